Context: an optimization exercise on an open-source flow, tuned for small area. The choices shown serve that exercise and are no tape-out recipe.
Only simulation tests tie the RTL to the original design; equivalence was not proved.
The runs stand in the order in which they began. Some may have run side by side, so a run need not build on the results above it, and the first need not be the original design.
The series may have gaps, and a smaller design here may also do less where the tests do not look.
No activity file was given, so power comes from the tool's default toggle rates.

`config.mk`:
```
export PLATFORM = sky130hd
export DESIGN_NAME = analog_axis_key_repeater_top
export DESIGN_NICKNAME = analog_axis_key_repeater_top
export VERILOG_FILES = /design/flow/design.v
export SDC_FILE = /design/flow/constraint.sdc
export NUM_CORES = 4
export LEC_CHECK = 0
export CAP_MARGIN = 20
export CORE_MARGIN = 2
export CORE_UTILIZATION = 40
export SLEW_MARGIN = 20
```
`constraint.sdc`:
```
create_clock -name core_clock -period 10.0 [get_ports {clk}]
set_input_delay 2.0000 -clock core_clock [delete_from_list [all_inputs] [get_ports {clk}]]
set_output_delay 2.0000 -clock core_clock [all_outputs]
set_load 0.01 [all_outputs]
```
`design.v`:
```
package akr_pkg;
    localparam int TIME_BITS   = 48;
    localparam int NUM_AXES    = 6;
    localparam int NUM_ENTRIES = 10;
    localparam int ENTRY_BITS  = 4;
    localparam int AXIS_BITS   = 3;
    localparam int LEVEL_BITS  = 16;
    localparam int KEY_BITS    = 3;
    localparam int CFG_BITS    = 16;
    localparam int CFG_IDX_BITS = 3;
    localparam int OUTQ_DEPTH    = 4;
    localparam int OUTQ_PTR_BITS = 2;
    localparam int INQ_DEPTH     = 2;
    localparam logic [CFG_IDX_BITS-1:0] CFG_STICK_PRESS   = 3'd0;
    localparam logic [CFG_IDX_BITS-1:0] CFG_STICK_RELEASE = 3'd1;
    localparam logic [CFG_IDX_BITS-1:0] CFG_TRIG_PRESS    = 3'd2;
    localparam logic [CFG_IDX_BITS-1:0] CFG_TRIG_RELEASE  = 3'd3;
    localparam logic [CFG_IDX_BITS-1:0] CFG_REPEAT_DELAY  = 3'd4;
    localparam logic [CFG_IDX_BITS-1:0] CFG_REPEAT_PERIOD = 3'd5;
    localparam logic [CFG_BITS-1:0] RST_STICK_PRESS   = 16'd16000;
    localparam logic [CFG_BITS-1:0] RST_STICK_RELEASE = 16'd9000;
    localparam logic [CFG_BITS-1:0] RST_TRIG_PRESS    = 16'd20000;
    localparam logic [CFG_BITS-1:0] RST_TRIG_RELEASE  = 16'd8000;
    localparam logic [CFG_BITS-1:0] RST_REPEAT_DELAY  = 16'd400;
    localparam logic [CFG_BITS-1:0] RST_REPEAT_PERIOD = 16'd140;
    localparam logic [KEY_BITS-1:0] KEY_LEFT  = 3'd0;
    localparam logic [KEY_BITS-1:0] KEY_RIGHT = 3'd1;
    localparam logic [KEY_BITS-1:0] KEY_UP    = 3'd2;
    localparam logic [KEY_BITS-1:0] KEY_DOWN  = 3'd3;
    localparam logic [KEY_BITS-1:0] KEY_PRIOR = 3'd4;
    localparam logic [KEY_BITS-1:0] KEY_NEXT  = 3'd5;
    typedef struct packed {
        logic [CFG_BITS-1:0] stick_press;
        logic [CFG_BITS-1:0] stick_release;
        logic [CFG_BITS-1:0] trig_press;
        logic [CFG_BITS-1:0] trig_release;
        logic [CFG_BITS-1:0] repeat_delay;
        logic [CFG_BITS-1:0] repeat_period;
    } cfg_t;
    typedef struct packed {
        logic                         is_tick;
        logic [AXIS_BITS-1:0]         axis;
        logic signed [LEVEL_BITS-1:0] level;
        logic [TIME_BITS-1:0]         time_ms;
    } op_t;
    typedef struct packed {
        logic [ENTRY_BITS-1:0] entry_index;
        logic [KEY_BITS-1:0]   key_code;
        logic                  is_release;
        logic                  last_of_run;
    } result_t;
    typedef struct packed {
        logic [AXIS_BITS-1:0] axis;
        logic                 negative;
        logic [KEY_BITS-1:0]  key;
        logic                 trigger;
    } entry_def_t;
    function automatic entry_def_t entry_def(input logic [ENTRY_BITS-1:0] idx);
        entry_def_t d;
        unique case (idx)
            4'd0:    d = {3'd0, 1'b1, KEY_LEFT, 1'b0};
            4'd1:    d = {3'd0, 1'b0, KEY_RIGHT, 1'b0};
            4'd2:    d = {3'd1, 1'b1, KEY_UP, 1'b0};
            4'd3:    d = {3'd1, 1'b0, KEY_DOWN, 1'b0};
            4'd4:    d = {3'd2, 1'b1, KEY_LEFT, 1'b0};
            4'd5:    d = {3'd2, 1'b0, KEY_RIGHT, 1'b0};
            4'd6:    d = {3'd3, 1'b1, KEY_UP, 1'b0};
            4'd7:    d = {3'd3, 1'b0, KEY_DOWN, 1'b0};
            4'd8:    d = {3'd4, 1'b0, KEY_PRIOR, 1'b1};
            4'd9:    d = {3'd5, 1'b0, KEY_NEXT, 1'b1};
            default: d = {3'd0, 1'b0, KEY_LEFT, 1'b0};
        endcase
        entry_def = d;
    endfunction
endpackage
module akr_front (
    input  logic                                  clk,
    input  logic                                  rst_n,
    input  logic                                  push,
    output logic                                  full,
    input  logic                                  cmd,
    input  logic [akr_pkg::AXIS_BITS-1:0]         axis_number,
    input  logic signed [akr_pkg::LEVEL_BITS-1:0] axis_level,
    input  logic [akr_pkg::TIME_BITS-1:0]         time_ms,
    output logic                                  op_valid,
    output akr_pkg::op_t                          op,
    input  logic                                  op_take
);
    logic [67:0] q_reg [0:1];
    logic       wr_ptr_reg, wr_ptr_next;
    logic       rd_ptr_reg, rd_ptr_next;
    logic [1:0] count_reg, count_next;
    logic       accept;
    logic       keep;
    logic       enq;
    logic       deq;
    assign full     = (count_reg == 2'(akr_pkg::INQ_DEPTH));
    assign accept   = push && !full;
    assign keep     = cmd || (axis_number < 3'd6);
    assign enq      = accept && keep;
    assign op_valid = (count_reg != 2'd0);
    assign deq      = op_valid && op_take;
    assign op       = q_reg[rd_ptr_reg];
    always_comb
    begin
        wr_ptr_next = enq ? !wr_ptr_reg : wr_ptr_reg;
        rd_ptr_next = deq ? !rd_ptr_reg : rd_ptr_reg;
        count_next  = count_reg;
        if (enq && !deq)
        begin
            count_next = count_reg + 2'd1;
        end
        else if (deq && !enq)
        begin
            count_next = count_reg - 2'd1;
        end
    end
    always_ff @(posedge clk or negedge rst_n)
    begin
        if (!rst_n)
        begin
            wr_ptr_reg <= 1'b0;
            rd_ptr_reg <= 1'b0;
            count_reg  <= 2'd0;
        end
        else
        begin
            wr_ptr_reg <= wr_ptr_next;
            rd_ptr_reg <= rd_ptr_next;
            count_reg  <= count_next;
        end
    end
    always_ff @(posedge clk)
    begin
        if (enq)
        begin
            q_reg[wr_ptr_reg] <= {cmd, axis_number, axis_level, time_ms};
        end
    end
endmodule
module akr_outq (
    input  logic             clk,
    input  logic             rst_n,
    input  logic             wr_en,
    input  akr_pkg::result_t wr_data,
    output logic             full,
    output logic             empty,
    input  logic             pop,
    output akr_pkg::result_t rd_data
);
    logic [8:0]                        mem_reg [0:3];
    logic [akr_pkg::OUTQ_PTR_BITS-1:0] wr_ptr_reg, wr_ptr_next;
    logic [akr_pkg::OUTQ_PTR_BITS-1:0] rd_ptr_reg, rd_ptr_next;
    logic [akr_pkg::OUTQ_PTR_BITS:0]   count_reg, count_next;
    logic                     enq;
    logic                     deq;
    assign full    = (count_reg == 3'd4);
    assign empty   = (count_reg == '0);
    assign enq     = wr_en && !full;
    assign deq     = pop && !empty;
    assign rd_data = mem_reg[rd_ptr_reg];
    always_comb
    begin
        wr_ptr_next = enq ? wr_ptr_reg + 1'b1 : wr_ptr_reg;
        rd_ptr_next = deq ? rd_ptr_reg + 1'b1 : rd_ptr_reg;
        count_next  = count_reg;
        if (enq && !deq)
        begin
            count_next = count_reg + 1'b1;
        end
        else if (deq && !enq)
        begin
            count_next = count_reg - 1'b1;
        end
    end
    always_ff @(posedge clk or negedge rst_n)
    begin
        if (!rst_n)
        begin
            wr_ptr_reg <= '0;
            rd_ptr_reg <= '0;
            count_reg  <= '0;
        end
        else
        begin
            wr_ptr_reg <= wr_ptr_next;
            rd_ptr_reg <= rd_ptr_next;
            count_reg  <= count_next;
        end
    end
    always_ff @(posedge clk)
    begin
        if (enq)
        begin
            mem_reg[wr_ptr_reg] <= wr_data;
        end
    end
endmodule
module akr_scan (
    input  logic             clk,
    input  logic             rst_n,
    input  akr_pkg::cfg_t    cfg,
    input  logic             op_valid,
    input  akr_pkg::op_t     op,
    output logic             op_take,
    input  logic             outq_full,
    output logic             res_push,
    output akr_pkg::result_t res
);
    localparam logic [1:0] ST_IDLE  = 2'd0;
    localparam logic [1:0] ST_SCAN  = 2'd1;
    localparam logic [1:0] ST_FLUSH = 2'd2;
    logic [1:0]                   state_reg, state_next;
    logic [akr_pkg::ENTRY_BITS-1:0]        idx_reg, idx_next;
    logic [akr_pkg::TIME_BITS-1:0]         now_reg, now_next;
    logic [5:0][akr_pkg::LEVEL_BITS-1:0]   axis_reg;
    logic [5:0][akr_pkg::LEVEL_BITS-1:0]   axis_next;
    logic [akr_pkg::NUM_ENTRIES-1:0]       held_reg, held_next;
    logic [9:0][akr_pkg::TIME_BITS-1:0]    fire_reg;
    logic [9:0][akr_pkg::TIME_BITS-1:0]    fire_next;
    logic                         pend_valid_reg, pend_valid_next;
    akr_pkg::result_t                      pend_reg, pend_next;
    akr_pkg::entry_def_t                   def;
    logic signed [akr_pkg::LEVEL_BITS-1:0] lvl;
    logic signed [akr_pkg::LEVEL_BITS+1:0] defl;
    logic signed [akr_pkg::LEVEL_BITS+1:0] press_w;
    logic signed [akr_pkg::LEVEL_BITS+1:0] release_w;
    logic [akr_pkg::CFG_BITS-1:0]          step_ms;
    logic [akr_pkg::TIME_BITS-1:0]         sum_ms;
    logic                         due;
    logic                         advance;
    logic                         fired;
    logic                         rel;
    logic                         last_idx;
    assign def      = akr_pkg::entry_def(idx_reg);
    assign lvl      = axis_reg[def.axis];
    assign defl     = def.negative ? -{{2{lvl[15]}}, lvl} : {{2{lvl[15]}}, lvl};
    assign press_w  = signed'({2'b00, def.trigger ? cfg.trig_press : cfg.stick_press});
    assign release_w = signed'({2'b00, def.trigger ? cfg.trig_release : cfg.stick_release});
    assign step_ms  = held_reg[idx_reg] ? cfg.repeat_period : cfg.repeat_delay;
    assign sum_ms   = now_reg + {32'd0, step_ms};
    assign due      = (now_reg >= fire_reg[idx_reg]);
    assign advance  = (state_reg == ST_SCAN) && !outq_full;
    assign last_idx = (idx_reg == 4'd9);
    assign op_take  = (state_reg == ST_IDLE) && op_valid;
    always_comb
    begin
        fired = 1'b0;
        rel   = 1'b0;
        if (!held_reg[idx_reg])
        begin
            fired = (defl >= press_w);
        end
        else if (defl <= release_w)
        begin
            fired = 1'b1;
            rel   = 1'b1;
        end
        else if (!def.trigger && due)
        begin
            fired = 1'b1;
        end
    end
    assign res_push = (advance && fired && pend_valid_reg)
                   || ((state_reg == ST_FLUSH) && pend_valid_reg && !outq_full);
    always_comb
    begin
        res             = pend_reg;
        res.last_of_run = (state_reg == ST_FLUSH);
    end
    always_comb
    begin
        state_next      = state_reg;
        idx_next        = idx_reg;
        now_next        = now_reg;
        axis_next       = axis_reg;
        held_next       = held_reg;
        fire_next       = fire_reg;
        pend_valid_next = pend_valid_reg;
        pend_next       = pend_reg;
        unique case (state_reg)
            ST_IDLE:
            begin
                if (op_valid)
                begin
                    if (op.is_tick)
                    begin
                        now_next   = op.time_ms;
                        idx_next   = '0;
                        state_next = ST_SCAN;
                    end
                    else
                    begin
                        axis_next[op.axis] = op.level;
                    end
                end
            end
            ST_SCAN:
            begin
                if (advance)
                begin
                    if (fired)
                    begin
                        held_next[idx_reg] = !rel;
                        if (!rel)
                        begin
                            fire_next[idx_reg] = sum_ms;
                        end
                        pend_valid_next = 1'b1;
                        pend_next = {idx_reg, def.key, rel, 1'b0};
                    end
                    if (last_idx)
                    begin
                        state_next = ST_FLUSH;
                    end
                    else
                    begin
                        idx_next = idx_reg + 1'b1;
                    end
                end
            end
            ST_FLUSH:
            begin
                if (!pend_valid_reg)
                begin
                    state_next = ST_IDLE;
                end
                else if (!outq_full)
                begin
                    pend_valid_next = 1'b0;
                    state_next      = ST_IDLE;
                end
            end
            default:
            begin
                state_next = ST_IDLE;
            end
        endcase
    end
    always_ff @(posedge clk or negedge rst_n)
    begin
        if (!rst_n)
        begin
            state_reg      <= ST_IDLE;
            idx_reg        <= '0;
            held_reg       <= '0;
            pend_valid_reg <= 1'b0;
            axis_reg       <= '0;
            fire_reg       <= '0;
        end
        else
        begin
            state_reg      <= state_next;
            idx_reg        <= idx_next;
            held_reg       <= held_next;
            pend_valid_reg <= pend_valid_next;
            axis_reg       <= axis_next;
            fire_reg       <= fire_next;
        end
    end
    always_ff @(posedge clk)
    begin
        now_reg  <= now_next;
        pend_reg <= pend_next;
    end
endmodule
module analog_axis_key_repeater_top (
    input  logic                                  clk,
    input  logic                                  rst_n,
    input  logic                                  push,
    output logic                                  full,
    input  logic                                  cmd,
    input  logic [akr_pkg::AXIS_BITS-1:0]         axis_number,
    input  logic signed [akr_pkg::LEVEL_BITS-1:0] axis_level,
    input  logic [akr_pkg::TIME_BITS-1:0]         time_ms,
    input  logic                                  cfg_we,
    input  logic [akr_pkg::CFG_IDX_BITS-1:0]      cfg_addr,
    input  logic [akr_pkg::CFG_BITS-1:0]          cfg_wdata,
    output logic                                  empty,
    input  logic                                  pop,
    output logic [akr_pkg::ENTRY_BITS-1:0]        entry_index,
    output logic [akr_pkg::KEY_BITS-1:0]          key_code,
    output logic                                  is_release,
    output logic                                  last_of_run
);
    akr_pkg::cfg_t    cfg_reg, cfg_next;
    logic    op_valid;
    akr_pkg::op_t     op;
    logic    op_take;
    logic    outq_full;
    logic    res_push;
    akr_pkg::result_t res;
    akr_pkg::result_t head;
    always_comb
    begin
        cfg_next = cfg_reg;
        if (cfg_we)
        begin
            unique case (cfg_addr)
                akr_pkg::CFG_STICK_PRESS:   cfg_next.stick_press   = cfg_wdata;
                akr_pkg::CFG_STICK_RELEASE: cfg_next.stick_release = cfg_wdata;
                akr_pkg::CFG_TRIG_PRESS:    cfg_next.trig_press    = cfg_wdata;
                akr_pkg::CFG_TRIG_RELEASE:  cfg_next.trig_release  = cfg_wdata;
                akr_pkg::CFG_REPEAT_DELAY:  cfg_next.repeat_delay  = cfg_wdata;
                akr_pkg::CFG_REPEAT_PERIOD: cfg_next.repeat_period = cfg_wdata;
                default:           cfg_next = cfg_reg;
            endcase
        end
    end
    always_ff @(posedge clk or negedge rst_n)
    begin
        if (!rst_n)
        begin
            cfg_reg <= {akr_pkg::RST_STICK_PRESS,
                        akr_pkg::RST_STICK_RELEASE,
                        akr_pkg::RST_TRIG_PRESS,
                        akr_pkg::RST_TRIG_RELEASE,
                        akr_pkg::RST_REPEAT_DELAY,
                        akr_pkg::RST_REPEAT_PERIOD};
        end
        else
        begin
            cfg_reg <= cfg_next;
        end
    end
    akr_front u_front (
        .clk         (clk),
        .rst_n       (rst_n),
        .push        (push),
        .full        (full),
        .cmd         (cmd),
        .axis_number (axis_number),
        .axis_level  (axis_level),
        .time_ms     (time_ms),
        .op_valid    (op_valid),
        .op          (op),
        .op_take     (op_take)
    );
    akr_scan u_scan (
        .clk       (clk),
        .rst_n     (rst_n),
        .cfg       (cfg_reg),
        .op_valid  (op_valid),
        .op        (op),
        .op_take   (op_take),
        .outq_full (outq_full),
        .res_push  (res_push),
        .res       (res)
    );
    akr_outq u_outq (
        .clk     (clk),
        .rst_n   (rst_n),
        .wr_en   (res_push),
        .wr_data (res),
        .full    (outq_full),
        .empty   (empty),
        .pop     (pop),
        .rd_data (head)
    );
    assign entry_index = head.entry_index;
    assign key_code    = head.key_code;
    assign is_release  = head.is_release;
    assign last_of_run = head.last_of_run;
endmodule
```
`run.sh`:
```
#!/bin/bash
# synth_recipe.tcl (not shown) runs the flow's synth.tcl, then flattens the netlist and writes it again
# the make line also repeats each setting of config.mk as NAME=value (left out here)
make -C /OpenROAD-flow-scripts/flow DESIGN_CONFIG=/design/flow/config.mk WORK_HOME=/design/flow/orfs CLKGATE_MAP_FILE= SYNTH_SCRIPT=/design/flow/synth_recipe.tcl finish
```
==> impl_metrics.tcl, run 1 <==
set metrics [dict create \
    outcome "timing/DRC/antenna clean" \
    finalMaxSlewViolations 0 \
    cts.path.max_buffers 3 \
    synth_mux_area_share_pct 14.1 \
    gr-total-overflow 0 \
    rows 124 \
    start_util_pct 40.3 \
    hpwl_mm 126 \
    hold_path.class "flip-flop to flip-flop" \
    synth_compound_area_share_pct 18.6 \
    finalNetCount 3883 \
    avgRoutedWirePerCell_microns 35.5 \
    grt_max_degree 158 \
    io_buffers 102 \
    cts_tree "done" \
    num_vias 35200 \
    first_iter_violations 4785 \
    gp_congestion 1.10 \
    io_pins 103 \
    grt_setup_unrepaired "false" \
    wl_mm 187 \
    grt_pass1_wl_mm 264 \
    required_ns 10.57 \
    synth-seq-cells 928 \
    async_flop_share_pct 75.4 \
    critPathKind "flip-flop to flip-flop" \
    core_sq_um 114000 \
    vias_per_cell 6.69 \
    dieWidth_microns 343 \
    cts.clk_slew.worst_paths_ns 0.06 \
    cts_sinks 928 \
    synth_comb_area_leader "compound AO/OA/AOI/OAI gates" \
    worst_pin_slew_ns 1.25 \
    synth_cells 3566 \
    drive_gt1_share_pct 18.6 \
    synth_warnings 4 \
    post_cts_resize_count 0 \
    max_freq_mhz 121 \
    finalSetupViolCount 0 \
    antenna_found_initial 12 \
    synth.avg_cell_area_sq_um 12.9 \
    cts_buffers 101 \
    synth-edff-count 228 \
    grt_use_total_pct 31.6 \
    synth_simple_gate_area_share_pct 6.69 \
    final.setup.tns_ns 0 \
    min_period_over_period_pct 82.7 \
    ant_nets 0 \
    worst-path-max-fanout 32 \
    endpoint_kind "flip-flop" \
    areaGrowthSynthToFinish_pct 14.4 \
    synth.net_count 3781 \
    synthFlopType "dfrtp_1" \
    maxSlewHeadroom_pct 16.1 \
    finalCriticalPeriod_ns 8.27 \
    synth_seq_area_share_pct 53.2 \
    grt_pass1_vias 34300 \
    cts_root_buf "clkbuf_16" \
    die_area_sq_um 117000 \
    synth_area_leaders "dfrtp_1 37%, edfxtp_1 15%, mux4_2 6.0%" \
    htreeDepth 3 \
    cp.arrival_ns 8.84 \
    synthAdderAreaFrac_pct 3.40 \
    drcViolationCount 0 \
    hold_violations 0 \
    yosys.area.top_type_share_pct 36.6 \
    fp.dieH_microns 343 \
    synth_top_area_cell "dfrtp_1" \
    largest_register_ffs 480 \
    max_cap_violations 0 \
    ctsHoldBuffers 0 \
    synth_area_sq_um 45900 \
    skew_ns 0.0546 \
    insertion_delay_ns 0.74 \
    ys_types 101 \
    worst_setup_path_start_kind "flip-flop" \
    synthXorXnorAreaFrac_pct 1.55 \
    dr.pass1.iters 8 \
    cts_post_setup_buffers_inserted 0 \
]
[metal layers]
metal	vias to the layer above	routed length, microns	GRT usage, %
met4	24	10500	15.5
met2	2222	77600	44.1
met5	-	356	1.32
met3	563	23900	12.8
li1	14300	-	-
met1	18200	74700	42.2
[through the flow]
| stage | hold slack [ns] | utilization [%] | setup slack, ns | instance area, sq um | std cells |
|---|---|---|---|---|---|
| after detailed placement | 0.467 | 43.0 | 1.98 | 49100 | 5077 |
| after global routing | 0.499 | 46.0 | 1.26 | 52500 | 5269 |
| final | 0.485 | 46.0 | 1.73 | 52500 | 5270 |
| after floorplan | 0.440 | - | 4.10 | 45900 | 3566 |
| after CTS | 0.486 | 46.0 | 1.95 | 52500 | 5269 |
| after global placement | 0.460 | 43.0 | 2.13 | 49000 | 5076 |
[Yosys cell counts, types with 12 or more instances]
master,count
a21oi_1,61
nand2_1,142
nor2_1,169
nand4_1,52
clkbuf_1,131
nand2b_1,12
buf_1,26
nor4_1,12
o21ai_0,121
a22oi_1,28
inv_1,44
a211oi_1,18
a21o_1,41
edfxtp_1,228
xnor2_1,44
nor2b_1,14
and2_1,21
xor2_1,37
buf_2,61
mux2i_1,172
a2bb2oi_1,17
mux2_2,176
o22ai_1,41
dfrtp_1,672
a32o_1,19
and3_1,16
o22a_1,51
o211ai_1,41
mux4_2,122
nor3_1,32
a22o_1,313
dfstp_2,28
nand3_1,77
o2bb2ai_1,207
o221ai_1,16
ha_1,120
[placed cells by master (no fill, tap or decap), types with 120 or more instances in the layout]
| cell type | Yosys | routed |
|---|---|---|
| o21ai_0 | 121 | 121 |
| buf_4 | 7 | 123 |
| mux2i_1 | 172 | 172 |
| nor2_1 | 169 | 164 |
| mux2_2 | 176 | 176 |
| dfrtp_1 | 672 | 668 |
| o2bb2ai_1 | 207 | 207 |
| ha_1 | 120 | 120 |
| edfxtp_1 | 228 | 228 |
| nand2_1 | 142 | 139 |
| a22o_1 | 313 | 313 |
| mux4_2 | 122 | 122 |
[critical path, cell delays in order (launching register included)]
cell       delay, ns
dfrtp_4         0.64
inv_2           0.24
ha_1            0.32
nand3b_1        0.19
o21ai_4         0.37
buf_4           0.43
mux4_2          0.36
a2bb2oi_1       0.44
and3_1          0.32
nand2_1         0.10
o21ai_0         0.23
xor2_1          0.25
ha_1            0.29
a21oi_1         0.16
o21bai_1        0.09
a2111oi_0       0.37
o21ai_0         0.21
a211oi_1        0.36
o21a_1          0.28
o22a_2          0.88
buf_4           0.46
or3_2           0.88
o2bb2ai_1       0.16
[layout make-up]
cell class | count | area [sq um]
diodes | 1 | 2.50
clock buffers | 136 | 2810
clock inverters | 56 | 596
fillers | 10200 | 61500
inverters | 49 | 185
multi-input cells | 2358 | 20600
flip-flops and latches | 928 | 24400
well taps | 1512 | 1890
repair buffers | 230 | 2030
[worst paths after layout]
| path | start | end | slack (ns) | cells past startpoint |
|---|---|---|---|---|
| setup / recovery | u_scan.idx_reg[1]$_DFFE_PN0P_ | u_scan.fire_reg[192]$_DFFE_PN0P_ | 1.73 | 22 |
| hold / removal | u_scan.fire_reg[444]$_DFFE_PN0P_ | u_scan.fire_reg[444]$_DFFE_PN0P_ | 0.49 | 1 |
| setup reg to reg | u_scan.idx_reg[1]$_DFFE_PN0P_ | u_scan.fire_reg[192]$_DFFE_PN0P_ | 1.73 | 22 |
| hold reg to reg | u_scan.fire_reg[444]$_DFFE_PN0P_ | u_scan.fire_reg[444]$_DFFE_PN0P_ | 0.49 | 1 |
| max in group asynchronous | rst_n | u_scan.fire_reg[165]$_DFFE_PN0P_ | 6.68 | 3 |
| min in group asynchronous | rst_n | cfg_reg[16]$_DFFE_PN0P_ | 1.16 | 1 |
[cell families (layout without fill, tap and decap cells)]
family | Yosys count | after routing
and+or+nand+nor | 612 | 612
buffers and inverters | 280 | 471
other | 0 | 1
AOI/OAI and AO/OA | 1072 | 1072
DFF | 928 | 928
muxes | 470 | 470
adders and majority gates | 123 | 123
xor gates and xnor gates | 81 | 81
Power of run 1 is left out: the tool's default activity adds up to more than one toggle a clock period on the data nets, which glitch-free logic cannot reach.
==> inputs of run 2 (changes only) <==
==> design.v (replaced) <==
package akr_pkg;
    localparam int TIME_BITS   = 48;
    localparam int NUM_AXES    = 6;
    localparam int NUM_ENTRIES = 10;
    localparam int ENTRY_BITS  = 4;
    localparam int AXIS_BITS   = 3;
    localparam int LEVEL_BITS  = 16;
    localparam int KEY_BITS    = 3;
    localparam int CFG_BITS    = 16;
    localparam int CFG_IDX_BITS = 3;
    localparam int OUTQ_DEPTH    = 4;
    localparam int OUTQ_PTR_BITS = 2;
    localparam int INQ_DEPTH     = 2;
    localparam logic [CFG_IDX_BITS-1:0] CFG_STICK_PRESS   = 3'd0;
    localparam logic [CFG_IDX_BITS-1:0] CFG_STICK_RELEASE = 3'd1;
    localparam logic [CFG_IDX_BITS-1:0] CFG_TRIG_PRESS    = 3'd2;
    localparam logic [CFG_IDX_BITS-1:0] CFG_TRIG_RELEASE  = 3'd3;
    localparam logic [CFG_IDX_BITS-1:0] CFG_REPEAT_DELAY  = 3'd4;
    localparam logic [CFG_IDX_BITS-1:0] CFG_REPEAT_PERIOD = 3'd5;
    localparam logic [CFG_BITS-1:0] RST_STICK_PRESS   = 16'd16000;
    localparam logic [CFG_BITS-1:0] RST_STICK_RELEASE = 16'd9000;
    localparam logic [CFG_BITS-1:0] RST_TRIG_PRESS    = 16'd20000;
    localparam logic [CFG_BITS-1:0] RST_TRIG_RELEASE  = 16'd8000;
    localparam logic [CFG_BITS-1:0] RST_REPEAT_DELAY  = 16'd400;
    localparam logic [CFG_BITS-1:0] RST_REPEAT_PERIOD = 16'd140;
    localparam logic [KEY_BITS-1:0] KEY_LEFT  = 3'd0;
    localparam logic [KEY_BITS-1:0] KEY_RIGHT = 3'd1;
    localparam logic [KEY_BITS-1:0] KEY_UP    = 3'd2;
    localparam logic [KEY_BITS-1:0] KEY_DOWN  = 3'd3;
    localparam logic [KEY_BITS-1:0] KEY_PRIOR = 3'd4;
    localparam logic [KEY_BITS-1:0] KEY_NEXT  = 3'd5;
    typedef struct packed {
        logic [CFG_BITS-1:0] stick_press;
        logic [CFG_BITS-1:0] stick_release;
        logic [CFG_BITS-1:0] trig_press;
        logic [CFG_BITS-1:0] trig_release;
        logic [CFG_BITS-1:0] repeat_delay;
        logic [CFG_BITS-1:0] repeat_period;
    } cfg_t;
    typedef struct packed {
        logic                         is_tick;
        logic [AXIS_BITS-1:0]         axis;
        logic signed [LEVEL_BITS-1:0] level;
        logic [TIME_BITS-1:0]         time_ms;
    } op_t;
    typedef struct packed {
        logic [ENTRY_BITS-1:0] entry_index;
        logic [KEY_BITS-1:0]   key_code;
        logic                  is_release;
        logic                  last_of_run;
    } result_t;
    typedef struct packed {
        logic [AXIS_BITS-1:0] axis;
        logic                 negative;
        logic [KEY_BITS-1:0]  key;
        logic                 trigger;
    } entry_def_t;
    function automatic entry_def_t entry_def(input logic [ENTRY_BITS-1:0] idx);
        entry_def_t d;
        unique case (idx)
            4'd0:    d = {3'd0, 1'b1, KEY_LEFT, 1'b0};
            4'd1:    d = {3'd0, 1'b0, KEY_RIGHT, 1'b0};
            4'd2:    d = {3'd1, 1'b1, KEY_UP, 1'b0};
            4'd3:    d = {3'd1, 1'b0, KEY_DOWN, 1'b0};
            4'd4:    d = {3'd2, 1'b1, KEY_LEFT, 1'b0};
            4'd5:    d = {3'd2, 1'b0, KEY_RIGHT, 1'b0};
            4'd6:    d = {3'd3, 1'b1, KEY_UP, 1'b0};
            4'd7:    d = {3'd3, 1'b0, KEY_DOWN, 1'b0};
            4'd8:    d = {3'd4, 1'b0, KEY_PRIOR, 1'b1};
            4'd9:    d = {3'd5, 1'b0, KEY_NEXT, 1'b1};
            default: d = {3'd0, 1'b0, KEY_LEFT, 1'b0};
        endcase
        entry_def = d;
    endfunction
endpackage
module analog_axis_key_repeater_top (
    input  logic                                  clk,
    input  logic                                  rst_n,
    input  logic                                  push,
    output logic                                  full,
    input  logic                                  cmd,
    input  logic [akr_pkg::AXIS_BITS-1:0]         axis_number,
    input  logic signed [akr_pkg::LEVEL_BITS-1:0] axis_level,
    input  logic [akr_pkg::TIME_BITS-1:0]         time_ms,
    input  logic                                  cfg_we,
    input  logic [akr_pkg::CFG_IDX_BITS-1:0]      cfg_addr,
    input  logic [akr_pkg::CFG_BITS-1:0]          cfg_wdata,
    output logic                                  empty,
    input  logic                                  pop,
    output logic [akr_pkg::ENTRY_BITS-1:0]        entry_index,
    output logic [akr_pkg::KEY_BITS-1:0]          key_code,
    output logic                                  is_release,
    output logic                                  last_of_run
);
    logic [15:0] c_sp, c_sr, c_tp, c_tr, c_dl, c_pd;
    always_ff @(posedge clk or negedge rst_n)
    begin
        if (!rst_n)
        begin
            c_sp <= akr_pkg::RST_STICK_PRESS;
            c_sr <= akr_pkg::RST_STICK_RELEASE;
            c_tp <= akr_pkg::RST_TRIG_PRESS;
            c_tr <= akr_pkg::RST_TRIG_RELEASE;
            c_dl <= akr_pkg::RST_REPEAT_DELAY;
            c_pd <= akr_pkg::RST_REPEAT_PERIOD;
        end
        else if (cfg_we)
        begin
            case (cfg_addr)
                3'd0: c_sp <= cfg_wdata;
                3'd1: c_sr <= cfg_wdata;
                3'd2: c_tp <= cfg_wdata;
                3'd3: c_tr <= cfg_wdata;
                3'd4: c_dl <= cfg_wdata;
                3'd5: c_pd <= cfg_wdata;
                default: ;
            endcase
        end
    end
    logic [2:0] lo;
    logic       hi;
    logic [2:0] w;
    logic       lo_end;
    logic       wend;
    assign lo_end = (lo == 3'd5);
    assign wend   = lo_end & hi;
    always_ff @(posedge clk or negedge rst_n)
    begin
        if (!rst_n)
        begin
            lo <= 3'd0;
            hi <= 1'b0;
            w  <= 3'd0;
        end
        else
        begin
            lo <= lo_end ? 3'd0 : lo + 3'd1;
            if (lo_end) hi <= !hi;
            if (wend)   w  <= w + 3'd1;
        end
    end
    logic       clr;        
    logic       scan;       
    logic [4:0] sc;         
    logic [9:0] fired;      
    logic [9:0] held;
    logic       idle;
    logic       acc_ok;
    logic       tick_acc;
    logic       upd_acc;
    logic       pass1;
    logic       pass2;
    logic       decide;
    assign idle     = !clr && !scan && (fired == 10'd0);
    assign acc_ok   = idle && (cmd ? wend : ((axis_number[2:1] == 2'b11) || (axis_number == lo)));
    assign full     = !acc_ok;
    assign tick_acc = push && acc_ok && cmd;
    assign upd_acc  = push && acc_ok && !cmd && (axis_number == lo);
    assign pass1    = scan && (sc[4:3] == 2'b00);
    assign decide   = scan && (sc[4:3] == 2'b01);
    assign pass2    = scan && (sc[4] || (sc[3] && (sc[2:0] != 3'd0)));
    always_ff @(posedge clk or negedge rst_n)
    begin
        if (!rst_n)
        begin
            clr  <= 1'b1;
            scan <= 1'b0;
        end
        else
        begin
            if (lo_end) clr <= 1'b0;
            if (tick_acc) scan <= 1'b1;
            else if (wend && sc[4]) scan <= 1'b0;
        end
    end
    always_ff @(posedge clk)
    begin
        if (tick_acc) sc <= 5'd0;
        else if (wend) sc <= sc + 5'd1;
    end
    logic [95:0] ar;
    logic [15:0] ahead;
    logic [15:0] ain;
    assign ahead = ar[95:80];
    assign ain   = clr ? 16'd0 : (upd_acc ? axis_level : ahead);
    always_ff @(posedge clk)
    begin
        ar <= {ar[79:0], ain};
    end
    logic [47:0] nr;
    logic [3:0]  ndig;
    assign ndig = nr[47:44];
    always_ff @(posedge clk)
    begin
        if (tick_acc)
        begin
            for (int i = 0; i < 12; i++) nr[47-4*i -: 4] <= time_ms[4*i +: 4];
        end
        else
        begin
            nr <= {nr[43:0], nr[47:44]};
        end
    end
    logic [383:0] fr;
    logic [3:0]   fdig;
    logic         dig0;
    logic         ccar, acar;
    logic [4:0]   csum, asum;
    logic [15:0]  step;
    logic [3:0]   sdig;
    logic         cur_wr, cur_sel;
    assign fdig = fr[383:380];
    assign dig0 = (lo == 3'd0) && !hi;
    assign csum = {1'b0, ndig} + {1'b0, ~fdig} + {4'd0, dig0 | ccar};
    assign step = cur_sel ? c_pd : c_dl;
    always_comb
    begin
        sdig = 4'd0;
        if (!hi)
        begin
            case (lo)
                3'd0: sdig = step[3:0];
                3'd1: sdig = step[7:4];
                3'd2: sdig = step[11:8];
                3'd3: sdig = step[15:12];
                default: sdig = 4'd0;
            endcase
        end
    end
    assign asum = {1'b0, ndig} + {1'b0, sdig} + {4'd0, !dig0 & acar};
    always_ff @(posedge clk)
    begin
        ccar <= csum[4];
        acar <= asum[4];
        fr   <= {fr[379:0], (pass2 && cur_wr) ? asum[3:0] : fdig};
    end
    logic [2:0]         nxe;
    logic               trig_slot;
    logic               neg;
    logic [15:0]        pth, rth;
    logic signed [17:0] lv, d, pz, rz;
    logic               pcw, rcw;
    logic               cpc, crc;
    assign nxe       = w + 3'd1;
    assign trig_slot = lo[2];
    assign neg       = !trig_slot && !nxe[0];
    assign pth       = trig_slot ? c_tp : c_sp;
    assign rth       = trig_slot ? c_tr : c_sr;
    assign lv        = {{2{ahead[15]}}, ahead};
    assign d         = neg ? -lv : lv;
    assign pz        = {2'b00, pth};
    assign rz        = {2'b00, rth};
    assign pcw       = (d >= pz);
    assign rcw       = (d <= rz);
    always_ff @(posedge clk)
    begin
        if (lo == {1'b0, nxe[2:1]})
        begin
            cpc <= pcw;
            crc <= rcw;
        end
    end
    logic dheld, ddue, dfired, dhnew;
    logic thsel, tfire;
    assign dheld  = held[nxe];
    assign ddue   = fired[nxe];
    assign dfired = dheld ? (crc || ddue) : cpc;
    assign dhnew  = dheld ? !crc : cpc;
    assign thsel  = held[{3'b100, lo[0]}];
    assign tfire  = thsel ? rcw : pcw;
    always_ff @(posedge clk)
    begin
        if (wend)
        begin
            cur_wr  <= dfired && !(dheld && crc);
            cur_sel <= dheld;
        end
    end
    logic out;
    logic [9:0] lsb;
    assign out = !scan && (fired != 10'd0);
    always_ff @(posedge clk or negedge rst_n)
    begin
        if (!rst_n)
        begin
            fired <= 10'd0;
            held  <= 10'd0;
        end
        else
        begin
            if (pass1 && wend) fired[w] <= csum[4];
            if (decide && wend)
            begin
                fired[nxe] <= dfired;
                held[nxe]  <= dhnew;
            end
            if (scan && (sc == 5'd8) && !hi && trig_slot)
            begin
                fired[{3'b100, lo[0]}] <= tfire;
                held[{3'b100, lo[0]}]  <= thsel ^ tfire;
            end
            if (out && pop) fired <= fired & (fired - 10'd1);
        end
    end
    assign lsb   = fired & (~fired + 10'd1);
    assign empty = !out;
    always_comb
    begin
        entry_index = 4'd0;
        for (int i = 9; i >= 0; i--)
        begin
            if (fired[i]) entry_index = 4'(i);
        end
    end
    assign key_code    = entry_index[3] ? {2'b10, entry_index[0]} : {1'b0, entry_index[1:0]};
    assign is_release  = |(lsb & ~held);
    assign last_of_run = ((fired & (fired - 10'd1)) == 10'd0);
endmodule
==> run 2 against run 1 <==
Against the previous run:
- via count decreased by 70%
- setup slack better by 2.8 ns
- synthesized cell count decreased by 59%
- cell area fell by 55%
- sequential share of layout area is 13 points higher
- clock skew shrank 0.021 ns
- register-to-register slack better by 3.9 ns
- critical endpoint is now full
==> impl_metrics.tcl, run 2 <==
set metrics [dict create \
    highest_layer "met4" \
    die_area_sq_um 51000 \
    cts_buffers 60 \
    synthFlopType "dfxtp_1" \
    synth_most_common_cell "dfxtp_1" \
    worst_pin_slew_ns 0.925 \
    reg2reg_slack_ns 5.61 \
    synth_top_area_cell "dfxtp_1" \
    gr-total-overflow 0 \
    ant_nets 0 \
    io_buffers 102 \
    endpoint_kind "output pin" \
    synth-edff-count 4 \
    synth_warnings 1 \
    grt_setup_unrepaired "false" \
    drive_gt1_share_pct 18.1 \
    leakagePower_nw 9.81 \
    dr_wl_met3_mm 1.67 \
    cts_tree "done" \
    cts_root_buf "clkbuf_16" \
    yosys.area.top_type_share_pct 54.4 \
    dieWidth_microns 226 \
    maxSlewHeadroom_pct 38.3 \
    grt_max_degree 71 \
    reg2reg_from "w[0]$_DFFE_PN0P_" \
    rows 81 \
    cts.clk_slew.worst_paths_ns 0.06 \
    finalSetupViolCount 0 \
    grt_pass1_wl_mm 56.4 \
    antenna_found_initial 1 \
    gp_congestion 0.861 \
    synth_area_sq_um 19700 \
    io_pins 103 \
    insertion_delay_ns 0.63 \
    wl_met1_mm 18.0 \
    final_util_pct 48.3 \
    finalCriticalPeriod_ns 5.47 \
    worst-path-max-fanout 2 \
    dr_wl_met2_mm 14.2 \
    async_flop_share_pct 18.8 \
    drcViolationCount 0 \
    first_iter_violations 581 \
    vias_per_cell 4.51 \
    r2r-end "held[9]$_DFFE_PN0P_" \
    skew_ns 0.0340 \
    dpl_cell_area_sq_um 21400 \
    nFillCells 4274 \
    areaGrowthSynthToFinish_pct 19.5 \
    total_power_mw 5.47 \
    final.setup.tns_ns 0 \
    whs_path_depth 0 \
    synth_area_leaders "dfxtp_1 54%, dfrtp_1 12%, mux2_2 7.0%" \
    avgRoutedWirePerCell_microns 15.1 \
    wl_mm 34.9 \
    cts_post_setup_buffers_inserted 0 \
    grt_use_total_pct 13.9 \
    synth.net_count 1603 \
    hold_path.class "flip-flop to flip-flop" \
    ys_types 79 \
    core_sq_um 48700 \
    synthTopCellsByCount "535 x dfxtp_1, 195 x nand2_1, 122 x mux2_2" \
    worst_setup_path_start_kind "input pin" \
    max_freq_mhz 183 \
    max_cap_violations 0 \
    outcome "timing/DRC/antenna clean" \
    multi_input_area_sq_um 5430 \
    fp.dieH_microns 226 \
    hold_start "fr[320]$_DFF_P_" \
    cp.arrival_ns 3.47 \
    reg2reg_depth 12 \
    synth-seq-cells 664 \
    final_cell_mix "535 x dfxtp_1, 195 x nand2_1, 122 x mux2_2, 101 x clkdlybuf4s50_1, 95 x dfrtp_1" \
    worstHoldEndpoint "fr[324]$_DFF_P_" \
    num_vias 10400 \
    hold_violations 0 \
    required_ns 8.00 \
    largest_register_ffs 384 \
    post_cts_resize_count 0 \
    synth_cells 1462 \
    start_util_pct 40.4 \
    finalMaxSlewViolations 0 \
    dr.pass1.iters 4 \
    finalInstanceArea_sq_um 23500 \
    register_area_sq_um 14000 \
    synth.avg_cell_area_sq_um 13.5 \
    grt_pass1_vias 10500 \
    min_period_over_period_pct 54.7 \
    powerDensity_nw_per_um2 233 \
    ctsHoldBuffers 0 \
    hpwl_mm 22.5 \
    irDropWorstVdd_uv 135 \
    cts_sinks 664 \
    cts.path.max_buffers 3 \
    timing.hold.ws_ns 0.298 \
    finalNetCount 1730 \
    final_common_cell "dfxtp_1" \
    htreeDepth 2 \
    critPathKind "input pin to output pin" \
    synth_seq_area_share_pct 71.1 \
]
==> run 2: cell count changes after synthesis, sizes merged, moves of 83 or more <==
cell     delta
buf        -83
dfxtp     +535
edfxtp    -224
clkbuf    -100
dfrtp     -576
mux2i     -119
a22o      -313
o2bb2ai   -203
nor2      -118
mux4      -118
o21ai      -96
==> run 2: worst max path at each step <==
stage              startpoint  endpoint  slack, ns
2_1_floorplan  axis_number[0]      full       5.55
3_3_place_gp   axis_number[2]      full       4.54
3_5_place_dp   axis_number[2]      full       4.52
4_1_cts        axis_number[2]      full       4.51
5_1_grt        axis_number[2]      full       4.44
6_report       axis_number[2]      full       4.53
==> run 2: metrics by stage <==
stage,std cells,worst slack (ns)
detailed placement,2190,4.52
global placement,2189,4.54
global route,2305,4.44
CTS,2304,4.51
floorplan,1462,5.55
finish,2306,4.53
==> run 2: cell families after synthesis <==
| group | Yosys count | synth area share, % |
|---|---|---|
| AOI/OAI and AO/OA | 139 | 4.87 |
| xor gates and xnor gates | 29 | 1.29 |
| adders and majority gates | 50 | 3.24 |
| buffers and inverters | 74 | 1.63 |
| DFF | 664 | 71.1 |
| muxes | 180 | 10.2 |
| and+or+nand+nor | 326 | 7.64 |
==> run 2: power breakdown <==
part | switching (mW) | total (mW) | internal [mW]
Combinational | 0.141 | 0.329 | 0.188
Sequential | 0.0603 | 2.83 | 2.77
Clock | 1.00 | 2.31 | 1.31
==> run 2: layout make-up <==
type | instances | share of cell area (%)
Antenna cell | 1 | 0.0106
Clock buffer | 76 | 6.99
Clock inverter | 38 | 1.71
Inverter | 26 | 0.415
Multi-Input combinational cell | 724 | 23.1
Sequential cell | 664 | 59.5
Tap cell | 664 | 3.53
Timing Repair Buffer | 113 | 4.78
==> run 2: critical path: stages <==
cell and delay [ns]:
clkdlybuf4s50_1 0.50, xnor2_1 0.13, nand3_1 0.11, a22oi_1 0.15, nand2_1 0.08, clkdlybuf4s50_1 0.49
==> run 2: per-layer routing <==
layer / global-route usage (%) / vias up
met3: 2.63 / 70
met1: 20.8 / 4941
met5: 0 / -
li1: - / 5204
met2: 19.9 / 189
met4: 5.38 / 0
==> inputs of run 3 (changes only) <==
--- a/config.mk
+++ b/config.mk
@@ -9,3 +9,6 @@
 export CORE_MARGIN = 2
 export CORE_UTILIZATION = 40
+export CTS_BUF_LIST = sky130_fd_sc_hd__clkbuf_16
+export CTS_CLUSTER_DIAMETER = 80
+export CTS_CLUSTER_SIZE = 32
 export SLEW_MARGIN = 20
==> run 3 against run 2 <==
Against the previous run:
- count of clock-buffer cells in the layout fell by 49
- die area did not move
- first-iteration DRC count fell by 2.8%
- still clean on timing, DRC and antenna
- clock skew fell by 0.015 ns
- setup slack got worse by 0.00057 ns
- non-clock buffer count did not move
- largest cell class unchanged
- critical path depth did not move
- routed wire length fell by 2.6%
- flip-flop and latch count did not move
==> impl_metrics.tcl, run 3 <==
set metrics [dict create \
    p_clk_share_pct 29.9 \
    synth_warnings 1 \
    final.setup.tns_ns 0 \
    first_iter_violations 565 \
    worst_setup_path_start_kind "input pin" \
    finalWorstSetupSlack_ns 4.53 \
    vias_per_cell 4.57 \
    synth_top_area_cell "dfxtp_1" \
    cts_tree "done" \
    ctsHoldBuffers 0 \
    p_sw_share_pct 22.7 \
    max_freq_mhz 183 \
    largest_register_ffs 384 \
    htreeDepth 1 \
    seq_power_share_pct 62.8 \
    critPathKind "input pin to output pin" \
    cts_buffers 27 \
    synth_most_common_cell "dfxtp_1" \
    gp_congestion 0.861 \
    dieWidth_microns 226 \
    dp_slack_ns 4.52 \
    io_pins 103 \
    finalCriticalPeriod_ns 5.47 \
    synth.avg_cell_area_sq_um 13.5 \
    grt_use_total_pct 13.3 \
    synth_area_leaders "dfxtp_1 54%, dfrtp_1 12%, mux2_2 7.0%" \
    num_vias 10200 \
    cts_root_buf "clkbuf_16" \
    power_switching_mw 1.02 \
    fp.dieH_microns 226 \
    pwr-share-comb_pct 7.3 \
    rows 81 \
    synth_seq_area_share_pct 71.1 \
    crit_slowest_cell "clkdlybuf4s50_1" \
    worst_pin_slew_ns 0.921 \
    endpoint_kind "output pin" \
    finalSetupViolCount 0 \
    ys_types 79 \
    nFillCells 4370 \
    yosys.area.top_type_share_pct 54.4 \
    hpwl_mm 22.5 \
    gr-total-overflow 0 \
    ant_nets 0 \
    layoutNonFillerInstCount 2233 \
    dr.pass1.iters 4 \
    cp_slowest_stage_delay_ns 0.50 \
    post_cts_resize_count 0 \
    synth_area_sq_um 19700 \
    cts_sinks 664 \
    leakagePower_nw 9.22 \
    insertion_delay_ns 0.61 \
    path_cells "clkdlybuf4s50_1 > xnor2_1 > nand3_1 > a22oi_1 > nand2_1 > clkdlybuf4s50_1" \
    antenna_found_initial 1 \
    core_sq_um 48700 \
    drcViolationCount 0 \
    hold_path.class "flip-flop to flip-flop" \
    finalMaxSlewViolations 0 \
    required_ns 8.00 \
    skew_ns 0.0189 \
    final_common_cell "dfxtp_1" \
    synth-edff-count 4 \
    die_area_sq_um 51000 \
    grt_pass1_vias 10100 \
    cts.path.max_buffers 3 \
    hold_violations 0 \
    start_util_pct 40.4 \
    maxSlewHeadroom_pct 38.6 \
    drive_gt1_share_pct 14.6 \
    internal-power_mw 3.48 \
    grt_pass1_wl_mm 54.4 \
    finalNetCount 1697 \
    grt_max_degree 71 \
    synth.net_count 1603 \
    cts.clk_slew.worst_paths_ns 0.11 \
    io_buffers 102 \
    grt_setup_unrepaired "false" \
    final_cell_mix "535 x dfxtp_1, 195 x nand2_1, 122 x mux2_2, 101 x clkdlybuf4s50_1, 95 x dfrtp_1" \
    synthTopCellsByCount "535 x dfxtp_1, 195 x nand2_1, 122 x mux2_2" \
    avgRoutedWirePerCell_microns 15.2 \
    synth-seq-cells 664 \
    synth_cells 1462 \
    outcome "timing/DRC/antenna clean" \
    synthFlopType "dfxtp_1" \
    dpl.cell_count 2190 \
    path_common_cell "clkdlybuf4s50_1" \
    min_period_over_period_pct 54.7 \
    cts_post_setup_buffers_inserted 0 \
    powerDensity_nw_per_um2 202 \
    irDropWorstVdd_uv 155 \
    areaGrowthSynthToFinish_pct 13.3 \
    wl_mm 33.9 \
    cp.arrival_ns 3.47 \
    max_cap_violations 0 \
    async_flop_share_pct 18.8 \
    worst-path-max-fanout 2 \
]
==> run 3: cell counts after synthesis <==
No cell type changed its count.
==> run 3: critical path, delay by kind of cell <==
| kind | cells | cell delay, ns |
|---|---|---|
| buf+inv | 2 | 0.99 |
| simple gates | 2 | 0.20 |
| compound gates | 1 | 0.15 |
| xor+xnor | 1 | 0.13 |
==> run 3: area by class of cell <==
class	instances	area (sq um)	area share, %
tap	664	831	3.72
multi-input combinational	724	5430	24.3
timing repair buffer	113	1120	5.04
inverter	26	97.6	0.437
antenna	1	2.50	0.0112
clock inverter	14	160	0.718
sequential	664	14000	62.7
clock buffer	27	676	3.03
==> run 3: cell families after synthesis <==
logic type,after synthesis,synth area share [%]
flip-flops,664,71.1
AND/OR/NAND/NOR,326,7.64
multiplexers,180,10.2
AO/OA/AOI/OAI,139,4.87
buffers and inverters,74,1.63
adder cells (fa/ha/maj),50,3.24
XOR/XNOR,29,1.29
==> run 3: layer usage <==
layer	up-vias	wire, microns	global-route usage [%]
li1	5102	-	-
met1	4898	18000	20.4
met2	162	13700	19.3
met3	46	1570	2.06
met4	0	708	3.72
met5	-	0	0
==> run 3: power groups by stage <==
stage	Combinational [mW]	Sequential, mW	Clock, mW
after floorplan	0.216	2.86	0
after global placement	0.324	2.88	0
after detailed placement	0.331	2.89	0
after CTS	0.333	2.83	1.40
after global routing	0.363	2.84	1.48
final	0.329	2.83	1.35
==> run 3: final timing paths <==
kind	start	endpoint	slack, ns	cells past startpoint
worst max-delay path	axis_number[2]	full	4.53	6
worst min-delay path	fr[260]$_DFF_P_	fr[264]$_DFF_P_	0.33	0
worst max register to register	w[0]$_DFFE_PN0P_	held[9]$_DFFE_PN0P_	5.58	12
worst min register to register	fr[260]$_DFF_P_	fr[264]$_DFF_P_	0.33	0
max in group asynchronous	rst_n	lo[2]$_DFF_PN0_	7.16	2
min in group asynchronous	rst_n	fired[0]$_DFF_PN0_	1.51	1
==> run 3: per-stage QoR <==
| step | util, % | total power [mW] | hold WS [ns] | area (sq um) |
|---|---|---|---|---|
| after floorplan | - | 3.08 | 0.310 | 19700 |
| after global placement | 44.0 | 3.20 | 0.310 | 21400 |
| after detailed placement | 44.0 | 3.22 | 0.312 | 21400 |
| after CTS | 45.7 | 4.55 | 0.329 | 22300 |
| after global routing | 45.8 | 4.69 | 0.330 | 22300 |
| final | 45.8 | 4.50 | 0.326 | 22300 |
==> inputs of run 4 (changes only) <==
--- a/config.mk
+++ b/config.mk
@@ -9,6 +9,6 @@
 export CORE_MARGIN = 2
 export CORE_UTILIZATION = 40
-export CTS_BUF_LIST = sky130_fd_sc_hd__clkbuf_16
-export CTS_CLUSTER_DIAMETER = 80
-export CTS_CLUSTER_SIZE = 32
+export CTS_BUF_LIST = sky130_fd_sc_hd__clkbuf_8
+export CTS_CLUSTER_DIAMETER = 60
+export CTS_CLUSTER_SIZE = 18
 export SLEW_MARGIN = 20
==> run 4 against run 3 <==
Against the previous run:
- via count rose by 0.37%
- setup slack got worse by 0.00053 ns
- core utilization rose by 0.14 points
- count of clock-buffer cells in the layout rose by 20
- cell area rose by 0.30%
- global-route usage rose by 0.36 points
- maximum frequency barely moved
- critical endpoint unchanged
==> impl_metrics.tcl, run 4 <==
set metrics [dict create \
    outcome "timing/DRC/antenna clean" \
    max_freq_mhz 183 \
    cts_tree "done" \
    hold_path.class "flip-flop to flip-flop" \
    nFillCells 4364 \
    htreeDepth 2 \
    largest_register_ffs 384 \
    final_common_cell "dfxtp_1" \
    reg2reg_from "w[0]$_DFFE_PN0P_" \
    first_iter_violations 485 \
    irDropWorstVdd_uv 117 \
    async_flop_share_pct 18.8 \
    critPathKind "input pin to output pin" \
    synth_top_area_cell "dfxtp_1" \
    layoutNonFillerInstCount 2264 \
    grt_pass1_vias 10300 \
    ys_types 79 \
    synth_area_sq_um 19700 \
    dieWidth_microns 226 \
    yosys.area.top_type_share_pct 54.4 \
    finalNetCount 1717 \
    finalCriticalPeriod_ns 5.47 \
    cts_sinks 664 \
    cts.clk_slew.worst_paths_ns 0.10 \
    crit_path_start "axis_number[2]" \
    fp.dieH_microns 226 \
    cts_post_setup_buffers_inserted 0 \
    final_cell_mix "535 x dfxtp_1, 195 x nand2_1, 122 x mux2_2, 101 x clkdlybuf4s50_1, 95 x dfrtp_1" \
    finalSetupViolCount 0 \
    r2r-end "held[9]$_DFFE_PN0P_" \
    cts.path.max_buffers 3 \
    synthTopCellsByCount "535 x dfxtp_1, 195 x nand2_1, 122 x mux2_2" \
    required_ns 8.00 \
    hold_start "fr[320]$_DFF_P_" \
    synthFlopType "dfxtp_1" \
    hpwl_mm 22.5 \
    skew_ns 0.0479 \
    synth-seq-cells 664 \
    areaGrowthSynthToFinish_pct 13.7 \
    insertion_delay_ns 0.66 \
    synth.net_count 1603 \
    vias_per_cell 4.53 \
    post_cts_resize_count 0 \
    synth_most_common_cell "dfxtp_1" \
    grt_setup_unrepaired "false" \
    endpoint_kind "output pin" \
    synth_warnings 1 \
    num_vias 10200 \
    antenna_found_initial 1 \
    avgRoutedWirePerCell_microns 15.2 \
    reg2reg_slack_ns 5.60 \
    gr-total-overflow 0 \
    worst_pin_slew_ns 0.914 \
    leakagePower_nw 9.28 \
    synth_cells 1462 \
    synth-edff-count 4 \
    core_sq_um 48700 \
    start_util_pct 40.4 \
    wl_mm 34.4 \
    drive_gt1_share_pct 16.0 \
    cts_buffers 47 \
    die_area_sq_um 51000 \
    grt_max_degree 71 \
    io_buffers 102 \
    synth.avg_cell_area_sq_um 13.5 \
    gp_congestion 0.861 \
    dr.pass1.iters 4 \
    cts_root_buf "clkbuf_8" \
    maxSlewHeadroom_pct 39.1 \
    reg2reg_depth 12 \
    powerDensity_nw_per_um2 202 \
    rows 81 \
    dpl.cell_count 2190 \
    drcViolationCount 0 \
    endpoint "full" \
    grt_use_total_pct 13.7 \
    max_cap_violations 0 \
    grt_pass1_wl_mm 55.2 \
    worst_setup_path_start_kind "input pin" \
    synth_seq_area_share_pct 71.1 \
    ant_nets 0 \
    hold_violations 0 \
    synth_area_leaders "dfxtp_1 54%, dfrtp_1 12%, mux2_2 7.0%" \
    finalMaxSlewViolations 0 \
    io_pins 103 \
    ctsHoldBuffers 0 \
    min_period_over_period_pct 54.7 \
    final.setup.tns_ns 0 \
    cp.arrival_ns 3.47 \
    worst-path-max-fanout 2 \
]
[run 4: cell count changes in the layout (fill, tap and decap cells not counted), moves of 2 or more]
cell | before | now
bufinv_16 | 0 | 3
clkbuf_16 | 27 | 0
clkbuf_8 | 0 | 47
clkinv_8 | 0 | 3
inv_1 | 30 | 34
inv_12 | 4 | 1
inv_16 | 3 | 0
inv_4 | 0 | 2
inv_6 | 0 | 3
[run 4: worst min-delay path by stage]
stage	endpoint	cells after the start
detailed placement	fr[144]$_DFF_P_	0
global placement	ar[37]$_DFF_P_	0
finish	fr[324]$_DFF_P_	0
global route	fr[237]$_DFF_P_	0
CTS	fr[237]$_DFF_P_	0
floorplan	ar[16]$_DFF_P_	0
[run 4: critical path, stage by stage]
cell and delay (ns):
clkdlybuf4s50_1 0.50, xnor2_1 0.13, nand3_1 0.12, a22oi_1 0.15
nand2_1 0.08, clkdlybuf4s50_1 0.49
[run 4: logic make-up after synthesis]
| kind of cell | count (synthesis) | share of synthesized area [%] |
|---|---|---|
| and+or+nand+nor | 326 | 7.64 |
| xor gates and xnor gates | 29 | 1.29 |
| DFF | 664 | 71.1 |
| buffers and inverters | 74 | 1.63 |
| muxes | 180 | 10.2 |
| adders and majority gates | 50 | 3.24 |
| AOI/OAI and AO/OA | 139 | 4.87 |
[run 4: metal layers]
metal,global-route usage (%),part of all wire (%)
met1,20.5,52
met2,19.6,41
met3,2.56,4.9
met4,4.96,2.5
met5,0,0
[run 4: layout make-up]
cell class	instances	area, sq um	share of cell area (%)
Antenna cell	1	2.50	0.0112
Clock buffer	47	647	2.89
Clock inverter	25	256	1.15
Inverter	26	97.6	0.436
Multi-Input combinational cell	724	5430	24.2
Sequential cell	664	14000	62.5
Tap cell	664	831	3.71
Timing Repair Buffer	113	1120	5.03
[run 4: stage by stage]
step / total power [mW] / utilization (%) / setup slack [ns] / hold slack [ns] / instance area, sq um
after floorplan: 3.08 / - / 5.55 / 0.310 / 19700
after global placement: 3.20 / 44.0 / 4.54 / 0.310 / 21400
after detailed placement: 3.22 / 44.0 / 4.52 / 0.312 / 21400
after CTS: 4.59 / 45.8 / 4.51 / 0.293 / 22400
after global routing: 4.72 / 45.9 / 4.44 / 0.297 / 22400
final: 4.51 / 45.9 / 4.53 / 0.304 / 22400
[run 4: power by group]
part | leakage (nW) | switching, mW | internal, mW | total [mW]
clock network | 0.493 | 0.825 | 0.536 | 1.36
registers | 5.86 | 0.0604 | 2.76 | 2.83
logic | 2.94 | 0.141 | 0.188 | 0.328
total | 9.28 | 1.03 | 3.49 | 4.51
==> inputs of run 5 (changes only) <==
==> flow/run.sh (new file) <==
#!/bin/bash
# Own layout flow: the standard ORFS flow, with two changes:
#  - ports are buffered with the smallest buffer (buf_1) instead of the default choice;
#  - clock tree synthesis uses clkbuf_16 clusters of up to 32 sinks and inserts no dummy loads.
# Each tool's output goes to the ORFS logs under orfs/logs; make's output to standard.log.
export BUFFER_PORTS_ARGS="-buffer_cell sky130_fd_sc_hd__buf_1"
export CTS_ARGS="-sink_clustering_enable -repair_clock_nets -buf_list sky130_fd_sc_hd__clkbuf_16 -sink_clustering_size 32 -sink_clustering_max_diameter 80 -dont_use_dummy_load"
bash standard.sh > standard.log 2>&1
==> standard.sh (new file) <==
#!/bin/bash
# synth_recipe.tcl (not shown) runs the flow's synth.tcl, then flattens the netlist and writes it again
# the make line also repeats each setting of config.mk as NAME=value (left out here)
make -C /OpenROAD-flow-scripts/flow DESIGN_CONFIG=/design/flow/config.mk WORK_HOME=/design/flow/orfs CLKGATE_MAP_FILE= SYNTH_SCRIPT=/design/flow/synth_recipe.tcl "${@:-finish}"
--- a/config.mk
+++ b/config.mk
@@ -9,6 +9,3 @@
 export CORE_MARGIN = 2
 export CORE_UTILIZATION = 40
-export CTS_BUF_LIST = sky130_fd_sc_hd__clkbuf_8
-export CTS_CLUSTER_DIAMETER = 60
-export CTS_CLUSTER_SIZE = 18
 export SLEW_MARGIN = 20
removed: run.sh
==> run 5 against run 4 <==
Against the previous run:
- still clean
- die area unchanged
- cell area down 3.9%
- worst hold slack better by 0.0035 ns
- first-iteration DRC count up 10%
- setup slack better by 0.74 ns
- critical endpoint unchanged
- highest routed layer is now met5
==> impl_metrics.tcl, run 5 <==
set metrics [dict create \
    outcome "timing/DRC/antenna clean" \
    core_sq_um 48700 \
    synth_most_common_cell "dfxtp_1" \
    drcViolationCount 0 \
    post_cts_resize_count 0 \
    avgRoutedWirePerCell_microns 15.0 \
    final_common_cell "dfxtp_1" \
    htreeDepth 1 \
    synth_cells 1462 \
    yosys.area.top_type_share_pct 54.4 \
    final_cell_mix "535 x dfxtp_1, 195 x nand2_1, 122 x mux2_2, 101 x buf_1, 95 x dfrtp_1" \
    async_flop_share_pct 18.8 \
    reg2reg_depth 12 \
    ant_nets 0 \
    dr.pass1.iters 4 \
    finalNetCount 1697 \
    ys_types 79 \
    areaGrowthSynthToFinish_pct 9.25 \
    insertion_delay_ns 0.60 \
    final_util_pct 44.1 \
    critPathKind "input pin to output pin" \
    finalInstanceArea_sq_um 21500 \
    rows 81 \
    dpl_cell_area_sq_um 20800 \
    dieWidth_microns 226 \
    synth_area_sq_um 19700 \
    whs_path_depth 0 \
    max_freq_mhz 211 \
    cts_post_setup_buffers_inserted 0 \
    cp_slowest_stage_delay_ns 0.14 \
    cp.depth 6 \
    synth.net_count 1603 \
    grt_use_total_pct 13.3 \
    worst_setup_path_start_kind "input pin" \
    path_common_cell "buf_1" \
    hold_violations 0 \
    worst-path-max-fanout 2 \
    synthFlopType "dfxtp_1" \
    min_period_over_period_pct 47.3 \
    synth-seq-cells 664 \
    first_iter_violations 535 \
    cts_sinks 664 \
    num_vias 10100 \
    final.setup.tns_ns 0 \
    worst_pin_slew_ns 0.962 \
    cts_tree "done" \
    required_ns 8.00 \
    grt_setup_unrepaired "false" \
    io_buffers 102 \
    cts.path.max_buffers 3 \
    max_cap_violations 0 \
    finalMaxSlewViolations 0 \
    powerDensity_nw_per_um2 201 \
    wl_mm 33.4 \
    worst-path-buf-inv 2 \
    ctsHoldBuffers 0 \
    grt_max_degree 67 \
    gp_congestion 0.851 \
    grt_pass1_wl_mm 54.5 \
    maxSlewHeadroom_pct 35.9 \
    finalSetupViolCount 0 \
    synth.avg_cell_area_sq_um 13.5 \
    critical-path-top-delay-family "buffers and inverters" \
    fp.dieH_microns 226 \
    synthTopCellsByCount "535 x dfxtp_1, 195 x nand2_1, 122 x mux2_2" \
    cp.arrival_ns 2.73 \
    gr-total-overflow 0 \
    synth-edff-count 4 \
    diodes 0 \
    hold_path.class "flip-flop to flip-flop" \
    skew_ns 0.0694 \
    vias_per_cell 4.55 \
    synth_seq_area_share_pct 71.1 \
    finalCriticalPeriod_ns 4.73 \
    antenna_found_initial 1 \
    io_pins 103 \
    crit_slowest_cell "a22oi_1" \
    cts.clk_slew.worst_paths_ns 0.10 \
    nFillCells 4446 \
    grt_pass1_vias 10000 \
    endpoint_kind "output pin" \
    leakagePower_nw 8.85 \
    hpwl_mm 22.5 \
    synth_top_area_cell "dfxtp_1" \
    synth_area_leaders "dfxtp_1 54%, dfrtp_1 12%, mux2_2 7.0%" \
    drive_gt1_share_pct 14.2 \
    path_cells "buf_1 > xnor2_1 > nand3_1 > a22oi_1 > nand2_1 > buf_1" \
    cts_root_buf "clkbuf_16" \
    cts_buffers 27 \
    irDropWorstVdd_uv 150 \
    die_area_sq_um 51000 \
    start_util_pct 40.4 \
    synth_warnings 1 \
    largest_register_ffs 384 \
]
run 5: cell counts after synthesis:
Identical to the previous run, type by type.
run 5: path summary, 6_finish.rpt:
kind / from / to / slack, ns
setup / recovery: axis_number[2] / full / 5.27
hold / removal: fr[36]$_DFF_P_ / fr[40]$_DFF_P_ / 0.31
setup reg to reg: w[0]$_DFFE_PN0P_ / held[8]$_DFF_PN0_ / 5.70
hold reg to reg: fr[36]$_DFF_P_ / fr[40]$_DFF_P_ / 0.31
max in group asynchronous: rst_n / lo[2]$_DFF_PN0_ / 7.02
min in group asynchronous: rst_n / c_sr[11]$_DFFE_PN0P_ / 1.58
run 5: cell families after synthesis:
family,synth area share (%)
flip-flops,71.1
AND/OR/NAND/NOR,7.64
multiplexers,10.2
AO/OA/AOI/OAI,4.87
buffers and inverters,1.63
adder cells (fa/ha/maj),3.24
XOR/XNOR,1.29
run 5: per-layer routing:
layer | track usage, % | wire (microns) | part of all wire (%) | up-vias
met5 | 0 | 11 | 0.033 | -
met4 | 2.86 | 674 | 2.0 | 2
met3 | 2.19 | 1400 | 4.2 | 37
met2 | 19.6 | 13500 | 41 | 153
met1 | 20.4 | 17800 | 53 | 4821
li1 | - | - | - | 5078
run 5: power by group:
part	leakage, nW	internal (mW)	switching [mW]	total, mW
logic	2.66	0.152	0.140	0.292
clock network	0.333	0.485	0.730	1.22
registers	5.86	2.77	0.0598	2.83
total	8.85	3.40	0.930	4.33
run 5: final cells by class:
class                   count  area [sq um]  share of cell area, %
clock buffers              27           676                   3.14
inverters                  26          97.6                  0.454
multi-input cells         724          5430                   25.2
flip-flops and latches    664         14000                   65.1
well taps                 664           831                   3.86
repair buffers            113           485                   2.26
run 5: per-stage QoR:
stage               power (mW)  setup WS (ns)  cells  hold slack (ns)
finish                    4.33           5.27   2218            0.308
global route              4.52           5.18   2218            0.311
CTS                       4.38           5.27   2217            0.298
detailed placement        3.18           5.28   2190            0.312
global placement          3.17           5.27   2189            0.310
floorplan                 3.08           5.55   1462            0.310
==> inputs of run 6 (changes only) <==
--- a/design.v
+++ b/design.v
@@ -94,16 +94,19 @@
 );
     logic [15:0] c_sp, c_sr, c_tp, c_tr, c_dl, c_pd;
+    logic [5:0]  cw;
     always_ff @(posedge clk or negedge rst_n)
     begin
         if (!rst_n)
         begin
-            c_sp <= akr_pkg::RST_STICK_PRESS;
-            c_sr <= akr_pkg::RST_STICK_RELEASE;
-            c_tp <= akr_pkg::RST_TRIG_PRESS;
-            c_tr <= akr_pkg::RST_TRIG_RELEASE;
-            c_dl <= akr_pkg::RST_REPEAT_DELAY;
-            c_pd <= akr_pkg::RST_REPEAT_PERIOD;
+            cw <= 6'd0;
         end
-        else if (cfg_we)
+        else if (cfg_we && (cfg_addr[2:1] != 2'b11))
+        begin
+            cw[cfg_addr] <= 1'b1;
+        end
+    end
+    always_ff @(posedge clk)
+    begin
+        if (cfg_we)
         begin
             case (cfg_addr)
@@ -193,11 +196,9 @@
     always_ff @(posedge clk)
     begin
+        nr <= {nr[43:0], scan ? nr[47:44] : 4'd0};
         if (tick_acc)
         begin
-            for (int i = 0; i < 12; i++) nr[47-4*i -: 4] <= time_ms[4*i +: 4];
-        end
-        else
-        begin
-            nr <= {nr[43:0], nr[47:44]};
+            for (int i = 0; i < 11; i++) nr[47-4*i -: 4] <= nr[43-4*i -: 4] | time_ms[4*i +: 4];
+            nr[3:0] <= time_ms[47:44];
         end
     end
@@ -213,5 +214,6 @@
     assign dig0 = (lo == 3'd0) && !hi;
     assign csum = {1'b0, ndig} + {1'b0, ~fdig} + {4'd0, dig0 | ccar};
-    assign step = cur_sel ? c_pd : c_dl;
+    assign step = cur_sel ? (cw[5] ? c_pd : akr_pkg::RST_REPEAT_PERIOD)
+                          : (cw[4] ? c_dl : akr_pkg::RST_REPEAT_DELAY);
     always_comb
     begin
@@ -238,46 +240,52 @@
     logic               trig_slot;
     logic               neg;
-    logic [15:0]        pth, rth;
-    logic signed [17:0] lv, d, pz, rz;
-    logic               pcw, rcw;
-    logic               cpc, crc;
+    logic               hsel;
+    logic [15:0]        th;
+    logic signed [17:0] lv, d, tz;
+    logic               cmpw;
+    logic               cc;
     assign nxe       = w + 3'd1;
     assign trig_slot = lo[2];
     assign neg       = !trig_slot && !nxe[0];
-    assign pth       = trig_slot ? c_tp : c_sp;
-    assign rth       = trig_slot ? c_tr : c_sr;
+    assign hsel      = trig_slot ? held[{3'b100, lo[0]}] : held[nxe];
+    always_comb
+    begin
+        case ({hsel, trig_slot})
+            2'b00:   th = cw[0] ? c_sp : akr_pkg::RST_STICK_PRESS;
+            2'b01:   th = cw[2] ? c_tp : akr_pkg::RST_TRIG_PRESS;
+            2'b10:   th = cw[1] ? c_sr : akr_pkg::RST_STICK_RELEASE;
+            default: th = cw[3] ? c_tr : akr_pkg::RST_TRIG_RELEASE;
+        endcase
+    end
     assign lv        = {{2{ahead[15]}}, ahead};
     assign d         = neg ? -lv : lv;
-    assign pz        = {2'b00, pth};
-    assign rz        = {2'b00, rth};
-    assign pcw       = (d >= pz);
-    assign rcw       = (d <= rz);
+    assign tz        = {2'b00, th};
+    assign cmpw      = hsel ? (d <= tz) : (d >= tz);
     always_ff @(posedge clk)
     begin
-        if (lo == {1'b0, nxe[2:1]})
-        begin
-            cpc <= pcw;
-            crc <= rcw;
-        end
+        if (lo == {1'b0, nxe[2:1]}) cc <= cmpw;
     end
-    logic dheld, ddue, dfired, dhnew;
-    logic thsel, tfire;
+    logic dheld, ddue, dfired;
     assign dheld  = held[nxe];
     assign ddue   = fired[nxe];
-    assign dfired = dheld ? (crc || ddue) : cpc;
-    assign dhnew  = dheld ? !crc : cpc;
-    assign thsel  = held[{3'b100, lo[0]}];
-    assign tfire  = thsel ? rcw : pcw;
+    assign dfired = dheld ? (cc || ddue) : cc;
     always_ff @(posedge clk)
     begin
         if (wend)
         begin
-            cur_wr  <= dfired && !(dheld && crc);
+            cur_wr  <= dheld ? (!cc && ddue) : cc;
             cur_sel <= dheld;
         end
     end
-    logic out;
+    logic       out;
+    logic [9:0] below;      
     logic [9:0] lsb;
-    assign out = !scan && (fired != 10'd0);
+    logic       fwe;
+    logic [2:0] fidx;
+    logic       fval;
+    assign out  = !scan && (fired != 10'd0);
+    assign fwe  = (pass1 || decide) && wend;
+    assign fidx = decide ? nxe : w;
+    assign fval = decide ? dfired : csum[4];
     always_ff @(posedge clk or negedge rst_n)
     begin
@@ -289,30 +297,29 @@
         else
         begin
-            if (pass1 && wend) fired[w] <= csum[4];
-            if (decide && wend)
-            begin
-                fired[nxe] <= dfired;
-                held[nxe]  <= dhnew;
-            end
+            if (fwe) fired[fidx] <= fval;
+            if (decide && wend) held[nxe] <= dheld ^ cc;
             if (scan && (sc == 5'd8) && !hi && trig_slot)
             begin
-                fired[{3'b100, lo[0]}] <= tfire;
-                held[{3'b100, lo[0]}]  <= thsel ^ tfire;
+                fired[{3'b100, lo[0]}] <= cmpw;
+                held[{3'b100, lo[0]}]  <= hsel ^ cmpw;
             end
-            if (out && pop) fired <= fired & (fired - 10'd1);
+            if (out && pop) fired <= fired & ~lsb;
         end
     end
-    assign lsb   = fired & (~fired + 10'd1);
-    assign empty = !out;
-    always_comb
-    begin
-        entry_index = 4'd0;
-        for (int i = 9; i >= 0; i--)
-        begin
-            if (fired[i]) entry_index = 4'(i);
-        end
+    assign below[0] = 1'b0;
+    for (genvar i = 1; i < 10; i++)
+    begin : g_below
+        assign below[i] = below[i-1] | fired[i-1];
     end
-    assign key_code    = entry_index[3] ? {2'b10, entry_index[0]} : {1'b0, entry_index[1:0]};
+    assign lsb   = fired & ~below;
+    assign empty = !out;
+    assign entry_index = {lsb[8] | lsb[9],
+                          lsb[4] | lsb[5] | lsb[6] | lsb[7],
+                          lsb[2] | lsb[3] | lsb[6] | lsb[7],
+                          lsb[1] | lsb[3] | lsb[5] | lsb[7] | lsb[9]};
+    assign key_code    = {lsb[8] | lsb[9],
+                          lsb[2] | lsb[3] | lsb[6] | lsb[7],
+                          lsb[1] | lsb[3] | lsb[5] | lsb[7] | lsb[9]};
     assign is_release  = |(lsb & ~held);
-    assign last_of_run = ((fired & (fired - 10'd1)) == 10'd0);
+    assign last_of_run = ((fired & below) == 10'd0);
 endmodule
==> run 6 against run 5 <==
Against the previous run:
- clock skew up 0.012 ns
- maximum frequency down 9.1%
- combinational power down 21%
- critical path depth up 11
- sequential power up 1%
- highest routed layer unchanged
==> impl_metrics.tcl, run 6 <==
set metrics [dict create \
    maxSlewHeadroom_pct 35.3 \
    layoutNonFillerInstCount 2013 \
    hold_violations 0 \
    cts_buffers 29 \
    max_cap_violations 0 \
    diodes 0 \
    synthTopCellsByCount "535 x dfxtp_1, 99 x edfxtp_1, 64 x nand2_1" \
    skew_ns 0.0815 \
    cp.depth 17 \
    ant_nets 0 \
    drive_gt1_share_pct 4.62 \
    final.setup.tns_ns 0 \
    final_util_pct 44.2 \
    areaGrowthSynthToFinish_pct 8.96 \
    synth_area_leaders "dfxtp_1 57%, edfxtp_1 16%, dfrtp_1 4.5%" \
    largest_register_ffs 384 \
    min_period_over_period_pct 52.0 \
    wl_mm 32.8 \
    cp.arrival_ns 5.52 \
    fp.dieH_microns 222 \
    critPathKind "flip-flop to flip-flop" \
    drcViolationCount 0 \
    finalMaxSlewViolations 0 \
    worst_pin_slew_ns 0.971 \
    hpwl_mm 22.0 \
    cts_root_buf "clkbuf_16" \
    antenna_found_initial 2 \
    endpoint_kind "flip-flop" \
    cts_post_setup_buffers_inserted 0 \
    crit_slowest_cell "ha_1" \
    final_common_cell "dfxtp_1" \
    core_sq_um 46700 \
    cts_sinks 669 \
    multi_input_area_sq_um 4030 \
    synth-seq-cells 669 \
    gr-total-overflow 0 \
    synth_top_area_cell "dfxtp_1" \
    post_cts_resize_count 0 \
    synthFlopType "dfxtp_1" \
    max_freq_mhz 192 \
    synth.net_count 1444 \
    finalWorstSetupSlack_ns 4.80 \
    gp_congestion 0.864 \
    finalCriticalPeriod_ns 5.20 \
    hold_path.class "flip-flop to flip-flop" \
    die_area_sq_um 49100 \
    cp_slowest_stage_delay_ns 0.71 \
    dp_slack_ns 4.77 \
    cts.path.max_buffers 3 \
    finalSetupViolCount 0 \
    reg2reg_depth 17 \
    async_flop_share_pct 5.23 \
    synth_most_common_cell "dfxtp_1" \
    io_buffers 102 \
    synth_cells 1309 \
    ctsHoldBuffers 0 \
    synth_seq_area_share_pct 76.9 \
    grt_use_total_pct 13.3 \
    powerDensity_nw_per_um2 211 \
    irDropWorstVdd_uv 141 \
    ys_types 86 \
    dpl.cell_count 1984 \
    grt_max_degree 55 \
    synth-edff-count 99 \
    whs_path_depth 0 \
    synth_area_sq_um 18900 \
    vias_per_cell 4.75 \
    cts_tree "done" \
    htreeDepth 1 \
    avgRoutedWirePerCell_microns 16.3 \
    cts.clk_slew.worst_paths_ns 0.11 \
    grt_pass1_vias 9355 \
    final_cell_mix "535 x dfxtp_1, 101 x buf_1, 99 x edfxtp_1, 64 x nand2_1, 62 x nor2_1" \
    grt_setup_unrepaired "false" \
    worst_setup_path_start_kind "flip-flop" \
    synth.avg_cell_area_sq_um 14.5 \
    nFillCells 4204 \
    total_power_mw 4.35 \
    dieWidth_microns 222 \
    path_cells "inv_1 > ha_1 > mux4_2 > mux2i_4 > inv_2 > nor3_4 > nand2_1 > a21oi_1 > a31oi_1 > ha_1 > a21oi_1 > o21ai_0 > a2111oi_0 > o211ai_1 > nand2_1 > xnor2_1 > or2_2" \
    grt_pass1_wl_mm 52.2 \
    finalNetCount 1543 \
    register_area_sq_um 14600 \
    insertion_delay_ns 0.61 \
    required_ns 10.31 \
    worst-path-max-fanout 14 \
    rows 79 \
    io_pins 103 \
    worst-path-buf-inv 2 \
    outcome "timing/DRC/antenna clean" \
    leakagePower_nw 8.45 \
    critical-path-top-delay-family "compound AO/OA/AOI/OAI gates" \
    start_util_pct 40.6 \
    dr.pass1.iters 16 \
    num_vias 9566 \
    synth_warnings 1 \
    yosys.area.top_type_share_pct 56.6 \
    first_iter_violations 675 \
]
run 6: layer usage:
metal  share of wire, %  track usage, %  vias up
met2                 41            19.3      230
met4                2.6            4.40        4
met5              0.070               0        -
met3                6.1            2.44       51
li1                   -               -     4689
met1                 50            20.0     4592
run 6: kinds of logic after synthesis:
family | Yosys count | synth area share [%]
adders and majority gates | 44 | 2.97
xor gates and xnor gates | 37 | 1.85
buffers and inverters | 77 | 1.86
muxes | 31 | 2.10
and+or+nand+nor | 225 | 6.01
AOI/OAI and AO/OA | 226 | 8.31
DFF | 669 | 76.9
run 6: through the flow:
stage,hold WS [ns],instance area (sq um)
after floorplan,0.310,18900
final,0.245,20600
after global routing,0.220,20600
after CTS,0.226,20600
after detailed placement,0.312,19900
after global placement,0.310,19900
run 6: cell type report:
cell class | instances | area share, %
inverters | 39 | 0.710
clock buffers | 29 | 3.52
multi-input cells | 563 | 19.5
flip-flops and latches | 669 | 70.6
well taps | 607 | 3.68
repair buffers | 106 | 2.01
run 6: path summary, 6_finish.rpt:
kind	from	end	slack, ns
worst max-delay path	w[0]$_DFFE_PN0P_	cc$_DFFE_PN_	4.80
worst min-delay path	fr[104]$_DFF_P_	fr[108]$_DFF_P_	0.25
worst max register to register	w[0]$_DFFE_PN0P_	cc$_DFFE_PN_	4.80
worst min register to register	fr[104]$_DFF_P_	fr[108]$_DFF_P_	0.25
max in group asynchronous	rst_n	hi$_DFFE_PN0N_	7.85
min in group asynchronous	rst_n	scan$_DFFE_PN0P_	1.50
run 6: worst register-to-register path, delay by kind of cell, from the launching register on:
family / cells / cell delay, ns
AO/OA/AOI/OAI: 6 / 1.05
adder cells (fa/ha/maj): 2 / 1.04
AND/OR/NAND/NOR: 4 / 0.95
multiplexers: 2 / 0.84
flip-flops: 1 / 0.63
buffers and inverters: 2 / 0.38
XOR/XNOR: 1 / 0.08
run 6: power by group:
group          total (mW)  internal [mW]  switching [mW]
logic               0.231         0.0997           0.131
registers            2.87           2.82          0.0500
clock network        1.25          0.517           0.736
total                4.35           3.43           0.917
==> inputs of run 7 (changes only) <==
--- a/design.v
+++ b/design.v
@@ -124,8 +124,7 @@
     logic       hi;
     logic [2:0] w;
-    logic       lo_end;
     logic       wend;
-    assign lo_end = (lo == 3'd5);
-    assign wend   = lo_end & hi;
+    logic       dig0;
+    assign wend = hi && (lo == 3'd5);
     always_ff @(posedge clk or negedge rst_n)
     begin
@@ -134,122 +133,91 @@
             lo <= 3'd0;
             hi <= 1'b0;
-            w  <= 3'd0;
+            w <= 3'd0;
         end
         else
         begin
-            lo <= lo_end ? 3'd0 : lo + 3'd1;
-            if (lo_end) hi <= !hi;
-            if (wend)   w  <= w + 3'd1;
+            lo <= (lo == 3'd5) ? 3'd0 : lo + 3'd1;
+            if (lo == 3'd5) hi <= !hi;
+            if (wend) w <= w + 3'd1;
         end
     end
-    logic       clr;        
-    logic       scan;       
-    logic [4:0] sc;         
+    logic       ini;        
+    logic       busy;       
+    logic       tick;       
+    logic [3:0] sc;         
     logic [9:0] fired;      
     logic [9:0] held;
     logic       idle;
-    logic       acc_ok;
+    logic       take;
+    logic       start;
     logic       tick_acc;
     logic       upd_acc;
-    logic       pass1;
-    logic       pass2;
-    logic       decide;
-    assign idle     = !clr && !scan && (fired == 10'd0);
-    assign acc_ok   = idle && (cmd ? wend : ((axis_number[2:1] == 2'b11) || (axis_number == lo)));
-    assign full     = !acc_ok;
-    assign tick_acc = push && acc_ok && cmd;
-    assign upd_acc  = push && acc_ok && !cmd && (axis_number == lo);
-    assign pass1    = scan && (sc[4:3] == 2'b00);
-    assign decide   = scan && (sc[4:3] == 2'b01);
-    assign pass2    = scan && (sc[4] || (sc[3] && (sc[2:0] != 3'd0)));
+    logic       last_win;
+    assign idle     = !busy && (fired == 10'd0);
+    assign full     = !(wend && (fired == 10'd0) && (busy ? ini : !ini));
+    assign take     = push && !full;
+    assign tick_acc = take && cmd;
+    assign upd_acc  = take && !cmd && (axis_number[2:1] != 2'b11);
+    assign start    = tick_acc || upd_acc || (ini && idle && wend && push);
+    assign last_win = wend && (tick ? (sc == 4'd15) : (ini || (sc == 4'd3)));
     always_ff @(posedge clk or negedge rst_n)
     begin
         if (!rst_n)
         begin
-            clr  <= 1'b1;
-            scan <= 1'b0;
+            ini  <= 1'b1;
+            busy <= 1'b0;
+            tick <= 1'b0;
         end
         else
         begin
-            if (lo_end) clr <= 1'b0;
-            if (tick_acc) scan <= 1'b1;
-            else if (wend && sc[4]) scan <= 1'b0;
+            if (busy && last_win)
+            begin
+                busy <= 1'b0;
+                ini  <= 1'b0;
+            end
+            if (start)
+            begin
+                busy <= 1'b1;
+                tick <= tick_acc;
+            end
         end
     end
     always_ff @(posedge clk)
     begin
-        if (tick_acc) sc <= 5'd0;
-        else if (wend) sc <= sc + 5'd1;
-    end
-    logic [95:0] ar;
-    logic [15:0] ahead;
-    logic [15:0] ain;
-    assign ahead = ar[95:80];
-    assign ain   = clr ? 16'd0 : (upd_acc ? axis_level : ahead);
-    always_ff @(posedge clk)
-    begin
-        ar <= {ar[79:0], ain};
+        if (start) sc <= 4'd0;
+        else if (wend) sc <= sc + 4'd1;
     end
     logic [47:0] nr;
     logic [3:0]  ndig;
+    logic [47:0] ld;
     assign ndig = nr[47:44];
+    assign ld   = ({48{tick_acc}} & time_ms)
+                | {29'd0, {3{upd_acc}} & axis_number, {16{upd_acc}} & axis_level};
     always_ff @(posedge clk)
     begin
-        nr <= {nr[43:0], scan ? nr[47:44] : 4'd0};
-        if (tick_acc)
+        nr <= {nr[43:0], busy ? nr[47:44] : 4'd0};
+        if (tick_acc || upd_acc)
         begin
-            for (int i = 0; i < 11; i++) nr[47-4*i -: 4] <= nr[43-4*i -: 4] | time_ms[4*i +: 4];
-            nr[3:0] <= time_ms[47:44];
+            for (int i = 0; i < 11; i++) nr[47-4*i -: 4] <= nr[43-4*i -: 4] | ld[4*i +: 4];
+            nr[3:0] <= ld[47:44];
         end
     end
-    logic [383:0] fr;
-    logic [3:0]   fdig;
-    logic         dig0;
-    logic         ccar, acar;
-    logic [4:0]   csum, asum;
-    logic [15:0]  step;
-    logic [3:0]   sdig;
-    logic         cur_wr, cur_sel;
-    assign fdig = fr[383:380];
-    assign dig0 = (lo == 3'd0) && !hi;
-    assign csum = {1'b0, ndig} + {1'b0, ~fdig} + {4'd0, dig0 | ccar};
-    assign step = cur_sel ? (cw[5] ? c_pd : akr_pkg::RST_REPEAT_PERIOD)
-                          : (cw[4] ? c_dl : akr_pkg::RST_REPEAT_DELAY);
-    always_comb
-    begin
-        sdig = 4'd0;
-        if (!hi)
-        begin
-            case (lo)
-                3'd0: sdig = step[3:0];
-                3'd1: sdig = step[7:4];
-                3'd2: sdig = step[11:8];
-                3'd3: sdig = step[15:12];
-                default: sdig = 4'd0;
-            endcase
-        end
-    end
-    assign asum = {1'b0, ndig} + {1'b0, sdig} + {4'd0, !dig0 & acar};
-    always_ff @(posedge clk)
-    begin
-        ccar <= csum[4];
-        acar <= asum[4];
-        fr   <= {fr[379:0], (pass2 && cur_wr) ? asum[3:0] : fdig};
-    end
-    logic [2:0]         nxe;
-    logic               trig_slot;
-    logic               neg;
-    logic               hsel;
+    logic [15:0]        lvl;
+    logic [2:0]         ax;
+    logic               pos, rel, trig, neg;
     logic [15:0]        th;
     logic signed [17:0] lv, d, tz;
     logic               cmpw;
-    logic               cc;
-    assign nxe       = w + 3'd1;
-    assign trig_slot = lo[2];
-    assign neg       = !trig_slot && !nxe[0];
-    assign hsel      = trig_slot ? held[{3'b100, lo[0]}] : held[nxe];
+    logic               bwe;
+    logic [9:0]         pb, rb;    
+    assign lvl  = {nr[35:32], nr[39:36], nr[43:40], nr[47:44]};
+    assign ax   = nr[30:28];
+    assign pos  = sc[0];
+    assign rel  = ini ? (lo[2] ? lo[0] : lo[1]) : sc[1];
+    assign trig = ini ? lo[2] : ax[2];
+    assign neg  = !pos && !trig;
     always_comb
     begin
-        case ({hsel, trig_slot})
+        case ({rel, trig})
             2'b00:   th = cw[0] ? c_sp : akr_pkg::RST_STICK_PRESS;
             2'b01:   th = cw[2] ? c_tp : akr_pkg::RST_TRIG_PRESS;
@@ -258,34 +226,86 @@
         endcase
     end
-    assign lv        = {{2{ahead[15]}}, ahead};
-    assign d         = neg ? -lv : lv;
-    assign tz        = {2'b00, th};
-    assign cmpw      = hsel ? (d <= tz) : (d >= tz);
+    assign lv   = {{2{lvl[15]}}, lvl};
+    assign d    = neg ? -lv : lv;
+    assign tz   = {2'b00, th};
+    assign cmpw = rel ? (d <= tz) : (d >= tz);
+    logic [3:0] sb [0:3];    
+    logic [1:0] tb [0:1];    
+    assign bwe = busy && !tick && (ini ? !hi : dig0);
     always_ff @(posedge clk)
     begin
-        if (lo == {1'b0, nxe[2:1]}) cc <= cmpw;
+        for (int k = 0; k < 4; k++)
+        begin
+            if (bwe && (ini ? !lo[2] : (ax == 3'(k)))) sb[k] <= {sb[k][2:0], cmpw};
+        end
+        for (int k = 0; k < 2; k++)
+        begin
+            if (bwe && (ini ? lo[2] : (pos && (ax == 3'(4 + k))))) tb[k] <= {tb[k][0], cmpw};
+        end
+    end
+    for (genvar k = 0; k < 4; k++)
+    begin : g_sb
+        assign pb[2*k]   = sb[k][3];
+        assign pb[2*k+1] = sb[k][2];
+        assign rb[2*k]   = sb[k][1];
+        assign rb[2*k+1] = sb[k][0];
     end
-    logic dheld, ddue, dfired;
-    assign dheld  = held[nxe];
-    assign ddue   = fired[nxe];
-    assign dfired = dheld ? (cc || ddue) : cc;
+    assign pb[8] = tb[0][1];
+    assign rb[8] = tb[0][0];
+    assign pb[9] = tb[1][1];
+    assign rb[9] = tb[1][0];
+    logic [383:0] fr;
+    logic [3:0]   fdig;
+    logic         ccar, acar;
+    logic [4:0]   csum, asum;
+    logic [3:0]   sdig;
+    logic         pass2;
+    logic         dheld, ddue, dc, dfired, dwr;
+    assign pass2 = busy && tick && sc[3];
+    assign fdig  = fr[383:380];
+    assign dig0  = !hi && (lo == 3'd0);
+    assign csum  = {1'b0, ndig} + {1'b0, ~fdig} + {4'd0, dig0 | ccar};
+    assign dheld  = held[w];
+    assign ddue   = fired[w];
+    assign dc     = dheld ? rb[w] : pb[w];
+    assign dfired = dheld ? (dc || ddue) : dc;
+    assign dwr    = dheld ? (!dc && ddue) : dc;
+    logic [3:0]  sd_dl, sd_pd, rd;
+    logic [15:0] rst_st;
+    always_comb
+    begin
+        case (lo[1:0])
+            2'd0: begin sd_dl = c_dl[3:0];   sd_pd = c_pd[3:0];   end
+            2'd1: begin sd_dl = c_dl[7:4];   sd_pd = c_pd[7:4];   end
+            2'd2: begin sd_dl = c_dl[11:8];  sd_pd = c_pd[11:8];  end
+            default: begin sd_dl = c_dl[15:12]; sd_pd = c_pd[15:12]; end
+        endcase
+    end
+    assign rst_st = dheld ? akr_pkg::RST_REPEAT_PERIOD : akr_pkg::RST_REPEAT_DELAY;
+    always_comb
+    begin
+        case (lo[1:0])
+            2'd0: rd = rst_st[3:0];
+            2'd1: rd = rst_st[7:4];
+            2'd2: rd = rst_st[11:8];
+            default: rd = rst_st[15:12];
+        endcase
+    end
+    assign sdig = (hi || lo[2]) ? 4'd0
+                : (dheld ? (cw[5] ? sd_pd : rd) : (cw[4] ? sd_dl : rd));
+    assign asum = {1'b0, ndig} + {1'b0, sdig} + {4'd0, !dig0 & acar};
     always_ff @(posedge clk)
     begin
-        if (wend)
-        begin
-            cur_wr  <= dheld ? (!cc && ddue) : cc;
-            cur_sel <= dheld;
-        end
+        ccar <= csum[4];
+        acar <= asum[4];
+        fr   <= {fr[379:0], (pass2 && dwr) ? asum[3:0] : fdig};
     end
     logic       out;
     logic [9:0] below;      
     logic [9:0] lsb;
-    logic       fwe;
-    logic [2:0] fidx;
-    logic       fval;
-    assign out  = !scan && (fired != 10'd0);
-    assign fwe  = (pass1 || decide) && wend;
-    assign fidx = decide ? nxe : w;
-    assign fval = decide ? dfired : csum[4];
+    logic       t8, t9;
+    assign out = !busy && (fired != 10'd0);
+    assign t8  = held[8] ? rb[8] : pb[8];
+    assign t9  = held[9] ? rb[9] : pb[9];
     always_ff @(posedge clk or negedge rst_n)
     begin
@@ -297,10 +317,15 @@
         else
         begin
-            if (fwe) fired[fidx] <= fval;
-            if (decide && wend) held[nxe] <= dheld ^ cc;
-            if (scan && (sc == 5'd8) && !hi && trig_slot)
+            if (busy && tick && wend)
             begin
-                fired[{3'b100, lo[0]}] <= cmpw;
-                held[{3'b100, lo[0]}]  <= hsel ^ cmpw;
+                fired[w] <= sc[3] ? dfired : csum[4];
+                if (sc[3]) held[w] <= dheld ^ dc;
+                if (sc == 4'd8)
+                begin
+                    fired[8] <= t8;
+                    held[8]  <= held[8] ^ t8;
+                    fired[9] <= t9;
+                    held[9]  <= held[9] ^ t9;
+                end
             end
             if (out && pop) fired <= fired & ~lsb;
==> run 7 against run 6 <==
Against the previous run:
- core utilization decreased by 0.61 points
- setup slack gained 0.73 ns
- power down 7.1%
- critical path type unchanged
- sequential power shrank about 10%
- flip-flop and latch count fell by 79
- non-clock buffer count decreased by 1
- register-to-register slack improved by 0.73 ns
- largest cell class unchanged
==> impl_metrics.tcl, run 7 <==
set metrics [dict create \
    outcome "timing/DRC/antenna clean" \
    worstHoldEndpoint "fr[318]$_DFF_P_" \
    synth-edff-count 116 \
    path_cells "nand2b_1 > a31oi_1 > and2_1 > a22oi_1 > a22o_1 > ha_1 > o21a_1 > and2_0 > a22oi_1 > nand3_1 > and3b_1 > a211oi_1" \
    required_ns 10.21 \
    ctsHoldBuffers 0 \
    critPathKind "flip-flop to flip-flop" \
    dieWidth_microns 214 \
    cts_root_buf "clkbuf_16" \
    num_vias 9242 \
    synth.net_count 1382 \
    finalCriticalPeriod_ns 4.47 \
    worst_setup_path_start_kind "flip-flop" \
    nFillCells 4015 \
    grt_setup_unrepaired "false" \
    final_util_pct 43.6 \
    cts_post_setup_buffers_inserted 0 \
    final_common_cell "dfxtp_1" \
    worst-path-max-fanout 25 \
    hold_violations 0 \
    path_common_cell "a22oi_1" \
    reg2reg_from "lo[1]$_DFF_PN0_" \
    endpoint_kind "flip-flop" \
    drcViolationCount 0 \
    reg2reg_slack_ns 5.53 \
    synth_top_area_cell "dfxtp_1" \
    gp_congestion 0.847 \
    hold_path.class "flip-flop to flip-flop" \
    total_power_mw 4.04 \
    cts_sinks 590 \
    reg2reg_depth 12 \
    synth.avg_cell_area_sq_um 14.1 \
    worst_pin_slew_ns 0.940 \
    cp_slowest_stage_delay_ns 0.89 \
    layoutNonFillerInstCount 1922 \
    io_buffers 102 \
    ys_types 79 \
    ant_nets 0 \
    diodes 0 \
    start_util_pct 40.2 \
    synth_cells 1251 \
    synthFlopType "dfxtp_1" \
    drive_gt1_share_pct 4.96 \
    hold_start "fr[314]$_DFF_P_" \
    dpl.cell_count 1898 \
    areaGrowthSynthToFinish_pct 8.39 \
    antenna_found_initial 0 \
    crit_slowest_cell "dfrtp_1" \
    largest_register_ffs 384 \
    min_period_over_period_pct 44.7 \
    first_iter_violations 771 \
    insertion_delay_ns 0.57 \
    core_sq_um 43900 \
    cts.path.max_buffers 3 \
    final_cell_mix "438 x dfxtp_1, 116 x edfxtp_1, 101 x buf_1, 66 x nand2_1, 54 x a21oi_1" \
    die_area_sq_um 45900 \
    hpwl_mm 20.4 \
    vias_per_cell 4.81 \
    max_freq_mhz 224 \
    multi_input_area_sq_um 4130 \
    synth_most_common_cell "dfxtp_1" \
    gr-total-overflow 0 \
    grt_use_total_pct 13.4 \
    grt_pass1_vias 9269 \
    io_pins 103 \
    maxSlewHeadroom_pct 37.3 \
    yosys.area.top_type_share_pct 49.6 \
    dr.pass1.iters 5 \
    cts.clk_slew.worst_paths_ns 0.10 \
    r2r-end "tb[0][0]$_DFFE_PP_" \
    finalMaxSlewViolations 0 \
    powerDensity_nw_per_um2 211 \
    wl_mm 30.7 \
    skew_ns 0.0613 \
    crit_path_start "lo[1]$_DFF_PN0_" \
    whs_path_depth 0 \
    rows 77 \
    fp.dieH_microns 214 \
    cts_buffers 24 \
    finalSetupViolCount 0 \
    synthTopCellsByCount "438 x dfxtp_1, 116 x edfxtp_1, 66 x nand2_1" \
    htreeDepth 1 \
    leakagePower_nw 7.38 \
    async_flop_share_pct 6.10 \
    cp.arrival_ns 4.69 \
    synth_warnings 3 \
    post_cts_resize_count 0 \
    final.setup.tns_ns 0 \
    synth_area_sq_um 17700 \
    synth_seq_area_share_pct 74.4 \
    finalNetCount 1463 \
    synth_area_leaders "dfxtp_1 50%, edfxtp_1 20%, dfrtp_1 5.0%" \
    synth-seq-cells 590 \
    max_cap_violations 0 \
    register_area_sq_um 13200 \
    cts_tree "done" \
    avgRoutedWirePerCell_microns 16.0 \
    grt_pass1_wl_mm 50.5 \
    grt_max_degree 50 \
    irDropWorstVdd_uv 104 \
]
[run 7: cell count changes after synthesis, sizes merged, moves of 8 or more]
| cell | before | now |
|---|---|---|
| mux4 | 4 | 12 |
| a21o | 52 | 34 |
| buf | 15 | 27 |
| xnor2 | 25 | 16 |
| nor2 | 65 | 46 |
| edfxtp | 99 | 116 |
| a21oi | 35 | 54 |
| nand3 | 17 | 34 |
| a221o | 0 | 21 |
| nor3b | 0 | 10 |
| dfxtp | 535 | 438 |
| mux2i | 22 | 8 |
[run 7: through the flow]
step	setup slack [ns]	hold slack (ns)	cell area [sq um]
final	5.53	0.321	19200
after global routing	5.04	0.330	19200
after CTS	5.51	0.323	19200
after detailed placement	5.65	0.312	18600
after global placement	5.80	0.312	18600
after floorplan	6.37	0.310	17700
[run 7: area by class of cell]
type	instances	area share (%)
flip-flops and latches	590	68.7
multi-input cells	577	21.6
well taps	592	3.87
clock buffers	24	3.13
repair buffers	105	2.12
inverters	34	0.666
[run 7: where the power goes]
group / switching, mW / leakage (nW) / total, mW / internal [mW]
Clock: 0.642 / 0.296 / 1.07 / 0.432
Sequential: 0.0749 / 5.05 / 2.57 / 2.49
Combinational: 0.228 / 2.03 / 0.402 / 0.174
[run 7: logic make-up after synthesis]
logic type	Yosys count	share of synthesized area (%)
flops	590	74.4
simple gates	247	7.35
compound gates	232	8.97
buf+inv	84	2.22
fa+ha+maj	40	2.90
mux	31	2.80
xor+xnor	27	1.34
[run 7: worst max path at each step]
stage / slack [ns] / depth (start not counted) / to
finish: 5.53 / 12 / tb[0][0]$_DFFE_PP_
global route: 5.04 / 12 / tb[0][0]$_DFFE_PP_
CTS: 5.51 / 6 / last_of_run
detailed placement: 5.65 / 12 / tb[0][0]$_DFFE_PP_
global placement: 5.80 / 12 / sb[0][0]$_DFFE_PP_
floorplan: 6.37 / 5 / key_code[0]
[run 7: worst max-delay path, delay by kind of cell, from the launching register on]
kind / cells / cell delay (ns)
flops: 1 / 0.89
simple gates: 5 / 0.96
compound gates: 6 / 1.97
fa+ha+maj: 1 / 0.29
[run 7: per-layer routing]
metal	vias to the layer above	track usage [%]	wire (microns)
met3	37	1.84	1350
met2	179	20.2	13100
li1	4543	-	-
met1	4483	20.2	15600
met4	0	3.73	620
met5	-	0	0
==> inputs of run 8 (changes only) <==
--- a/design.v
+++ b/design.v
@@ -123,5 +123,5 @@
     logic [2:0] lo;
     logic       hi;
-    logic [2:0] w;
+    logic [1:0] w;
     logic       wend;
     logic       dig0;
@@ -133,5 +133,5 @@
             lo <= 3'd0;
             hi <= 1'b0;
-            w <= 3'd0;
+            w <= 2'd0;
         end
         else
@@ -139,5 +139,5 @@
             lo <= (lo == 3'd5) ? 3'd0 : lo + 3'd1;
             if (lo == 3'd5) hi <= !hi;
-            if (wend) w <= w + 3'd1;
+            if (wend) w <= w + 2'd1;
         end
     end
@@ -145,5 +145,5 @@
     logic       busy;       
     logic       tick;       
-    logic [3:0] sc;         
+    logic [2:0] sc;         
     logic [9:0] fired;      
     logic [9:0] held;
@@ -160,5 +160,5 @@
     assign upd_acc  = take && !cmd && (axis_number[2:1] != 2'b11);
     assign start    = tick_acc || upd_acc || (ini && idle && wend && push);
-    assign last_win = wend && (tick ? (sc == 4'd15) : (ini || (sc == 4'd3)));
+    assign last_win = wend && (tick ? (sc == 3'd7) : (ini || (sc == 3'd3)));
     always_ff @(posedge clk or negedge rst_n)
     begin
@@ -185,6 +185,6 @@
     always_ff @(posedge clk)
     begin
-        if (start) sc <= 4'd0;
-        else if (wend) sc <= sc + 4'd1;
+        if (start) sc <= 3'd0;
+        else if (wend) sc <= sc + 3'd1;
     end
     logic [47:0] nr;
@@ -255,5 +255,5 @@
     assign pb[9] = tb[1][1];
     assign rb[9] = tb[1][0];
-    logic [383:0] fr;
+    logic [191:0] fr;
     logic [3:0]   fdig;
     logic         ccar, acar;
@@ -261,14 +261,25 @@
     logic [3:0]   sdig;
     logic         pass2;
-    logic         dheld, ddue, dc, dfired, dwr;
-    assign pass2 = busy && tick && sc[3];
-    assign fdig  = fr[383:380];
+    logic [2:0]   en, ep;           
+    logic         due;
+    logic         hn, hp, cn, cp;   
+    logic         fn, fp, wn, wp;   
+    logic         rpt;              
+    assign pass2 = busy && tick && sc[2];
+    assign fdig  = fr[191:188];
     assign dig0  = !hi && (lo == 3'd0);
     assign csum  = {1'b0, ndig} + {1'b0, ~fdig} + {4'd0, dig0 | ccar};
-    assign dheld  = held[w];
-    assign ddue   = fired[w];
-    assign dc     = dheld ? rb[w] : pb[w];
-    assign dfired = dheld ? (dc || ddue) : dc;
-    assign dwr    = dheld ? (!dc && ddue) : dc;
+    assign en  = {w, 1'b0};
+    assign ep  = {w, 1'b1};
+    assign due = fired[en];
+    assign hn  = held[en];
+    assign hp  = held[ep];
+    assign cn  = hn ? rb[en] : pb[en];
+    assign cp  = hp ? rb[ep] : pb[ep];
+    assign fn  = hn ? (cn || due) : cn;
+    assign fp  = hp ? (cp || due) : cp;
+    assign wn  = hn ? (!cn && due) : cn;
+    assign wp  = hp ? (!cp && due) : cp;
+    assign rpt = wn ? hn : hp;
     logic [3:0]  sd_dl, sd_pd, rd;
     logic [15:0] rst_st;
@@ -282,5 +293,5 @@
         endcase
     end
-    assign rst_st = dheld ? akr_pkg::RST_REPEAT_PERIOD : akr_pkg::RST_REPEAT_DELAY;
+    assign rst_st = rpt ? akr_pkg::RST_REPEAT_PERIOD : akr_pkg::RST_REPEAT_DELAY;
     always_comb
     begin
@@ -293,5 +304,5 @@
     end
     assign sdig = (hi || lo[2]) ? 4'd0
-                : (dheld ? (cw[5] ? sd_pd : rd) : (cw[4] ? sd_dl : rd));
+                : (rpt ? (cw[5] ? sd_pd : rd) : (cw[4] ? sd_dl : rd));
     assign asum = {1'b0, ndig} + {1'b0, sdig} + {4'd0, !dig0 & acar};
     always_ff @(posedge clk)
@@ -299,5 +310,5 @@
         ccar <= csum[4];
         acar <= asum[4];
-        fr   <= {fr[379:0], (pass2 && dwr) ? asum[3:0] : fdig};
+        fr   <= {fr[187:0], (pass2 && (wn || wp)) ? asum[3:0] : fdig};
     end
     logic       out;
@@ -319,7 +330,16 @@
             if (busy && tick && wend)
             begin
-                fired[w] <= sc[3] ? dfired : csum[4];
-                if (sc[3]) held[w] <= dheld ^ dc;
-                if (sc == 4'd8)
+                if (sc[2])
+                begin
+                    fired[en] <= fn;
+                    fired[ep] <= fp;
+                    held[en]  <= hn ^ cn;
+                    held[ep]  <= hp ^ cp;
+                end
+                else
+                begin
+                    fired[en] <= csum[4];
+                end
+                if (sc == 3'd4)
                 begin
                     fired[8] <= t8;
==> run 8 against run 7 <==
Against the previous run:
- still clean
- via count shrank 12%
- cell area fell by 23%
- first-iteration DRC count decreased by 4.4%
- critical path depth fell by 2
- clock power is about 30% lower
- critical path type unchanged
- largest cell class unchanged
==> impl_metrics.tcl, run 8 <==
set metrics [dict create \
    outcome "timing/DRC/antenna clean" \
    synth-edff-count 116 \
    die_area_sq_um 35600 \
    synth.net_count 1166 \
    cts_root_buf "clkbuf_16" \
    io_pins 103 \
    start_util_pct 40.6 \
    gr-total-overflow 0 \
    worst-path-max-fanout 25 \
    cts_sinks 396 \
    finalSetupViolCount 0 \
    finalMaxSlewViolations 0 \
    synth_cells 1032 \
    drcViolationCount 0 \
    hold_start "fr[170]$_DFF_P_" \
    synth_area_sq_um 13600 \
    num_vias 8133 \
    required_ns 10.18 \
    dieWidth_microns 189 \
    final_cell_mix "245 x dfxtp_1, 116 x edfxtp_1, 101 x buf_1, 58 x a21oi_1, 53 x nand2_1" \
    finalCriticalPeriod_ns 4.80 \
    synth_warnings 3 \
    synth_mux_area_share_pct 3.04 \
    wl_mm 27.8 \
    synth_most_common_cell "dfxtp_1" \
    synth_simple_gate_area_share_pct 7.99 \
    avgRoutedWirePerCell_microns 17.8 \
    async_flop_share_pct 8.84 \
    io_buffers 102 \
    hold_violations 0 \
    synthFlopType "dfxtp_1" \
    skew_ns 0.0562 \
    largest_register_ffs 192 \
    grt_max_degree 50 \
    hpwl_mm 19.2 \
    synth_area_leaders "dfxtp_1 36%, edfxtp_1 26%, dfrtp_1 6.2%" \
    synth_top_area_cell "dfxtp_1" \
    cp.arrival_ns 4.98 \
    ant_nets 0 \
    total_power_mw 3.55 \
    diodes 0 \
    irDropWorstVdd_uv 99.1 \
    cts_post_setup_buffers_inserted 0 \
    reg2reg_from "lo[1]$_DFF_PN0_" \
    critPathKind "flip-flop to flip-flop" \
    cts_buffers 17 \
    dr.pass1.iters 5 \
    htreeDepth 1 \
    grt_pass1_wl_mm 44.6 \
    first_iter_violations 737 \
    finalNetCount 1244 \
    worst_setup_path_start_kind "flip-flop" \
    maxSlewHeadroom_pct 33.4 \
    synthTopCellsByCount "245 x dfxtp_1, 116 x edfxtp_1, 58 x a21oi_1" \
    cts.clk_slew.worst_paths_ns 0.12 \
    synthAdderAreaFrac_pct 4.04 \
    core_sq_um 33500 \
    grt_setup_unrepaired "false" \
    synth_comb_area_leader "compound AO/OA/AOI/OAI gates" \
    cts.path.max_buffers 3 \
    post_cts_resize_count 0 \
    antenna_found_initial 0 \
    rows 67 \
    grt_use_total_pct 15.7 \
    areaGrowthSynthToFinish_pct 8.53 \
    final_common_cell "dfxtp_1" \
    fp.dieH_microns 189 \
    grt_pass1_vias 7961 \
    ys_types 83 \
    cts_tree "done" \
    min_period_over_period_pct 48.0 \
    synth.avg_cell_area_sq_um 13.2 \
    synth_seq_area_share_pct 68.0 \
    synthXorXnorAreaFrac_pct 1.54 \
    leakagePower_nw 5.72 \
    synth_compound_area_share_pct 12.7 \
    gp_congestion 0.852 \
    hold_path.class "flip-flop to flip-flop" \
    max_freq_mhz 208 \
    yosys.area.top_type_share_pct 36.0 \
    crit_path_start "lo[1]$_DFF_PN0_" \
    drive_gt1_share_pct 4.33 \
    max_cap_violations 0 \
    synth-seq-cells 396 \
    endpoint_kind "flip-flop" \
    ctsHoldBuffers 0 \
    insertion_delay_ns 0.52 \
    worst_pin_slew_ns 0.996 \
    powerDensity_nw_per_um2 240 \
    final.setup.tns_ns 0 \
    vias_per_cell 5.23 \
]
## run 8: metrics by stage
stage	worst slack, ns	hold WS, ns	cell area, sq um	std cells	util (%)
after floorplan	6.21	0.310	13600	1032	-
after global placement	5.45	0.310	14400	1539	42.8
after detailed placement	5.29	0.312	14400	1539	42.8
after CTS	5.20	0.328	14800	1556	44.1
after global routing	4.75	0.337	14800	1556	44.1
final	5.20	0.325	14800	1556	44.1
## run 8: kinds of logic after synthesis
logic type / after synthesis
buffers and inverters: 83
XOR/XNOR: 24
multiplexers: 31
adder cells (fa/ha/maj): 43
AND/OR/NAND/NOR: 210
AO/OA/AOI/OAI: 245
flip-flops: 396
## run 8: per-layer routing
metal | global-route usage (%) | part of all wire [%]
met5 | 0 | 0
met2 | 23.5 | 43
met1 | 23.7 | 50
met3 | 2.44 | 4.8
met4 | 4.00 | 2.2
## run 8: layout make-up
cell class / count / area, sq um
fillers: 3090 / 18700
flip-flops and latches: 396 / 9270
multi-input cells: 553 / 4000
well taps: 448 / 561
clock buffers: 17 / 425
repair buffers: 104 / 399
inverters: 38 / 143
## run 8: path summary, 6_finish.rpt
| path | slack (ns) | depth (start not counted) | endpoint |
|---|---|---|---|
| min in group asynchronous | 1.59 | 1 | cw[4]$_DFFE_PN0P_ |
| min reg2reg | 0.32 | 0 | fr[174]$_DFF_P_ |
| min | 0.32 | 0 | fr[174]$_DFF_P_ |
| max | 5.20 | 10 | sb[0][0]$_DFFE_PP_ |
| max in group asynchronous | 7.76 | 1 | lo[2]$_DFF_PN0_ |
| max reg2reg | 5.20 | 10 | sb[0][0]$_DFFE_PP_ |
## run 8: critical path, cell delays in order, from the launching register on
cell and delay (ns):
dfrtp_1 0.95, mux2i_1 0.22, a21o_1 0.32, nor2_1 0.78, a31oi_1 0.19, ha_1 0.23, a2111oi_0 0.55, a221oi_1 0.17
a211o_1 0.34, or4_1 0.47, o211a_1 0.23
## run 8: report_power, final
group,internal (mW),switching [mW]
registers,1.78,0.134
clock network,0.308,0.444
logic,0.384,0.494
==> inputs of run 9 (changes only) <==
--- a/design.v
+++ b/design.v
@@ -155,10 +155,10 @@
     logic       last_win;
     assign idle     = !busy && (fired == 10'd0);
-    assign full     = !(wend && (fired == 10'd0) && (busy ? ini : !ini));
+    assign full     = !(wend && (fired == 10'd0) && (busy ? ini && sc[0] : !ini));
     assign take     = push && !full;
     assign tick_acc = take && cmd;
     assign upd_acc  = take && !cmd && (axis_number[2:1] != 2'b11);
     assign start    = tick_acc || upd_acc || (ini && idle && wend && push);
-    assign last_win = wend && (tick ? (sc == 3'd7) : (ini || (sc == 3'd3)));
+    assign last_win = wend && (tick ? (sc == 3'd7) : ini ? sc[0] : (sc == 3'd3));
     always_ff @(posedge clk or negedge rst_n)
     begin
@@ -193,5 +193,5 @@
     assign ndig = nr[47:44];
     assign ld   = ({48{tick_acc}} & time_ms)
-                | {29'd0, {3{upd_acc}} & axis_number, {16{upd_acc}} & axis_level};
+                | {16'd0, {4{1'b0, {3{upd_acc}} & axis_number}}, {16{upd_acc}} & axis_level};
     always_ff @(posedge clk)
     begin
@@ -203,18 +203,25 @@
         end
     end
-    logic [15:0]        lvl;
-    logic [2:0]         ax;
-    logic               pos, rel, trig, neg;
-    logic [15:0]        th;
-    logic signed [17:0] lv, d, tz;
-    logic               cmpw;
-    logic               bwe;
-    logic [9:0]         pb, rb;    
-    assign lvl  = {nr[35:32], nr[39:36], nr[43:40], nr[47:44]};
+    logic        ccar, acar;
+    logic [4:0]  csum, asum;
+    logic [2:0]  ax;
+    logic        upd;               
+    logic        pos, rel, trig;
+    logic        inva, invb, cin0, usez;
+    logic [3:0]  thd;               
+    logic [15:0] th;
+    logic        cz;                
+    logic        as, bs, s16, c17, s17, zero, cmpw, shv;
+    logic        sh_s, sh_t;
+    logic [9:0]  pb, rb;            
     assign ax   = nr[30:28];
-    assign pos  = sc[0];
-    assign rel  = ini ? (lo[2] ? lo[0] : lo[1]) : sc[1];
-    assign trig = ini ? lo[2] : ax[2];
-    assign neg  = !pos && !trig;
+    assign upd  = busy && !tick;
+    assign pos  = sc[0] && !ini;
+    assign rel  = sc[1] && !ini;
+    assign trig = ini ? sc[0] : ax[2];
+    assign inva = pos && rel;
+    assign invb = pos && !rel;
+    assign cin0 = pos;
+    assign usez = !pos && !rel;
     always_comb
     begin
@@ -225,21 +232,38 @@
             default: th = cw[3] ? c_tr : akr_pkg::RST_TRIG_RELEASE;
         endcase
+        case (lo[1:0])
+            2'd0:    thd = th[3:0];
+            2'd1:    thd = th[7:4];
+            2'd2:    thd = th[11:8];
+            default: thd = th[15:12];
+        endcase
+    end
+    assign as   = nr[47] ^ inva;        
+    assign bs   = invb;
+    assign s16  = as ^ bs ^ asum[4];
+    assign c17  = (as & bs) | (as & asum[4]) | (bs & asum[4]);
+    assign s17  = as ^ bs ^ c17;
+    assign zero = !cz && (asum[3:0] == 4'd0) && !s16 && !s17;
+    assign cmpw = usez ? (s17 || zero) : !s17;
+    always_ff @(posedge clk)
+    begin
+        cz <= ((lo != 3'd0) && cz) || (asum[3:0] != 4'd0);
     end
-    assign lv   = {{2{lvl[15]}}, lvl};
-    assign d    = neg ? -lv : lv;
-    assign tz   = {2'b00, th};
-    assign cmpw = rel ? (d <= tz) : (d >= tz);
-    logic [3:0] sb [0:3];    
-    logic [1:0] tb [0:1];    
-    assign bwe = busy && !tick && (ini ? !hi : dig0);
+    assign shv  = ini ? !lo[2] && cmpw || lo[2] : cmpw;
+    assign sh_s = upd && (ini ? (sc == 3'd0) && ((lo == 3'd3) || (hi && lo[2]))
+                              : !hi && (lo == 3'd3));
+    assign sh_t = upd && (ini ? (sc == 3'd1) && !hi && ((lo == 3'd3) || (lo == 3'd4))
+                              : !hi && (lo == 3'd3) && pos);
+    logic [3:0] sb [0:3];
+    logic [1:0] tb [0:1];
     always_ff @(posedge clk)
     begin
         for (int k = 0; k < 4; k++)
         begin
-            if (bwe && (ini ? !lo[2] : (ax == 3'(k)))) sb[k] <= {sb[k][2:0], cmpw};
+            if (sh_s && (ini || (ax == 3'(k)))) sb[k] <= {sb[k][2:0], shv};
         end
         for (int k = 0; k < 2; k++)
         begin
-            if (bwe && (ini ? lo[2] : (pos && (ax == 3'(4 + k))))) tb[k] <= {tb[k][0], cmpw};
+            if (sh_t && (ini || (ax == 3'(4 + k)))) tb[k] <= {tb[k][0], shv};
         end
     end
@@ -257,6 +281,4 @@
     logic [191:0] fr;
     logic [3:0]   fdig;
-    logic         ccar, acar;
-    logic [4:0]   csum, asum;
     logic [3:0]   sdig;
     logic         pass2;
@@ -305,5 +327,10 @@
     assign sdig = (hi || lo[2]) ? 4'd0
                 : (rpt ? (cw[5] ? sd_pd : rd) : (cw[4] ? sd_dl : rd));
-    assign asum = {1'b0, ndig} + {1'b0, sdig} + {4'd0, !dig0 & acar};
+    logic [3:0] aa, ab;
+    logic       ac;
+    assign aa   = upd ? ndig ^ {4{inva}} : ndig;
+    assign ab   = upd ? thd ^ {4{invb}} : sdig;
+    assign ac   = upd ? ((lo == 3'd0) ? cin0 : acar) : (!dig0 && acar);
+    assign asum = {1'b0, aa} + {1'b0, ab} + {4'd0, ac};
     always_ff @(posedge clk)
     begin
==> run 9 against run 8 <==
Against the previous run:
- register-to-register slack worse by 0.25 ns
- via count is 3.1% lower
- cell count is 2.6% lower
- area after synthesis is 1.9% lower
==> impl_metrics.tcl, run 9 <==
set metrics [dict create \
    finalMaxSlewViolations 0 \
    wl_mm 27.0 \
    min_period_over_period_pct 50.5 \
    worst_pin_slew_ns 0.948 \
    synth_cells 1002 \
    synth-seq-cells 397 \
    grt_pass1_wl_mm 42.8 \
    htreeDepth 1 \
    grt_setup_unrepaired "false" \
    worst-path-max-fanout 18 \
    final_cell_mix "246 x dfxtp_1, 116 x edfxtp_1, 101 x buf_1, 67 x nand2_1, 61 x a21oi_1" \
    dr_wl_met3_mm 1.62 \
    ant_nets 0 \
    synthFlopType "dfxtp_1" \
    antenna_found_initial 0 \
    rows 66 \
    die_area_sq_um 34900 \
    dp_slack_ns 5.00 \
    io_pins 103 \
    grt_max_degree 50 \
    timing.hold.ws_ns 0.297 \
    num_vias 7877 \
    highest_layer "met4" \
    synth-edff-count 116 \
    io_buffers 102 \
    worst_setup_path_start_kind "flip-flop" \
    ys_types 80 \
    cts.path.max_buffers 3 \
    yosys.area.top_type_share_pct 36.8 \
    wl_met1_mm 13.0 \
    reg2reg_depth 14 \
    cts_root_buf "clkbuf_16" \
    first_iter_violations 670 \
    finalSetupViolCount 0 \
    gr-total-overflow 0 \
    grt_use_total_pct 15.2 \
    max_cap_violations 0 \
    areaGrowthSynthToFinish_pct 8.26 \
    cp_slowest_stage_delay_ns 0.82 \
    leakagePower_nw 5.44 \
    start_util_pct 40.9 \
    hold_violations 0 \
    skew_ns 0.0645 \
    insertion_delay_ns 0.53 \
    dpl.cell_count 1499 \
    outcome "timing/DRC/antenna clean" \
    largest_register_ffs 192 \
    hpwl_mm 18.8 \
    grt_pass1_vias 7619 \
    synth_mux_area_share_pct 3.21 \
    synth_compound_area_share_pct 12.4 \
    irDropWorstVdd_uv 134 \
    dieWidth_microns 187 \
    max_freq_mhz 198 \
    post_cts_resize_count 0 \
    cts_buffers 17 \
    cts_tree "done" \
    synth.net_count 1121 \
    hold_path.class "flip-flop to flip-flop" \
    synth_most_common_cell "dfxtp_1" \
    synthXorXnorAreaFrac_pct 0.852 \
    synth_area_leaders "dfxtp_1 37%, edfxtp_1 26%, dfrtp_1 6.4%" \
    drcViolationCount 0 \
    fp.dieH_microns 187 \
    layoutNonFillerInstCount 1516 \
    drive_gt1_share_pct 5.03 \
    async_flop_share_pct 8.82 \
    vias_per_cell 5.20 \
    maxSlewHeadroom_pct 36.3 \
    gp_congestion 0.850 \
    path_common_cell "fa_1" \
    finalCriticalPeriod_ns 5.05 \
    synth.avg_cell_area_sq_um 13.3 \
    diodes 0 \
    finalNetCount 1195 \
    synthTopCellsByCount "246 x dfxtp_1, 116 x edfxtp_1, 67 x nand2_1" \
    core_sq_um 32700 \
    critPathKind "flip-flop to flip-flop" \
    synthAdderAreaFrac_pct 2.71 \
    synth_warnings 3 \
    final_common_cell "dfxtp_1" \
    dr.pass1.iters 6 \
    synth_seq_area_share_pct 69.5 \
    final.setup.tns_ns 0 \
    final_util_pct 44.2 \
    ctsHoldBuffers 0 \
    cts_sinks 397 \
    cts_post_setup_buffers_inserted 0 \
    cts.clk_slew.worst_paths_ns 0.10 \
    cp.arrival_ns 5.33 \
    whs_path_depth 0 \
    path_cells "nor3b_1 > buf_4 > o21a_1 > a221oi_2 > o32ai_1 > mux2_1 > a311oi_1 > fa_1 > inv_1 > fa_1 > xor2_1 > or3b_2 > o32a_1 > o21bai_1" \
    required_ns 10.27 \
    dr_wl_met2_mm 11.7 \
    finalWorstSetupSlack_ns 4.95 \
    endpoint_kind "flip-flop" \
    powerDensity_nw_per_um2 219 \
    synth_area_sq_um 13400 \
    synth_top_area_cell "dfxtp_1" \
    crit_slowest_cell "dfxtp_1" \
    avgRoutedWirePerCell_microns 17.8 \
    synth_comb_area_leader "compound AO/OA/AOI/OAI gates" \
    synth_simple_gate_area_share_pct 8.32 \
]
run 9: cell types whose count changed after synthesis, sizes merged, moves of 7 or more:
| cell | previous run | this run |
|---|---|---|
| a31oi | 19 | 8 |
| a21o | 32 | 25 |
| nand2 | 53 | 70 |
| inv | 38 | 31 |
| ha | 40 | 25 |
| xor2 | 9 | 2 |
run 9: worst max-delay path: cells and delay by family, from the launching register on:
kind / cells / cell delay, ns
flops: 1 / 0.82
buf+inv: 2 / 0.30
simple gates: 2 / 0.72
compound gates: 6 / 1.79
mux: 1 / 0.36
xor+xnor: 1 / 0.17
fa+ha+maj: 2 / 0.65
run 9: worst paths after layout:
path	from	to	slack (ns)
max	nr[30]$_DFF_P_	tb[1][0]$_DFFE_PP_	4.95
min	fr[91]$_DFF_P_	fr[95]$_DFF_P_	0.30
max reg2reg	nr[30]$_DFF_P_	tb[1][0]$_DFFE_PP_	4.95
min reg2reg	fr[91]$_DFF_P_	fr[95]$_DFF_P_	0.30
max in group asynchronous	rst_n	cw[0]$_DFFE_PN0P_	7.79
min in group asynchronous	rst_n	held[1]$_DFFE_PN0P_	1.60
run 9: metrics by stage:
stage	cell area, sq um	total power [mW]
after floorplan	13400	2.29
after global placement	14000	2.44
after detailed placement	14000	2.45
after CTS	14500	3.19
after global routing	14500	3.33
final	14500	3.17
run 9: metal layers:
metal | vias to the layer above | GRT usage (%)
li1 | 3776 | -
met1 | 3791 | 22.4
met2 | 272 | 23.4
met3 | 38 | 2.35
met4 | 0 | 3.85
met5 | - | 0
run 9: layout make-up:
class                      count  area (sq um)
fill                        3010         18200
sequential                   397          9290
multi-input combinational    523          3670
tap                          442           553
clock buffer                  17           425
timing repair buffer         106           414
inverter                      31           119
run 9: cells by family after synthesis:
group	after synthesis
compound gates	232
xor+xnor	13
flops	397
fa+ha+maj	28
mux	31
buf+inv	82
simple gates	219
run 9: power breakdown:
part / leakage, nW / switching (mW) / internal [mW] / total (mW)
logic: 1.74 / 0.320 / 0.241 / 0.561
clock network: 0.209 / 0.446 / 0.308 / 0.754
registers: 3.49 / 0.0965 / 1.76 / 1.86
total: 5.44 / 0.863 / 2.31 / 3.17
==> inputs of run 10 (changes only) <==
--- a/flow/run.sh
+++ b/flow/run.sh
@@ -5,4 +5,4 @@
 # Each tool's output goes to the ORFS logs under orfs/logs; make's output to standard.log.
 export BUFFER_PORTS_ARGS="-buffer_cell sky130_fd_sc_hd__buf_1"
-export CTS_ARGS="-sink_clustering_enable -repair_clock_nets -buf_list sky130_fd_sc_hd__clkbuf_16 -sink_clustering_size 32 -sink_clustering_max_diameter 80 -dont_use_dummy_load"
+export CTS_ARGS="-sink_clustering_enable -repair_clock_nets -buf_list sky130_fd_sc_hd__clkbuf_8 -sink_clustering_size 20 -sink_clustering_max_diameter 50 -dont_use_dummy_load"
 bash standard.sh > standard.log 2>&1
==> run 10 against run 9 <==
Against the previous run:
- maximum frequency down 0.71%
- non-clock buffer count unchanged
- still clean
- via count up 1.0%
- highest routed layer unchanged
==> impl_metrics.tcl, run 10 <==
set metrics [dict create \
    outcome "timing/DRC/antenna clean" \
    gr-total-overflow 0 \
    synth_warnings 3 \
    synth_area_sq_um 13400 \
    synthFlopType "dfxtp_1" \
    core_sq_um 32700 \
    multi_input_area_sq_um 3670 \
    max_freq_mhz 196 \
    seq_power_share_pct 59.3 \
    synth.net_count 1121 \
    areaGrowthSynthToFinish_pct 8.16 \
    layoutNonFillerInstCount 1529 \
    synth-seq-cells 397 \
    grt_pass1_vias 7778 \
    first_iter_violations 675 \
    p_sw_share_pct 27.6 \
    insertion_delay_ns 0.62 \
    synth_cells 1002 \
    antenna_found_initial 0 \
    drcViolationCount 0 \
    dieWidth_microns 187 \
    htreeDepth 1 \
    p_clk_share_pct 22.8 \
    skew_ns 0.0691 \
    synth_most_common_cell "dfxtp_1" \
    async_flop_share_pct 8.82 \
    endpoint_kind "flip-flop" \
    post_cts_resize_count 0 \
    powerDensity_nw_per_um2 217 \
    wl_met1_mm 12.9 \
    cts_post_setup_buffers_inserted 0 \
    max_cap_violations 0 \
    internal-power_mw 2.27 \
    grt_pass1_wl_mm 43.1 \
    yosys.area.top_type_share_pct 36.8 \
    finalSetupViolCount 0 \
    ctsHoldBuffers 0 \
    min_period_over_period_pct 50.9 \
    cts_sinks 397 \
    hpwl_mm 18.8 \
    hold_path.class "flip-flop to flip-flop" \
    final_util_pct 44.2 \
    rows 66 \
    grt_max_degree 50 \
    cts_tree "done" \
    ys_types 80 \
    io_pins 103 \
    gp_congestion 0.850 \
    synth.avg_cell_area_sq_um 13.3 \
    final_common_cell "dfxtp_1" \
    critPathKind "flip-flop to flip-flop" \
    synth-edff-count 116 \
    finalCriticalPeriod_ns 5.09 \
    worst_pin_slew_ns 0.943 \
    synthTopCellsByCount "246 x dfxtp_1, 116 x edfxtp_1, 67 x nand2_1" \
    die_area_sq_um 34900 \
    dr.pass1.iters 7 \
    maxSlewHeadroom_pct 37.1 \
    cts_buffers 30 \
    start_util_pct 40.9 \
    final_cell_mix "246 x dfxtp_1, 116 x edfxtp_1, 101 x buf_1, 67 x nand2_1, 61 x a21oi_1" \
    avgRoutedWirePerCell_microns 17.7 \
    dr_wl_met3_mm 1.66 \
    io_buffers 102 \
    grt_setup_unrepaired "false" \
    worst_setup_path_start_kind "flip-flop" \
    fp.dieH_microns 187 \
    finalNetCount 1208 \
    power_switching_mw 0.864 \
    finalMaxSlewViolations 0 \
    grt_use_total_pct 15.3 \
    leakagePower_nw 5.45 \
    dr_wl_met2_mm 11.7 \
    num_vias 7956 \
    cts.clk_slew.worst_paths_ns 0.11 \
    synth_seq_area_share_pct 69.5 \
    total_power_mw 3.13 \
    largest_register_ffs 192 \
    register_area_sq_um 9290 \
    worst-path-max-fanout 18 \
    nFillCells 3022 \
    hold_violations 0 \
    required_ns 10.33 \
    pwr-share-comb_pct 17.9 \
    vias_per_cell 5.20 \
    diodes 0 \
    highest_layer "met4" \
    synth_top_area_cell "dfxtp_1" \
    ant_nets 0 \
    cts.path.max_buffers 3 \
    final.setup.tns_ns 0 \
    irDropWorstVdd_uv 122 \
    cts_root_buf "clkbuf_8" \
    synth_area_leaders "dfxtp_1 37%, edfxtp_1 26%, dfrtp_1 6.4%" \
    drive_gt1_share_pct 6.16 \
    wl_mm 27.0 \
    dpl.cell_count 1499 \
    cp.arrival_ns 5.42 \
]
## run 10: cell counts after synthesis
Identical to the previous run, type by type.
## run 10: final timing paths
path | start | to | slack (ns) | cells past startpoint
worst max-delay path | nr[30]$_DFF_P_ | sb[0][0]$_DFFE_PP_ | 4.91 | 14
max in group asynchronous | rst_n | busy$_DFFE_PN0P_ | 7.87 | 1
worst max register to register | nr[30]$_DFF_P_ | sb[0][0]$_DFFE_PP_ | 4.91 | 14
min in group asynchronous | rst_n | lo[0]$_DFF_PN0_ | 1.54 | 1
worst min-delay path | fr[107]$_DFF_P_ | fr[111]$_DFF_P_ | 0.29 | 0
worst min register to register | fr[107]$_DFF_P_ | fr[111]$_DFF_P_ | 0.29 | 0
## run 10: logic make-up after synthesis
family	synth area share, %
XOR/XNOR	0.852
multiplexers	3.21
buffers and inverters	3.06
adder cells (fa/ha/maj)	2.71
AO/OA/AOI/OAI	12.4
flip-flops	69.5
AND/OR/NAND/NOR	8.32
## run 10: per-layer routing
metal | vias up | track usage (%)
li1 | 3788 | -
met1 | 3841 | 22.2
met2 | 277 | 23.6
met3 | 50 | 2.95
met4 | 0 | 4.03
met5 | - | 0
## run 10: area by class of cell
| cell class | instances | area share [%] |
|---|---|---|
| inverters | 31 | 0.822 |
| multi-input cells | 523 | 25.4 |
| clock buffers | 30 | 2.86 |
| flip-flops and latches | 397 | 64.2 |
| repair buffers | 106 | 2.86 |
| well taps | 442 | 3.83 |
## run 10: per-stage QoR
stage | cell area (sq um) | hold WS (ns) | setup WS [ns]
5_1_grt | 14500 | 0.282 | 4.53
2_1_floorplan | 13400 | 0.310 | 5.99
3_5_place_dp | 14000 | 0.312 | 5.00
4_1_cts | 14500 | 0.280 | 4.94
3_3_place_gp | 14000 | 0.312 | 5.16
6_report | 14500 | 0.289 | 4.91
## run 10: power by group through the flow
stage          clock network, mW  logic (mW)  registers [mW]
3_5_place_dp                   0       0.554            1.89
6_report                   0.715       0.560            1.86
4_1_cts                    0.746       0.559            1.86
5_1_grt                    0.808       0.627            1.87
3_3_place_gp                   0       0.548            1.89
2_1_floorplan                  0       0.459            1.83
## run 10: worst max-delay path: stages, from the launching register on
cell      delay, ns
dfxtp_1        0.81
nor3b_1        0.28
buf_4          0.23
o21a_1         0.26
a221oi_2       0.10
o32ai_1        0.33
mux2_1         0.36
a311oi_1       0.41
fa_1           0.25
inv_1          0.07
fa_1           0.40
xor2_1         0.17
or3b_2         0.46
o32a_1         0.30
o21bai_1       0.40
==> inputs of run 11 (changes only) <==
--- a/design.v
+++ b/design.v
@@ -203,6 +203,6 @@
         end
     end
-    logic        ccar, acar;
-    logic [4:0]  csum, asum;
+    logic        acar;
+    logic [4:0]  asum;
     logic [2:0]  ax;
     logic        upd;               
@@ -210,5 +210,4 @@
     logic        inva, invb, cin0, usez;
     logic [3:0]  thd;               
-    logic [15:0] th;
     logic        cz;                
     logic        as, bs, s16, c17, s17, zero, cmpw, shv;
@@ -224,17 +223,19 @@
     assign cin0 = pos;
     assign usez = !pos && !rel;
+    logic [15:0] thr, thc;
+    logic        thw;
     always_comb
     begin
         case ({rel, trig})
-            2'b00:   th = cw[0] ? c_sp : akr_pkg::RST_STICK_PRESS;
-            2'b01:   th = cw[2] ? c_tp : akr_pkg::RST_TRIG_PRESS;
-            2'b10:   th = cw[1] ? c_sr : akr_pkg::RST_STICK_RELEASE;
-            default: th = cw[3] ? c_tr : akr_pkg::RST_TRIG_RELEASE;
+            2'b00:   begin thr = c_sp; thc = akr_pkg::RST_STICK_PRESS;   thw = cw[0]; end
+            2'b01:   begin thr = c_tp; thc = akr_pkg::RST_TRIG_PRESS;    thw = cw[2]; end
+            2'b10:   begin thr = c_sr; thc = akr_pkg::RST_STICK_RELEASE; thw = cw[1]; end
+            default: begin thr = c_tr; thc = akr_pkg::RST_TRIG_RELEASE;  thw = cw[3]; end
         endcase
         case (lo[1:0])
-            2'd0:    thd = th[3:0];
-            2'd1:    thd = th[7:4];
-            2'd2:    thd = th[11:8];
-            default: thd = th[15:12];
+            2'd0:    thd = thw ? thr[3:0]   : thc[3:0];
+            2'd1:    thd = thw ? thr[7:4]   : thc[7:4];
+            2'd2:    thd = thw ? thr[11:8]  : thc[11:8];
+            default: thd = thw ? thr[15:12] : thc[15:12];
         endcase
     end
@@ -291,5 +292,4 @@
     assign fdig  = fr[191:188];
     assign dig0  = !hi && (lo == 3'd0);
-    assign csum  = {1'b0, ndig} + {1'b0, ~fdig} + {4'd0, dig0 | ccar};
     assign en  = {w, 1'b0};
     assign ep  = {w, 1'b1};
@@ -330,10 +330,9 @@
     logic       ac;
     assign aa   = upd ? ndig ^ {4{inva}} : ndig;
-    assign ab   = upd ? thd ^ {4{invb}} : sdig;
-    assign ac   = upd ? ((lo == 3'd0) ? cin0 : acar) : (!dig0 && acar);
+    assign ab   = upd ? thd ^ {4{invb}} : pass2 ? sdig : ~fdig;
+    assign ac   = upd ? ((lo == 3'd0) ? cin0 : acar) : pass2 ? (!dig0 && acar) : (dig0 || acar);
     assign asum = {1'b0, aa} + {1'b0, ab} + {4'd0, ac};
     always_ff @(posedge clk)
     begin
-        ccar <= csum[4];
         acar <= asum[4];
         fr   <= {fr[187:0], (pass2 && (wn || wp)) ? asum[3:0] : fdig};
@@ -366,5 +365,5 @@
                 else
                 begin
-                    fired[en] <= csum[4];
+                    fired[en] <= asum[4];
                 end
                 if (sc == 3'd4)
--- a/flow/run.sh
+++ b/flow/run.sh
@@ -5,4 +5,4 @@
 # Each tool's output goes to the ORFS logs under orfs/logs; make's output to standard.log.
 export BUFFER_PORTS_ARGS="-buffer_cell sky130_fd_sc_hd__buf_1"
-export CTS_ARGS="-sink_clustering_enable -repair_clock_nets -buf_list sky130_fd_sc_hd__clkbuf_8 -sink_clustering_size 20 -sink_clustering_max_diameter 50 -dont_use_dummy_load"
+export CTS_ARGS="-sink_clustering_enable -repair_clock_nets -buf_list sky130_fd_sc_hd__clkbuf_16 -sink_clustering_size 32 -sink_clustering_max_diameter 80 -dont_use_dummy_load"
 bash standard.sh > standard.log 2>&1
==> run 11 against run 10 <==
Against the previous run:
- die area shrank 1.3%
- register-to-register slack worse by 0.35 ns
- flip-flop and latch count down 1
- count of clock-buffer cells in the layout down 12
- critical path depth grew 4
- critical path type unchanged
==> impl_metrics.tcl, run 11 <==
set metrics [dict create \
    final_common_cell "dfxtp_1" \
    min_period_over_period_pct 54.4 \
    core_sq_um 32500 \
    p_clk_share_pct 23.1 \
    leakagePower_nw 5.39 \
    start_util_pct 40.5 \
    drcViolationCount 0 \
    critical-path-top-delay-family "compound AO/OA/AOI/OAI gates" \
    cts.clk_slew.worst_paths_ns 0.11 \
    cts.path.max_buffers 3 \
    htreeDepth 1 \
    cts_buffers 18 \
    grt_pass1_wl_mm 41.2 \
    io_pins 103 \
    grt_max_degree 50 \
    gr-total-overflow 0 \
    synth_area_sq_um 13200 \
    worst-path-max-fanout 19 \
    vias_per_cell 5.16 \
    insertion_delay_ns 0.53 \
    first_iter_violations 703 \
    grt_use_total_pct 15.2 \
    post_cts_resize_count 0 \
    ys_types 77 \
    finalSetupViolCount 0 \
    cp.arrival_ns 5.79 \
    endpoint_kind "flip-flop" \
    worst_setup_path_start_kind "flip-flop" \
    maxSlewHeadroom_pct 35.2 \
    multi_input_area_sq_um 3580 \
    power_switching_mw 0.972 \
    diodes 0 \
    final_cell_mix "245 x dfxtp_1, 116 x edfxtp_1, 101 x buf_1, 68 x nand2_1, 50 x nor2_1" \
    synth-edff-count 116 \
    grt_setup_unrepaired "false" \
    gp_congestion 0.853 \
    cts_tree "done" \
    synth_area_leaders "dfxtp_1 37%, edfxtp_1 26%, dfrtp_1 6.4%" \
    rows 66 \
    pwr-share-comb_pct 21.9 \
    synthFlopType "dfxtp_1" \
    cts_sinks 396 \
    p_sw_share_pct 28.8 \
    internal-power_mw 2.40 \
    largest_register_ffs 192 \
    synth_most_common_cell "dfxtp_1" \
    wl_mm 26.5 \
    synthTopCellsByCount "245 x dfxtp_1, 116 x edfxtp_1, 68 x nand2_1" \
    critPathKind "flip-flop to flip-flop" \
    synth_top_area_cell "dfxtp_1" \
    skew_ns 0.0798 \
    path_common_cell "fa_1" \
    num_vias 7741 \
    path_cells "mux2_2 > inv_1 > ha_1 > a222oi_1 > buf_4 > a311o_2 > o311a_1 > a21oi_1 > or4_1 > o211ai_1 > fa_1 > fa_1 > nor2b_1 > o21ai_0 > nand2b_1 > nor3_1 > o41ai_1 > a31o_2" \
    drive_gt1_share_pct 4.72 \
    areaGrowthSynthToFinish_pct 9.10 \
    ctsHoldBuffers 0 \
    cp_slowest_stage_delay_ns 0.73 \
    nFillCells 3006 \
    crit_slowest_cell "dfstp_2" \
    worst_pin_slew_ns 0.973 \
    synth_cells 981 \
    cts_post_setup_buffers_inserted 0 \
    final.setup.tns_ns 0 \
    powerDensity_nw_per_um2 234 \
    hpwl_mm 18.4 \
    hold_violations 0 \
    fp.dieH_microns 186 \
    antenna_found_initial 0 \
    max_freq_mhz 184 \
    max_cap_violations 0 \
    synth.avg_cell_area_sq_um 13.4 \
    hold_path.class "flip-flop to flip-flop" \
    finalNetCount 1181 \
    dieWidth_microns 186 \
    seq_power_share_pct 55.0 \
    io_buffers 102 \
    final_util_pct 44.2 \
    outcome "timing/DRC/antenna clean" \
    reg2reg_slack_ns 4.56 \
    synth_seq_area_share_pct 70.2 \
    irDropWorstVdd_uv 116 \
    cts_root_buf "clkbuf_16" \
    yosys.area.top_type_share_pct 37.2 \
    worst-path-buf-inv 2 \
    avgRoutedWirePerCell_microns 17.6 \
    finalCriticalPeriod_ns 5.44 \
    async_flop_share_pct 8.84 \
    finalMaxSlewViolations 0 \
    ant_nets 0 \
    register_area_sq_um 9270 \
    dr.pass1.iters 8 \
    synth-seq-cells 396 \
    synth.net_count 1101 \
    synth_warnings 3 \
    total_power_mw 3.37 \
    required_ns 10.35 \
    die_area_sq_um 34500 \
    grt_pass1_vias 7352 \
]
run 11: changes by cell type in the layout (fill, tap and decap cells not counted), moves of 6 or more:
cell / previous run / this run
clkbuf_16: 0 / 18
a22oi_1: 0 / 6
nor3_1: 10 / 18
a21oi_1: 61 / 38
clkbuf_8: 30 / 0
a222oi_1: 1 / 10
o22ai_1: 8 / 1
o21ai_0: 27 / 38
run 11: worst paths after layout:
check / cells past startpoint / endpoint / from
setup / recovery: 18 / sb[2][0]$_DFFE_PP_ / ini$_DFFE_PN1P_
setup reg to reg: 18 / sb[2][0]$_DFFE_PP_ / ini$_DFFE_PN1P_
min in group asynchronous: 1 / held[5]$_DFFE_PN0P_ / rst_n
hold / removal: 0 / fr[25]$_DFF_P_ / fr[21]$_DFF_P_
max in group asynchronous: 1 / fired[9]$_DFFE_PN0P_ / rst_n
hold reg to reg: 0 / fr[25]$_DFF_P_ / fr[21]$_DFF_P_
run 11: layer usage:
| layer | GRT usage [%] | part of all wire, % | up-vias | wire, microns |
|---|---|---|---|---|
| li1 | - | - | 3707 | - |
| met1 | 22.6 | 49 | 3816 | 12900 |
| met2 | 24.1 | 45 | 193 | 11800 |
| met3 | 1.90 | 5.0 | 25 | 1320 |
| met4 | 2.93 | 1.6 | 0 | 434 |
| met5 | 0 | 0 | - | 0 |
run 11: logic make-up after synthesis:
group                    Yosys count  share of synthesized area (%)
flip-flops                       396                           70.2
AO/OA/AOI/OAI                    215                           11.9
AND/OR/NAND/NOR                  212                           7.79
buffers and inverters             80                           2.65
multiplexers                      35                           3.66
adder cells (fa/ha/maj)           30                           2.92
XOR/XNOR                          13                          0.863
run 11: stage by stage:
step | std cells | instance area, sq um | setup slack, ns | hold slack (ns)
final | 1501 | 14400 | 4.56 | 0.301
after global routing | 1501 | 14400 | 4.25 | 0.311
after CTS | 1500 | 14400 | 4.56 | 0.301
after detailed placement | 1482 | 13900 | 4.63 | 0.312
after global placement | 1482 | 13900 | 4.77 | 0.311
after floorplan | 981 | 13200 | 5.31 | 0.310
run 11: final cells by class:
class / instances / area share [%]
inverter: 33 / 0.861
timing repair buffer: 107 / 2.93
multi-input combinational: 505 / 24.9
sequential: 396 / 64.4
clock buffer: 18 / 3.13
tap: 442 / 3.84
run 11: worst register-to-register path, delay by kind of cell (launching register included):
family | cells | cell delay [ns]
fa+ha+maj | 3 | 1.53
mux | 1 | 0.43
flops | 1 | 0.73
compound gates | 8 | 1.69
simple gates | 4 | 0.55
buf+inv | 2 | 0.36
run 11: power groups by stage:
stage                     Clock [mW]  Sequential [mW]  Combinational, mW
final                          0.779             1.86              0.737
after global routing           0.857             1.87              0.821
after CTS                      0.806             1.86              0.742
after detailed placement           0             1.89              0.736
after global placement             0             1.89              0.722
after floorplan                    0             1.84              0.582
==> inputs of run 12 (changes only) <==
--- a/config.mk
+++ b/config.mk
@@ -8,4 +8,4 @@
 export CAP_MARGIN = 20
 export CORE_MARGIN = 2
-export CORE_UTILIZATION = 40
+export CORE_UTILIZATION = 60
 export SLEW_MARGIN = 20
==> run 12 against run 11 <==
Against the previous run:
- largest cell class unchanged
- still clean on timing, DRC and antenna
- maximum frequency down 0.95%
- clock power down 4.5%
- critical path type unchanged
- routed wire length down 5.7%
- via count down 1.2%
- sequential share of layout area up 1.1 points
- die area down 33%
- synthesized cell count unchanged
==> impl_metrics.tcl, run 12 <==
set metrics [dict create \
    outcome "timing/DRC/antenna clean" \
    synthTopCellsByCount "245 x dfxtp_1, 116 x edfxtp_1, 68 x nand2_1" \
    die_area_sq_um 23200 \
    synthFlopType "dfxtp_1" \
    cts.clk_slew.worst_paths_ns 0.11 \
    synth-edff-count 116 \
    worst_pin_slew_ns 0.918 \
    synth_cells 981 \
    multi_input_area_sq_um 3580 \
    fp.dieH_microns 152 \
    insertion_delay_ns 0.52 \
    endpoint_kind "flip-flop" \
    cts_tree "done" \
    ant_nets 0 \
    hold_violations 0 \
    register_area_sq_um 9270 \
    nFillCells 1693 \
    vias_per_cell 5.72 \
    synth_warnings 3 \
    finalInstanceArea_sq_um 14200 \
    crit_slowest_cell "dfstp_2" \
    hold_path.class "flip-flop to flip-flop" \
    grt_pass1_vias 7350 \
    dieWidth_microns 152 \
    cts_root_buf "clkbuf_16" \
    start_util_pct 60.8 \
    io_pins 103 \
    ctsHoldBuffers 0 \
    core_sq_um 21700 \
    final.setup.tns_ns 0 \
    use_met1_pct 32.4 \
    met3_usage_pct 2.82 \
    htreeDepth 1 \
    finalNetCount 1178 \
    synth.avg_cell_area_sq_um 13.4 \
    synth_area_sq_um 13200 \
    worst-path-max-fanout 19 \
    ys_types 77 \
    powerDensity_nw_per_um2 235 \
    leakagePower_nw 5.36 \
    grt_pass1_wl_mm 39.9 \
    avgRoutedWirePerCell_microns 18.7 \
    max_freq_mhz 182 \
    async_flop_share_pct 8.84 \
    grt_busiest_layer "met2" \
    grt_use_total_pct 21.4 \
    hpwl_mm 17.3 \
    path_cells "mux2_2 > inv_1 > ha_1 > a222oi_1 > buf_4 > a311o_2 > o311a_1 > a21oi_1 > or4_1 > o211ai_1 > fa_1 > fa_1 > nor2b_1 > o21ai_0 > nand2b_1 > nor3_1 > o41ai_1 > a31o_2" \
    grt_max_degree 50 \
    skew_ns 0.0512 \
    wl_mm 25.0 \
    required_ns 10.35 \
    drive_gt1_share_pct 4.64 \
    cp_slowest_stage_delay_ns 0.74 \
    io_buffers 102 \
    num_vias 7648 \
    areaGrowthSynthToFinish_pct 7.30 \
    grt_setup_unrepaired "false" \
    synth-seq-cells 396 \
    final_common_cell "dfxtp_1" \
    worst_setup_path_start_kind "flip-flop" \
    dr.pass1.iters 6 \
    cp.arrival_ns 5.83 \
    cts_sinks 396 \
    path_common_cell "fa_1" \
    rows 54 \
    gr-total-overflow 0 \
    dpl_cell_area_sq_um 13700 \
    min_period_over_period_pct 54.9 \
    maxSlewHeadroom_pct 38.8 \
    antenna_found_initial 0 \
    gp_congestion 0.856 \
    largest_register_ffs 192 \
    first_iter_violations 509 \
    finalMaxSlewViolations 0 \
    synth_area_leaders "dfxtp_1 37%, edfxtp_1 26%, dfrtp_1 6.4%" \
    synth.net_count 1101 \
    synth_top_area_cell "dfxtp_1" \
    drcViolationCount 0 \
    synth_most_common_cell "dfxtp_1" \
    yosys.area.top_type_share_pct 37.2 \
    cts_post_setup_buffers_inserted 0 \
    use_met2_pct 32.8 \
    diodes 0 \
    cts.path.max_buffers 3 \
    post_cts_resize_count 0 \
    cts_buffers 17 \
    irDropWorstVdd_uv 159 \
    max_cap_violations 0 \
    synth_seq_area_share_pct 70.2 \
    final_cell_mix "245 x dfxtp_1, 116 x edfxtp_1, 101 x buf_1, 68 x nand2_1, 49 x nor2_1" \
    finalCriticalPeriod_ns 5.49 \
    finalSetupViolCount 0 \
    critPathKind "flip-flop to flip-flop" \
]
## run 12: worst max-delay path: cells and delay by family, from the launching register on
| family | cells | cell delay, ns |
|---|---|---|
| mux | 1 | 0.42 |
| simple gates | 4 | 0.55 |
| fa+ha+maj | 3 | 1.50 |
| compound gates | 8 | 1.74 |
| buf+inv | 2 | 0.35 |
| flops | 1 | 0.74 |
## run 12: cells by family after synthesis
family,count (synthesis),synth area share (%)
fa+ha+maj,30,2.92
compound gates,215,11.9
flops,396,70.2
xor+xnor,13,0.863
simple gates,212,7.79
buf+inv,80,2.65
mux,35,3.66
## run 12: worst paths after layout
path,cells after the start,slack (ns),from,endpoint
setup / recovery,18,4.51,ini$_DFFE_PN1P_,tb[0][0]$_DFFE_PP_
setup reg to reg,18,4.51,ini$_DFFE_PN1P_,tb[0][0]$_DFFE_PP_
min in group asynchronous,1,1.61,rst_n,tick$_DFFE_PN0P_
hold / removal,0,0.33,fr[183]$_DFF_P_,fr[187]$_DFF_P_
max in group asynchronous,1,7.81,rst_n,fired[3]$_DFFE_PN0P_
hold reg to reg,0,0.33,fr[183]$_DFF_P_,fr[187]$_DFF_P_
## run 12: final cells by class
type                    instances  area share (%)
flip-flops and latches        396            65.4
multi-input cells             505            25.3
clock buffers                  17            3.01
well taps                     280            2.47
inverters                      33           0.875
repair buffers                105            2.87
## run 12: report_power, final
group          internal (mW)  total [mW]  leakage (nW)  switching [mW]
clock network          0.308       0.744         0.209           0.437
logic                  0.308       0.728          1.67           0.420
registers               1.77        1.85          3.48          0.0858
## run 12: per-stage QoR
stage | worst slack (ns) | hold WS, ns | util (%) | total power [mW] | std cells
CTS | 4.53 | 0.331 | 65.2 | 3.35 | 1336
global placement | 4.72 | 0.311 | 63.3 | 2.60 | 1319
detailed placement | 4.59 | 0.312 | 63.3 | 2.61 | 1319
global route | 4.18 | 0.339 | 65.3 | 3.50 | 1336
floorplan | 5.31 | 0.310 | - | 2.42 | 981
finish | 4.51 | 0.325 | 65.3 | 3.32 | 1336
## run 12: routing by layer
| layer | share of wire, % | vias to the layer above |
|---|---|---|
| li1 | - | 3709 |
| met1 | 48 | 3693 |
| met2 | 44 | 206 |
| met3 | 4.5 | 40 |
| met4 | 2.8 | 0 |
| met5 | 0 | - |
==> inputs of run 13 (changes only) <==
--- a/flow/run.sh
+++ b/flow/run.sh
@@ -5,4 +5,4 @@
 # Each tool's output goes to the ORFS logs under orfs/logs; make's output to standard.log.
 export BUFFER_PORTS_ARGS="-buffer_cell sky130_fd_sc_hd__buf_1"
-export CTS_ARGS="-sink_clustering_enable -repair_clock_nets -buf_list sky130_fd_sc_hd__clkbuf_16 -sink_clustering_size 32 -sink_clustering_max_diameter 80 -dont_use_dummy_load"
+export CTS_ARGS="-sink_clustering_enable -repair_clock_nets -buf_list sky130_fd_sc_hd__clkbuf_16 -sink_clustering_size 36 -sink_clustering_max_diameter 60 -dont_use_dummy_load"
 bash standard.sh > standard.log 2>&1
==> run 13 against run 12 <==
Against the previous run:
- sequential power about the same
- cell count up 0.52%
- routed wire length is 1.0% higher
- flip-flop and latch count unchanged
- global-route usage is 0.11 points higher
- worst hold slack lost 0.051 ns
- critical endpoint is now tb[1][0]$_DFFE_PP_
- critical path type unchanged
- area after synthesis is the same
- count of clock-buffer cells in the layout up 7
- still clean
- register-to-register slack hardly changed
==> impl_metrics.tcl, run 13 <==
set metrics [dict create \
    outcome "timing/DRC/antenna clean" \
    endpoint_kind "flip-flop" \
    fp.dieH_microns 152 \
    cp.arrival_ns 5.81 \
    powerDensity_nw_per_um2 242 \
    grt_max_degree 50 \
    irDropWorstVdd_uv 178 \
    dp_slack_ns 4.59 \
    areaGrowthSynthToFinish_pct 8.63 \
    synth_seq_area_share_pct 70.2 \
    synth-edff-count 116 \
    hold_path.class "flip-flop to flip-flop" \
    worst-path-buf-inv 2 \
    critical-path-top-delay-family "compound AO/OA/AOI/OAI gates" \
    async_flop_share_pct 8.84 \
    final.setup.tns_ns 0 \
    cts_sinks 396 \
    finalInstanceArea_sq_um 14300 \
    synthFlopType "dfxtp_1" \
    finalWorstSetupSlack_ns 4.51 \
    avgRoutedWirePerCell_microns 18.8 \
    p_sw_share_pct 27.9 \
    synth_area_sq_um 13200 \
    gp_congestion 0.856 \
    timing.hold.ws_ns 0.274 \
    p_clk_share_pct 25.5 \
    max_freq_mhz 182 \
    final_cell_mix "245 x dfxtp_1, 116 x edfxtp_1, 101 x buf_1, 68 x nand2_1, 49 x nor2_1" \
    io_buffers 102 \
    internal-power_mw 2.50 \
    ant_nets 0 \
    maxSlewHeadroom_pct 38.9 \
    path_common_cell "fa_1" \
    worst_setup_path_start_kind "flip-flop" \
    synth_cells 981 \
    num_vias 7723 \
    finalSetupViolCount 0 \
    final_common_cell "dfxtp_1" \
    ys_types 77 \
    hold_violations 0 \
    worst_pin_slew_ns 0.917 \
    ctsHoldBuffers 0 \
    power_switching_mw 0.968 \
    diodes 0 \
    yosys.area.top_type_share_pct 37.2 \
    max_cap_violations 0 \
    dieWidth_microns 152 \
    synth_warnings 3 \
    synth-seq-cells 396 \
    nFillCells 1668 \
    start_util_pct 60.8 \
    io_pins 103 \
    cp_slowest_stage_delay_ns 0.72 \
    finalMaxSlewViolations 0 \
    grt_setup_unrepaired "false" \
    core_sq_um 21700 \
    gr-total-overflow 0 \
    first_iter_violations 584 \
    die_area_sq_um 23200 \
    wl_mm 25.2 \
    path_cells "mux2_2 > inv_1 > ha_1 > a222oi_1 > buf_4 > a311o_2 > o311a_1 > a21oi_1 > or4_1 > o211ai_1 > fa_1 > fa_1 > nor2b_1 > o21ai_0 > nand2b_1 > nor3_1 > o41ai_1 > a31o_2" \
    pwr-share-comb_pct 21.0 \
    finalNetCount 1185 \
    rows 54 \
    required_ns 10.31 \
    cts.clk_slew.worst_paths_ns 0.12 \
    largest_register_ffs 192 \
    final_util_pct 66.1 \
    crit_slowest_cell "dfstp_2" \
    skew_ns 0.0690 \
    synth_top_area_cell "dfxtp_1" \
    synth_most_common_cell "dfxtp_1" \
    min_period_over_period_pct 54.9 \
    dpl_cell_area_sq_um 13700 \
    hpwl_mm 17.3 \
    grt_pass1_wl_mm 40.1 \
    drive_gt1_share_pct 5.27 \
    cts_post_setup_buffers_inserted 0 \
    synth_area_leaders "dfxtp_1 37%, edfxtp_1 26%, dfrtp_1 6.4%" \
    worst-path-max-fanout 19 \
    synth.avg_cell_area_sq_um 13.4 \
    vias_per_cell 5.75 \
    cts_root_buf "clkbuf_16" \
    drcViolationCount 0 \
    cts_tree "done" \
    synth.net_count 1101 \
    finalCriticalPeriod_ns 5.49 \
    grt_use_total_pct 21.5 \
    insertion_delay_ns 0.55 \
    leakagePower_nw 5.45 \
    seq_power_share_pct 53.4 \
    cts.path.max_buffers 3 \
    antenna_found_initial 0 \
    htreeDepth 1 \
    dr.pass1.iters 5 \
    critPathKind "flip-flop to flip-flop" \
    synthTopCellsByCount "245 x dfxtp_1, 116 x edfxtp_1, 68 x nand2_1" \
    cts_buffers 24 \
    grt_pass1_vias 7391 \
    post_cts_resize_count 0 \
]
==> run 13: cell counts after synthesis <==
No cell type changed its count.
==> run 13: stage by stage <==
stage	cells	power, mW
after floorplan	981	2.42
after global placement	1319	2.60
after detailed placement	1319	2.61
after CTS	1343	3.49
after global routing	1343	3.65
final	1343	3.47
==> run 13: final timing paths <==
kind | cells after the start | start | slack [ns] | to
max | 18 | ini$_DFFE_PN1P_ | 4.51 | tb[1][0]$_DFFE_PP_
min in group asynchronous | 1 | rst_n | 1.57 | cw[2]$_DFFE_PN0P_
max reg2reg | 18 | ini$_DFFE_PN1P_ | 4.51 | tb[1][0]$_DFFE_PP_
min reg2reg | 0 | fr[184]$_DFF_P_ | 0.27 | fr[188]$_DFF_P_
max in group asynchronous | 1 | rst_n | 7.78 | w[0]$_DFFE_PN0P_
min | 0 | fr[184]$_DFF_P_ | 0.27 | fr[188]$_DFF_P_
==> run 13: power groups by stage <==
stage               logic (mW)  clock network [mW]  registers, mW
finish                   0.730               0.885           1.85
global route             0.820               0.960           1.87
CTS                      0.731               0.909           1.85
detailed placement       0.725                   0           1.89
global placement         0.714                   0           1.89
floorplan                0.582                   0           1.84
==> run 13: routing by layer <==
| metal | routed length [microns] | global-route usage (%) |
|---|---|---|
| met5 | 0 | 0 |
| met4 | 636 | 5.61 |
| met3 | 1280 | 3.10 |
| met2 | 11200 | 33.1 |
| met1 | 12100 | 32.6 |
==> run 13: cell type report <==
type | instances | area, sq um | area share (%)
clock buffers | 24 | 601 | 4.19
inverters | 33 | 124 | 0.864
multi-input cells | 505 | 3580 | 25.0
flip-flops and latches | 396 | 9270 | 64.7
well taps | 280 | 350 | 2.44
repair buffers | 105 | 407 | 2.84
==> run 13: cells by family after synthesis <==
kind of cell             share of synthesized area [%]
AND/OR/NAND/NOR                                   7.79
buffers and inverters                             2.65
flip-flops                                        70.2
AO/OA/AOI/OAI                                     11.9
XOR/XNOR                                         0.863
multiplexers                                      3.66
adder cells (fa/ha/maj)                           2.92

separate check: timing with driven ports:
Ports are ideal in the flow. The routed layouts listed here were re-timed in OpenROAD. Step 1 sets driving cells, clkbuf_16 on the clock port and buf_2 on the other inputs (assumed; they add their load-dependent delay and slew). Step 2 times the ports against the registers' clock, not the clock port: input delays grow and output delays shrink by t, the midpoint of the rising clock arrivals with the driver on. a / b / c = ideal ports / drivers / drivers and shift; a / b = the first two.
run | t (ns) | setup slack, ns | worst setup path at the end
run 1 | 0.782 | 1.727 / 1.727 / 1.727 | register to register
run 2 | 0.660 | 4.531 / 4.501 / 4.501 | input to output
run 3 | 0.651 | 4.531 / 4.500 / 4.500 | input to output
run 4 | 0.679 | 4.530 / 4.500 / 4.500 | input to output
run 5 | 0.621 | 5.271 / 5.242 / 5.242 | input to output
run 6 | 0.621 | 4.797 / 4.797 / 4.797 | register to register
run 7 | 0.588 | 5.527 / 5.487 / 5.527 | register to register
run 8 | 0.541 | 5.198 / 5.198 / 5.198 | register to register
run 9 | 0.546 | 4.947 / 4.947 / 4.947 | register to register
run 10 | 0.622 | 4.911 / 4.911 / 4.911 | register to register
run 11 | 0.536 | 4.565 / 4.565 / 4.565 | register to register
run 12 | 0.536 | 4.513 / 4.513 / 4.513 | register to register
run 13 | 0.566 | 4.506 / 4.506 / 4.506 | register to register
After both steps every run listed still meets setup and hold. For run 3, which loses most, drivers alone change the setup slack by -0.031 ns; drivers and shift together by -0.031 ns.
